Context: an optimization exercise on an open-source flow, tuned for small area. The choices shown serve that exercise and are no tape-out recipe.
At most, simulation tests tie the RTL to the original design; equivalence was not proved.
Order is by start time. A run may have started before the one above it ended, and the first run may already hold edits.
Not every run is shown, and edits may drop behaviour that the tests do not exercise.
Function not checked in runs 1 and 4: the RTL went through the layout flow alone.
Power is estimated from default activity; no workload was simulated.

[flow/config.mk]
export PLATFORM = sky130hd
export DESIGN_NAME = inst_rom_loadable
export DESIGN_NICKNAME = inst_rom_loadable
export VERILOG_FILES = /design/flow/design.v
export SDC_FILE = /design/flow/constraint.sdc
export NUM_CORES = 4
export LEC_CHECK = 0
export CAP_MARGIN = 20
export CORE_MARGIN = 2
export CORE_UTILIZATION = 40
export SLEW_MARGIN = 20
[flow/constraint.sdc]
create_clock -name core_clock -period 4.0 [get_ports {Clk}]
set_input_delay 0.8000 -clock core_clock [delete_from_list [all_inputs] [get_ports {Clk}]]
set_output_delay 0.8000 -clock core_clock [all_outputs]
set_load 0.01 [all_outputs]
[flow/design.v]
module inst_rom_loadable #(
    parameter int             A    = 8,
    parameter int             W    = 9,
    parameter int             CW   = 3,
    parameter logic [W-1:0]   FILL = '0
) (
    input  logic            Clk,
    input  logic            Reset_n,
    input  logic            LoadStart,
    input  logic            LoadValid,
    input  logic [CW-1:0]   LoadData,
    input  logic            LoadLast,
    output logic            LoadReady,
    output logic            LoadDone,
    output logic            LoadErr,
    output logic [A:0]      LoadCount,
    input  logic            FetchEn,
    input  logic [A-1:0]    InstAddress,
    output logic [W-1:0]    InstOut,
    output logic            InstValid
);
    localparam int CPW   = W / CW;
    localparam int CCW   = (CPW > 1) ? $clog2(CPW) : 1;
    localparam int DEPTH = 2 ** A;
    typedef enum logic [1:0] {
        S_IDLE  = 2'd0,
        S_LOAD  = 2'd1,
        S_READY = 2'd2
    } state_t;
    state_t              state_r;
    logic [A-1:0]        wp_r;
    logic [CCW-1:0]      chunk_r;
    logic [W-CW-1:0]     partial_r;
    logic                load_ready_r;
    logic                load_done_r;
    logic                load_err_r;
    logic [A:0]          load_count_r;
    logic [W-1:0]        inst_out_r;
    logic                inst_valid_r;
    logic [W-1:0]        mem_r [DEPTH];
    logic                beat_s;
    logic                last_chunk_s;
    logic                wp_full_s;
    logic [W-1:0]        shifted_s;
    logic                mem_we_s;
    logic                fetch_s;
    logic                in_range_s;
    always_comb begin
        beat_s       = 1'b0;
        fetch_s      = 1'b0;
        shifted_s    = {partial_r, LoadData};
        last_chunk_s = (chunk_r == CCW'(CPW - 1));
        wp_full_s    = (wp_r == {A{1'b1}});
        in_range_s   = ({1'b0, InstAddress} < load_count_r);
        if (state_r == S_LOAD) begin
            beat_s = LoadValid & load_ready_r;
        end else begin
            beat_s = 1'b0;
        end
        if (state_r == S_READY) begin
            fetch_s = FetchEn;
        end else begin
            fetch_s = 1'b0;
        end
        mem_we_s = beat_s & last_chunk_s;
    end
    always_ff @(posedge Clk) begin
        if (mem_we_s) begin
            mem_r[wp_r] <= shifted_s;
        end
    end
    always_ff @(posedge Clk or negedge Reset_n) begin
        if (!Reset_n) begin
            state_r      <= S_IDLE;
            wp_r         <= '0;
            chunk_r      <= '0;
            partial_r    <= '0;
            load_ready_r <= 1'b0;
            load_done_r  <= 1'b0;
            load_err_r   <= 1'b0;
            load_count_r <= '0;
            inst_out_r   <= '0;
            inst_valid_r <= 1'b0;
        end else begin
            case (state_r)
                S_IDLE: begin
                    inst_valid_r <= 1'b0;
                    if (LoadStart) begin
                        state_r      <= S_LOAD;
                        wp_r         <= '0;
                        chunk_r      <= '0;
                        load_count_r <= '0;
                        load_done_r  <= 1'b0;
                        load_err_r   <= 1'b0;
                        load_ready_r <= 1'b1;
                    end
                end
                S_LOAD: begin
                    inst_valid_r <= 1'b0;
                    if (beat_s) begin
                        partial_r <= shifted_s[W-CW-1:0];
                        if (last_chunk_s) begin
                            chunk_r      <= '0;
                            wp_r         <= wp_r + A'(1);
                            load_count_r <= load_count_r + (A+1)'(1);
                            if (LoadLast || wp_full_s) begin
                                state_r      <= S_READY;
                                load_ready_r <= 1'b0;
                                load_done_r  <= 1'b1;
                            end
                        end else begin
                            chunk_r <= chunk_r + CCW'(1);
                            if (LoadLast) begin
                                state_r      <= S_READY;
                                load_ready_r <= 1'b0;
                                load_done_r  <= 1'b1;
                                load_err_r   <= 1'b1;
                                chunk_r      <= '0;
                            end
                        end
                    end
                end
                S_READY: begin
                    if (fetch_s) begin
                        inst_out_r   <= in_range_s ? mem_r[InstAddress] : FILL;
                        inst_valid_r <= 1'b1;
                    end else begin
                        inst_valid_r <= 1'b0;
                    end
                    if (LoadStart) begin
                        state_r      <= S_LOAD;
                        wp_r         <= '0;
                        chunk_r      <= '0;
                        load_count_r <= '0;
                        load_done_r  <= 1'b0;
                        load_err_r   <= 1'b0;
                        load_ready_r <= 1'b1;
                    end
                end
                default: begin
                    state_r      <= S_IDLE;
                    load_ready_r <= 1'b0;
                    load_done_r  <= 1'b0;
                    inst_valid_r <= 1'b0;
                end
            endcase
        end
    end
    assign LoadReady = load_ready_r;
    assign LoadDone  = load_done_r;
    assign LoadErr   = load_err_r;
    assign LoadCount = load_count_r;
    assign InstOut   = inst_out_r;
    assign InstValid = inst_valid_r;
endmodule
[flow/run.sh]
#!/bin/bash
# synth_recipe.tcl (not shown) runs the flow's synth.tcl, then flattens the netlist and writes it again
# the make line also repeats each setting of config.mk as NAME=value (left out here)
make -C /OpenROAD-flow-scripts/flow DESIGN_CONFIG=/design/flow/config.mk WORK_HOME=/design/flow/orfs CLKGATE_MAP_FILE= SYNTH_SCRIPT=/design/flow/synth_recipe.tcl finish
==> results of run 1 <==
worst paths after layout:
path                                start               to
hold / removal                LoadData[1]     mem_r[80][1]
max in group asynchronous         Reset_n     partial_r[1]
setup / recovery           InstAddress[0]    inst_out_r[2]
hold reg to reg             inst_out_r[8]    inst_out_r[8]
setup reg to reg                  wp_r[0]     mem_r[44][1]
min in group asynchronous         Reset_n  load_count_r[4]
Yosys cell counts (all sizes together) (6+ instances only):
cell type | number | share of area (%)
a41o | 8 | 0.087
a221o | 8 | 0.088
a2111oi | 16 | 0.15
a221oi | 57 | 0.54
nand4 | 30 | 0.20
or3 | 7 | 0.047
a21oi | 9 | 0.049
nor2 | 307 | 1.3
o21ai | 59 | 0.32
a211oi | 19 | 0.15
inv | 17 | 0.069
a22oi | 125 | 1.0
mux2 | 30 | 0.37
nand2 | 145 | 0.59
nand3 | 50 | 0.28
or4 | 8 | 0.066
clkbuf | 110 | 0.52
dfrtp | 39 | 1.1
mux2i | 463 | 5.0
o2111ai | 17 | 0.16
xnor2 | 6 | 0.057
nor2b | 23 | 0.16
and3 | 11 | 0.075
nor4bb | 6 | 0.065
a22o | 9 | 0.085
ha | 13 | 0.18
buf | 173 | 1.6
edfxtp | 2304 | 75
nand2b | 10 | 0.070
o22ai | 39 | 0.26
o211ai | 13 | 0.11
a31oi | 10 | 0.068
a211o | 10 | 0.096
mux4 | 390 | 9.6
o31ai | 9 | 0.073
through the flow:
stage	cells	hold WS (ns)	setup WS, ns
final	8364	0.456	0.662
after global routing	8359	0.446	0.608
after CTS	8356	0.0789	0.706
after detailed placement	7933	0.490	-0.221
after global placement	7932	0.488	-0.138
after floorplan	4602	0.504	0.0135
state kept, by name, indices dropped and copies added (netlist names):
| name | flops |
|---|---|
| load_err_r | 1 |
| load_ready_r | 1 |
| partial_r | 6 |
| inst_out_r | 9 |
| load_count_r | 9 |
| state_r | 2 |
| wp_r | 8 |
| chunk_r | 2 |
| mem_r | 2304 |
| inst_valid_r | 1 |
layout by cell type, fill, tap and decap left out, types with 10 or more instances in the layout:
| cell type | n |
|---|---|
| buf_12 | 64 |
| a2111oi_0 | 16 |
| o21ai_0 | 50 |
| nand3_1 | 43 |
| nand4_1 | 30 |
| clkbuf_16 | 228 |
| a31oi_1 | 10 |
| a22oi_1 | 125 |
| dfrtp_1 | 33 |
| o2111ai_1 | 17 |
| o22ai_1 | 39 |
| buf_4 | 489 |
| edfxtp_1 | 2304 |
| nor2_1 | 304 |
| clkinv_2 | 52 |
| bufinv_16 | 21 |
| mux2i_1 | 463 |
| and3_1 | 11 |
| a211oi_1 | 19 |
| nor2b_1 | 21 |
| clkdlybuf4s50_1 | 28 |
| mux4_1 | 25 |
| nand2_1 | 145 |
| clkinv_1 | 53 |
| o211ai_1 | 13 |
| ha_1 | 13 |
| mux4_2 | 365 |
| mux2_2 | 30 |
| inv_1 | 17 |
| a221oi_1 | 57 |
| clkbuf_1 | 47 |
metal layers:
metal	global-route usage, %	wire (µm)	vias up
met5	0	26	-
met4	6.28	7190	4
met3	3.28	16600	319
met2	32.7	116000	1768
met1	28.1	99600	25300
li1	-	-	20000
power breakdown:
group          switching, mW  internal (mW)
logic                   3.15           1.27
registers              0.741           29.0
clock network           9.17           11.9
repair_timing:
item / 4_1_cts / 5_1_grt
hold buffers: 0 / 1
setup buffers: 0 / 0
hold endpoints to repair: 0 / 39
kinds of logic after synthesis:
group	count (synthesis)	synth area share, %
AO/OA/AOI/OAI	418	3.36
XOR/XNOR	11	0.104
adder cells (fa/ha/maj)	13	0.176
buffers and inverters	303	2.24
flip-flops	2343	76.0
multiplexers	883	15.0
AND/OR/NAND/NOR	631	3.12
area by class of cell:
class	instances	area, µm²	area share, %
diodes	6	15.0	0.0140
clock buffers	280	5950	5.56
clock inverters	143	1370	1.28
inverters	17	63.8	0.0597
multi-input cells	1956	20200	18.9
flip-flops and latches	2343	70200	65.6
well taps	3026	3790	3.54
repair buffers	593	5390	5.04
==> run_results.csv, run 1 <==
group,metric,value,unit
power_and_ir_drop,finalPower,55.3,mW
synthesis,synth-main-ff-cell,"edfxtp_1",
sta,clock_skew,0.0394,ns
global_routing,grt_pass1_vias,47000,
clocking,post_cts_resized,0,
final_layout,final_std_cell_area_no_fill,107000,µm²
clocking,cts.path.max_buffers,3,
sta,timing.final.setup_violations,0,
die,core_area,230000,µm²
clocking,cts_root_buf,"clkbuf_16",
place,gp_routability_congestion,0.875,
synthesis,synth_cells,4602,
global_routing,grt_first_pass_wirelength,345000,µm
sta,finalHoldViolations,0,
clocking,clock_sinks,2343,
setup_path,cp_max_fo,38,
routing,firstDrtPassIters,5,
place,dp.final_hpwl,152000,µm
routing,post-route-drc-count,0,
flow_run,max_cap_violations,0,
final_layout,ratio_of_cells_with_drive_above_1_in_the_final_layout,24.8,%
setup_path,cp_common_cell,"buf_4",
setup_path,reg2reg_depth,7,
setup_path,path_buf_inv,3,
setup_path,worst_ep_arrival_time,4.08,ns
place,placedInstanceArea,99600,µm²
synthesis,synthesis.area_per_instance,20.1,µm²
clocking,cts_tree,"done",
global_routing,grt.overflow.total,0,
routing,num_vias,47400,
sta,final-max-slew-violation-count,0,
die,die_x,484,µm
final_layout,final.fill_count,19000,
routing,ant_nets,0,
setup_path,timing.critical_path.from_type,"input port",
sta,slew_headroom,26.2,%
clocking,numCtsBuffers,226,
setup_path,timing.critical_path.required,4.74,ns
routing,route.detailed.wl_per_inst,28.7,µm
synthesis,sequential_to_total_area_share_from_yosys_stat,76.0,%
synthesis,syn-num-nets,4632,
synthesis,synthesis_warnings,1,
synthesis,mappedNetlistArea,92300,µm²
sta,fin_tns_setup,0,ns
sta,timing_worst_slew_pin_value,1.09,ns
power_and_ir_drop,max-vdd-ir-drop,0.433,mV
setup_path,category_of_the_worst_setup_path_capture_point,"flip-flop",
sta,rsz0062_at_grt,"no",
setup_path,slowest_delay,0.92,ns
setup_path,timing.critical_path.depth,9,
setup_path,reg2reg_slack,0.93,ns
final_layout,nets,5167,
die,std_cell_rows,176,
setup_path,path_class,"in -> reg",
routing,detail_route.vias_per_cell,5.67,
routing,drtIter0Drc,5469,
hold_path,hold_wc_path_type,"in -> reg",
sta,timing.final.crit_share,83.4,%
setup_path,path_cells,"buf_8 -> buf_4 -> mux4_2 -> and3_1 -> a221o_1 -> a2111oi_0 -> buf_4 -> or4_1 -> o211ai_1",
power_and_ir_drop,cellLeakagePower,35.5,nW
sta,max_freq,300,MHz
clocking,worstSkewPairLatency,0.87,ns
synthesis,synth_enable_flop_cells,2304,
final_layout,synthToLayoutAreaGrowth,15.8,%
global_routing,grt_start_max_net_pins,102,
synthesis,ys_seq_elements,2343,
die,die_area,235000,µm²
die,initial_core_util,40.2,%
clocking,cts_clk_pin_slew_worst_paths,0.06,ns
place,io_buffer_count,38,
routing,wl,240000,µm
die,top_level_ports,39,
setup_path,worst_path_dominant_cell_family,"compound AO/OA/AOI/OAI gates",
global_routing,grt_antenna_before_repair,12,
setup_path,cp_slowest_cell,"a2111oi_0",
synthesis,count_of_unique_library_cells_instantiated_by_yosys,81,
synthesis,synth_async_sr_flop_share,1.66,%
sta,fin_crit,3.34,ns
die,die_y,484,µm
hold_path,timing.hold.worst_path_depth,1,
run_status,outcome,"complete, no violations",
global_routing,all_layer_global_routing_usage,20.2,%
clocking,depth_of_the_cts_h_tree,4,
final_layout,final_core_utilization,46.6,%
power_and_ir_drop,power.density_cell_area,517,nW/µm²
==> inputs of run 2 (changes only) <==
--- a/flow/design.v
+++ b/flow/design.v
@@ -22,13 +22,16 @@
     localparam int CPW   = W / CW;
     localparam int CCW   = (CPW > 1) ? $clog2(CPW) : 1;
     localparam int DEPTH = 2 ** A;
+    localparam int KB    = 3;
+    localparam int K     = 2 ** KB;
+    localparam int NPI   = DEPTH / K;
+    localparam int NP    = (K + CPW - 1) / CPW;
     typedef enum logic [1:0] {
         S_IDLE  = 2'd0,
         S_LOAD  = 2'd1,
         S_READY = 2'd2
     } state_t;
     state_t              state_r;
-    logic [A-1:0]        wp_r;
     logic [CCW-1:0]      chunk_r;
     logic [W-CW-1:0]     partial_r;
     logic                load_ready_r;
@@ -37,42 +40,95 @@
     logic [A:0]          load_count_r;
     logic [W-1:0]        inst_out_r;
     logic                inst_valid_r;
-    logic [W-1:0]        mem_r [DEPTH];
+    logic [A-1:0]        rot_r;
+    logic [DEPTH-1:0][W-1:0] ring_r;
+    logic [NP-1:0][W-1:0]    pend_r;
+    logic [NP-1:0]           pend_v_r;
     logic                beat_s;
     logic                last_chunk_s;
     logic                wp_full_s;
     logic [W-1:0]        shifted_s;
     logic                mem_we_s;
     logic                fetch_s;
-    logic                in_range_s;
     always_comb begin
-        beat_s       = 1'b0;
-        fetch_s      = 1'b0;
         shifted_s    = {partial_r, LoadData};
         last_chunk_s = (chunk_r == CCW'(CPW - 1));
-        wp_full_s    = (wp_r == {A{1'b1}});
-        in_range_s   = ({1'b0, InstAddress} < load_count_r);
-        if (state_r == S_LOAD) begin
-            beat_s = LoadValid & load_ready_r;
-        end else begin
-            beat_s = 1'b0;
-        end
-        if (state_r == S_READY) begin
-            fetch_s = FetchEn;
-        end else begin
-            fetch_s = 1'b0;
-        end
-        mem_we_s = beat_s & last_chunk_s;
+        wp_full_s    = (load_count_r[A-1:0] == {A{1'b1}});
+        beat_s       = (state_r == S_LOAD) & LoadValid & load_ready_r;
+        fetch_s      = (state_r == S_READY) & FetchEn;
+        mem_we_s     = beat_s & last_chunk_s;
+    end
+    logic [A-1:0]        ins_pos_base;    
+    logic [NP-1:0]       ins_hit;
+    logic                ins_any;
+    logic [W-1:0]        ins_data;
+    logic [A-1:0]        ins_pos;
+    logic [NPI-1:0]      ins_en;
+    always_comb begin
+        ins_pos_base = rot_r + A'(2) - load_count_r[A-1:0];
+        ins_any  = 1'b0;
+        ins_data = pend_r[0];
+        ins_pos  = ins_pos_base;
+        for (int i = 0; i < NP; i++) begin
+            ins_hit[i] = pend_v_r[i] & (KB'(ins_pos_base + A'(i)) == '0);
+            if (ins_hit[i]) begin
+                ins_any  = 1'b1;
+                ins_data = pend_r[i];
+                ins_pos  = ins_pos_base + A'(i);
+            end
+        end
+        for (int j = 0; j < NPI; j++) begin
+            ins_en[j] = ins_any & (ins_pos[A-1:KB] == (A-KB)'(j));
+        end
+    end
+    always_ff @(posedge Clk) begin
+        for (int p = 0; p < DEPTH; p++) begin
+            if ((p % K) == 0 && ins_en[p / K])
+                ring_r[p] <= ins_data;
+            else
+                ring_r[p] <= ring_r[(p + DEPTH - 1) % DEPTH];
+        end
     end
     always_ff @(posedge Clk) begin
         if (mem_we_s) begin
-            mem_r[wp_r] <= shifted_s;
+            pend_r[0] <= shifted_s;
+            for (int i = 1; i < NP; i++) pend_r[i] <= pend_r[i-1];
+        end
+    end
+    logic [A:0]          diff_s;         
+    logic                in_range_s;
+    logic [A-1:0]        rd_pos;
+    logic [W-1:0]        rd_data;
+    always_comb begin
+        diff_s     = load_count_r - {1'b0, InstAddress};
+        in_range_s = ({1'b0, InstAddress} < load_count_r);
+        rd_pos     = rot_r - InstAddress;
+        rd_data    = ring_r[rd_pos];
+        for (int i = 0; i < NP; i++) begin
+            if (pend_v_r[i] && diff_s == (A+1)'(i + 1))
+                rd_data = pend_r[i];
+        end
+    end
+    always_ff @(posedge Clk or negedge Reset_n) begin
+        if (!Reset_n) begin
+            rot_r    <= '0;
+            pend_v_r <= '0;
+        end else begin
+            rot_r <= rot_r + A'(1);
+            for (int i = 0; i < NP; i++) begin
+                if (ins_hit[i]) pend_v_r[i] <= 1'b0;
+            end
+            if (mem_we_s) begin
+                pend_v_r[0] <= 1'b1;
+                for (int i = 1; i < NP; i++)
+                    pend_v_r[i] <= pend_v_r[i-1] & ~ins_hit[i-1];
+            end
+            if (LoadStart && state_r != S_LOAD) pend_v_r <= '0;
         end
     end
     always_ff @(posedge Clk or negedge Reset_n) begin
         if (!Reset_n) begin
             state_r      <= S_IDLE;
-            wp_r         <= '0;
             chunk_r      <= '0;
             partial_r    <= '0;
             load_ready_r <= 1'b0;
@@ -87,7 +143,6 @@
                     inst_valid_r <= 1'b0;
                     if (LoadStart) begin
                         state_r      <= S_LOAD;
-                        wp_r         <= '0;
                         chunk_r      <= '0;
                         load_count_r <= '0;
                         load_done_r  <= 1'b0;
@@ -101,7 +156,6 @@
                         partial_r <= shifted_s[W-CW-1:0];
                         if (last_chunk_s) begin
                             chunk_r      <= '0;
-                            wp_r         <= wp_r + A'(1);
                             load_count_r <= load_count_r + (A+1)'(1);
                             if (LoadLast || wp_full_s) begin
                                 state_r      <= S_READY;
@@ -122,14 +176,13 @@
                 end
                 S_READY: begin
                     if (fetch_s) begin
-                        inst_out_r   <= in_range_s ? mem_r[InstAddress] : FILL;
+                        inst_out_r   <= in_range_s ? rd_data : FILL;
                         inst_valid_r <= 1'b1;
                     end else begin
                         inst_valid_r <= 1'b0;
                     end
                     if (LoadStart) begin
                         state_r      <= S_LOAD;
-                        wp_r         <= '0;
                         chunk_r      <= '0;
                         load_count_r <= '0;
                         load_done_r  <= 1'b0;
==> run 2 against run 1 <==
  * The layout now fails its checks (negative setup slack)
  * Global-route usage decreased by 0.54 points
  * Power decreased by 13%
  * Non-clock buffer count decreased by 37
  * Sequential share of layout area down 12 points
  * Wire length down 24%
  * Worst hold slack lost 0.13 ns
  * First-iteration DRC count is 53% lower
  * Flip-flop and latch count up 30
  * Sequential power is 19% lower
==> run_results.csv, run 2 <==
group,metric,value,unit
sta,finalHoldViolations,0,
place,dp.final_hpwl,122000,µm
setup_path,reg2reg_slack,-0.11,ns
place,gp_routability_congestion,0.839,
hold_path,timing.hold.worst_path_depth,0,
flow_run,max_cap_violations,0,
synthesis,sequential_to_total_area_share_from_yosys_stat,65.8,%
clocking,worstSkewPairLatency,0.86,ns
routing,firstDrtPassIters,5,
final_layout,registers.top_by_ff_count,"ring_r",
final_layout,final_std_cell_area_no_fill,89300,µm²
clocking,cts.path.max_buffers,3,
setup_path,category_of_the_worst_setup_path_capture_point,"flip-flop",
sta,max_freq,243,MHz
run_status,so_faults,"negative setup slack",
place,io_buffer_count,38,
power_and_ir_drop,power.density_cell_area,538,nW/µm²
sta,fin_crit,4.11,ns
global_routing,grt_first_pass_wirelength,273000,µm
die,std_cell_rows,156,
setup_path,cp_slowest_cell,"fa_1",
synthesis,synthSimpleGateAreaFrac,4.13,%
global_routing,grt_start_max_net_pins,40,
clocking,cts_clk_pin_slew_worst_paths,0.07,ns
final_layout,ratio_of_cells_with_drive_above_1_in_the_final_layout,37.0,%
run_status,outcome,"failed layout checks",
synthesis,ys_seq_elements,2373,
global_routing,grt_pass1_vias,41700,
routing,ant_nets,0,
routing,drtIter0Drc,2552,
clocking,clock_sinks,2373,
routing,route.detailed.wl_per_inst,24.0,µm
synthesis,post_synth_fa_ha_maj_area_fraction,0.632,%
sta,slew_headroom,25.6,%
synthesis,synth.largest_area_cell,"dfxtp_1",
synthesis,synthesis.area_per_instance,16.0,µm²
synthesis,yosysMostFrequentCell,"dfxtp_1",
synthesis,synth_enable_flop_cells,27,
sta,clock_skew,0.0283,ns
final_layout,synthToLayoutAreaGrowth,22.5,%
hold_path,hold_wc_path_type,"reg -> reg",
die,die_area,186000,µm²
synthesis,yosys.area.top_type_share,63.3,%
setup_path,worst_ep_arrival_time,4.84,ns
sta,timing.final.crit_share,103,%
die,core_area,181000,µm²
setup_path,cp_max_fo,5,
clocking,cts_tree,"done",
synthesis,synth.area.mux_share,25.1,%
routing,routed-wl-met2,82600,µm
global_routing,grt.overflow.total,0,
routing,dr_wl_met3,9730,µm
routing,detail_route.wirelength.met1,86100,µm
synthesis,synth_cells,4542,
setup_path,slowest_delay,0.48,ns
die,initial_core_util,40.3,%
synthesis,count_of_unique_library_cells_instantiated_by_yosys,66,
sta,timing.final.setup_violations,203,
die,top_level_ports,39,
synthesis,synth_compound_area_share,1.95,%
synthesis,dominant_combinational_cell_family_by_area_after_synthesis,"multiplexers",
clocking,depth_of_the_cts_h_tree,4,
place,placedInstanceArea,80100,µm²
power_and_ir_drop,cellLeakagePower,34.4,nW
global_routing,all_layer_global_routing_usage,19.7,%
routing,wl,183000,µm
synthesis,synth-main-ff-cell,"dfxtp_1",
synthesis,synthTopCellsByArea,"dfxtp_1 63%, mux4_2 20%, mux2_2 4.9%",
clocking,cts_root_buf,"clkbuf_16",
setup_path,timing.critical_path.required,4.73,ns
synthesis,syn-num-nets,4594,
synthesis,synthesis_warnings,1,
place,pre_cts_slack,-1.43,ns
setup_path,path_cells,"ha_4 -> inv_2 -> ha_4 -> fa_1 -> ha_1 -> and2b_1 -> nand2_2 -> a21boi_4 -> nand3_4 -> buf_6 -> nor2_4 -> buf_4 -> xnor2_2 -> nand2_1 -> buf_6 -> nor3_4 -> buf_12 -> buf_12 -> mux2_2",
synthesis,mappedNetlistArea,72900,µm²
setup_path,reg2reg_depth,19,
power_and_ir_drop,max-vdd-ir-drop,0.424,mV
final_layout,reg.largest.list,"ring_r x2304, pend_r x27",
sta,rsz0062_at_grt,"yes",
die,die_x,431,µm
final_layout,layout_commonest_cell,"dfxtp_1",
sta,final_critical_path_setup_slack,-0.111,ns
final_layout,largest_register_ffs,2304,
routing,route.top_layer_used,"met5",
routing,detail_route.vias_per_cell,5.20,
synthesis,synth_async_sr_flop_share,1.77,%
clocking,numCtsBuffers,213,
final_layout,nets,5119,
routing,num_vias,39600,
global_routing,grt_antenna_before_repair,5,
sta,timing_worst_slew_pin_value,1.11,ns
final_layout,final.fill_count,15100,
sta,final-max-slew-violation-count,0,
setup_path,path_class,"reg -> reg",
die,die_y,431,µm
final_layout,most_frequent_cells_in_the_layout,"2304 x dfxtp_1, 632 x mux4_2, 333 x buf_4",
routing,post-route-drc-count,0,
setup_path,timing.critical_path.from_type,"flip-flop",
synthesis,synthTopCellsByCount,"2304 x dfxtp_1, 632 x mux4_2, 319 x mux2_2",
synthesis,synth_xor_xnor_area_share,0.527,%
run 2: per-layer routing:
layer / global-route usage (%) / vias up
met5: 0 / -
met4: 5.06 / 2
met3: 3.87 / 247
met2: 30.4 / 937
met1: 28.3 / 20500
li1: - / 17900
run 2: final cells by class:
type	instances	area, µm²	area share [%]
flip-flops and latches	2373	48000	53.7
clock inverters	64	851	0.953
clock buffers	327	6380	7.15
well taps	2370	2970	3.32
multi-input cells	1893	24600	27.5
inverters	30	113	0.126
repair buffers	556	6420	7.18
diodes	9	22.5	0.0252
run 2: what timing repair did:
action	in CTS	in global routing
pin swaps	38	44
setup buffers	37	23
gates cloned	11	5
hold buffers	1	0
gates resized for setup	152	68
hold endpoints to repair	6	0
setup endpoints to repair	297	297
run 2: cell families after synthesis:
family | count (synthesis)
AO/OA/AOI/OAI | 200
XOR/XNOR | 43
adder cells (fa/ha/maj) | 35
buffers and inverters | 280
flip-flops | 2373
multiplexers | 999
AND/OR/NAND/NOR | 612
run 2: critical path: cells and delay by family, from the launching register on:
kind,cells,cell delay (ns)
AO/OA/AOI/OAI,1,0.22
XOR/XNOR,1,0.13
adder cells (fa/ha/maj),4,1.20
buffers and inverters,6,0.81
flip-flops,1,0.41
multiplexers,1,0.34
AND/OR/NAND/NOR,6,0.88
run 2: report_power, final:
group          leakage [nW]  switching, mW  internal (mW)
logic                  11.5           1.76           1.40
registers              19.3          0.176           24.0
clock network          3.55           8.85           11.9
total                  34.4           10.8           37.3
run 2: path summary, 6_finish.rpt:
| check | end | from |
|---|---|---|
| setup / recovery | ring_r[1805] | load_count_r[1] |
| hold / removal | ring_r[895] | ring_r[886] |
| setup reg to reg | ring_r[1805] | load_count_r[1] |
| hold reg to reg | ring_r[895] | ring_r[886] |
| max in group asynchronous | inst_out_r[7] | Reset_n |
| min in group asynchronous | partial_r[0] | Reset_n |
run 2: per-stage QoR:
stage	instances	util, %	total power, mW	hold WS (ns)	TNS, ns
after global placement	7148	44.3	27.6	0.327	-56.96
after global routing	7617	49.4	49.6	0.330	-46.02
after detailed placement	7148	44.3	27.6	0.331	-59.71
after floorplan	4542	-	26.1	0.326	0
final	7622	49.4	48.1	0.329	-8.72
after CTS	7587	49.0	48.4	0.324	-6.73
==> inputs of run 3 (changes only) <==
--- a/flow/design.v
+++ b/flow/design.v
@@ -81,13 +81,25 @@
             ins_en[j] = ins_any & (ins_pos[A-1:KB] == (A-KB)'(j));
         end
     end
+    logic [W-1:0]        ins_data_pol;
+    assign ins_data_pol = ins_data ^ {W{~ins_pos[KB]}};
+    logic [DEPTH-1:0][W-1:0] ring_d;
+    for (genvar p = 0; p < DEPTH; p++) begin : g_ring
+        if ((p % K) == 0) begin : g_ins
+            for (genvar b = 0; b < W; b++) begin : g_b
+                irl_mux2i u_mux (
+                    .a0(ring_r[(p + DEPTH - 1) % DEPTH][b]),
+                    .a1(ins_data_pol[b]),
+                    .s (ins_en[p / K]),
+                    .y (ring_d[p][b])
+                );
+            end
+        end else begin : g_shift
+            assign ring_d[p] = ring_r[(p + DEPTH - 1) % DEPTH];
+        end
+    end
     always_ff @(posedge Clk) begin
-        for (int p = 0; p < DEPTH; p++) begin
-            if ((p % K) == 0 && ins_en[p / K])
-                ring_r[p] <= ins_data;
-            else
-                ring_r[p] <= ring_r[(p + DEPTH - 1) % DEPTH];
-        end
+        ring_r <= ring_d;
     end
     always_ff @(posedge Clk) begin
         if (mem_we_s) begin
@@ -99,11 +111,44 @@
     logic                in_range_s;
     logic [A-1:0]        rd_pos;
     logic [W-1:0]        rd_data;
+    localparam int AH  = A / 2;
+    localparam int NG  = DEPTH / 3;
+    localparam int NR  = DEPTH - 3 * NG;
+    logic [2**AH-1:0]     rd_lo_oh;
+    logic [2**(A-AH)-1:0] rd_hi_oh;
+    logic [DEPTH-1:0]     rd_sel;
+    logic [W-1:0][NG-1:0] rd_grp_n;
+    logic [W-1:0]         rd_rem;
+    logic [W-1:0]         rd_raw;
+    always_comb begin
+        rd_pos = rot_r - InstAddress;
+        for (int i = 0; i < 2**AH; i++)
+            rd_lo_oh[i] = (rd_pos[AH-1:0] == AH'(i));
+        for (int i = 0; i < 2**(A-AH); i++)
+            rd_hi_oh[i] = (rd_pos[A-1:AH] == (A-AH)'(i));
+        for (int p = 0; p < DEPTH; p++)
+            rd_sel[p] = rd_hi_oh[p >> AH] & rd_lo_oh[p % (2**AH)];
+    end
+    for (genvar b = 0; b < W; b++) begin : g_rd
+        for (genvar g = 0; g < NG; g++) begin : g_grp
+            irl_a222oi u_aoi (
+                .a1(rd_sel[3*g]),   .a2(ring_r[3*g][b]),
+                .b1(rd_sel[3*g+1]), .b2(ring_r[3*g+1][b]),
+                .c1(rd_sel[3*g+2]), .c2(ring_r[3*g+2][b]),
+                .y (rd_grp_n[b][g])
+            );
+        end
+        always_comb begin
+            rd_rem[b] = 1'b0;
+            for (int p = 3 * NG; p < DEPTH; p++)
+                rd_rem[b] = rd_rem[b] | (rd_sel[p] & ring_r[p][b]);
+        end
+        assign rd_raw[b] = ~(&rd_grp_n[b]) | rd_rem[b];
+    end
     always_comb begin
         diff_s     = load_count_r - {1'b0, InstAddress};
         in_range_s = ({1'b0, InstAddress} < load_count_r);
-        rd_pos     = rot_r - InstAddress;
-        rd_data    = ring_r[rd_pos];
+        rd_data    = rd_raw ^ {W{rd_pos[KB]}};
         for (int i = 0; i < NP; i++) begin
             if (pend_v_r[i] && diff_s == (A+1)'(i + 1))
                 rd_data = pend_r[i];
@@ -206,3 +251,19 @@
     assign InstOut   = inst_out_r;
     assign InstValid = inst_valid_r;
 endmodule
+module irl_mux2i (
+    input  logic a0,
+    input  logic a1,
+    input  logic s,
+    output logic y
+);
+    assign y = ~(s ? a1 : a0);
+endmodule
+module irl_a222oi (
+    input  logic a1, a2,
+    input  logic b1, b2,
+    input  logic c1, c2,
+    output logic y
+);
+    assign y = ~((a1 & a2) | (b1 & b2) | (c1 & c2));
+endmodule
--- a/flow/config.mk
+++ b/flow/config.mk
@@ -9,3 +9,4 @@
 export CORE_MARGIN = 2
 export CORE_UTILIZATION = 40
 export SLEW_MARGIN = 20
+export SYNTH_HIERARCHICAL = 1
==> run 3 against run 2 <==
  * The layout still fails its checks (negative setup slack)
  * Critical endpoint is now inst_out_r[3]
  * Clock-buffer cell count down 33
  * Global-route usage up 6.1 points
  * Critical path depth up 1
  * Synthesized area down 11%
  * Utilization up 4.0 points
  * Fmax down 22%
  * Largest cell class unchanged
==> run_results.csv, run 3 <==
group,metric,value,unit
run_status,outcome,"failed layout checks",
run_status,so_faults,"negative setup slack",
power_and_ir_drop,netSwitchingPower,10.6,mW
final_layout,ratio_of_cells_with_drive_above_1_in_the_final_layout,26.8,%
final_layout,final_std_cell_area_no_fill,85600,µm²
place,placedInstanceArea,76400,µm²
global_routing,grt.overflow.total,0,
sta,final_critical_path_setup_slack,-1.29,ns
routing,num_vias,45900,
final_layout,synthToLayoutAreaGrowth,32.6,%
synthesis,mappedNetlistArea,64600,µm²
final_layout,reg.largest.list,"ring_r x2304, pend_r x27",
setup_path,timing.critical_path.from_type,"input port",
clocking,cts_clk_pin_slew_worst_paths,0.06,ns
synthesis,syn-num-nets,4531,
die,core_area,160000,µm²
synthesis,synthesis_warnings,7,
setup_path,slowest_delay,0.58,ns
die,std_cell_rows,147,
setup_path,cp_max_fo,9,
setup_path,path_class,"in -> reg",
final_layout,largest_register_ffs,2304,
die,die_area,165000,µm²
power_and_ir_drop,seq_power_share,50.0,%
power_and_ir_drop,intPower,37.5,mW
clocking,cts_tree,"done",
power_and_ir_drop,comb_power_share,4.2,%
setup_path,worst_path_dominant_cell_family,"simple AND/OR/NAND/NOR gates",
power_and_ir_drop,cellLeakagePower,32.7,nW
synthesis,yosysMostFrequentCell,"dfxtp_1",
synthesis,sequential_to_total_area_share_from_yosys_stat,74.3,%
power_and_ir_drop,power.density_cell_area,561,nW/µm²
die,top_level_ports,39,
sta,timing.final.crit_share,132,%
synthesis,synthTopCellsByCount,"2304 x dfxtp_1, 765 x a222oi_1, 303 x nor2_1",
hold_path,holdCritStartpoint,"ring_r[1631]",
synthesis,synth-main-ff-cell,"dfxtp_1",
setup_path,reg2reg_slack,-1.26,ns
final_layout,multi_input_comb_area,18100,µm²
final_layout,sequential_cell_area,48000,µm²
flow_run,max_cap_violations,0,
global_routing,all_layer_global_routing_usage,25.8,%
synthesis,count_of_unique_library_cells_instantiated_by_yosys,71,
clocking,numCtsBuffers,216,
hold_path,hold_path_end,"ring_r[1640]",
routing,detail_route.vias_per_cell,5.79,
place,numPlacedInstances,7481,
clocking,cts_root_buf,"clkbuf_16",
global_routing,grt_antenna_before_repair,2,
setup_path,timing.critical_path.required,4.74,ns
die,initial_core_util,40.3,%
routing,firstDrtPassIters,10,
clocking,clock_sinks,2373,
setup_path,reg2reg_to,"inst_out_r[3]",
synthesis,synth_async_sr_flop_share,1.77,%
setup_path,reg2reg_depth,21,
sta,fin_tns_setup,-10.85,ns
synthesis,synthesis.area_per_instance,14.4,µm²
die,die_y,406,µm
final_layout,layout_commonest_cell,"dfxtp_1",
die,die_x,406,µm
global_routing,grt_start_max_net_pins,30,
clocking,depth_of_the_cts_h_tree,4,
setup_path,cp_slowest_cell,"or4_4",
sta,timing_worst_slew_pin_value,1.06,ns
setup_path,path_cells,"clkdlybuf4s50_1 -> inv_1 -> ha_4 -> a21o_1 -> buf_4 -> o21a_1 -> or2_4 -> and2_4 -> nand2_8 -> nor2_1 -> a222oi_1 -> nand4_1 -> nor4_4 -> buf_4 -> nand4_1 -> or4_4 -> a41oi_4 -> xnor2_2 -> o21a_1 -> o31ai_2",
sta,final-max-slew-violation-count,0,
sta,rsz0062_at_grt,"yes",
synthesis,synthTopCellsByArea,"dfxtp_1 71%, a222oi_1 12%, mux2i_1 4.6%",
hold_path,hold_wc_path_type,"reg -> reg",
synthesis,synth_cells,4479,
routing,drtIter0Drc,7531,
synthesis,synth.largest_area_cell,"dfxtp_1",
final_layout,nets,5641,
clocking,worstSkewPairLatency,0.88,ns
power_and_ir_drop,finalPower,48.0,mW
routing,post-route-drc-count,0,
final_layout,registers.top_by_ff_count,"ring_r",
routing,route.detailed.wl_per_inst,27.2,µm
place,dp.final_hpwl,158000,µm
synthesis,yosys.area.top_type_share,71.4,%
final_layout,most_frequent_cells_in_the_layout,"2304 x dfxtp_1, 765 x a222oi_1, 742 x buf_4",
sta,timing.final.setup_violations,9,
power_and_ir_drop,clkPwrFrac,45.8,%
final_layout,final_core_utilization,53.4,%
routing,ant_nets,0,
sta,fin_crit,5.29,ns
final_layout,final_cell_count_no_fill,7936,
global_routing,grt_first_pass_wirelength,312000,µm
global_routing,grt_pass1_vias,45900,
routing,wl,216000,µm
place,gp_routability_congestion,0.937,
power_and_ir_drop,max-vdd-ir-drop,0.405,mV
clocking,cts.path.max_buffers,3,
setup_path,worst_ep_arrival_time,6.02,ns
hold_path,timing.hold.worst_path_depth,0,
final_layout,final.fill_count,13300,
sta,finalHoldViolations,0,
synthesis,ys_seq_elements,2373,
sta,max_freq,189,MHz
power_and_ir_drop,netSwitchingFraction,22.0,%
place,io_buffer_count,38,
sta,clock_skew,0.0791,ns
setup_path,category_of_the_worst_setup_path_capture_point,"flip-flop",
synthesis,synth_enable_flop_cells,27,
sta,slew_headroom,29.3,%
setup_path,reg2reg_from,"rot_r[0]",
setup_path,path_buf_inv,4,
[run 3: cell types whose count changed in the layout (fill, tap and decap cells not counted), moves of 59 or more]
cell	previous run	this run
a222oi_1	0	765
buf_4	333	742
mux2_2	267	0
mux2i_1	46	295
mux4_2	632	0
nand2_1	261	69
nand4_1	85	195
nor2_1	112	214
nor2_2	9	68
[run 3: layout make-up]
cell class | count | area share (%)
well taps | 2160 | 3.16
clock inverters | 110 | 1.81
inverters | 30 | 0.132
repair buffers | 945 | 10.5
flip-flops and latches | 2373 | 56.0
clock buffers | 294 | 7.24
multi-input cells | 2023 | 21.1
diodes | 1 | 0.00292
[run 3: metrics by stage]
stage / hold WS (ns) / setup slack (ns)
3_5_place_dp: 0.335 / -2.85
4_1_cts: 0.295 / -1.17
6_report: 0.297 / -1.29
3_3_place_gp: 0.331 / -2.91
5_1_grt: 0.307 / -1.37
2_1_floorplan: 0.330 / -0.647
[run 3: power by group through the flow]
stage	Sequential [mW]	Combinational, mW	Clock [mW]
2_1_floorplan	24.5	0.659	0
3_3_place_gp	24.5	1.83	0
3_5_place_dp	24.5	1.84	0
4_1_cts	24.0	1.96	22.2
5_1_grt	24.0	2.10	23.2
6_report	24.0	2.04	22.0
[run 3: worst max-delay path by stage]
stage / start / end / slack (ns) / cells past startpoint
2_1_floorplan: InstAddress[1] / inst_out_r[6] / -0.65 / 17
3_3_place_gp: InstAddress[1] / inst_out_r[8] / -2.91 / 23
3_5_place_dp: InstAddress[0] / inst_out_r[8] / -2.85 / 22
4_1_cts: rot_r[0] / inst_out_r[3] / -1.17 / 20
5_1_grt: rot_r[0] / inst_out_r[5] / -1.37 / 25
6_report: InstAddress[4] / inst_out_r[3] / -1.29 / 20
[run 3: worst register-to-register path, cell delays in order (launching register included)]
cell and delay, ns:
dfrtp_1 0.36, inv_2 0.06, ha_4 0.16, fa_2 0.34
buf_4 0.14, buf_4 0.14, xnor2_1 0.16, and2_1 0.23
nand2_1 0.13, buf_12 0.20, buf_4 0.16, nor2_2 0.08
a222oi_1 0.46, nand4_1 0.47, nor4_4 0.47, buf_4 0.17
nand4_1 0.12, or4_4 0.58, a41oi_4 0.23, xnor2_2 0.16
o21a_1 0.21, o31ai_2 0.17
[run 3: per-layer routing]
layer  global-route usage, %  up-vias  wire length (µm)
li1                        -    20200                 -
met1                    35.3    23100             91900
met2                    39.5     2174             95300
met3                    4.78      433             18100
met4                    11.9        0             10800
met5                       0        -                 0
[run 3: kinds of logic (layout without fill, tap and decap cells)]
family	after synthesis	after routing	share of synthesized area, %
flops	2373	2373	74.3
compound gates	876	876	13.2
simple gates	757	759	5.83
mux	299	299	4.63
buf+inv	85	1379	0.539
xor+xnor	54	54	0.732
fa+ha+maj	35	35	0.713
other cells	0	1	0
[run 3: modules after synthesis, one instance, submodules excluded]
module	cell area (µm²)	cells	flops+latches	times used
inst_rom_loadable	54000	3426	2373	1
irl_mux2i	10.0	1	0	288
irl_a222oi	10.0	1	0	765
[run 3: what timing repair did]
item,CTS,global route
hold buffers,1,0
hold endpoints to repair,19,0
pin swaps,96,75
gates resized for setup,136,72
endpoints found under the setup margin,49,246
cloned,2,1
setup buffers,27,21
==> inputs of run 4 (changes only) <==
==> flow/design.v (replaced) <==
module inst_rom_loadable #(
    parameter int             A    = 8,
    parameter int             W    = 9,
    parameter int             CW   = 3,
    parameter logic [W-1:0]   FILL = '0
) (
    input  logic            Clk,
    input  logic            Reset_n,
    input  logic            LoadStart,
    input  logic            LoadValid,
    input  logic [CW-1:0]   LoadData,
    input  logic            LoadLast,
    output logic            LoadReady,
    output logic            LoadDone,
    output logic            LoadErr,
    output logic [A:0]      LoadCount,
    input  logic            FetchEn,
    input  logic [A-1:0]    InstAddress,
    output logic [W-1:0]    InstOut,
    output logic            InstValid
);
    localparam int CPW   = W / CW;
    localparam int CCW   = (CPW > 1) ? $clog2(CPW) : 1;
    localparam int DEPTH = 2 ** A;
    localparam int LB    = A / 2;             
    localparam int HB    = A - LB;            
    localparam int NL    = 2 ** LB;
    localparam int LD    = 2 ** HB;
    localparam int KB    = 3;
    localparam int K     = 2 ** KB;
    localparam int NPL   = LD / K;
    localparam int NP    = (K + CPW - 1) / CPW;
    typedef enum logic [1:0] {
        S_IDLE  = 2'd0,
        S_LOAD  = 2'd1,
        S_READY = 2'd2
    } state_t;
    state_t              state_r;
    logic [CCW-1:0]      chunk_r;
    logic [W-CW-1:0]     partial_r;
    logic                load_ready_r;
    logic                load_done_r;
    logic                load_err_r;
    logic [A:0]          load_count_r;
    logic [W-1:0]        inst_out_r;
    logic                inst_valid_r;
    logic [HB-1:0]       rot_r;
    logic [NL-1:0][LD-1:0][W-1:0] ring_r;
    logic [NP-1:0][W-1:0]    pend_r;
    logic [NP-1:0]           pend_v_r;
    logic [NP-1:0]       ins_hit_r;       
    logic [LB-1:0]       ins_lane_r;      
    logic [HB-1:KB]      ins_pt_r;        
    logic                beat_s;
    logic                last_chunk_s;
    logic                wp_full_s;
    logic [W-1:0]        shifted_s;
    logic                mem_we_s;
    logic                fetch_s;
    logic                start_s;
    logic [A:0]          load_count_n;
    always_comb begin
        shifted_s    = {partial_r, LoadData};
        last_chunk_s = (chunk_r == CCW'(CPW - 1));
        wp_full_s    = (load_count_r[A-1:0] == {A{1'b1}});
        beat_s       = (state_r == S_LOAD) & LoadValid & load_ready_r;
        fetch_s      = (state_r == S_READY) & FetchEn;
        mem_we_s     = beat_s & last_chunk_s;
        start_s      = LoadStart & ((state_r == S_IDLE) | (state_r == S_READY));
        load_count_n = start_s  ? '0 :
                       mem_we_s ? load_count_r + (A+1)'(1) : load_count_r;
    end
    logic [NP-1:0]       pend_v_n;
    logic [NP-1:0]       ins_hit_n;
    logic [LB-1:0]       ins_lane_n;
    logic [HB-1:KB]      ins_pt_n;
    logic [NP:0]               cand_m;
    logic [NP:0][LB-1:0]       cand_lane;
    logic [NP:0][HB-KB-1:0]    cand_pt;
    logic [NP-1:0]             pend_v_k;
    logic [NP-1:0]             hit_we, hit_nowe;
    logic [LB-1:0]             lane_we, lane_nowe;
    logic [HB-KB-1:0]          pt_we, pt_nowe;
    always_comb begin
        logic [A-1:0]  addr;
        logic [HB-1:0] qpos;
        for (int k = 0; k <= NP; k++) begin
            addr = load_count_r[A-1:0] - A'(k);
            qpos = rot_r + HB'(2) - addr[A-1:LB] - HB'(addr[LB-1:0]);
            cand_m[k]    = (qpos[KB-1:0] == '0);
            cand_lane[k] = addr[LB-1:0];
            cand_pt[k]   = qpos[HB-1:KB];
        end
        pend_v_k = pend_v_r & ~ins_hit_r;
        lane_we = '0; lane_nowe = '0; pt_we = '0; pt_nowe = '0;
        for (int i = 0; i < NP; i++) begin
            hit_nowe[i] = pend_v_k[i] & cand_m[i+1];
            hit_we[i]   = ((i == 0) ? 1'b1 : pend_v_k[(i+NP-1)%NP]) & cand_m[i];
            if (hit_nowe[i]) begin
                lane_nowe = cand_lane[i+1];
                pt_nowe   = cand_pt[i+1];
            end
            if (hit_we[i]) begin
                lane_we = cand_lane[i];
                pt_we   = cand_pt[i];
            end
        end
        pend_v_n = pend_v_k;
        if (mem_we_s)
            pend_v_n = {pend_v_k[NP-2:0], 1'b1};
        if (start_s)
            pend_v_n = '0;
        ins_hit_n  = start_s ? '0 : mem_we_s ? hit_we : hit_nowe;
        ins_lane_n = mem_we_s ? lane_we : lane_nowe;
        ins_pt_n   = mem_we_s ? pt_we : pt_nowe;
    end
    always_ff @(posedge Clk or negedge Reset_n) begin
        if (!Reset_n) begin
            rot_r      <= '0;
            pend_v_r   <= '0;
            ins_hit_r  <= '0;
        end else begin
            rot_r      <= rot_r + HB'(1);
            pend_v_r   <= pend_v_n;
            ins_hit_r  <= ins_hit_n;
        end
    end
    always_ff @(posedge Clk) begin
        ins_lane_r <= ins_lane_n;
        ins_pt_r   <= ins_pt_n;
    end
    always_ff @(posedge Clk) begin
        if (beat_s) partial_r <= shifted_s[W-CW-1:0];
    end
    always_ff @(posedge Clk) begin
        if (mem_we_s) begin
            pend_r[0] <= shifted_s;
            for (int i = 1; i < NP; i++) pend_r[i] <= pend_r[i-1];
        end
    end
    logic [W-1:0]          ins_data;
    logic [NL-1:0][NPL-1:0] ins_en;
    always_comb begin
        ins_data = '0;
        for (int i = 0; i < NP; i++) begin
            if (ins_hit_r[i]) ins_data = ins_data | pend_r[i];
        end
        ins_data = ins_data ^ {W{~ins_pt_r[KB]}};
        for (int l = 0; l < NL; l++)
            for (int j = 0; j < NPL; j++)
                ins_en[l][j] = (|ins_hit_r) & (ins_lane_r == LB'(l)) &
                               (ins_pt_r == (HB-KB)'(j));
    end
    logic [NL-1:0][LD-1:0][W-1:0] ring_d;
    for (genvar l = 0; l < NL; l++) begin : g_lane
        for (genvar q = 0; q < LD; q++) begin : g_pos
            if ((q % K) == 0) begin : g_ins
                for (genvar b = 0; b < W; b++) begin : g_b
                    irl_mux2i u_mux (
                        .a0(ring_r[l][(q + LD - 1) % LD][b]),
                        .a1(ins_data[b]),
                        .s (ins_en[l][q / K]),
                        .y (ring_d[l][q][b])
                    );
                end
            end else begin : g_shift
                assign ring_d[l][q] = ring_r[l][(q + LD - 1) % LD];
            end
        end
    end
    always_ff @(posedge Clk) begin
        ring_r <= ring_d;
    end
    localparam int NG  = DEPTH / 3;           
    localparam int NT0 = NG + ((DEPTH % 3) != 0 ? 1 : 0);
    localparam int NT1 = (NT0 + 3) / 4;
    localparam int NT2 = (NT1 + 1) / 2;
    localparam int NT3 = (NT2 + 3) / 4;
    logic [NL-1:0]         rd_lane_n;
    logic [LD-1:0]         rd_pos_n;
    logic [DEPTH-1:0]      rd_sel;
    logic [DEPTH-1:0][W-1:0] rd_in;
    logic [W-1:0][NT0-1:0] rd_t0;             
    logic [W-1:0][NT1-1:0] rd_t1;             
    logic [W-1:0][NT2-1:0] rd_t2;             
    logic [W-1:0][NT3-1:0] rd_t3;             
    logic [W-1:0]          rd_raw_n;
    logic [HB-1:0]         rd_q;
    logic                  rd_pol;
    logic [LD-1:0][HB-1:0] rd_cmp;
    logic [LD-1:0][HB-1:0] rd_eqb;
    always_comb begin
        for (int i = 0; i < NL; i++)
            rd_lane_n[i] = ~(InstAddress[LB-1:0] == LB'(i));
        rd_q   = rot_r - InstAddress[A-1:LB] - HB'(InstAddress[LB-1:0]);
        rd_pol = rd_q[KB];
    end
    irl_rotcmp #(.HB(HB)) u_rotcmp (.rot(rot_r), .cmp(rd_cmp));
    for (genvar h = 0; h < LD; h++) begin : g_dec
        for (genvar k = 0; k < HB; k++) begin : g_bit
            irl_xnor2 u_x (
                .a(InstAddress[LB + k]), .b(rd_cmp[h][k]), .y(rd_eqb[h][k]));
        end
        irl_nand_n #(.N(HB)) u_eq (.a(rd_eqb[h]), .y(rd_pos_n[h]));
    end
    for (genvar l = 0; l < NL; l++) begin : g_sel_l
        for (genvar q = 0; q < LD; q++) begin : g_sel_q
            irl_nor2 u_sel (
                .a(rd_lane_n[l]),
                .b(rd_pos_n[(q + l) % LD]),
                .y(rd_sel[l * LD + q])
            );
            assign rd_in[l * LD + q] = ring_r[l][q];
        end
    end
    for (genvar b = 0; b < W; b++) begin : g_rd
        for (genvar g = 0; g < NG; g++) begin : g_grp
            irl_a222oi u_aoi (
                .a1(rd_sel[3*g]),   .a2(rd_in[3*g][b]),
                .b1(rd_sel[3*g+1]), .b2(rd_in[3*g+1][b]),
                .c1(rd_sel[3*g+2]), .c2(rd_in[3*g+2][b]),
                .y (rd_t0[b][g])
            );
        end
        if (DEPTH % 3 == 1) begin : g_rem1
            irl_nand2 u_rem (
                .a(rd_sel[DEPTH-1]), .b(rd_in[DEPTH-1][b]), .y(rd_t0[b][NG]));
        end else if (DEPTH % 3 == 2) begin : g_rem2
            irl_a22oi u_rem (
                .a1(rd_sel[DEPTH-2]), .a2(rd_in[DEPTH-2][b]),
                .b1(rd_sel[DEPTH-1]), .b2(rd_in[DEPTH-1][b]), .y(rd_t0[b][NG]));
        end
        for (genvar g = 0; g < NT1; g++) begin : g_t1
            irl_nand_n #(.N((4*g+4 <= NT0) ? 4 : NT0 - 4*g)) u_n (
                .a(rd_t0[b][((4*g+4 <= NT0) ? 4*g+3 : NT0-1) : 4*g]),
                .y(rd_t1[b][g]));
        end
        for (genvar g = 0; g < NT2; g++) begin : g_t2
            irl_nor_n #(.N((2*g+2 <= NT1) ? 2 : NT1 - 2*g)) u_n (
                .a(rd_t1[b][((2*g+2 <= NT1) ? 2*g+1 : NT1-1) : 2*g]),
                .y(rd_t2[b][g]));
        end
        for (genvar g = 0; g < NT3; g++) begin : g_t3
            irl_nand_n #(.N((4*g+4 <= NT2) ? 4 : NT2 - 4*g)) u_n (
                .a(rd_t2[b][((4*g+4 <= NT2) ? 4*g+3 : NT2-1) : 4*g]),
                .y(rd_t3[b][g]));
        end
        irl_nor_n #(.N(NT3)) u_t4 (.a(rd_t3[b]), .y(rd_raw_n[b]));
    end
    logic [A:0]           diff_s;         
    logic                 in_range_s;
    logic                 byp_hit;
    logic [W-1:0]         byp_data;
    logic                 use_ring;
    logic [W-1:0]         inst_out_alt;
    logic [W-1:0]         inst_out_n;
    always_comb begin
        diff_s     = load_count_r - {1'b0, InstAddress};
        in_range_s = ({1'b0, InstAddress} < load_count_r);
        byp_hit    = 1'b0;
        byp_data   = '0;
        for (int i = 0; i < NP; i++) begin
            if (pend_v_r[i] && diff_s == (A+1)'(i + 1)) begin
                byp_hit  = 1'b1;
                byp_data = pend_r[i];
            end
        end
        use_ring     = fetch_s & in_range_s & ~byp_hit;
        inst_out_alt = ~fetch_s ? inst_out_r : (in_range_s & byp_hit) ? byp_data : FILL;
        inst_out_n   = use_ring ? (rd_raw_n ^ {W{~rd_pol}}) : inst_out_alt;
    end
    always_ff @(posedge Clk or negedge Reset_n) begin
        if (!Reset_n) begin
            state_r      <= S_IDLE;
            chunk_r      <= '0;
            load_ready_r <= 1'b0;
            load_done_r  <= 1'b0;
            load_err_r   <= 1'b0;
            load_count_r <= '0;
            inst_out_r   <= '0;
            inst_valid_r <= 1'b0;
        end else begin
            load_count_r <= load_count_n;
            case (state_r)
                S_IDLE: begin
                    inst_valid_r <= 1'b0;
                    if (LoadStart) begin
                        state_r      <= S_LOAD;
                        chunk_r      <= '0;
                        load_done_r  <= 1'b0;
                        load_err_r   <= 1'b0;
                        load_ready_r <= 1'b1;
                    end
                end
                S_LOAD: begin
                    inst_valid_r <= 1'b0;
                    if (beat_s) begin
                        if (last_chunk_s) begin
                            chunk_r <= '0;
                            if (LoadLast || wp_full_s) begin
                                state_r      <= S_READY;
                                load_ready_r <= 1'b0;
                                load_done_r  <= 1'b1;
                            end
                        end else begin
                            chunk_r <= chunk_r + CCW'(1);
                            if (LoadLast) begin
                                state_r      <= S_READY;
                                load_ready_r <= 1'b0;
                                load_done_r  <= 1'b1;
                                load_err_r   <= 1'b1;
                                chunk_r      <= '0;
                            end
                        end
                    end
                end
                S_READY: begin
                    inst_out_r <= inst_out_n;
                    if (fetch_s) begin
                        inst_valid_r <= 1'b1;
                    end else begin
                        inst_valid_r <= 1'b0;
                    end
                    if (LoadStart) begin
                        state_r      <= S_LOAD;
                        chunk_r      <= '0;
                        load_done_r  <= 1'b0;
                        load_err_r   <= 1'b0;
                        load_ready_r <= 1'b1;
                    end
                end
                default: begin
                    state_r      <= S_IDLE;
                    load_ready_r <= 1'b0;
                    load_done_r  <= 1'b0;
                    inst_valid_r <= 1'b0;
                end
            endcase
        end
    end
    assign LoadReady = load_ready_r;
    assign LoadDone  = load_done_r;
    assign LoadErr   = load_err_r;
    assign LoadCount = load_count_r;
    assign InstOut   = inst_out_r;
    assign InstValid = inst_valid_r;
endmodule
module irl_rotcmp #(
    parameter int HB = 4
) (
    input  logic [HB-1:0]               rot,
    output logic [2**HB-1:0][HB-1:0]    cmp
);
    always_comb begin
        cmp = '0;
        for (int r = 0; r < 2**HB; r++)
            if (rot == HB'(r))
                for (int i = 0; i < 2**HB; i++)
                    cmp[i] = HB'(r - i);
    end
endmodule
module irl_mux2i (
    input  logic a0,
    input  logic a1,
    input  logic s,
    output logic y
);
    assign y = ~(s ? a1 : a0);
endmodule
module irl_a222oi (
    input  logic a1, a2,
    input  logic b1, b2,
    input  logic c1, c2,
    output logic y
);
    assign y = ~((a1 & a2) | (b1 & b2) | (c1 & c2));
endmodule
module irl_a22oi (
    input  logic a1, a2,
    input  logic b1, b2,
    output logic y
);
    assign y = ~((a1 & a2) | (b1 & b2));
endmodule
module irl_xnor2 (
    input  logic a,
    input  logic b,
    output logic y
);
    assign y = ~(a ^ b);
endmodule
module irl_nand2 (
    input  logic a,
    input  logic b,
    output logic y
);
    assign y = ~(a & b);
endmodule
module irl_nor2 (
    input  logic a,
    input  logic b,
    output logic y
);
    assign y = ~(a | b);
endmodule
module irl_nand_n #(
    parameter int N = 4
) (
    input  logic [N-1:0] a,
    output logic         y
);
    assign y = ~(&a);
endmodule
module irl_nor_n #(
    parameter int N = 2
) (
    input  logic [N-1:0] a,
    output logic         y
);
    assign y = ~(|a);
endmodule
--- a/flow/config.mk
+++ b/flow/config.mk
@@ -8,5 +8,7 @@
 export CAP_MARGIN = 20
 export CORE_MARGIN = 2
 export CORE_UTILIZATION = 40
+export CTS_CLUSTER_DIAMETER = 60
+export CTS_CLUSTER_SIZE = 30
 export SLEW_MARGIN = 20
 export SYNTH_HIERARCHICAL = 1
==> run 4 against run 3 <==
  * The layout still fails its checks (negative setup slack)
  * Wire length is 8.2% lower
  * Final cell count shrank 4.9%
  * Die area increased by 2.3%
  * Largest cell class unchanged
  * Clock power down 33%
  * Clock skew shrank 0.014 ns
  * Global-route usage fell by 3.0 points
  * Largest power group unchanged
  * Sequential power about the same
  * Fmax rose by 29%
  * Utilization shrank 5.8 points
  * Critical path depth fell by 3
  * Register-to-register slack improved by 1.2 ns
==> run_results.csv, run 4 <==
group,metric,value,unit
run_status,outcome,"failed layout checks",
run_status,so_faults,"negative setup slack",
sta,timing.final.crit_share,103,%
power_and_ir_drop,clkPwrFrac,36.5,%
die,top_level_ports,39,
routing,route.detailed.wl_per_inst,26.3,µm
sta,final_critical_path_setup_slack,-0.107,ns
synthesis,synthesis.area_per_instance,14.1,µm²
synthesis,mappedNetlistArea,66100,µm²
synthesis,synthesis_warnings,8,
synthesis,syn-num-nets,4763,
place,gp_routability_congestion,0.910,
power_and_ir_drop,intPower,30.7,mW
power_and_ir_drop,netSwitchingFraction,23.7,%
routing,wl,198000,µm
place,io_buffer_count,38,
die,std_cell_rows,149,
power_and_ir_drop,seq_power_share,59.9,%
clocking,depth_of_the_cts_h_tree,3,
final_layout,registers.top_by_ff_count,"ring_r",
die,initial_core_util,40.2,%
sta,slew_headroom,22.9,%
final_layout,largest_register_ffs,2304,
place,numPlacedInstances,7283,
setup_path,slowest_delay,0.48,ns
synthesis,synth.largest_area_cell,"dfxtp_1",
sta,max_freq,243,MHz
place,pre_cts_slack,-0.893,ns
power_and_ir_drop,netSwitchingPower,9.55,mW
sta,rsz0062_at_grt,"yes",
synthesis,count_of_unique_library_cells_instantiated_by_yosys,69,
sta,finalHoldViolations,0,
setup_path,timing.critical_path.required,4.68,ns
synthesis,yosysMostFrequentCell,"dfxtp_1",
die,die_area,169000,µm²
routing,ant_nets,0,
sta,final-max-slew-violation-count,0,
global_routing,grt_pass1_vias,43800,
synthesis,synth_enable_flop_cells,33,
setup_path,cp_max_fo,9,
global_routing,grt_antenna_before_repair,4,
global_routing,grt_start_max_net_pins,36,
setup_path,worst_path_dominant_cell_family,"simple AND/OR/NAND/NOR gates",
global_routing,grt.overflow.total,0,
final_layout,reg.largest.list,"ring_r x2304, pend_r x27",
clocking,numCtsBuffers,118,
power_and_ir_drop,cellLeakagePower,28.7,nW
sta,clock_skew,0.0649,ns
power_and_ir_drop,power.density_cell_area,514,nW/µm²
final_layout,layout_commonest_cell,"dfxtp_1",
synthesis,ys_seq_elements,2377,
routing,post-route-drc-count,0,
sta,fin_crit,4.11,ns
global_routing,all_layer_global_routing_usage,22.8,%
setup_path,timing.critical_path.from_type,"flip-flop",
synthesis,synthTopCellsByCount,"2309 x dfxtp_1, 774 x a222oi_1, 434 x nor2_1",
hold_path,hold_wc_path_type,"reg -> reg",
die,die_y,410,µm
clocking,worstSkewPairLatency,0.83,ns
routing,drtIter0Drc,7200,
synthesis,synth-main-ff-cell,"dfxtp_1",
final_layout,nets,5342,
routing,firstDrtPassIters,10,
synthesis,yosys.area.top_type_share,69.9,%
routing,num_vias,44100,
setup_path,cp_slowest_cell,"dfrtp_2",
die,die_x,410,µm
final_layout,most_frequent_cells_in_the_layout,"2308 x dfxtp_1, 774 x a222oi_1, 397 x buf_4",
final_layout,ratio_of_cells_with_drive_above_1_in_the_final_layout,16.0,%
setup_path,path_class,"reg -> reg",
sta,timing_worst_slew_pin_value,1.15,ns
die,core_area,165000,µm²
setup_path,path_cells,"buf_6 -> o21ai_4 -> nand2_2 -> xnor2_1 -> nand4_1 -> buf_6 -> buf_12 -> buf_4 -> nor2_2 -> a222oi_1 -> nand4_1 -> nor2_2 -> nand4_1 -> nor3_2 -> xor2_1 -> a32oi_1 -> o31ai_1",
place,placedInstanceArea,73000,µm²
final_layout,final_std_cell_area_no_fill,78400,µm²
synthesis,synth_cells,4690,
clocking,clock_sinks,2377,
sta,fin_tns_setup,-0.188,ns
power_and_ir_drop,max-vdd-ir-drop,0.435,mV
clocking,cts_root_buf,"clkbuf_16",
setup_path,path_buf_inv,4,
final_layout,final_cell_count_no_fill,7551,
setup_path,cp_common_cell,"nand4_1",
sta,timing.final.setup_violations,3,
synthesis,synth_async_sr_flop_share,1.47,%
global_routing,grt_first_pass_wirelength,288000,µm
clocking,cts_tree,"done",
power_and_ir_drop,comb_power_share,3.7,%
final_layout,synthToLayoutAreaGrowth,18.6,%
synthesis,sequential_to_total_area_share_from_yosys_stat,72.8,%
place,dp.final_hpwl,136000,µm
synthesis,synthTopCellsByArea,"dfxtp_1 70%, a222oi_1 12%, mux2i_1 4.4%",
routing,detail_route.vias_per_cell,5.84,
setup_path,worst_ep_arrival_time,4.78,ns
final_layout,final_core_utilization,47.6,%
flow_run,max_cap_violations,0,
setup_path,category_of_the_worst_setup_path_capture_point,"flip-flop",
clocking,cts.path.max_buffers,3,
clocking,cts_clk_pin_slew_worst_paths,0.11,ns
[run 4: changes by cell type after synthesis, sizes merged, moves of 22 or more]
cell,before,now
nor3,45,17
xor2,16,38
nand4,195,228
buf,13,43
nor4,45,3
inv,30,55
xnor2,38,110
nor2,303,434
[run 4: worst reg2reg max path: cells and delay by family (launching register included)]
family,cells,cell delay (ns)
and+or+nand+nor,7,1.63
xor gates and xnor gates,2,0.22
buffers and inverters,4,0.66
DFF,1,0.48
AOI/OAI and AO/OA,4,1.04
[run 4: cells by family (layout without fill, tap and decap cells)]
family,Yosys count,in the layout,synth area share (%)
XOR/XNOR,148,148,1.97
adder cells (fa/ha/maj),56,56,1.22
other,0,1,0
buffers and inverters,121,791,0.928
flip-flops,2377,2377,72.8
multiplexers,289,289,4.38
AND/OR/NAND/NOR,826,827,5.99
AO/OA/AOI/OAI,873,873,12.8
[run 4: routing by layer]
layer / up-vias / global-route usage, % / routed length [µm]
li1: 19600 / - / -
met1: 22200 / 30.8 / 83800
met4: 2 / 7.51 / 7290
met5: - / 0 / 13
met3: 361 / 4.12 / 16000
met2: 1871 / 36.8 / 91200
[run 4: through the flow]
step	hold WS (ns)	total power, mW
detailed placement	0.335	26.1
CTS	0.142	40.5
global placement	0.331	26.0
finish	0.294	40.3
global route	0.297	41.5
floorplan	0.330	25.3
[run 4: worst paths after layout]
path,cells past startpoint,start,endpoint,slack [ns]
hold / removal,0,ring_r[45],ring_r[54],0.29
max in group asynchronous,2,Reset_n,rot_r[3],2.98
setup / recovery,17,rot_r[0],inst_out_r[8],-0.11
min in group asynchronous,2,Reset_n,inst_out_r[3],0.53
setup reg to reg,17,rot_r[0],inst_out_r[8],-0.11
hold reg to reg,0,ring_r[45],ring_r[54],0.29
[run 4: per-module statistics from Yosys, one instance, submodules excluded, a selection]
module	area (µm²)	cells inside	times used
inst_rom_loadable	51500	2883	1
irl_xnor2	8.76	1	64
irl_a222oi	10.0	1	765
irl_mux2i	10.0	1	288
irl_nor2	3.75	1	256
irl_nand2	3.75	1	9
[run 4: repair_timing]
item                                   4_1_cts  5_1_grt
resized for setup                           69      110
setup endpoints to repair                    9        9
pin swaps                                   46      100
cloned                                       3        3
setup buffers                               23       26
endpoints found under the hold margin        0        7
hold buffers                                 0        1
[run 4: layout make-up]
| cell class | count | area, µm² |
|---|---|---|
| Clock buffer | 128 | 3020 |
| Multi-Input combinational cell | 2193 | 18100 |
| Sequential cell | 2377 | 48100 |
| Clock inverter | 84 | 1190 |
| Fill cell | 14400 | 86200 |
| Timing Repair Buffer | 524 | 5050 |
| Tap cell | 2189 | 2740 |
| Antenna cell | 1 | 2.50 |
| Inverter | 55 | 210 |
[run 4: power groups by stage]
stage          sequential [mW]  combinational, mW  clock (mW)
5_1_grt                   24.2               1.57        15.8
6_report                  24.1               1.47        14.7
4_1_cts                   24.1               1.45        14.9
3_5_place_dp              24.7               1.41           0
3_3_place_gp              24.7               1.39           0
2_1_floorplan             24.6              0.708           0
==> inputs of run 5 (changes only) <==
--- a/flow/design.v
+++ b/flow/design.v
@@ -45,6 +45,7 @@
     logic [W-1:0]        inst_out_r;
     logic                inst_valid_r;
     logic [HB-1:0]       rot_r;
+    logic [HB-1:0]       rot_n;
     logic [NL-1:0][LD-1:0][W-1:0] ring_r;
     logic [NP-1:0][W-1:0]    pend_r;
     logic [NP-1:0]           pend_v_r;
@@ -82,13 +83,13 @@
     logic [LB-1:0]             lane_we, lane_nowe;
     logic [HB-KB-1:0]          pt_we, pt_nowe;
     always_comb begin
-        logic [A-1:0]  addr;
+        logic [HB-1:0] qbase;
         logic [HB-1:0] qpos;
+        qbase = rot_r + HB'(2) - load_count_r[A-1:LB] - HB'(load_count_r[LB-1:0]);
         for (int k = 0; k <= NP; k++) begin
-            addr = load_count_r[A-1:0] - A'(k);
-            qpos = rot_r + HB'(2) - addr[A-1:LB] - HB'(addr[LB-1:0]);
+            qpos = qbase + HB'(k) + HB'(load_count_r[LB-1:0] < LB'(k));
             cand_m[k]    = (qpos[KB-1:0] == '0);
-            cand_lane[k] = addr[LB-1:0];
+            cand_lane[k] = load_count_r[LB-1:0] - LB'(k);
             cand_pt[k]   = qpos[HB-1:KB];
         end
         pend_v_k = pend_v_r & ~ins_hit_r;
@@ -120,7 +121,7 @@
             pend_v_r   <= '0;
             ins_hit_r  <= '0;
         end else begin
-            rot_r      <= rot_r + HB'(1);
+            rot_r      <= rot_n;
             pend_v_r   <= pend_v_n;
             ins_hit_r  <= ins_hit_n;
         end
@@ -195,7 +196,33 @@
         rd_q   = rot_r - InstAddress[A-1:LB] - HB'(InstAddress[LB-1:0]);
         rd_pol = rd_q[KB];
     end
-    irl_rotcmp #(.HB(HB)) u_rotcmp (.rot(rot_r), .cmp(rd_cmp));
+    localparam int NS = 2 ** HB - 1;
+    logic [NS-1:0]         rd_s_r;            
+    logic [NS-1:0]         rd_s;              
+    logic [NS-1:0]         rd_s_n;
+    always_comb begin
+        rot_n = rot_r + HB'(1);
+        for (int k = 0; k < HB; k++) begin
+            for (int m = 0; m < 2**k; m++) begin
+                rd_s_n[2**k - 1 + m] = HB'(rot_n - HB'(m)) >> k;
+                rd_s[2**k - 1 + m]   = (m == 0) ? rot_r[k] : rd_s_r[2**k - 1 + m];
+            end
+        end
+        for (int h = 0; h < LD; h++)
+            for (int k = 0; k < HB; k++)
+                rd_cmp[h][k] = rd_s[2**k - 1 + (h % (2**k))] ^ ((h >> k) & 1);
+    end
+    always_ff @(posedge Clk or negedge Reset_n) begin
+        if (!Reset_n) begin
+            for (int k = 0; k < HB; k++)
+                for (int m = 1; m < 2**k; m++)
+                    rd_s_r[2**k - 1 + m] <= HB'(HB'(0) - HB'(m)) >> k;
+        end else begin
+            for (int k = 0; k < HB; k++)
+                for (int m = 1; m < 2**k; m++)
+                    rd_s_r[2**k - 1 + m] <= rd_s_n[2**k - 1 + m];
+        end
+    end
     for (genvar h = 0; h < LD; h++) begin : g_dec
         for (genvar k = 0; k < HB; k++) begin : g_bit
             irl_xnor2 u_x (
@@ -247,27 +274,39 @@
         end
         irl_nor_n #(.N(NT3)) u_t4 (.a(rd_t3[b]), .y(rd_raw_n[b]));
     end
-    logic [A:0]           diff_s;         
     logic                 in_range_s;
     logic                 byp_hit;
     logic [W-1:0]         byp_data;
     logic                 use_ring;
     logic [W-1:0]         inst_out_alt;
     logic [W-1:0]         inst_out_n;
+    logic [NP-1:0][A:0]   byp_addr;
     always_comb begin
-        diff_s     = load_count_r - {1'b0, InstAddress};
-        in_range_s = ({1'b0, InstAddress} < load_count_r);
+        logic eq_hi;
+        in_range_s = 1'b0;
+        eq_hi      = 1'b1;
+        for (int k = A; k >= 0; k--) begin
+            logic ak;
+            ak = (k == A) ? 1'b0 : InstAddress[k % A];
+            in_range_s = in_range_s | (eq_hi & ~ak & load_count_r[k]);
+            eq_hi      = eq_hi & (ak == load_count_r[k]);
+        end
         byp_hit    = 1'b0;
         byp_data   = '0;
         for (int i = 0; i < NP; i++) begin
-            if (pend_v_r[i] && diff_s == (A+1)'(i + 1)) begin
+            byp_addr[i] = load_count_r - (A+1)'(i + 1);
+            if (pend_v_r[i] && byp_addr[i] == {1'b0, InstAddress}) begin
                 byp_hit  = 1'b1;
                 byp_data = pend_r[i];
             end
         end
         use_ring     = fetch_s & in_range_s & ~byp_hit;
         inst_out_alt = ~fetch_s ? inst_out_r : (in_range_s & byp_hit) ? byp_data : FILL;
-        inst_out_n   = use_ring ? (rd_raw_n ^ {W{~rd_pol}}) : inst_out_alt;
+    end
+    for (genvar b = 0; b < W; b++) begin : g_out
+        logic rd_v;
+        irl_xnor2 u_pol (.a(rd_raw_n[b]), .b(rd_pol), .y(rd_v));
+        irl_mux2 u_out (.a0(inst_out_alt[b]), .a1(rd_v), .s(use_ring), .y(inst_out_n[b]));
     end
     always_ff @(posedge Clk or negedge Reset_n) begin
         if (!Reset_n) begin
@@ -281,6 +320,7 @@
             inst_valid_r <= 1'b0;
         end else begin
             load_count_r <= load_count_n;
+            inst_out_r   <= inst_out_n;
             case (state_r)
                 S_IDLE: begin
                     inst_valid_r <= 1'b0;
@@ -315,7 +355,6 @@
                     end
                 end
                 S_READY: begin
-                    inst_out_r <= inst_out_n;
                     if (fetch_s) begin
                         inst_valid_r <= 1'b1;
                     end else begin
@@ -345,20 +384,6 @@
     assign InstOut   = inst_out_r;
     assign InstValid = inst_valid_r;
 endmodule
-module irl_rotcmp #(
-    parameter int HB = 4
-) (
-    input  logic [HB-1:0]               rot,
-    output logic [2**HB-1:0][HB-1:0]    cmp
-);
-    always_comb begin
-        cmp = '0;
-        for (int r = 0; r < 2**HB; r++)
-            if (rot == HB'(r))
-                for (int i = 0; i < 2**HB; i++)
-                    cmp[i] = HB'(r - i);
-    end
-endmodule
 module irl_mux2i (
     input  logic a0,
     input  logic a1,
@@ -389,6 +414,14 @@
 );
     assign y = ~(a ^ b);
 endmodule
+module irl_mux2 (
+    input  logic a0,
+    input  logic a1,
+    input  logic s,
+    output logic y
+);
+    assign y = s ? a1 : a0;
+endmodule
 module irl_nand2 (
     input  logic a,
     input  logic b,
--- a/flow/config.mk
+++ b/flow/config.mk
@@ -7,8 +7,9 @@
 export LEC_CHECK = 0
 export CAP_MARGIN = 20
 export CORE_MARGIN = 2
-export CORE_UTILIZATION = 40
+export CORE_UTILIZATION = 55
 export CTS_CLUSTER_DIAMETER = 60
 export CTS_CLUSTER_SIZE = 30
+export SETUP_SLACK_MARGIN = 0.2
 export SLEW_MARGIN = 20
 export SYNTH_HIERARCHICAL = 1
==> run 5 against run 4 <==
  * Now clean on timing, DRC and antenna
  * Register-to-register slack better by 0.39 ns
  * Power up 2.0%
  * Wire length down 1.0%
  * Synthesized area down 0.43%
  * Clock skew down 0.027 ns
  * Sequential share of layout area up 0.20 points
  * Flip-flop and latch count up 11
  * Cell area up 0.27%
  * Final cell count down 6.2%
  * Clock power up 9%
==> run_results.csv, run 5 <==
group,metric,value,unit
setup_path,path_buf_inv,4,
place,numPlacedInstances,6821,
sta,timing.final.crit_share,93.6,%
synthesis,synthesis.area_per_instance,14.3,µm²
sta,fin_tns_setup,0,ns
setup_path,cp_common_cell,"nor2_1",
run_status,outcome,"complete, no violations",
global_routing,grt_first_pass_wirelength,287000,µm
final_layout,largest_register_ffs,2304,
routing,firstDrtPassIters,9,
setup_path,slowest_delay,0.55,ns
place,io_buffer_count,38,
final_layout,synthToLayoutAreaGrowth,19.4,%
die,die_x,350,µm
clocking,depth_of_the_cts_h_tree,4,
place,pre_cts_slack,-0.827,ns
place,gp_routability_congestion,0.903,
power_and_ir_drop,power.density_cell_area,523,nW/µm²
routing,route.detailed.wl_per_inst,27.7,µm
routing,num_vias,44300,
synthesis,synthesis_warnings,7,
sta,worst_hold_slack,0.330,ns
power_and_ir_drop,max-vdd-ir-drop,0.462,mV
global_routing,grt.overflow.total,0,
die,die_y,350,µm
global_routing,grt_antenna_before_repair,8,
sta,timing_worst_slew_pin_value,1.18,ns
clocking,cts_tree,"done",
clocking,clock_sinks,2388,
routing,detail_route.vias_per_cell,6.26,
synthesis,synth_cells,4615,
sta,max_freq,267,MHz
sta,finalHoldViolations,0,
synthesis,synth.largest_area_cell,"dfxtp_1",
synthesis,synth_async_sr_flop_share,1.93,%
setup_path,path_class,"in -> reg",
setup_path,cp_max_fo,16,
global_routing,all_layer_global_routing_usage,31.6,%
synthesis,synth_enable_flop_cells,33,
routing,drtIter0Drc,7570,
power_and_ir_drop,cellLeakagePower,29.5,nW
setup_path,category_of_the_worst_setup_path_capture_point,"flip-flop",
final_layout,most_frequent_cells_in_the_layout,"2308 x dfxtp_1, 774 x a222oi_1, 530 x buf_4",
synthesis,yosysMostFrequentCell,"dfxtp_1",
sta,timing.final.setup_violations,0,
flow_run,max_cap_violations,0,
synthesis,synth-main-ff-cell,"dfxtp_1",
final_layout,ratio_of_cells_with_drive_above_1_in_the_final_layout,16.8,%
sta,slew_headroom,20.9,%
global_routing,grt_start_max_net_pins,33,
setup_path,timing.critical_path.from_type,"input port",
clocking,numCtsBuffers,135,
final_layout,final_cell_count_no_fill,7084,
global_routing,grt_pass1_vias,43400,
final_layout,reg.largest.list,"ring_r x2304, pend_r x27, rd_s_r x11",
setup_path,path_cells,"clkdlybuf4s50_1 -> inv_1 -> nor2_1 -> nand3_1 -> buf_12 -> nor2_1 -> a222oi_1 -> nand4_1 -> nor2_1 -> nand4_1 -> buf_4 -> nor3_2 -> xnor2_1 -> mux2_4",
synthesis,sequential_to_total_area_share_from_yosys_stat,73.5,%
setup_path,worst_path_dominant_cell_family,"simple AND/OR/NAND/NOR gates",
sta,rsz0062_at_grt,"no",
synthesis,syn-num-nets,4663,
clocking,cts.path.max_buffers,3,
routing,ant_nets,0,
clocking,cts_clk_pin_slew_worst_paths,0.10,ns
setup_path,timing.critical_path.required,4.70,ns
sta,clock_skew,0.0377,ns
hold_path,hold_wc_path_type,"reg -> reg",
clocking,worstSkewPairLatency,0.81,ns
synthesis,mappedNetlistArea,65800,µm²
die,die_area,122000,µm²
routing,post-route-drc-count,0,
sta,fin_crit,3.74,ns
power_and_ir_drop,finalPower,41.1,mW
final_layout,nets,5420,
die,top_level_ports,39,
die,std_cell_rows,126,
synthesis,synthTopCellsByCount,"2309 x dfxtp_1, 774 x a222oi_1, 415 x nor2_1",
synthesis,synthTopCellsByArea,"dfxtp_1 70%, a222oi_1 12%, mux2i_1 4.4%",
sta,final_critical_path_setup_slack,0.255,ns
clocking,cts_root_buf,"clkbuf_16",
setup_path,cp_slowest_cell,"nor2_1",
place,dp.final_hpwl,137000,µm
synthesis,yosys.area.top_type_share,70.2,%
final_layout,layout_commonest_cell,"dfxtp_1",
synthesis,count_of_unique_library_cells_instantiated_by_yosys,74,
final_layout,registers.top_by_ff_count,"ring_r",
die,core_area,118000,µm²
routing,wl,196000,µm
die,initial_core_util,55.6,%
setup_path,worst_ep_arrival_time,4.44,ns
synthesis,ys_seq_elements,2388,
sta,final-max-slew-violation-count,0,
## run 5: layout make-up
| cell class | instances | area (µm²) |
|---|---|---|
| flip-flops and latches | 2388 | 48400 |
| multi-input cells | 2155 | 17300 |
| well taps | 1600 | 2000 |
| clock buffers | 160 | 3710 |
| repair buffers | 647 | 5900 |
| inverters | 44 | 173 |
| diodes | 2 | 5.00 |
| clock inverters | 87 | 1090 |
| fillers | 8687 | 39800 |
| repair inverters | 1 | 7.51 |
## run 5: metrics by stage
step	utilization (%)	cell area, µm²
2_1_floorplan	-	65800
3_3_place_gp	62.1	73600
3_5_place_dp	62.2	73600
4_1_cts	66.2	78400
5_1_grt	66.4	78600
6_report	66.4	78600
## run 5: timing repair
item | CTS | global route
pin swaps | 3 | 13
resized for setup | 7 | 15
endpoints found under the setup margin | 7 | 10
setup buffers | 0 | 12
hold buffers | 1 | 0
endpoints found under the hold margin | 21 | 0
gates cloned | 0 | 1
## run 5: kinds of logic after synthesis
kind of cell / share of synthesized area, %
simple gates: 6.07
xor+xnor: 1.80
buf+inv: 0.509
mux: 4.60
compound gates: 12.8
flops: 73.5
fa+ha+maj: 0.665
## run 5: final timing paths
kind	start	end	slack, ns	cells after the start
max	InstAddress[3]	inst_out_r[3]	0.26	14
max in group asynchronous	Reset_n	rd_s_r[12]	2.65	3
min	ring_r[1162]	ring_r[1171]	0.33	0
min reg2reg	ring_r[1162]	ring_r[1171]	0.33	0
min in group asynchronous	Reset_n	pend_v_r[2]	0.51	2
max reg2reg	rot_r[0]	inst_out_r[3]	0.28	14
## run 5: report_power, final
| part | leakage, nW | switching [mW] | internal, mW |
|---|---|---|---|
| registers | 19.8 | 0.156 | 24.0 |
| clock network | 2.33 | 8.46 | 7.59 |
| logic | 7.37 | 0.525 | 0.365 |
| total | 29.5 | 9.14 | 32.0 |
## run 5: per-module statistics from Yosys (local to each module, per instance), a selection
| module | flip-flops and latches | cell area [µm²] | cells |
|---|---|---|---|
| inst_rom_loadable | 2388 | 51600 | 2866 |
| irl_mux2 | 0 | 15.0 | 1 |
| irl_a222oi | 0 | 10.0 | 1 |
| irl_mux2i | 0 | 10.0 | 1 |
| irl_xnor2 | 0 | 8.76 | 1 |
| irl_nand2 | 0 | 3.75 | 1 |
| irl_nor2 | 0 | 3.75 | 1 |
## run 5: metal layers
layer  up-vias  part of all wire [%]  global-route usage [%]
met1     22100                    44                    45.2
met5         -                 0.040                       0
li1      19800                     -                       -
met2      1991                    44                    48.6
met3       334                   8.1                    5.25
met4        12                   3.4                    11.0
==> inputs of run 6 (changes only) <==
--- a/flow/config.mk
+++ b/flow/config.mk
@@ -7,9 +7,10 @@
 export LEC_CHECK = 0
 export CAP_MARGIN = 20
 export CORE_MARGIN = 2
-export CORE_UTILIZATION = 55
+export CORE_UTILIZATION = 65
 export CTS_CLUSTER_DIAMETER = 60
 export CTS_CLUSTER_SIZE = 30
+export PLACE_DENSITY = 0.75
 export SETUP_SLACK_MARGIN = 0.2
 export SLEW_MARGIN = 20
 export SYNTH_HIERARCHICAL = 1
==> run 6 against run 5 <==
  * Sequential power barely moved
  * Clock-buffer cell count shrank 9
  * Die area decreased by 15%
  * Critical path type is now reg -> reg
  * Largest cell class unchanged
  * Highest routed layer unchanged
==> run_results.csv, run 6 <==
group,metric,value,unit
synthesis,synth_async_sr_flop_share,1.93,%
synthesis,synth-main-ff-cell,"dfxtp_1",
setup_path,cp_slowest_cell,"nand4_1",
synthesis,synth_enable_flop_cells,33,
setup_path,path_cells,"buf_6 -> xnor2_1 -> nand4_1 -> buf_4 -> buf_12 -> buf_4 -> nor2_1 -> buf_4 -> buf_4 -> a222oi_1 -> nand4_1 -> nor2_2 -> nand4_1 -> nor3_2 -> xnor2_1 -> mux2_4",
global_routing,grt.overflow.total,0,
global_routing,grt_start_max_net_pins,37,
power_and_ir_drop,netSwitchingPower,9.01,mW
setup_path,timing.critical_path.from_type,"flip-flop",
synthesis,ys_seq_elements,2388,
power_and_ir_drop,intPower,31.6,mW
routing,drtIter0Drc,9106,
synthesis,count_of_unique_library_cells_instantiated_by_yosys,74,
final_layout,most_frequent_cells_in_the_layout,"2308 x dfxtp_1, 774 x a222oi_1, 633 x buf_4",
setup_path,path_class,"reg -> reg",
place,gp_routability_congestion,0.932,
sta,timing_worst_slew_pin_value,1.14,ns
synthesis,yosys.area.top_type_share,70.2,%
synthesis,syn-num-nets,4663,
clocking,cts_clk_pin_slew_worst_paths,0.08,ns
global_routing,grt_first_pass_wirelength,289000,µm
synthesis,synthesis_warnings,7,
synthesis,synthTopCellsByCount,"2309 x dfxtp_1, 774 x a222oi_1, 415 x nor2_1",
synthesis,yosysMostFrequentCell,"dfxtp_1",
synthesis,synthesis.area_per_instance,14.3,µm²
setup_path,reg2reg_depth,16,
final_layout,largest_register_ffs,2304,
routing,firstDrtPassIters,10,
die,core_area,100000,µm²
setup_path,timing.critical_path.required,4.67,ns
synthesis,synth.largest_area_cell,"dfxtp_1",
power_and_ir_drop,comb_power_share,2.4,%
sta,worst_hold_slack,0.0685,ns
sta,slew_headroom,24.0,%
hold_path,hold_wc_path_type,"in -> async",
routing,wl,199000,µm
final_layout,nets,5540,
die,std_cell_rows,116,
flow_run,max_cap_violations,0,
routing,num_vias,46600,
sta,clock_skew,0.0333,ns
clocking,worstSkewPairLatency,0.79,ns
sta,fin_crit,3.81,ns
setup_path,reg2reg_slack,0.19,ns
power_and_ir_drop,seq_power_share,59.6,%
place,dp.final_hpwl,134000,µm
die,die_area,104000,µm²
setup_path,category_of_the_worst_setup_path_capture_point,"flip-flop",
die,top_level_ports,39,
synthesis,mappedNetlistArea,65800,µm²
place,io_buffer_count,38,
synthesis,synthTopCellsByArea,"dfxtp_1 70%, a222oi_1 12%, mux2i_1 4.4%",
setup_path,cp_common_cell,"buf_4",
final_layout,ratio_of_cells_with_drive_above_1_in_the_final_layout,18.9,%
setup_path,reg2reg_to,"inst_out_r[0]",
clocking,clock_sinks,2388,
run_status,outcome,"complete, no violations",
power_and_ir_drop,cellLeakagePower,30.2,nW
power_and_ir_drop,netSwitchingFraction,22.2,%
setup_path,cp_max_fo,14,
clocking,numCtsBuffers,130,
final_layout,final_cell_count_no_fill,6959,
synthesis,synth_cells,4615,
routing,detail_route.vias_per_cell,6.70,
clocking,cts_root_buf,"clkbuf_16",
routing,ant_nets,0,
die,die_x,322,µm
place,numPlacedInstances,6663,
synthesis,sequential_to_total_area_share_from_yosys_stat,73.5,%
routing,route.detailed.wl_per_inst,28.7,µm
final_layout,layout_commonest_cell,"dfxtp_1",
final_layout,reg.largest.list,"ring_r x2304, pend_r x27, rd_s_r x11",
die,die_y,322,µm
sta,final-max-slew-violation-count,0,
global_routing,all_layer_global_routing_usage,37.3,%
die,initial_core_util,65.6,%
power_and_ir_drop,max-vdd-ir-drop,0.450,mV
setup_path,worst_path_dominant_cell_family,"simple AND/OR/NAND/NOR gates",
routing,post-route-drc-count,0,
sta,timing.final.setup_violations,0,
clocking,cts_tree,"done",
sta,finalHoldViolations,0,
setup_path,path_buf_inv,6,
setup_path,reg2reg_from,"rot_r[0]",
final_layout,registers.top_by_ff_count,"ring_r",
global_routing,grt_antenna_before_repair,5,
setup_path,slowest_delay,0.43,ns
final_layout,synthToLayoutAreaGrowth,20.6,%
sta,timing.final.crit_share,95.2,%
clocking,depth_of_the_cts_h_tree,4,
sta,rsz0062_at_grt,"yes",
clocking,cts.path.max_buffers,3,
sta,max_freq,263,MHz
power_and_ir_drop,power.density_cell_area,511,nW/µm²
setup_path,worst_ep_arrival_time,4.48,ns
global_routing,grt_pass1_vias,46100,
power_and_ir_drop,finalPower,40.6,mW
power_and_ir_drop,clkPwrFrac,38.0,%
==> run 6: changes by cell type in the layout (fill, tap and decap cells not counted), moves of 4 or more <==
cell,previous run,this run
nor2_2,9,22
buf_4,530,633
clkinv_4,4,14
inv_8,10,6
clkinvlp_4,12,8
dlymetal6s2s_1,0,4
nor2_1,405,389
clkdlybuf4s50_1,37,32
buf_12,75,90
==> run 6: Yosys stat by module (local to each module, per instance), excerpt <==
module,cells inside,flops+latches,times used
irl_nand2,1,0,9
irl_mux2,1,0,9
inst_rom_loadable,2866,2388,1
irl_nor2,1,0,256
irl_a222oi,1,0,765
irl_mux2i,1,0,288
irl_xnor2,1,0,73
==> run 6: metrics by stage <==
| step | setup TNS, ns | utilization [%] | area, µm² | worst slack (ns) |
|---|---|---|---|---|
| floorplan | 0 | - | 65800 | 0.241 |
| global placement | -5.53 | 73.8 | 74000 | -0.714 |
| detailed placement | -6.09 | 73.8 | 74000 | -0.805 |
| CTS | 0 | 78.5 | 78700 | 0.201 |
| global route | 0 | 79.1 | 79400 | 0.175 |
| finish | 0 | 79.1 | 79400 | 0.192 |
==> run 6: power groups by stage <==
stage / Combinational, mW / Clock (mW) / Sequential (mW)
global route: 1.01 / 16.4 / 24.2
global placement: 0.871 / 0 / 24.7
detailed placement: 0.887 / 0 / 24.7
finish: 0.966 / 15.4 / 24.2
CTS: 0.896 / 15.4 / 24.2
floorplan: 0.416 / 0 / 24.7
==> run 6: worst max-delay path by stage <==
stage,startpoint,end,slack [ns],cells past startpoint
6_report,rot_r[0],inst_out_r[0],0.19,16
2_1_floorplan,load_count_r[2],inst_out_r[7],0.24,10
3_5_place_dp,InstAddress[0],inst_out_r[7],-0.80,15
5_1_grt,rot_r[0],inst_out_r[7],0.18,15
4_1_cts,InstAddress[2],inst_out_r[8],0.20,15
3_3_place_gp,InstAddress[0],inst_out_r[7],-0.71,15
==> run 6: area by class of cell <==
cell class	count	area, µm²
well taps	1357	1700
repair buffers	773	7160
fillers	5715	20900
flip-flops and latches	2388	48400
inverters	44	169
multi-input cells	2155	17400
diodes	4	10.0
clock buffers	151	3520
clock inverters	87	1060
==> run 6: logic make-up (layout without fill, tap and decap cells) <==
kind of cell	count (synthesis)	in the layout	share of synthesized area [%]
XOR/XNOR	135	135	1.80
other	0	4	0
AND/OR/NAND/NOR	822	822	6.07
buffers and inverters	72	1055	0.509
AO/OA/AOI/OAI	867	867	12.8
adder cells (fa/ha/maj)	33	33	0.665
flip-flops	2388	2388	73.5
multiplexers	298	298	4.60
==> run 6: worst reg2reg max path: stages, from the launching register on <==
cell      delay (ns)
dfrtp_1         0.42
buf_6           0.19
xnor2_1         0.15
nand4_1         0.14
buf_4           0.15
buf_12          0.17
buf_4           0.16
nor2_1          0.05
buf_4           0.17
buf_4           0.14
a222oi_1        0.34
nand4_1         0.29
nor2_2          0.25
nand4_1         0.44
nor3_2          0.33
xnor2_1         0.09
mux2_4          0.25
==> run 6: what timing repair did <==
item / CTS / global route
hold buffers: 0 / 0
pin swaps: 11 / 55
setup endpoints to repair: 9 / 7
gates resized for setup: 13 / 35
gates cloned: 0 / 6
setup buffers: 9 / 39
==> run 6: layer usage <==
layer,track usage (%),share of wire (%)
met5,0,0.0070
met4,20.9,6.2
met3,7.81,10
met2,58.2,45
met1,48.7,38
==> inputs of run 7 (changes only) <==
--- a/flow/config.mk
+++ b/flow/config.mk
@@ -7,10 +7,10 @@
 export LEC_CHECK = 0
 export CAP_MARGIN = 20
 export CORE_MARGIN = 2
-export CORE_UTILIZATION = 65
+export CORE_UTILIZATION = 55
 export CTS_CLUSTER_DIAMETER = 60
 export CTS_CLUSTER_SIZE = 30
-export PLACE_DENSITY = 0.75
-export SETUP_SLACK_MARGIN = 0.2
+export GPL_TIMING_DRIVEN = 0
+export SETUP_SLACK_MARGIN = 0.1
 export SLEW_MARGIN = 20
 export SYNTH_HIERARCHICAL = 1
==> run 7 against run 6 <==
  * The layout now fails its checks (negative setup slack)
  * Clock power rose by 4%
  * First-iteration DRC count fell by 29%
  * Synthesized area did not move
  * Sequential power barely moved
  * Final cell count fell by 4.6%
  * Fmax fell by 6.1%
  * Largest power group unchanged
==> run_results.csv, run 7 <==
group,metric,value,unit
clocking,cts_root_buf,"clkbuf_16",
sta,final-max-slew-violation-count,0,
setup_path,reg2reg_depth,14,
synthesis,ys_seq_elements,2388,
synthesis,synthesis.area_per_instance,14.3,µm²
synthesis,synth_xor_xnor_area_share,1.80,%
setup_path,cp_max_fo,10,
die,std_cell_rows,126,
final_layout,largest_register_ffs,2304,
die,initial_core_util,55.6,%
run_status,outcome,"failed layout checks",
power_and_ir_drop,power.density_cell_area,538,nW/µm²
place,placedInstanceArea,69600,µm²
clocking,depth_of_the_cts_h_tree,4,
synthesis,synth_enable_flop_cells,33,
clocking,cts_tree,"done",
final_layout,ratio_of_cells_with_drive_above_1_in_the_final_layout,14.6,%
clocking,numCtsBuffers,139,
synthesis,synthTopCellsByCount,"2309 x dfxtp_1, 774 x a222oi_1, 415 x nor2_1",
power_and_ir_drop,cellLeakagePower,27.4,nW
die,die_area,122000,µm²
clocking,cts_clk_pin_slew_worst_paths,0.09,ns
synthesis,dominant_combinational_cell_family_by_area_after_synthesis,"compound AO/OA/AOI/OAI gates",
synthesis,synth.area.mux_share,4.60,%
synthesis,synth_compound_area_share,12.8,%
place,gp_routability_congestion,0.853,
setup_path,cp_slowest_cell,"clkdlybuf4s50_1",
routing,ant_nets,0,
synthesis,synth_async_sr_flop_share,1.93,%
run_status,so_faults,"negative setup slack",
power_and_ir_drop,clkPwrFrac,38.9,%
flow_run,max_cap_violations,0,
power_and_ir_drop,comb_power_share,2.3,%
final_layout,insertedDiodeCount,0,
global_routing,grt_start_max_net_pins,47,
sta,rsz0062_at_grt,"yes",
final_layout,layout_commonest_cell,"dfxtp_1",
sta,slew_headroom,22.6,%
global_routing,all_layer_global_routing_usage,29.5,%
setup_path,timing.critical_path.required,4.63,ns
sta,timing.final.crit_share,101,%
synthesis,mappedNetlistArea,65800,µm²
die,die_y,350,µm
synthesis,synthTopCellsByArea,"dfxtp_1 70%, a222oi_1 12%, mux2i_1 4.4%",
setup_path,slowest_delay,0.58,ns
hold_path,hold_wc_path_type,"in -> async",
synthesis,yosysMostFrequentCell,"dfxtp_1",
final_layout,reg.largest.list,"ring_r x2304, pend_r x27, rd_s_r x11",
routing,route.detailed.wl_per_inst,27.6,µm
final_layout,final_cell_count_no_fill,6641,
synthesis,post_synth_fa_ha_maj_area_fraction,0.665,%
setup_path,path_cells,"clkdlybuf4s50_1 -> buf_6 -> nor2_4 -> nand2_2 -> nor2_2 -> a222oi_1 -> nand4_1 -> nor2_4 -> nand4_1 -> nor3_4 -> xnor2_2 -> mux2_4",
power_and_ir_drop,netSwitchingPower,8.92,mW
setup_path,worst_ep_arrival_time,4.69,ns
place,io_buffer_count,37,
power_and_ir_drop,intPower,32.1,mW
die,top_level_ports,39,
final_layout,final.fill_count,8832,
synthesis,synth-main-ff-cell,"dfxtp_1",
sta,final_critical_path_setup_slack,-0.0545,ns
clocking,cts.path.max_buffers,3,
final_layout,registers.top_by_ff_count,"ring_r",
sta,fin_crit,4.05,ns
synthesis,synth_cells,4615,
sta,timing_worst_slew_pin_value,1.16,ns
routing,drtIter0Drc,6473,
global_routing,grt.overflow.total,0,
global_routing,grt_first_pass_wirelength,270000,µm
synthesis,synth.largest_area_cell,"dfxtp_1",
synthesis,count_of_unique_library_cells_instantiated_by_yosys,74,
routing,wl,184000,µm
final_layout,final_core_utilization,64.4,%
final_layout,most_frequent_cells_in_the_layout,"2309 x dfxtp_1, 774 x a222oi_1, 289 x mux2i_1",
routing,num_vias,42300,
sta,finalHoldViolations,0,
routing,firstDrtPassIters,9,
final_layout,final_std_cell_area_no_fill,76300,µm²
sta,clock_skew,0.0542,ns
place,numPlacedInstances,6324,
routing,post-route-drc-count,0,
die,core_area,118000,µm²
power_and_ir_drop,max-vdd-ir-drop,0.478,mV
die,die_x,350,µm
routing,detail_route.vias_per_cell,6.37,
clocking,clock_sinks,2388,
global_routing,grt_pass1_vias,41800,
power_and_ir_drop,finalPower,41.0,mW
synthesis,synthesis_warnings,7,
synthesis,synthSimpleGateAreaFrac,6.07,%
global_routing,grt_antenna_before_repair,3,
setup_path,timing.critical_path.from_type,"input port",
final_layout,synthToLayoutAreaGrowth,15.9,%
synthesis,syn-num-nets,4663,
sta,max_freq,247,MHz
power_and_ir_drop,netSwitchingFraction,21.7,%
setup_path,path_class,"in -> reg",
clocking,cts_hold_buffers,0,
synthesis,yosys.area.top_type_share,70.2,%
sta,timing.final.setup_violations,3,
sta,fin_tns_setup,-0.119,ns
power_and_ir_drop,seq_power_share,58.8,%
place,dp.final_hpwl,130000,µm
clocking,worstSkewPairLatency,0.80,ns
setup_path,category_of_the_worst_setup_path_capture_point,"flip-flop",
synthesis,sequential_to_total_area_share_from_yosys_stat,73.5,%
final_layout,nets,4984,
==> run 7: cell counts after synthesis <==
Identical to the previous run, type by type.
==> run 7: path summary, 6_finish.rpt <==
| path | start | to | slack (ns) |
|---|---|---|---|
| min reg2reg | ring_r[673] | ring_r[682] | 0.32 |
| max reg2reg | rot_r[0] | inst_out_r[0] | -0.05 |
| max | InstAddress[1] | inst_out_r[0] | -0.05 |
| max in group asynchronous | Reset_n | rot_r[0] | 3.47 |
| min in group core_clock | ring_r[673] | ring_r[682] | 0.32 |
| min | Reset_n | inst_out_r[4] | 0.05 |
==> run 7: cell families (layout without fill, tap and decap cells) <==
logic type / after synthesis / count (layout)
xor+xnor: 135 / 135
compound gates: 867 / 867
mux: 298 / 298
simple gates: 822 / 825
buf+inv: 72 / 495
flops: 2388 / 2388
fa+ha+maj: 33 / 33
==> run 7: metal layers <==
layer / track usage, % / routed length, µm / up-vias
li1: - / - / 19000
met1: 40.4 / 79000 / 21300
met2: 47.2 / 84300 / 1677
met3: 5.00 / 13200 / 336
met4: 10.8 / 6990 / 0
met5: 0 / 0 / -
==> run 7: worst max-delay path, delay by kind of cell <==
kind,cells,cell delay [ns]
simple gates,7,2.12
buf+inv,2,0.84
compound gates,1,0.40
mux,1,0.31
xor+xnor,1,0.18
==> run 7: power groups by stage <==
stage | Clock (mW) | Sequential, mW | Combinational, mW
after floorplan | 0 | 24.7 | 0.416
after global placement | 0 | 24.7 | 0.765
after detailed placement | 0 | 24.7 | 0.811
after CTS | 16.2 | 24.1 | 0.897
after global routing | 17.1 | 24.2 | 0.978
final | 16.0 | 24.1 | 0.933
==> run 7: cell type report <==
type / instances / area (µm²) / area share [%]
Buffer: 28 / 190 / 0.249
Clock buffer: 163 / 3730 / 4.89
Clock inverter: 83 / 1070 / 1.41
Inverter: 44 / 176 / 0.231
Multi-Input combinational cell: 2158 / 18400 / 24.1
Sequential cell: 2388 / 48400 / 63.4
Tap cell: 1600 / 2000 / 2.62
Timing Repair Buffer: 177 / 2330 / 3.06
==> run 7: what timing repair did <==
action,4_1_cts,5_1_grt
pin swaps,58,90
cloned,2,1
setup endpoints to repair,9,24
setup buffers,48,18
gates resized for setup,268,90
==> run 7: per-stage QoR <==
stage          hold slack (ns)  setup slack, ns
4_1_cts                 0.0277           0.0208
3_5_place_dp             0.335            -2.36
6_report                0.0543          -0.0545
2_1_floorplan            0.330            0.241
5_1_grt                 0.0757           -0.186
3_3_place_gp             0.331            -3.84
==> run 7: modules after synthesis (local to each module, per instance), a selection <==
module	flip-flops and latches	cell area, µm²	copies in the design
irl_a222oi	0	10.0	765
inst_rom_loadable	2388	51600	1
irl_mux2	0	15.0	9
irl_nand2	0	3.75	9
irl_nor2	0	3.75	256
irl_mux2i	0	10.0	288
irl_xnor2	0	8.76	73
==> inputs of run 8 (changes only) <==
--- a/flow/design.v
+++ b/flow/design.v
@@ -172,27 +172,24 @@
     always_ff @(posedge Clk) begin
         ring_r <= ring_d;
     end
-    localparam int NG  = DEPTH / 3;           
-    localparam int NT0 = NG + ((DEPTH % 3) != 0 ? 1 : 0);
-    localparam int NT1 = (NT0 + 3) / 4;
-    localparam int NT2 = (NT1 + 1) / 2;
-    localparam int NT3 = (NT2 + 3) / 4;
-    logic [NL-1:0]         rd_lane_n;
-    logic [LD-1:0]         rd_pos_n;
-    logic [DEPTH-1:0]      rd_sel;
-    logic [DEPTH-1:0][W-1:0] rd_in;
-    logic [W-1:0][NT0-1:0] rd_t0;             
-    logic [W-1:0][NT1-1:0] rd_t1;             
-    logic [W-1:0][NT2-1:0] rd_t2;             
-    logic [W-1:0][NT3-1:0] rd_t3;             
-    logic [W-1:0]          rd_raw_n;
+    localparam int NGL = LD / 3;              
+    localparam int NTL = NGL + ((LD % 3) != 0 ? 1 : 0);
+    localparam int NTH = (NTL + 2) / 3;       
+    localparam int NL1 = (NL + 3) / 4;
+    localparam int NL2 = (NL1 + 1) / 2;
+    logic [NL-1:0]         rd_lane;
+    logic [LD-1:0]         rd_pos;
+    logic [W-1:0][NL-1:0]  rd_lane_res_n;     
+    logic [W-1:0][NL1-1:0] rd_u1;             
+    logic [W-1:0][NL2-1:0] rd_u2;             
+    logic [W-1:0]          rd_raw;
     logic [HB-1:0]         rd_q;
     logic                  rd_pol;
     logic [LD-1:0][HB-1:0] rd_cmp;
     logic [LD-1:0][HB-1:0] rd_eqb;
     always_comb begin
         for (int i = 0; i < NL; i++)
-            rd_lane_n[i] = ~(InstAddress[LB-1:0] == LB'(i));
+            rd_lane[i] = (InstAddress[LB-1:0] == LB'(i));
         rd_q   = rot_r - InstAddress[A-1:LB] - HB'(InstAddress[LB-1:0]);
         rd_pol = rd_q[KB];
     end
@@ -228,51 +225,48 @@
             irl_xnor2 u_x (
                 .a(InstAddress[LB + k]), .b(rd_cmp[h][k]), .y(rd_eqb[h][k]));
         end
-        irl_nand_n #(.N(HB)) u_eq (.a(rd_eqb[h]), .y(rd_pos_n[h]));
-    end
-    for (genvar l = 0; l < NL; l++) begin : g_sel_l
-        for (genvar q = 0; q < LD; q++) begin : g_sel_q
-            irl_nor2 u_sel (
-                .a(rd_lane_n[l]),
-                .b(rd_pos_n[(q + l) % LD]),
-                .y(rd_sel[l * LD + q])
-            );
-            assign rd_in[l * LD + q] = ring_r[l][q];
-        end
+        irl_and_n #(.N(HB)) u_eq (.a(rd_eqb[h]), .y(rd_pos[h]));
     end
     for (genvar b = 0; b < W; b++) begin : g_rd
-        for (genvar g = 0; g < NG; g++) begin : g_grp
-            irl_a222oi u_aoi (
-                .a1(rd_sel[3*g]),   .a2(rd_in[3*g][b]),
-                .b1(rd_sel[3*g+1]), .b2(rd_in[3*g+1][b]),
-                .c1(rd_sel[3*g+2]), .c2(rd_in[3*g+2][b]),
-                .y (rd_t0[b][g])
-            );
-        end
-        if (DEPTH % 3 == 1) begin : g_rem1
-            irl_nand2 u_rem (
-                .a(rd_sel[DEPTH-1]), .b(rd_in[DEPTH-1][b]), .y(rd_t0[b][NG]));
-        end else if (DEPTH % 3 == 2) begin : g_rem2
-            irl_a22oi u_rem (
-                .a1(rd_sel[DEPTH-2]), .a2(rd_in[DEPTH-2][b]),
-                .b1(rd_sel[DEPTH-1]), .b2(rd_in[DEPTH-1][b]), .y(rd_t0[b][NG]));
-        end
-        for (genvar g = 0; g < NT1; g++) begin : g_t1
-            irl_nand_n #(.N((4*g+4 <= NT0) ? 4 : NT0 - 4*g)) u_n (
-                .a(rd_t0[b][((4*g+4 <= NT0) ? 4*g+3 : NT0-1) : 4*g]),
-                .y(rd_t1[b][g]));
-        end
-        for (genvar g = 0; g < NT2; g++) begin : g_t2
-            irl_nor_n #(.N((2*g+2 <= NT1) ? 2 : NT1 - 2*g)) u_n (
-                .a(rd_t1[b][((2*g+2 <= NT1) ? 2*g+1 : NT1-1) : 2*g]),
-                .y(rd_t2[b][g]));
+        for (genvar l = 0; l < NL; l++) begin : g_lane
+            logic [NTL-1:0] t;                    
+            logic [NTH-1:0] u;                    
+            for (genvar g = 0; g < NGL; g++) begin : g_grp
+                irl_a222oi u_aoi (
+                    .a1(rd_pos[(3*g + l) % LD]),     .a2(ring_r[l][3*g][b]),
+                    .b1(rd_pos[(3*g + 1 + l) % LD]), .b2(ring_r[l][3*g+1][b]),
+                    .c1(rd_pos[(3*g + 2 + l) % LD]), .c2(ring_r[l][3*g+2][b]),
+                    .y (t[g])
+                );
+            end
+            if (LD % 3 == 1) begin : g_rem1
+                irl_nand2 u_rem (
+                    .a(rd_pos[(LD - 1 + l) % LD]), .b(ring_r[l][LD-1][b]), .y(t[NGL]));
+            end else if (LD % 3 == 2) begin : g_rem2
+                irl_a22oi u_rem (
+                    .a1(rd_pos[(LD - 2 + l) % LD]), .a2(ring_r[l][LD-2][b]),
+                    .b1(rd_pos[(LD - 1 + l) % LD]), .b2(ring_r[l][LD-1][b]),
+                    .y(t[NGL]));
+            end
+            for (genvar g = 0; g < NTH; g++) begin : g_u
+                irl_nand_n #(.N((3*g+3 <= NTL) ? 3 : NTL - 3*g)) u_n (
+                    .a(t[((3*g+3 <= NTL) ? 3*g+2 : NTL-1) : 3*g]),
+                    .y(u[g]));
+            end
+            irl_o2_1ai #(.N(NTH)) u_gate (
+                .a(u), .b(rd_lane[l]), .y(rd_lane_res_n[b][l]));
         end
-        for (genvar g = 0; g < NT3; g++) begin : g_t3
-            irl_nand_n #(.N((4*g+4 <= NT2) ? 4 : NT2 - 4*g)) u_n (
-                .a(rd_t2[b][((4*g+4 <= NT2) ? 4*g+3 : NT2-1) : 4*g]),
-                .y(rd_t3[b][g]));
+        for (genvar g = 0; g < NL1; g++) begin : g_l1
+            irl_nand_n #(.N((4*g+4 <= NL) ? 4 : NL - 4*g)) u_n (
+                .a(rd_lane_res_n[b][((4*g+4 <= NL) ? 4*g+3 : NL-1) : 4*g]),
+                .y(rd_u1[b][g]));
+        end
+        for (genvar g = 0; g < NL2; g++) begin : g_l2
+            irl_nor_n #(.N((2*g+2 <= NL1) ? 2 : NL1 - 2*g)) u_n (
+                .a(rd_u1[b][((2*g+2 <= NL1) ? 2*g+1 : NL1-1) : 2*g]),
+                .y(rd_u2[b][g]));
         end
-        irl_nor_n #(.N(NT3)) u_t4 (.a(rd_t3[b]), .y(rd_raw_n[b]));
+        irl_nand_n #(.N(NL2)) u_l3 (.a(rd_u2[b]), .y(rd_raw[b]));
     end
     logic                 in_range_s;
     logic                 byp_hit;
@@ -305,7 +299,7 @@
     end
     for (genvar b = 0; b < W; b++) begin : g_out
         logic rd_v;
-        irl_xnor2 u_pol (.a(rd_raw_n[b]), .b(rd_pol), .y(rd_v));
+        irl_xor2 u_pol (.a(rd_raw[b]), .b(rd_pol), .y(rd_v));
         irl_mux2 u_out (.a0(inst_out_alt[b]), .a1(rd_v), .s(use_ring), .y(inst_out_n[b]));
     end
     always_ff @(posedge Clk or negedge Reset_n) begin
@@ -422,19 +416,36 @@
 );
     assign y = s ? a1 : a0;
 endmodule
-module irl_nand2 (
+module irl_xor2 (
     input  logic a,
     input  logic b,
     output logic y
 );
-    assign y = ~(a & b);
+    assign y = a ^ b;
+endmodule
+module irl_o2_1ai #(
+    parameter int N = 2
+) (
+    input  logic [N-1:0] a,
+    input  logic         b,
+    output logic         y
+);
+    assign y = ~((|a) & b);
+endmodule
+module irl_and_n #(
+    parameter int N = 4
+) (
+    input  logic [N-1:0] a,
+    output logic         y
+);
+    assign y = &a;
 endmodule
-module irl_nor2 (
+module irl_nand2 (
     input  logic a,
     input  logic b,
     output logic y
 );
-    assign y = ~(a | b);
+    assign y = ~(a & b);
 endmodule
 module irl_nand_n #(
     parameter int N = 4
--- a/flow/config.mk
+++ b/flow/config.mk
@@ -8,9 +8,9 @@
 export CAP_MARGIN = 20
 export CORE_MARGIN = 2
 export CORE_UTILIZATION = 55
-export CTS_CLUSTER_DIAMETER = 60
+export CTS_CLUSTER_DIAMETER = 100
 export CTS_CLUSTER_SIZE = 30
 export GPL_TIMING_DRIVEN = 0
-export SETUP_SLACK_MARGIN = 0.1
+export SETUP_SLACK_MARGIN = 0.2
 export SLEW_MARGIN = 20
 export SYNTH_HIERARCHICAL = 1
==> run 8 against run 7 <==
  * The run now finishes clean
  * Power is 11% lower
  * Worst hold slack better by 0.28 ns
  * Largest power group unchanged
  * Wire length is 7.5% higher
  * Flip-flop and latch count stayed put
  * Sequential share of layout area is 1.2 points higher
  * Combinational power is 47% higher
  * Via count is 0.46% higher
  * Critical endpoint is now inst_out_r[3]
  * Synthesized area is 0.56% lower
  * First-iteration DRC count is 9.6% higher
==> run_results.csv, run 8 <==
group,metric,value,unit
setup_path,critPathLaunch,"rd_s_r[2]",
setup_path,reg2reg_from,"rd_s_r[2]",
final_layout,synthToLayoutAreaGrowth,14.4,%
hold_path,hold_wc_path_type,"reg -> reg",
place,dp.final_hpwl,109000,µm
sta,rsz0062_at_grt,"yes",
setup_path,critPathCapture,"inst_out_r[3]",
sta,clock_skew,0.0290,ns
sta,fin_crit,3.78,ns
setup_path,reg2reg_slack,0.22,ns
final_layout,largest_register_ffs,2304,
place,gp_routability_congestion,0.845,
final_layout,final.fill_count,8930,
setup_path,category_of_the_worst_setup_path_capture_point,"flip-flop",
synthesis,syn-num-nets,4657,
synthesis,synth_enable_flop_cells,33,
sta,worst_hold_slack,0.336,ns
global_routing,grt_pass1_vias,40700,
sta,timing.final.setup_violations,0,
die,initial_core_util,55.4,%
clocking,numCtsBuffers,90,
power_and_ir_drop,comb_power_share,3.7,%
routing,route.detailed.wl_per_inst,30.4,µm
routing,drtIter0Drc,7094,
sta,timing_worst_slew_pin_value,1.06,ns
synthesis,sequential_to_total_area_share_from_yosys_stat,73.9,%
die,core_area,118000,µm²
global_routing,grt_antenna_before_repair,11,
final_layout,reg.largest.list,"ring_r x2304, pend_r x27, rd_s_r x11",
setup_path,worst_path_dominant_cell_family,"simple AND/OR/NAND/NOR gates",
clocking,worstSkewPairLatency,0.73,ns
synthesis,count_of_unique_library_cells_instantiated_by_yosys,64,
sta,fin_tns_setup,0,ns
sta,timing.final.crit_share,94.6,%
routing,num_vias,42500,
power_and_ir_drop,seq_power_share,65.7,%
setup_path,reg2reg_depth,14,
synthesis,synthTopCellsByArea,"dfxtp_1 71%, a222oi_1 11%, mux2i_1 4.4%",
synthesis,yosysMostFrequentCell,"dfxtp_1",
synthesis,synth-main-ff-cell,"dfxtp_1",
global_routing,grt_first_pass_wirelength,274000,µm
synthesis,synth_async_sr_flop_share,1.93,%
power_and_ir_drop,power.density_cell_area,490,nW/µm²
setup_path,cp_max_fo,34,
synthesis,synth.largest_area_cell,"dfxtp_1",
setup_path,path_cells,"clkinvlp_4 -> buf_6 -> xnor2_4 -> and4_4 -> buf_12 -> buf_16 -> a222oi_1 -> nand3_1 -> o21ai_2 -> nand4_1 -> nor2_4 -> nand2_2 -> xor2_1 -> mux2_4",
routing,ant_nets,0,
routing,detail_route.vias_per_cell,6.53,
die,std_cell_rows,126,
clocking,cts_root_buf,"clkbuf_16",
setup_path,reg2reg_to,"inst_out_r[3]",
power_and_ir_drop,intPower,28.7,mW
die,die_y,349,µm
power_and_ir_drop,netSwitchingPower,8.00,mW
die,top_level_ports,39,
final_layout,final_core_utilization,63.4,%
synthesis,synthesis_warnings,7,
setup_path,timing.critical_path.from_type,"flip-flop",
final_layout,registers.top_by_ff_count,"ring_r",
global_routing,grt.overflow.total,0,
setup_path,cp_slowest_cell,"dfstp_2",
setup_path,path_buf_inv,4,
die,die_x,349,µm
global_routing,all_layer_global_routing_usage,30.1,%
final_layout,layout_commonest_cell,"dfxtp_1",
power_and_ir_drop,netSwitchingFraction,21.8,%
die,die_area,122000,µm²
power_and_ir_drop,cellLeakagePower,27.6,nW
sta,final-max-slew-violation-count,0,
place,io_buffer_count,36,
sta,max_freq,264,MHz
synthesis,synthesis.area_per_instance,14.2,µm²
clocking,cts_tree,"done",
final_layout,most_frequent_cells_in_the_layout,"2309 x dfxtp_1, 729 x a222oi_1, 306 x nand3_1",
run_status,outcome,"complete, no violations",
place,placedInstanceArea,70400,µm²
routing,firstDrtPassIters,10,
synthesis,synthTopCellsByCount,"2309 x dfxtp_1, 729 x a222oi_1, 306 x nand3_1",
sta,slew_headroom,29.0,%
power_and_ir_drop,clkPwrFrac,30.6,%
clocking,clock_sinks,2388,
clocking,depth_of_the_cts_h_tree,3,
routing,post-route-drc-count,0,
setup_path,timing.critical_path.depth,14,
sta,finalHoldViolations,0,
final_layout,ratio_of_cells_with_drive_above_1_in_the_final_layout,10.1,%
setup_path,timing.critical_path.required,4.61,ns
setup_path,slowest_delay,0.58,ns
power_and_ir_drop,max-vdd-ir-drop,0.422,mV
setup_path,path_class,"reg -> reg",
power_and_ir_drop,finalPower,36.7,mW
synthesis,ys_seq_elements,2388,
routing,wl,197000,µm
final_layout,nets,4995,
synthesis,yosys.area.top_type_share,70.6,%
final_layout,final_std_cell_area_no_fill,74900,µm²
flow_run,max_cap_violations,0,
synthesis,synth_cells,4609,
global_routing,grt_start_max_net_pins,43,
clocking,cts.path.max_buffers,3,
clocking,cts_clk_pin_slew_worst_paths,0.11,ns
synthesis,mappedNetlistArea,65400,µm²
setup_path,worst_ep_arrival_time,4.40,ns
-- run 8: cell types whose count changed in the layout (fill, tap and decap cells not counted), sizes merged, moves of 34 or more --
cell    previous run  this run
clkbuf           174       140
nand3             45       306
a222oi           774       729
o21ai             17       165
nor2             416        91
nand2             63       190
nand4            226        39
-- run 8: power by group through the flow --
stage	Clock, mW	Combinational [mW]	Sequential [mW]
global route	12.2	1.43	24.1
detailed placement	0	1.17	24.6
CTS	11.4	1.25	24.1
global placement	0	1.04	24.6
finish	11.2	1.37	24.1
floorplan	0	0.571	24.6
-- run 8: stage by stage --
| stage | std cells | setup slack, ns |
|---|---|---|
| finish | 6500 | 0.216 |
| global route | 6497 | 0.169 |
| floorplan | 4609 | 0.413 |
| global placement | 6181 | -4.71 |
| CTS | 6433 | 0.176 |
| detailed placement | 6295 | -1.63 |
-- run 8: what timing repair did --
| item | 4_1_cts | 5_1_grt |
|---|---|---|
| resized for setup | 87 | 63 |
| setup endpoints to repair | 14 | 13 |
| pin swaps | 30 | 84 |
| setup buffers | 21 | 38 |
| gates cloned | 10 | 26 |
| hold buffers | 1 | 0 |
| endpoints found under the hold margin | 6 | 0 |
-- run 8: how the worst min path moves through the flow --
stage            startpoint           end  slack (ns)  cells after the start
4_1_cts        ring_r[1347]  ring_r[1356]        0.34                      0
3_3_place_gp   ring_r[1787]  ring_r[1796]        0.33                      0
5_1_grt        ring_r[1302]  ring_r[1311]        0.35                      0
3_5_place_dp   ring_r[1732]  ring_r[1741]        0.33                      0
6_report       ring_r[1254]  ring_r[1263]        0.34                      0
2_1_floorplan  ring_r[1008]  ring_r[1017]        0.33                      0
-- run 8: cells by family (layout without fill, tap and decap cells) --
family,Yosys count,in the layout,share of synthesized area [%]
buf+inv,76,419,0.465
flops,2388,2388,73.9
other cells,0,3,0
fa+ha+maj,33,33,0.669
compound gates,973,973,13.3
xor+xnor,136,136,1.82
simple gates,705,714,5.18
mux,298,298,4.63
-- run 8: layout make-up --
type | count | area, µm² | share of cell area, %
flip-flops and latches | 2388 | 48400 | 64.6
multi-input cells | 2154 | 17700 | 23.7
repair buffers | 237 | 4080 | 5.45
clock buffers | 97 | 2300 | 3.07
well taps | 1536 | 1920 | 2.57
inverters | 47 | 184 | 0.246
plain buffers | 29 | 140 | 0.187
clock inverters | 9 | 109 | 0.145
diodes | 3 | 7.51 | 0.0100
-- run 8: Yosys stat by module, one instance, submodules excluded, excerpt --
module             times used  flops+latches  area (µm²)
irl_mux2i                 288              0        10.0
irl_nand2                 144              0        3.75
irl_xnor2                  64              0        8.76
irl_mux2                    9              0        15.0
irl_xor2                    9              0        8.76
irl_a222oi                720              0        10.0
inst_rom_loadable           1           2388       51400
-- run 8: metal layers --
layer	routed length (µm)	share of wire, %	GRT usage (%)	vias to the layer above
li1	-	-	-	18800
met1	85700	43	44.0	21600
met2	89200	45	47.8	1876
met3	17400	8.8	3.70	255
met4	5020	2.5	7.39	12
met5	106	0.054	0	-
==> inputs of run 9 (changes only) <==
--- a/flow/config.mk
+++ b/flow/config.mk
@@ -10,7 +10,6 @@
 export CORE_UTILIZATION = 55
 export CTS_CLUSTER_DIAMETER = 100
 export CTS_CLUSTER_SIZE = 30
-export GPL_TIMING_DRIVEN = 0
 export SETUP_SLACK_MARGIN = 0.2
 export SLEW_MARGIN = 20
 export SYNTH_HIERARCHICAL = 1
==> run 9 against run 8 <==
  * Highest routed layer unchanged
  * Critical path depth grew 2
  * Clock power is essentially flat
  * Still clean
  * Worst hold slack lost 0.26 ns
  * Wire length shrank 4.2%
==> run_results.csv, run 9 <==
group,metric,value,unit
setup_path,timing.critical_path.required,4.61,ns
synthesis,synthTopCellsByArea,"dfxtp_1 71%, a222oi_1 11%, mux2i_1 4.4%",
power_and_ir_drop,finalPower,36.6,mW
place,dp.final_hpwl,124000,µm
routing,num_vias,42800,
sta,final-max-slew-violation-count,0,
global_routing,grt_pass1_vias,41800,
synthesis,synth-main-ff-cell,"dfxtp_1",
flow_run,max_cap_violations,0,
power_and_ir_drop,cellLeakagePower,28.4,nW
die,std_cell_rows,126,
die,initial_core_util,55.4,%
synthesis,synthTopCellsByCount,"2309 x dfxtp_1, 729 x a222oi_1, 306 x nand3_1",
final_layout,largest_register_ffs,2304,
final_layout,final_core_utilization,63.7,%
setup_path,worst_ep_arrival_time,4.40,ns
run_status,outcome,"complete, no violations",
sta,timing.final.setup_violations,0,
place,io_buffer_count,38,
synthesis,synthesis.area_per_instance,14.2,µm²
die,die_y,349,µm
final_layout,final.fill_count,8978,
setup_path,timing.critical_path.from_type,"input port",
setup_path,category_of_the_worst_setup_path_capture_point,"flip-flop",
die,die_area,122000,µm²
clocking,cts.path.max_buffers,3,
global_routing,global_route.usage.met1,44.3,%
sta,finalHoldViolations,0,
final_layout,sequential_cell_area,48400,µm²
final_layout,insertedDiodeCount,0,
place,gp_routability_congestion,0.869,
die,top_level_ports,39,
synthesis,synth.largest_area_cell,"dfxtp_1",
sta,final_critical_path_setup_slack,0.210,ns
synthesis,ys_seq_elements,2388,
sta,slew_headroom,31.7,%
place,pre_cts_slack,-0.579,ns
routing,post-route-drc-count,0,
clocking,clock_sinks,2388,
final_layout,layout_commonest_cell,"dfxtp_1",
hold_path,hold_wc_path_type,"in -> async",
final_layout,registers.top_by_ff_count,"ring_r",
global_routing,grt_start_max_net_pins,42,
synthesis,synth_enable_flop_cells,33,
clocking,worstSkewPairLatency,0.72,ns
routing,wl,189000,µm
global_routing,grt_use_met2,48.2,%
clocking,cts_tree,"done",
synthesis,mappedNetlistArea,65400,µm²
final_layout,synthToLayoutAreaGrowth,14.9,%
routing,route.detailed.wl_per_inst,28.1,µm
die,die_x,349,µm
clocking,cts_root_buf,"clkbuf_16",
synthesis,sequential_to_total_area_share_from_yosys_stat,73.9,%
setup_path,reg2reg_depth,15,
clocking,numCtsBuffers,90,
sta,fin_crit,3.79,ns
clocking,depth_of_the_cts_h_tree,3,
synthesis,yosysMostFrequentCell,"dfxtp_1",
synthesis,synthesis_warnings,7,
setup_path,cp_max_fo,28,
synthesis,synth_cells,4609,
power_and_ir_drop,max-vdd-ir-drop,0.398,mV
setup_path,path_class,"in -> reg",
sta,timing.final.crit_share,94.7,%
global_routing,grt_antenna_before_repair,2,
global_routing,all_layer_global_routing_usage,30.5,%
routing,ant_nets,0,
routing,detail_route.vias_per_cell,6.35,
clocking,post_cts_resized,1,
synthesis,synth_async_sr_flop_share,1.93,%
sta,max_freq,264,MHz
place,numPlacedInstances,6633,
final_layout,final_cell_count_no_fill,6740,
sta,fin_tns_setup,0,ns
global_routing,grt.overflow.total,0,
clocking,cts_hold_buffers,0,
power_and_ir_drop,power.density_cell_area,487,nW/µm²
final_layout,multi_input_comb_area,17000,µm²
routing,firstDrtPassIters,10,
sta,rsz0062_at_grt,"yes",
synthesis,yosys.area.top_type_share,70.6,%
synthesis,count_of_unique_library_cells_instantiated_by_yosys,64,
clocking,cts.repair_timing.setup_buffer_count,0,
routing,drtIter0Drc,6912,
sta,timing_worst_slew_pin_value,1.02,ns
die,core_area,118000,µm²
global_routing,grt_most_used_layer,"met2",
clocking,cts_clk_pin_slew_worst_paths,0.12,ns
global_routing,met3_usage,3.78,%
synthesis,syn-num-nets,4657,
global_routing,grt_first_pass_wirelength,278000,µm
final_layout,most_frequent_cells_in_the_layout,"2308 x dfxtp_1, 729 x a222oi_1, 379 x buf_4",
final_layout,ratio_of_cells_with_drive_above_1_in_the_final_layout,12.4,%
final_layout,nets,5237,
sta,clock_skew,0.0253,ns
final_layout,reg.largest.list,"ring_r x2304, pend_r x27, rd_s_r x11",
==> run 9: modules after synthesis (local to each module, per instance), a selection <==
module	cell area, µm²	flops+latches	copies in the design	cells inside
irl_mux2	15.0	0	9	1
irl_mux2i	10.0	0	288	1
irl_xor2	8.76	0	9	1
irl_a222oi	10.0	0	720	1
irl_nand2	3.75	0	144	1
inst_rom_loadable	51400	2388	1	2864
irl_xnor2	8.76	0	64	1
==> run 9: logic make-up after synthesis <==
group                      Yosys count  share of synthesized area, %
adders and majority gates           33                         0.669
DFF                               2388                          73.9
buffers and inverters               76                         0.465
AOI/OAI and AO/OA                  973                          13.3
xor gates and xnor gates           136                          1.82
and+or+nand+nor                    705                          5.18
muxes                              298                          4.63
==> run 9: routing by layer <==
layer | share of wire, % | vias to the layer above
li1 | - | 19200
met1 | 45 | 21700
met2 | 45 | 1669
met3 | 6.8 | 261
met4 | 2.8 | 2
met5 | 0.0069 | -
==> run 9: metrics by stage <==
| step | area (µm²) | hold slack (ns) |
|---|---|---|
| 2_1_floorplan | 65500 | 0.330 |
| 3_3_place_gp | 72700 | 0.331 |
| 3_5_place_dp | 72700 | 0.335 |
| 4_1_cts | 75200 | 0.260 |
| 5_1_grt | 75200 | 0.0875 |
| 6_report | 75200 | 0.0810 |
==> run 9: where the power goes <==
| group | internal, mW | leakage (nW) | switching, mW |
|---|---|---|---|
| sequential | 24.0 | 19.8 | 0.0976 |
| combinational | 0.505 | 7.36 | 0.814 |
| clock | 4.23 | 1.18 | 6.95 |
==> run 9: worst paths after layout <==
| path | slack, ns | to | from |
|---|---|---|---|
| min in group core_clock | 0.33 | ring_r[32] | ring_r[23] |
| max in group asynchronous | 3.26 | rd_s_r[8] | Reset_n |
| setup reg to reg | 0.23 | inst_out_r[6] | rot_r[0] |
| hold reg to reg | 0.33 | ring_r[32] | ring_r[23] |
| hold / removal | 0.08 | inst_valid_r | Reset_n |
| setup / recovery | 0.21 | inst_out_r[6] | InstAddress[4] |
==> run 9: critical path: stages <==
cell and delay, ns:
clkdlybuf4s50_1 0.52, buf_12 0.19, xnor2_1 0.09, and4_4 0.23, buf_12 0.19, buf_4 0.16
a222oi_1 0.36, nand3_1 0.13, o21ai_1 0.24, nand4_1 0.25, buf_4 0.21, nor2_1 0.31
buf_4 0.18, nand2_1 0.05, xor2_1 0.14, mux2_4 0.27
==> run 9: final cells by class <==
type | count | share of cell area [%]
Sequential cell | 2388 | 64.4
Timing Repair Buffer | 517 | 6.97
Clock inverter | 5 | 0.103
Clock buffer | 102 | 3.11
Multi-Input combinational cell | 2145 | 22.7
Inverter | 47 | 0.240
Tap cell | 1536 | 2.56
==> inputs of run 10 (changes only) <==
--- a/flow/config.mk
+++ b/flow/config.mk
@@ -10,6 +10,7 @@
 export CORE_UTILIZATION = 55
 export CTS_CLUSTER_DIAMETER = 100
 export CTS_CLUSTER_SIZE = 30
-export SETUP_SLACK_MARGIN = 0.2
+export GPL_TIMING_DRIVEN = 0
+export SETUP_SLACK_MARGIN = 0.12
 export SLEW_MARGIN = 20
 export SYNTH_HIERARCHICAL = 1
==> run 10 against run 9 <==
  * Die area is the same
  * Sequential power hardly changed
  * Synthesized area unchanged
  * First-iteration DRC count shrank 1.5%
  * Flip-flop and latch count did not move
  * Worst hold slack improved by 0.26 ns
  * Clock skew down 0.0042 ns
  * Cell area fell by 1.5%
==> run_results.csv, run 10 <==
group,metric,value,unit
run_status,outcome,"complete, no violations",
final_layout,final_core_utilization,62.7,%
global_routing,grt_pass1_vias,40500,
die,std_cell_rows,126,
die,die_area,122000,µm²
setup_path,timing.critical_path.required,4.66,ns
place,gp_routability_congestion,0.845,
sta,worst_hold_slack,0.340,ns
setup_path,worst_path_dominant_cell_family,"simple AND/OR/NAND/NOR gates",
final_layout,most_frequent_cells_in_the_layout,"2309 x dfxtp_1, 729 x a222oi_1, 306 x nand3_1",
sta,clock_skew,0.0210,ns
setup_path,reg2reg_slack,0.14,ns
global_routing,grt_antenna_before_repair,10,
sta,slew_headroom,25.9,%
global_routing,grt.overflow.total,0,
hold_path,hold_wc_path_type,"reg -> reg",
power_and_ir_drop,cellLeakagePower,27.3,nW
synthesis,syn-num-nets,4657,
setup_path,path_class,"in -> reg",
sta,fin_crit,3.87,ns
setup_path,slowest_delay,0.70,ns
setup_path,cp_common_cell,"nand2_1",
setup_path,category_of_the_worst_setup_path_capture_point,"flip-flop",
clocking,cts_root_buf,"clkbuf_16",
global_routing,all_layer_global_routing_usage,29.7,%
sta,final_critical_path_setup_slack,0.129,ns
clocking,cts_tree,"done",
routing,detail_route.vias_per_cell,6.48,
routing,route.detailed.wl_per_inst,29.5,µm
global_routing,grt_first_pass_wirelength,271000,µm
sta,max_freq,258,MHz
sta,timing_worst_slew_pin_value,1.11,ns
final_layout,reg.largest.list,"ring_r x2304, pend_r x27, rd_s_r x11",
clocking,depth_of_the_cts_h_tree,3,
power_and_ir_drop,max-vdd-ir-drop,0.421,mV
clocking,worstSkewPairLatency,0.72,ns
synthesis,mappedNetlistArea,65400,µm²
power_and_ir_drop,power.density_cell_area,494,nW/µm²
routing,ant_nets,0,
synthesis,ys_seq_elements,2388,
final_layout,registers.top_by_ff_count,"ring_r",
routing,firstDrtPassIters,10,
setup_path,timing.critical_path.from_type,"input port",
die,core_area,118000,µm²
flow_run,max_cap_violations,0,
clocking,numCtsBuffers,90,
synthesis,yosys.area.top_type_share,70.6,%
setup_path,worst_ep_arrival_time,4.53,ns
routing,drtIter0Drc,6808,
clocking,cts_clk_pin_slew_worst_paths,0.11,ns
sta,timing.final.setup_violations,0,
final_layout,largest_register_ffs,2304,
routing,wl,191000,µm
die,top_level_ports,39,
place,numPlacedInstances,6295,
clocking,cts.path.max_buffers,3,
sta,finalHoldViolations,0,
synthesis,synth_async_sr_flop_share,1.93,%
synthesis,yosysMostFrequentCell,"dfxtp_1",
synthesis,synth.largest_area_cell,"dfxtp_1",
setup_path,path_buf_inv,2,
power_and_ir_drop,finalPower,36.6,mW
clocking,clock_sinks,2388,
setup_path,cp_slowest_cell,"nor2_2",
sta,fin_tns_setup,0,ns
place,dp.final_hpwl,109000,µm
final_layout,synthToLayoutAreaGrowth,13.2,%
final_layout,final_cell_count_no_fill,6467,
final_layout,nets,4962,
synthesis,synth_cells,4609,
die,die_y,349,µm
die,initial_core_util,55.4,%
place,placedInstanceArea,70400,µm²
global_routing,grt_start_max_net_pins,43,
routing,post-route-drc-count,0,
synthesis,synthTopCellsByArea,"dfxtp_1 71%, a222oi_1 11%, mux2i_1 4.4%",
setup_path,path_cells,"clkdlybuf4s50_1 -> clkbuf_1 -> nand2_1 -> nor2_2 -> o21ai_1 -> nand4_1 -> nor2_1 -> nand2_1 -> xor2_1 -> mux2_4",
setup_path,cp_max_fo,10,
sta,rsz0062_at_grt,"yes",
place,pre_cts_slack,-1.63,ns
final_layout,final_std_cell_area_no_fill,74100,µm²
synthesis,synth-main-ff-cell,"dfxtp_1",
synthesis,synthTopCellsByCount,"2309 x dfxtp_1, 729 x a222oi_1, 306 x nand3_1",
synthesis,synthesis.area_per_instance,14.2,µm²
routing,num_vias,41900,
die,die_x,349,µm
sta,timing.final.crit_share,96.8,%
final_layout,ratio_of_cells_with_drive_above_1_in_the_final_layout,9.27,%
synthesis,synthesis_warnings,7,
synthesis,count_of_unique_library_cells_instantiated_by_yosys,64,
place,io_buffer_count,36,
sta,final-max-slew-violation-count,0,
synthesis,sequential_to_total_area_share_from_yosys_stat,73.9,%
final_layout,layout_commonest_cell,"dfxtp_1",
synthesis,synth_enable_flop_cells,33,
==> run 10: cell counts after synthesis <==
Identical to the previous run, type by type.
==> run 10: final timing paths <==
kind | endpoint | startpoint | cells after the start
worst max-delay path | inst_out_r[6] | InstAddress[1] | 10
worst min-delay path | ring_r[1263] | ring_r[1254] | 0
worst max register to register | inst_out_r[5] | rd_s_r[2] | 14
worst min register to register | ring_r[1263] | ring_r[1254] | 0
max in group asynchronous | load_count_r[1] | Reset_n | 3
min in group asynchronous | inst_valid_r | Reset_n | 2
==> run 10: cells by family after synthesis <==
logic type	count (synthesis)	share of synthesized area, %
xor gates and xnor gates	136	1.82
and+or+nand+nor	705	5.18
muxes	298	4.63
adders and majority gates	33	0.669
buffers and inverters	76	0.465
DFF	2388	73.9
AOI/OAI and AO/OA	973	13.3
==> run 10: worst reg2reg max path: cells and delay by family (launching register included) <==
family,cells,cell delay (ns)
muxes,1,0.26
AOI/OAI and AO/OA,2,0.62
xor gates and xnor gates,2,0.33
DFF,1,0.58
buffers and inverters,4,0.75
and+or+nand+nor,5,1.24
==> run 10: area by class of cell <==
type                       count  area (µm²)
antenna                        3        7.51
buffer                        29         135
clock buffer                  97        2300
clock inverter                 9         109
fill                        9026       44000
inverter                      47         184
multi-input combinational   2154       17600
sequential                  2388       48400
tap                         1536        1920
timing repair buffer         204        3390
==> run 10: modules after synthesis (local to each module, per instance), a selection <==
module / cell area [µm²] / cells inside / times used
irl_mux2i: 10.0 / 1 / 288
inst_rom_loadable: 51400 / 2864 / 1
irl_xnor2: 8.76 / 1 / 64
irl_nand2: 3.75 / 1 / 144
irl_a222oi: 10.0 / 1 / 720
irl_mux2: 15.0 / 1 / 9
irl_xor2: 8.76 / 1 / 9
==> run 10: metal layers <==
| metal | global-route usage, % | wire length (µm) |
|---|---|---|
| met1 | 43.5 | 84400 |
| met2 | 47.4 | 86700 |
| met3 | 3.35 | 15600 |
| met4 | 7.02 | 3940 |
| met5 | 0 | 25 |
==> run 10: timing repair <==
action	CTS	global route
hold endpoints to repair	6	0
endpoints found under the setup margin	11	11
hold buffers	1	0
setup buffers	13	31
gates resized for setup	72	44
cloned	5	13
pin swaps	20	49
==> run 10: where the power goes <==
group / leakage [nW] / switching, mW / internal (mW)
Sequential: 19.8 / 0.0959 / 24.0
Combinational: 6.27 / 0.866 / 0.437
Clock: 1.18 / 6.97 / 4.20
Total: 27.3 / 7.93 / 28.6
==> inputs of run 11 (changes only) <==
--- a/flow/config.mk
+++ b/flow/config.mk
@@ -7,10 +7,10 @@
 export LEC_CHECK = 0
 export CAP_MARGIN = 20
 export CORE_MARGIN = 2
-export CORE_UTILIZATION = 55
+export CORE_UTILIZATION = 60
 export CTS_CLUSTER_DIAMETER = 100
 export CTS_CLUSTER_SIZE = 30
 export GPL_TIMING_DRIVEN = 0
-export SETUP_SLACK_MARGIN = 0.12
+export SETUP_SLACK_MARGIN = 0.15
 export SLEW_MARGIN = 20
 export SYNTH_HIERARCHICAL = 1
==> run 11 against run 10 <==
  * Still clean on timing, DRC and antenna
  * Fmax is 0.56% higher
  * Die area is 8.2% lower
  * Power is 0.44% lower
  * Clock skew is 0.012 ns higher
  * Global-route usage is 2.2 points higher
  * Worst hold slack worse by 0.26 ns
  * Clock power hardly changed
  * Clock-buffer cell count is 3 higher
  * Utilization is 5.1 points higher
  * Synthesized cell count stayed put
  * Critical endpoint is now inst_out_r[4]
==> run_results.csv, run 11 <==
group,metric,value,unit
synthesis,mappedNetlistArea,65400,µm²
routing,firstDrtPassIters,10,
power_and_ir_drop,power.density_cell_area,495,nW/µm²
synthesis,yosysMostFrequentCell,"dfxtp_1",
sta,finalHoldViolations,0,
global_routing,grt.overflow.total,0,
synthesis,syn-num-nets,4657,
synthesis,synthesis.area_per_instance,14.2,µm²
synthesis,synthTopCellsByArea,"dfxtp_1 71%, a222oi_1 11%, mux2i_1 4.4%",
final_layout,final_core_utilization,67.8,%
synthesis,sequential_to_total_area_share_from_yosys_stat,73.9,%
run_status,outcome,"complete, no violations",
sta,timing.final.crit_share,96.2,%
power_and_ir_drop,max-vdd-ir-drop,0.379,mV
setup_path,critPathLaunch,"rot_r[0]",
sta,fin_crit,3.85,ns
final_layout,largest_register_ffs,2304,
sta,timing_worst_slew_pin_value,1.09,ns
setup_path,category_of_the_worst_setup_path_capture_point,"flip-flop",
die,initial_core_util,60.3,%
synthesis,synth.largest_area_cell,"dfxtp_1",
sta,slew_headroom,27.4,%
setup_path,reg2reg_from,"rot_r[0]",
routing,wl,187000,µm
final_layout,layout_commonest_cell,"dfxtp_1",
synthesis,synthTopCellsByCount,"2309 x dfxtp_1, 729 x a222oi_1, 306 x nand3_1",
synthesis,synthesis_warnings,7,
final_layout,final.fill_count,7908,
place,numPlacedInstances,6167,
final_layout,final_cell_count_no_fill,6335,
setup_path,reg2reg_to,"inst_out_r[4]",
synthesis,ys_seq_elements,2388,
power_and_ir_drop,finalPower,36.4,mW
place,io_buffer_count,36,
power_and_ir_drop,cellLeakagePower,27.1,nW
die,top_level_ports,39,
setup_path,worst_ep_arrival_time,4.47,ns
setup_path,path_class,"reg -> reg",
setup_path,timing.critical_path.required,4.62,ns
global_routing,grt_most_used_layer,"met2",
final_layout,ratio_of_cells_with_drive_above_1_in_the_final_layout,8.76,%
sta,worst_hold_slack,0.0803,ns
final_layout,reg.largest.list,"ring_r x2304, pend_r x27, rd_s_r x11",
final_layout,nets,4954,
global_routing,grt_first_pass_wirelength,268000,µm
synthesis,synth_enable_flop_cells,33,
clocking,cts_clk_pin_slew_worst_paths,0.12,ns
setup_path,cp_max_fo,42,
global_routing,grt_start_max_net_pins,43,
final_layout,sequential_cell_area,48400,µm²
routing,num_vias,42000,
final_layout,insertedDiodeCount,0,
sta,rsz0062_at_grt,"no",
synthesis,synth_cells,4609,
die,die_area,112000,µm²
global_routing,met3_usage,3.68,%
routing,detail_route.vias_per_cell,6.63,
hold_path,hold_wc_path_type,"in -> async",
place,placedInstanceArea,70200,µm²
die,die_x,334,µm
global_routing,grt_use_met2,50.8,%
clocking,cts_tree,"done",
synthesis,synth-main-ff-cell,"dfxtp_1",
die,die_y,334,µm
clocking,depth_of_the_cts_h_tree,3,
synthesis,yosys.area.top_type_share,70.6,%
place,dp.final_hpwl,106000,µm
die,std_cell_rows,121,
clocking,numCtsBuffers,89,
place,gp_routability_congestion,0.838,
setup_path,reg2reg_depth,15,
routing,ant_nets,0,
global_routing,grt_pass1_vias,40500,
routing,post-route-drc-count,0,
global_routing,grt_antenna_before_repair,7,
global_routing,all_layer_global_routing_usage,31.9,%
clocking,cts.path.max_buffers,3,
final_layout,registers.top_by_ff_count,"ring_r",
global_routing,global_route.usage.met1,46.2,%
flow_run,max_cap_violations,0,
sta,max_freq,260,MHz
setup_path,critPathCapture,"inst_out_r[4]",
sta,final-max-slew-violation-count,0,
clocking,clock_sinks,2388,
final_layout,most_frequent_cells_in_the_layout,"2309 x dfxtp_1, 729 x a222oi_1, 306 x nand3_1",
die,core_area,109000,µm²
clocking,worstSkewPairLatency,0.74,ns
synthesis,synth_async_sr_flop_share,1.93,%
setup_path,reg2reg_slack,0.15,ns
final_layout,synthToLayoutAreaGrowth,12.4,%
clocking,cts_root_buf,"clkbuf_16",
final_layout,final_std_cell_area_no_fill,73600,µm²
routing,drtIter0Drc,7200,
sta,timing.final.setup_violations,0,
clocking,cts_hold_buffers,0,
final_layout,multi_input_comb_area,17400,µm²
setup_path,timing.critical_path.from_type,"flip-flop",
synthesis,count_of_unique_library_cells_instantiated_by_yosys,64,
sta,clock_skew,0.0333,ns
routing,route.detailed.wl_per_inst,29.6,µm
## run 11: changes by cell type in the layout (fill, tap and decap cells not counted), sizes merged
cell / previous run / this run
buf: 169 / 162
clkbuf: 127 / 131
inv: 54 / 50
diode: 3 / 0
and4: 25 / 23
bufbuf: 2 / 3
clkdlybuf4s15: 0 / 1
clkinv: 0 / 1
dlygate4sd3: 1 / 0
## run 11: worst min path at each step
stage                 start            to  slack, ns
6_report            Reset_n      rot_r[0]       0.08
3_3_place_gp   ring_r[2051]  ring_r[2060]       0.33
2_1_floorplan  ring_r[1008]  ring_r[1017]       0.33
5_1_grt             Reset_n      rot_r[0]       0.09
3_5_place_dp   ring_r[1667]  ring_r[1676]       0.33
4_1_cts             Reset_n      rot_r[0]       0.07
## run 11: cells by family (layout without fill, tap and decap cells)
family          count (synthesis)  count (layout)  share of synthesized area (%)
mux                           298             298                           4.63
fa+ha+maj                      33              33                          0.669
xor+xnor                      136             136                           1.82
buf+inv                        76             381                          0.465
simple gates                  705             712                           5.18
compound gates                973             973                           13.3
flops                        2388            2388                           73.9
## run 11: power by group
group	total [mW]	internal, mW	switching, mW
Sequential	24.1	24.0	0.0939
Clock	11.1	4.19	6.87
Combinational	1.26	0.422	0.834
## run 11: area by class of cell
| cell class | instances | share of cell area [%] |
|---|---|---|
| clock buffer | 100 | 3.14 |
| tap | 1414 | 2.40 |
| buffer | 29 | 0.187 |
| sequential | 2388 | 65.8 |
| timing repair buffer | 199 | 4.51 |
| clock inverter | 6 | 0.112 |
| inverter | 47 | 0.250 |
| multi-input combinational | 2152 | 23.6 |
## run 11: Yosys stat by module (local to each module, per instance), a selection
module	flops+latches	cell area, µm²
irl_nand2	0	3.75
irl_mux2	0	15.0
irl_xor2	0	8.76
inst_rom_loadable	2388	51400
irl_mux2i	0	10.0
irl_xnor2	0	8.76
## run 11: worst max-delay path, cell delays in order (launching register included)
cell	delay (ns)
dfrtp_4	0.46
clkinvlp_4	0.12
buf_4	0.17
xnor2_1	0.12
and4_4	0.24
buf_16	0.15
buf_16	0.13
buf_16	0.17
a222oi_1	0.40
nand3_1	0.16
o21ai_2	0.22
nand4_1	0.38
nor2_4	0.37
nand2_1	0.11
xor2_1	0.15
mux2_4	0.28
## run 11: what timing repair did
action | in CTS | in global routing
gates resized for setup | 57 | 26
endpoints found under the setup margin | 14 | 15
gates cloned | 6 | 12
hold endpoints to repair | 0 | 0
pin swaps | 17 | 32
setup buffers | 15 | 29
## run 11: stage by stage
| step | setup TNS, ns | worst slack [ns] |
|---|---|---|
| 3_5_place_dp | -14.20 | -1.71 |
| 5_1_grt | 0 | 0.146 |
| 3_3_place_gp | -562.34 | -4.37 |
| 6_report | 0 | 0.150 |
| 4_1_cts | 0 | 0.152 |
| 2_1_floorplan | 0 | 0.413 |
## run 11: layer usage
layer  vias up  wire (µm)
li1      18600          -
met1     21200      81400
met2      1894      84800
met3       298      15100
met4         6       6080
met5         -         41
==> inputs of run 12 (changes only) <==
--- a/flow/config.mk
+++ b/flow/config.mk
@@ -11,6 +11,6 @@
 export CTS_CLUSTER_DIAMETER = 100
 export CTS_CLUSTER_SIZE = 30
 export GPL_TIMING_DRIVEN = 0
-export SETUP_SLACK_MARGIN = 0.15
+export SETUP_SLACK_MARGIN = 0.12
 export SLEW_MARGIN = 20
 export SYNTH_HIERARCHICAL = 1
==> run 12 against run 11 <==
  * Still clean on timing, DRC and antenna
  * Utilization down 0.19 points
  * Flip-flop and latch count unchanged
  * Synthesized area unchanged
  * Clock-buffer cell count unchanged
  * Sequential share of layout area up 0.18 points
  * First-iteration DRC count down 4.6%
  * Cell area down 0.28%
  * Critical endpoint unchanged
==> run_results.csv, run 12 <==
group,metric,value,unit
clocking,worstSkewPairLatency,0.73,ns
synthesis,synthTopCellsByCount,"2309 x dfxtp_1, 729 x a222oi_1, 306 x nand3_1",
final_layout,ratio_of_cells_with_drive_above_1_in_the_final_layout,8.33,%
place,dp.final_hpwl,106000,µm
setup_path,slowest_delay,0.58,ns
synthesis,synth_enable_flop_cells,33,
synthesis,synthTopCellsByArea,"dfxtp_1 71%, a222oi_1 11%, mux2i_1 4.4%",
synthesis,synth_async_sr_flop_share,1.93,%
clocking,numCtsBuffers,89,
final_layout,synthToLayoutAreaGrowth,12.1,%
setup_path,timing.critical_path.required,4.62,ns
setup_path,timing.critical_path.from_type,"flip-flop",
clocking,cts.path.max_buffers,3,
clocking,cts_hold_buffers,0,
die,top_level_ports,39,
sta,fin_crit,3.89,ns
global_routing,grt_pass1_vias,40500,
power_and_ir_drop,cellLeakagePower,27.0,nW
sta,timing.final.setup_violations,0,
place,placedInstanceArea,70200,µm²
final_layout,most_frequent_cells_in_the_layout,"2309 x dfxtp_1, 729 x a222oi_1, 306 x nand3_1",
sta,fin_tns_setup,0,ns
synthesis,mappedNetlistArea,65400,µm²
clocking,depth_of_the_cts_h_tree,3,
sta,finalHoldViolations,0,
routing,wl,185000,µm
die,die_area,112000,µm²
die,die_y,334,µm
routing,firstDrtPassIters,7,
die,std_cell_rows,121,
synthesis,ys_seq_elements,2388,
synthesis,synth.largest_area_cell,"dfxtp_1",
final_layout,registers.top_by_ff_count,"ring_r",
final_layout,nets,4941,
sta,final-max-slew-violation-count,0,
setup_path,category_of_the_worst_setup_path_capture_point,"flip-flop",
power_and_ir_drop,max-vdd-ir-drop,0.378,mV
setup_path,path_class,"reg -> reg",
global_routing,all_layer_global_routing_usage,31.7,%
synthesis,synthesis.area_per_instance,14.2,µm²
clocking,cts_tree,"done",
routing,post-route-drc-count,0,
final_layout,final.fill_count,7921,
sta,clock_skew,0.0256,ns
final_layout,final_std_cell_area_no_fill,73400,µm²
routing,drtIter0Drc,6872,
global_routing,grt_antenna_before_repair,3,
die,die_x,334,µm
sta,slew_headroom,24.1,%
setup_path,path_cells,"inv_1 -> xnor2_1 -> and4_4 -> buf_16 -> buf_16 -> a222oi_1 -> nand3_1 -> o21ai_2 -> nand4_1 -> nor2_4 -> nand2_1 -> xor2_1 -> mux2_4",
sta,max_freq,257,MHz
setup_path,cp_max_fo,40,
flow_run,max_cap_violations,0,
synthesis,synthesis_warnings,7,
final_layout,largest_register_ffs,2304,
run_status,outcome,"complete, no violations",
synthesis,synth-main-ff-cell,"dfxtp_1",
clocking,clock_sinks,2388,
routing,num_vias,41700,
routing,ant_nets,0,
clocking,cts_root_buf,"clkbuf_16",
sta,rsz0062_at_grt,"yes",
sta,timing_worst_slew_pin_value,1.14,ns
hold_path,hold_wc_path_type,"in -> async",
synthesis,yosysMostFrequentCell,"dfxtp_1",
final_layout,reg.largest.list,"ring_r x2304, pend_r x27, rd_s_r x11",
setup_path,worst_ep_arrival_time,4.50,ns
synthesis,sequential_to_total_area_share_from_yosys_stat,73.9,%
global_routing,grt.overflow.total,0,
power_and_ir_drop,power.density_cell_area,496,nW/µm²
sta,worst_hold_slack,0.0856,ns
synthesis,synth_cells,4609,
routing,route.detailed.wl_per_inst,29.3,µm
place,gp_routability_congestion,0.838,
sta,timing.final.crit_share,97.2,%
place,io_buffer_count,36,
global_routing,grt_start_max_net_pins,43,
setup_path,reg2reg_depth,13,
clocking,cts_clk_pin_slew_worst_paths,0.12,ns
setup_path,cp_common_cell,"buf_16",
die,core_area,109000,µm²
global_routing,grt_first_pass_wirelength,267000,µm
synthesis,syn-num-nets,4657,
final_layout,layout_commonest_cell,"dfxtp_1",
setup_path,cp_slowest_cell,"dfstp_2",
synthesis,yosys.area.top_type_share,70.6,%
routing,detail_route.vias_per_cell,6.60,
die,initial_core_util,60.3,%
synthesis,count_of_unique_library_cells_instantiated_by_yosys,64,
-- run 12: cell count changes in the layout (fill, tap and decap cells not counted), moves of 2 or more --
cell | previous run | this run
buf_4 | 46 | 39
buf_6 | 17 | 15
nor2_2 | 39 | 41
nor2_4 | 10 | 8
o21ai_1 | 123 | 128
o21ai_2 | 21 | 16
xnor2_1 | 102 | 104
xnor2_2 | 4 | 2
-- run 12: layout make-up --
cell class / instances / area (µm²) / area share, %
Sequential cell: 2388 / 48400 / 66.0
Inverter: 47 / 184 / 0.251
Timing Repair Buffer: 187 / 3170 / 4.31
Antenna cell: 1 / 2.50 / 0.00341
Tap cell: 1414 / 1770 / 2.41
Clock inverter: 6 / 82.6 / 0.113
Multi-Input combinational cell: 2151 / 17300 / 23.6
Buffer: 29 / 136 / 0.186
Clock buffer: 100 / 2310 / 3.15
-- run 12: final timing paths --
check,start,end,slack [ns]
max in group asynchronous,Reset_n,load_count_r[1],3.36
min in group core_clock,ring_r[545],ring_r[554],0.34
hold / removal,Reset_n,rot_r[2],0.09
setup / recovery,rd_s_r[4],inst_out_r[4],0.11
setup reg to reg,rd_s_r[4],inst_out_r[4],0.11
hold reg to reg,ring_r[545],ring_r[554],0.34
-- run 12: modules after synthesis (local to each module, per instance), excerpt --
module / times used / flops+latches / area (µm²) / cells
inst_rom_loadable: 1 / 2388 / 51400 / 2864
irl_a222oi: 720 / 0 / 10.0 / 1
irl_mux2: 9 / 0 / 15.0 / 1
irl_mux2i: 288 / 0 / 10.0 / 1
irl_nand2: 144 / 0 / 3.75 / 1
irl_xnor2: 64 / 0 / 8.76 / 1
irl_xor2: 9 / 0 / 8.76 / 1
-- run 12: worst max-delay path, delay by kind of cell (launching register included) --
kind,cells,cell delay [ns]
AND/OR/NAND/NOR,5,1.35
flip-flops,1,0.58
buffers and inverters,3,0.53
AO/OA/AOI/OAI,2,0.53
XOR/XNOR,2,0.42
multiplexers,1,0.28
-- run 12: what timing repair did --
item | CTS | global route
setup buffers | 12 | 22
endpoints found under the setup margin | 13 | 14
pin swaps | 13 | 30
cloned | 4 | 11
gates resized for setup | 53 | 16
-- run 12: stage by stage --
step	setup WS (ns)	cells	util, %	power (mW)
floorplan	0.413	4609	-	25.2
global placement	-4.37	6059	62.3	25.7
detailed placement	-1.71	6167	64.7	25.8
CTS	0.0940	6289	67.2	36.5
global route	0.0766	6322	67.6	37.4
finish	0.114	6323	67.6	36.4
-- run 12: layer usage --
| metal | track usage (%) | vias to the layer above | share of wire (%) |
|---|---|---|---|
| li1 | - | 18600 | - |
| met1 | 45.7 | 21000 | 43 |
| met2 | 50.4 | 1849 | 45 |
| met3 | 3.85 | 297 | 7.9 |
| met4 | 9.47 | 2 | 3.2 |
| met5 | 0 | - | 0.0070 |
-- run 12: kinds of logic (layout without fill, tap and decap cells) --
family	after synthesis	count (layout)	share of synthesized area, %
flip-flops	2388	2388	73.9
AO/OA/AOI/OAI	973	973	13.3
AND/OR/NAND/NOR	705	711	5.18
multiplexers	298	298	4.63
XOR/XNOR	136	136	1.82
buffers and inverters	76	369	0.465
adder cells (fa/ha/maj)	33	33	0.669
other	0	1	0
-- run 12: power breakdown --
part	internal (mW)	switching [mW]	total, mW
Clock	4.19	6.87	11.1
Sequential	24.0	0.0944	24.1
Combinational	0.414	0.820	1.23
Total	28.6	7.78	36.4

==> afterwards: timing with drivers on the ports <==
How much do the figures lean on ideal ports? The routed layouts below were timed once more, with nothing changed but the port constraints.
Step 1 (the two cells are an assumption about what drives the block):
set clk [get_ports {Clk}]
set_driving_cell -lib_cell sky130_fd_sc_hd__clkbuf_16 $clk
set_driving_cell -lib_cell sky130_fd_sc_hd__buf_2 [delete_from_list [all_inputs] $clk]
Step 2 moves the port delays by t, midway between the first and last clock arrival at a register: inputs arrive t later, outputs are due t later. That takes back most of the time a late clock gives input paths.
a / b / c = ideal / step 1 / step 2; a / b = the first two.
run	t, ns	setup slack, ns	hold WS [ns]	worst setup path at the end
run 1	0.939	0.662 / 0.693 / -0.246	0.456 / 0.411 / 0.512	input to register
run 2	0.923	-0.111 / -0.111 / -0.974	0.329 / 0.329 / 0.329	input to register
run 3	0.927	-1.287 / -1.263 / -2.159	0.297 / 0.297 / 0.297	input to register
run 4	0.871	-0.107 / -0.107 / -0.726	0.294 / 0.294 / 0.294	input to register
run 5	0.861	0.255 / 0.276 / -0.560	0.330 / 0.330 / 0.330	input to register
run 6	0.853	0.192 / 0.192 / -0.598	0.069 / 0.011 / 0.330	input to register
run 7	0.845	-0.054 / -0.052 / -0.856	0.054 / 0.005 / 0.321	input to register
run 8	0.801	0.216 / 0.216 / -0.503	0.336 / 0.336 / 0.336	input to register
run 9	0.794	0.210 / 0.233 / -0.525	0.081 / 0.027 / 0.335	input to register
run 10	0.789	0.129 / 0.137 / -0.610	0.340 / 0.340 / 0.340	input to register
run 11	0.794	0.150 / 0.150 / -0.540	0.080 / 0.024 / 0.334	input to register
run 12	0.793	0.114 / 0.113 / -0.595	0.086 / 0.029 / 0.338	input to register
Met with ideal ports but missed after step 2: setup timing in 8 of these runs. The setup slack of run 1, which loses most, moves by +0.031 ns with the drivers and by -0.908 ns with both steps.
